Source: an optimization exercise on an open RTL-to-GDS flow (aim: small area and a short achievable clock period). Production flows keep margins and buffers that such runs may drop. Where RTL was checked, it was by simulation tests only, not by an equivalence proof against the original. Runs are listed by start time; runs that overlapped did not see each other's results, and the first one shown may already differ from the original design. The series may have gaps, and a smaller design here may also do less where the tests do not look. For runs 2, 3, 5 to 7 and 9 to 11, only the layout was checked, not whether the RTL still works.

`config.mk`:
```
export PLATFORM = sky130hd
export DESIGN_NAME = inst_rom_resp
export DESIGN_NICKNAME = inst_rom_resp
export VERILOG_FILES = /design/flow/design.v
export SDC_FILE = /design/flow/constraint.sdc
export NUM_CORES = 4
export LEC_CHECK = 0
export CAP_MARGIN = 20
export CORE_MARGIN = 2
export CORE_UTILIZATION = 40
export SLEW_MARGIN = 20
```
`constraint.sdc`:
```
create_clock -name core_clock -period 3.3 [get_ports {clk_i_ROM}]
set_input_delay 0.6600 -clock core_clock [delete_from_list [all_inputs] [get_ports {clk_i_ROM}]]
set_output_delay 0.6600 -clock core_clock [all_outputs]
set_load 0.01 [all_outputs]
```
`design.v`:
```
module inst_rom_resp #(
  parameter int          DEPTH     = 64,
  parameter logic [31:0] NOP_INSTR = 32'h0000_0013
) (
  input  logic        clk_i_ROM,
  input  logic        reset_i_ROM,
  input  logic        chip_enable_i_ROM,
  input  logic [31:0] pc_addr_i_ROM,
  input  logic        load_en_i_ROM,
  input  logic [31:0] load_addr_i_ROM,
  input  logic [31:0] load_data_i_ROM,
  output logic [31:0] inst_o_ROM,
  output logic        inst_valid_o_ROM,
  output logic        addr_fault_o_ROM,
  output logic        load_err_o_ROM,
  output logic [15:0] fetch_cnt_o_ROM,
  output logic [1:0]  state_o_ROM
);
  localparam int          AW      = (DEPTH > 1) ? $clog2(DEPTH) : 1;
  localparam logic [31:0] DEPTH_W = 32'(DEPTH);
  typedef enum logic [1:0] {
    IDLE = 2'd0,
    RUN  = 2'd1,
    HALT = 2'd2,
    BAD  = 2'd3
  } state_t;
  state_t      state, state_nxt;
  logic [31:0] mem [DEPTH];
  logic pc_in_range, ld_in_range;
  logic fetch_ok, fetch_oob, fetch_nop, load_ok, load_bad;
  assign pc_in_range = (pc_addr_i_ROM < DEPTH_W);
  assign ld_in_range = (load_addr_i_ROM < DEPTH_W);
  always_comb begin
    state_nxt = state;
    fetch_ok  = 1'b0;
    fetch_oob = 1'b0;
    fetch_nop = 1'b0;
    case (state)
      IDLE: begin
        if (chip_enable_i_ROM) begin
          state_nxt = RUN;
          fetch_ok  = pc_in_range;
          fetch_oob = !pc_in_range;
        end
      end
      RUN: begin
        if (!chip_enable_i_ROM) begin
          state_nxt = IDLE;
        end else if (!pc_in_range) begin
          state_nxt = HALT;
          fetch_oob = 1'b1;
        end else begin
          fetch_ok = 1'b1;
        end
      end
      HALT: begin
        if (!chip_enable_i_ROM) state_nxt = IDLE;
        else                    fetch_nop = 1'b1;
      end
      default: state_nxt = IDLE;
    endcase
  end
  assign load_ok  = load_en_i_ROM && (state == IDLE) && !chip_enable_i_ROM && ld_in_range;
  assign load_bad = load_en_i_ROM && !load_ok;
  always_ff @(posedge clk_i_ROM) begin
    if (!reset_i_ROM) begin
      state            <= IDLE;
      inst_o_ROM       <= '0;
      inst_valid_o_ROM <= 1'b0;
      addr_fault_o_ROM <= 1'b0;
      load_err_o_ROM   <= 1'b0;
      fetch_cnt_o_ROM  <= '0;
    end else begin
      state            <= state_nxt;
      inst_valid_o_ROM <= fetch_ok || fetch_oob || fetch_nop;
      addr_fault_o_ROM <= fetch_oob;
      load_err_o_ROM   <= load_bad;
      if (fetch_ok)                   inst_o_ROM <= mem[pc_addr_i_ROM[AW-1:0]];
      else if (fetch_oob || fetch_nop) inst_o_ROM <= NOP_INSTR;
      if (fetch_ok && fetch_cnt_o_ROM != 16'hFFFF)
        fetch_cnt_o_ROM <= fetch_cnt_o_ROM + 16'd1;
    end
  end
  always_ff @(posedge clk_i_ROM) begin
    if (reset_i_ROM && load_ok)
      mem[load_addr_i_ROM[AW-1:0]] <= load_data_i_ROM;
  end
  assign state_o_ROM = state;
endmodule
```
`run.sh`:
```
#!/bin/bash
# synth_recipe.tcl (not shown) runs the flow's synth.tcl, then flattens the netlist and writes it again
# the make line also repeats each setting of config.mk as NAME=value (left out here)
make -C /OpenROAD-flow-scripts/flow DESIGN_CONFIG=/design/flow/config.mk WORK_HOME=/design/flow/orfs CLKGATE_MAP_FILE= SYNTH_SCRIPT=/design/flow/synth_recipe.tcl finish
```
==> results of run 1 <==
==> stage by stage <==
step	setup TNS, ns	utilization, %	area (sq um)	hold slack [ns]	worst slack [ns]
6_report	0	48.3	97300	0.200	0.481
5_1_grt	0	48.3	97300	0.172	0.285
4_1_cts	0	48.3	97300	0.116	0.411
3_5_place_dp	-44.63	44.8	90300	0.499	-0.197
3_3_place_gp	-168.63	44.8	90300	0.476	-0.555
2_1_floorplan	-185.04	-	81000	0.462	-0.207
==> registers in the layout, indices dropped and copies added (netlist names) <==
register          flops
fetch_cnt_o_ROM      16
inst_o_ROM           32
load_err_o_ROM        1
state                 2
addr_fault_o_ROM      1
inst_valid_o_ROM      1
mem                2048
==> cells in the final DEF (no fill, tap or decap), drive strengths merged, types with 53 or more instances in the layout <==
master,netlist,routed
a22oi,71,71
buf,156,506
clkbuf,42,264
clkdlybuf4s50,0,114
clkinv,0,91
dfxtp,53,53
edfxtp,2048,2048
mux2i,194,194
mux4,477,477
nand2,118,118
nor2,111,111
==> critical path: cells and delay by family, from the launching register on <==
| kind | cells | cell delay [ns] |
|---|---|---|
| buffers and inverters | 3 | 0.78 |
| flip-flops | 1 | 0.40 |
| AND/OR/NAND/NOR | 5 | 1.29 |
==> logic make-up (layout without fill, tap and decap cells) <==
group | Yosys count | after routing
mux | 677 | 677
flops | 2101 | 2101
compound gates | 300 | 300
other cells | 0 | 1
fa+ha+maj | 1 | 1
simple gates | 414 | 414
xor+xnor | 5 | 5
buf+inv | 203 | 1018
==> layer usage <==
layer	track usage, %	share of wire (%)
met1	34.0	41
met2	36.8	47
met3	4.44	9.4
met4	7.53	3.3
met5	0	0.034
==> path summary, 6_finish.rpt <==
kind / cells past startpoint / to / slack (ns)
setup / recovery: 8 / mem[3][0] / 0.48
hold / removal: 1 / mem[14][25] / 0.20
setup reg to reg: 8 / mem[3][0] / 0.48
hold reg to reg: 2 / fetch_cnt_o_ROM[9] / 0.51
==> area by class of cell <==
class                      instances  area [sq um]
clock inverter                   129          1440
antenna                            1          2.50
inverter                           5          18.8
multi-input combinational       1397         17600
fill                           16300        104000
timing repair buffer             620          6750
clock buffer                     264          5570
sequential                      2101         62600
tap                             2672          3340
==> run summary, run 1 <==
GR Util All Layers=a little under a quarter; simple-gate share of the synthesized area=2.50%; number of instances resized during post-cts repair=0; layout cell share with drive strength beyond 1=between 20 and 30%; average cell area after synthesis=about 22 sq um; dominant combinational cell family by area after synthesis=multiplexers; Post-Synthesis Cell Area=between 80,000 and 90,000 sq um; adder-cell area share of the yosys netlist=less than 1%; kind of launch point of the worst setup path=flip-flop; sinks on the clock net=2,101; wire length of the first global-routing pass=about 340 mm; Max Buffers Root-to-Sink=3; worst endpoint data arrival time=about 3.3 ns; status=complete, no violations; crit path capture type=flip-flop; Post-synth EDFFs=around 2k; cell accounting for the most synthesized area=sky130_fd_sc_hd__edfxtp_1; std cell rows=between 150 and 200; path class of the lowest-slack min-delay path=primary input to flip-flop; parity-gate share of the synthesized area counting xor and xnor cells=less than 1%; distinct cell type count of the synthesized netlist=74; final count of negative-setup-slack endpoints=0; htree depth=4; post-layout minimum cycle time=about 2.8 ns; max cap viols=0; Die Span Y=454 um; number of antenna violations at the first check in global routing=15; total nets after synthesis=3,802; post-CTS clock slew at the launch and capture registers of the worst setup and hold paths=0.06 ns; final antenna-violating net count=0; starting DRC count in detailed routing=roughly 5.8k; Final Cycle Share=between 80% and 90%; TritonCTS buffer count=about 210; clock latency at the later pin of the worst-skew pair=~0.86 ns; core region area=about 200,000 sq um; wire length after detailed routing=244 mm; Yosys Warn Count=1; clock tree from TritonCTS=built; Worst EP required=3.81 ns; transition time of the tightest slew-check pin=approximately 1.1 ns; Max stage delay cell, worst path=sky130_fd_sc_hd__nor3_1; initial cell density of the core=about two fifths; # placed instances=just under 7k; area share of the largest cell type after synthesis=75.9%; startpoint of the worst setup timing path=state[1]; dominant cells by area after synthesis=sky130_fd_sc_hd__edfxtp_1 76%, sky130_fd_sc_hd__mux4_2 12%, sky130_fd_sc_hd__mux2i_1 2.4%; startpoint of the lowest-slack hold path=load_data_i_ROM[25]; Slew Limit Headroom=about 30%; vias after detailed routing=~43k; clock skew after layout=roughly 0.053 ns; first drt pass iteration count=5; maximum number of pins on one net before global-route repair=65; Worst R2R Start=state[1]; number of non-filler instances in the completed layout=7,189; maximum fanout along the worst path=11; Die Footprint=~200,000 sq um; estimated wirelength of the detail-placed design=about 160 mm; cell at the root of the clock tree=sky130_fd_sc_hd__clkbuf_16; crit path kind=flip-flop to flip-flop; setup repair after global routing missed its margin=no; residual overflow from global routing=0; delay of the slowest critical-path stage=around 0.45 ns; compound-gate portion of the synthesized area=approximately 2.7%; DR DRC count=0; number of max-slew violations in the final report=0; endpoints failing hold=0; portion of netlist area occupied by mux cells=15.9%; hold bufs inserted after CTS=0; global placement routability congestion=0.875; Wirelength per Cell=33.9 um; x dimension of the die=about 450 um; synthesized netlist cell count=3,701; most common library cells after synthesis=2,048 x sky130_fd_sc_hd__edfxtp_1, 444 x sky130_fd_sc_hd__mux4_2, 194 x sky130_fd_sc_hd__mux2i_1; Port-buffer cells=152; number of synthesized register bits=approximately 2.1k; Net count, final=4,435; number of global-route vias before repair=about 42k; cell-by-cell trace of the critical path=nor4_1, nand4_1, nor3_1, buf_4, nand4_1, buf_12, nor2_4, buf_4; most frequent cell after synthesis=sky130_fd_sc_hd__edfxtp_1; via density per instance=~5.9; share of synthesized flip-flops with an asynchronous set or reset=0%; fmax=between 300 and 400 MHz; area growth from synthesis to layout=20.1%; dominant register cell in the synthesized netlist=sky130_fd_sc_hd__edfxtp_1; boundary pin count=about 150; register area share after synthesis=77.2%; number of buffers added for setup after CTS=0
Power of run 1 is not shown: the default activity estimate is doubtful for this run.
==> run 2, diff against run 1 <==
==> design.v (replaced) <==
module inst_rom_resp #(
  parameter int          DEPTH     = 64,
  parameter logic [31:0] NOP_INSTR = 32'h0000_0013
) (
  input  logic        clk_i_ROM,
  input  logic        reset_i_ROM,
  input  logic        chip_enable_i_ROM,
  input  logic [31:0] pc_addr_i_ROM,
  input  logic        load_en_i_ROM,
  input  logic [31:0] load_addr_i_ROM,
  input  logic [31:0] load_data_i_ROM,
  output logic [31:0] inst_o_ROM,
  output logic        inst_valid_o_ROM,
  output logic        addr_fault_o_ROM,
  output logic        load_err_o_ROM,
  output logic [15:0] fetch_cnt_o_ROM,
  output logic [1:0]  state_o_ROM
);
  localparam int AW = (DEPTH > 1) ? $clog2(DEPTH) : 1;
  logic [1:0]             state;
  logic [DEPTH-1:0][31:0] mem;     
  logic [DEPTH-1:0]       phase;
  logic en;
  logic pc_in_range, ld_in_range;
  logic active, fetch_ok, fetch_oob, fetch_nop, load_ok, load_bad;
  assign en = chip_enable_i_ROM;
  assign pc_in_range = ~|pc_addr_i_ROM[31:AW];
  assign ld_in_range = ~|load_addr_i_ROM[31:AW];
  assign active    = ~state[1];
  assign fetch_ok  = en & active & pc_in_range;
  assign fetch_oob = en & active & ~pc_in_range;
  assign fetch_nop = en & (state == 2'd2);
  assign load_ok  = load_en_i_ROM & (state == 2'd0) & ~en & ld_in_range;
  assign load_bad = load_en_i_ROM & ~load_ok;
  logic [DEPTH-1:0] we;
  always_comb begin
    for (int i = 0; i < DEPTH; i++)
      we[i] = reset_i_ROM & load_ok & (load_addr_i_ROM[AW-1:0] == AW'(i));
  end
  logic [31:0] rword;
  logic        rphase;
  always_comb begin
    rword  = '0;
    rphase = 1'b0;
    for (int i = 0; i < DEPTH; i++) begin
      if (pc_addr_i_ROM[AW-1:0] == AW'(i)) begin
        rword  = rword | mem[i];
        rphase = rphase | phase[i];
      end
    end
  end
  always_ff @(posedge clk_i_ROM) begin
    if (!reset_i_ROM) begin
      state            <= 2'd0;
      inst_o_ROM       <= '0;
      inst_valid_o_ROM <= 1'b0;
      addr_fault_o_ROM <= 1'b0;
      load_err_o_ROM   <= 1'b0;
      fetch_cnt_o_ROM  <= '0;
    end else begin
      case (state)
        2'd0:    state <= en ? 2'd1 : 2'd0;
        2'd1:    state <= !en ? 2'd0 : (pc_in_range ? 2'd1 : 2'd2);
        2'd2:    state <= en ? 2'd2 : 2'd0;
        default: state <= 2'd0;
      endcase
      inst_valid_o_ROM <= en & (state != 2'd3);
      addr_fault_o_ROM <= fetch_oob;
      load_err_o_ROM   <= load_bad;
      if (fetch_ok)                    inst_o_ROM <= rword ^ {32{rphase}};
      else if (fetch_oob || fetch_nop) inst_o_ROM <= NOP_INSTR;
      if (fetch_ok && fetch_cnt_o_ROM != 16'hFFFF)
        fetch_cnt_o_ROM <= fetch_cnt_o_ROM + 16'd1;
    end
  end
  inst_rom_array #(.DEPTH(DEPTH)) u_array (
    .clk_i  (clk_i_ROM),
    .we_i   (we),
    .hold_i (~we),
    .dn_i   (~load_data_i_ROM),
    .mem_o  (mem),
    .phase_o(phase)
  );
  assign state_o_ROM = state;
endmodule
module inst_rom_array #(
  parameter int DEPTH = 64
) (
  input  logic                   clk_i,
  input  logic [DEPTH-1:0]       we_i,
  input  logic [DEPTH-1:0]       hold_i,
  input  logic [31:0]            dn_i,
  output logic [DEPTH-1:0][31:0] mem_o,
  output logic [DEPTH-1:0]       phase_o
);
  always_ff @(posedge clk_i) begin
    for (int i = 0; i < DEPTH; i++) begin
      mem_o[i]   <= ~((mem_o[i] | {32{we_i[i]}}) & ({32{hold_i[i]}} | dn_i));
      phase_o[i] <= ~(phase_o[i] | we_i[i]);
    end
  end
endmodule
--- a/config.mk
+++ b/config.mk
@@ -7,5 +7,9 @@
 export LEC_CHECK = 0
 export CAP_MARGIN = 20
 export CORE_MARGIN = 2
-export CORE_UTILIZATION = 40
+export CORE_UTILIZATION = 60
+export CTS_BUF_LIST = sky130_fd_sc_hd__clkbuf_8 sky130_fd_sc_hd__clkbuf_16
+export SETUP_SLACK_MARGIN = 1.0
 export SLEW_MARGIN = 20
+export SYNTH_HIERARCHICAL = 1
+export SYNTH_MINIMUM_KEEP_SIZE = 0
==> run 2 against run 1 <==
Effect of this change:
- synthesized area down 4.6%
- the run now fails in global routing (5_1_grt)
- synthesized cell count up 99%
==> run summary, run 2 <==
number of synthesized register bits=2,165 (+3.0%); initial cell density of the core=60.5% (+20 points); register area share after synthesis=56.1% (-21 points); cell at the root of the clock tree=sky130_fd_sc_hd__clkbuf_16; dominant cells by area after synthesis=sky130_fd_sc_hd__dfxtp_1 56%, sky130_fd_sc_hd__o22ai_1 15%, sky130_fd_sc_hd__a22oi_1 8.5%; estimated wirelength of the detail-placed design=300 mm (+85%); Die Span Y=363 um (-20%); boundary pin count=153 (unchanged); total nets after synthesis=7,458 (+96%); cell accounting for the most synthesized area=sky130_fd_sc_hd__dfxtp_1; most frequent cell after synthesis=sky130_fd_sc_hd__dfxtp_1; synthesized netlist cell count=7,357 (+99%); distinct cell type count of the synthesized netlist=70 (-5.4%); htree depth=4 (unchanged); Post-synth EDFFs=0 (-100%); dominant register cell in the synthesized netlist=sky130_fd_sc_hd__dfxtp_1; global placement routability congestion=1.15 (+32%); GR Util All Layers=77.9%; Post-Synthesis Cell Area=77,300 sq um (-4.6%); Max Buffers Root-to-Sink=3 (unchanged); maximum number of pins on one net before global-route repair=65; average cell area after synthesis=10.5 sq um (-52%); most common library cells after synthesis=2,165 x sky130_fd_sc_hd__dfxtp_1, 1,883 x sky130_fd_sc_hd__o22ai_1, 872 x sky130_fd_sc_hd__a22oi_1; sinks on the clock net=2,165 (+3.0%); residual overflow from global routing=8; area share of the largest cell type after synthesis=56.1% (-20 points); status=did not finish; Failed at=global routing (5_1_grt); Yosys Warn Count=8 (+7); x dimension of the die=363 um (-20%); Port-buffer cells=152 (unchanged); std cell rows=131 (-21%); share of synthesized flip-flops with an asynchronous set or reset=0% (unchanged); First Err=[ERROR GRT-0232] Routing congestion too high. Check the congestion heatmap in the GUI.; hold bufs inserted after CTS=0 (unchanged); TritonCTS buffer count=205 (-1.9%)
==> run 2: cell count changes after synthesis, moves of 205 or more <==
cell / before / now
sky130_fd_sc_hd__mux4_2: 444 / 0
sky130_fd_sc_hd__o22ai_1: 18 / 1883
sky130_fd_sc_hd__buf_6: 19 / 233
sky130_fd_sc_hd__buf_2: 71 / 486
sky130_fd_sc_hd__a22oi_1: 71 / 872
sky130_fd_sc_hd__dfxtp_1: 53 / 2165
sky130_fd_sc_hd__nand2_1: 118 / 323
sky130_fd_sc_hd__edfxtp_1: 2048 / 0
==> run 2: how the worst max path moves through the flow <==
stage                     slack (ns)         startpoint                   to  cells past startpoint
after floorplan                 0.60   pc_addr_i_ROM[2]        inst_o_ROM[8]                     10
after CTS                       0.50     inst_o_ROM[18]       inst_o_ROM[18]                      1
after detailed placement       -0.98  chip_enable_i_ROM  u_array.mem_o[1618]                     12
after global placement         -1.04  chip_enable_i_ROM  u_array.mem_o[1618]                     12
==> run 2: cells by family after synthesis <==
group,Yosys count,synth area share [%]
AOI/OAI and AO/OA,3124,28.4
adders and majority gates,1,0.0162
and+or+nand+nor,934,5.95
DFF,2165,56.1
xor gates and xnor gates,42,0.476
buffers and inverters,1022,8.15
muxes,69,0.939
==> run 2: per-layer routing <==
metal	global-route usage [%]	GRT overflow
met1	80.4	0
met2	88.5	0
met3	67.2	0
met4	72.7	0
met5	47.7	8
==> run 2: repair_timing <==
action | in CTS
setup endpoints to repair | 2197
pin swaps | 15
gates cloned | 26
gates resized for setup | 242
setup buffers | 44
==> run 2: stage by stage <==
stage	area, sq um	hold WS (ns)	std cells	setup WS (ns)	util, %
CTS	94700	0.423	9546	0.502	74.1
detailed placement	85300	0.408	9104	-0.977	66.8
global placement	85300	0.401	9103	-1.04	66.8
floorplan	79700	0.386	7357	0.601	-
==> run 3, diff against run 2 <==
--- a/design.v
+++ b/design.v
@@ -18,8 +18,7 @@
 );
   localparam int AW = (DEPTH > 1) ? $clog2(DEPTH) : 1;
   logic [1:0]             state;
-  logic [DEPTH-1:0][31:0] mem;     
-  logic [DEPTH-1:0]       phase;
+  logic [DEPTH-1:0][31:0] mem;
   logic en;
   logic pc_in_range, ld_in_range;
   logic active, fetch_ok, fetch_oob, fetch_nop, load_ok, load_bad;
@@ -32,22 +31,33 @@
   assign fetch_nop = en & (state == 2'd2);
   assign load_ok  = load_en_i_ROM & (state == 2'd0) & ~en & ld_in_range;
   assign load_bad = load_en_i_ROM & ~load_ok;
+  logic          wr_pend;
+  logic [AW-1:0] wr_addr;
+  logic [31:0]   wr_data;
+  always_ff @(posedge clk_i_ROM) begin
+    wr_pend <= reset_i_ROM & load_ok;
+    wr_addr <= load_addr_i_ROM[AW-1:0];
+    wr_data <= load_data_i_ROM;
+  end
   logic [DEPTH-1:0] we;
   always_comb begin
     for (int i = 0; i < DEPTH; i++)
-      we[i] = reset_i_ROM & load_ok & (load_addr_i_ROM[AW-1:0] == AW'(i));
+      we[i] = wr_pend & (wr_addr == AW'(i));
   end
-  logic [31:0] rword;
-  logic        rphase;
+  logic wr_hit;
+  assign wr_hit = wr_pend & (pc_addr_i_ROM[AW-1:0] == wr_addr);
+  logic [DEPTH-1:0] rsel;
   always_comb begin
-    rword  = '0;
-    rphase = 1'b0;
-    for (int i = 0; i < DEPTH; i++) begin
-      if (pc_addr_i_ROM[AW-1:0] == AW'(i)) begin
-        rword  = rword | mem[i];
-        rphase = rphase | phase[i];
-      end
+    for (int i = 0; i < DEPTH; i++)
+      rsel[i] = (pc_addr_i_ROM[AW-1:0] == AW'(i));
+  end
+  logic [31:0] rword_n;
+  for (genvar b = 0; b < 32; b++) begin : g_rcol
+    logic [DEPTH-1:0] col;
+    for (genvar i = 0; i < DEPTH; i++) begin : g_w
+      assign col[i] = mem[i][b];
     end
+    inst_rom_rdcol u_col (.sel_i(rsel), .d_i(col), .y_n_o(rword_n[b]));
   end
   always_ff @(posedge clk_i_ROM) begin
     if (!reset_i_ROM) begin
@@ -67,7 +77,7 @@
       inst_valid_o_ROM <= en & (state != 2'd3);
       addr_fault_o_ROM <= fetch_oob;
       load_err_o_ROM   <= load_bad;
-      if (fetch_ok)                    inst_o_ROM <= rword ^ {32{rphase}};
+      if (fetch_ok)                    inst_o_ROM <= wr_hit ? wr_data : ~rword_n;
       else if (fetch_oob || fetch_nop) inst_o_ROM <= NOP_INSTR;
       if (fetch_ok && fetch_cnt_o_ROM != 16'hFFFF)
         fetch_cnt_o_ROM <= fetch_cnt_o_ROM + 16'd1;
@@ -77,9 +87,8 @@
     .clk_i  (clk_i_ROM),
     .we_i   (we),
     .hold_i (~we),
-    .dn_i   (~load_data_i_ROM),
-    .mem_o  (mem),
-    .phase_o(phase)
+    .d_i    (wr_data),
+    .mem_o  (mem)
   );
   assign state_o_ROM = state;
 endmodule
@@ -89,14 +98,70 @@
   input  logic                   clk_i,
   input  logic [DEPTH-1:0]       we_i,
   input  logic [DEPTH-1:0]       hold_i,
-  input  logic [31:0]            dn_i,
-  output logic [DEPTH-1:0][31:0] mem_o,
-  output logic [DEPTH-1:0]       phase_o
+  input  logic [31:0]            d_i,
+  output logic [DEPTH-1:0][31:0] mem_o
 );
-  always_ff @(posedge clk_i) begin
-    for (int i = 0; i < DEPTH; i++) begin
-      mem_o[i]   <= ~((mem_o[i] | {32{we_i[i]}}) & ({32{hold_i[i]}} | dn_i));
-      phase_o[i] <= ~(phase_o[i] | we_i[i]);
+  for (genvar w = 0; w < DEPTH; w++) begin : g_word
+    for (genvar b = 0; b < 32; b++) begin : g_bit
+      inst_rom_bit u_bit (
+        .clk_i (clk_i),
+        .we_i  (we_i[w]),
+        .hold_i(hold_i[w]),
+        .d_i   (d_i[b]),
+        .q_o   (mem_o[w][b])
+      );
     end
   end
 endmodule
+module inst_rom_bit (
+  input  logic clk_i,
+  input  logic we_i,
+  input  logic hold_i,
+  input  logic d_i,
+  output logic q_o
+);
+  always_ff @(posedge clk_i)
+    q_o <= (q_o | we_i) & (hold_i | d_i);
+endmodule
+module inst_rom_rdcol (
+  input  logic [63:0] sel_i,
+  input  logic [63:0] d_i,
+  output logic        y_n_o
+);
+  logic [7:0]  l2;
+  logic [3:0]  l3_n;
+  logic [1:0]  l4;
+  for (genvar i = 0; i < 8; i++) begin : g_l2
+    inst_rom_rd8 u (.sel_i(sel_i[8*i+:8]), .d_i(d_i[8*i+:8]), .y_o(l2[i]));
+  end
+  for (genvar i = 0; i < 4; i++) begin : g_l3
+    inst_rom_nor2 u (.a_i(l2[2*i]), .b_i(l2[2*i+1]), .y_o(l3_n[i]));
+  end
+  for (genvar i = 0; i < 2; i++) begin : g_l4
+    inst_rom_nand2 u (.a_i(l3_n[2*i]), .b_i(l3_n[2*i+1]), .y_o(l4[i]));
+  end
+  inst_rom_nor2 u_l5 (.a_i(l4[0]), .b_i(l4[1]), .y_o(y_n_o));
+endmodule
+module inst_rom_rd8 (
+  input  logic [7:0] sel_i,
+  input  logic [7:0] d_i,
+  output logic       y_o
+);
+  logic [3:0] p_n;
+  for (genvar i = 0; i < 4; i++) begin : g_p
+    assign p_n[i] = ~((sel_i[2*i] & d_i[2*i]) | (sel_i[2*i+1] & d_i[2*i+1]));
+  end
+  assign y_o = ~&p_n;
+endmodule
+module inst_rom_nor2 (
+  input  logic a_i, b_i,
+  output logic y_o
+);
+  assign y_o = ~(a_i | b_i);
+endmodule
+module inst_rom_nand2 (
+  input  logic a_i, b_i,
+  output logic y_o
+);
+  assign y_o = ~(a_i & b_i);
+endmodule
==> flow/run.sh (new file) <==
#!/bin/bash
# The standard layout, with two changes: ports get buf_4 buffers instead of the
# smallest (slow delay) buffer, and timing repair may swap a cell for one of
# another footprint. Each step's full output goes to a log file here.
set -euo pipefail
bash standard.sh synth > synth.log 2>&1
bash standard.sh finish MATCH_CELL_FOOTPRINT=0 \
  "BUFFER_PORTS_ARGS=-buffer_cell sky130_fd_sc_hd__buf_4" > layout.log 2>&1
==> standard.sh (new file) <==
#!/bin/bash
# synth_recipe.tcl (not shown) runs the flow's synth.tcl, then flattens the netlist and writes it again
# the make line also repeats each setting of config.mk as NAME=value (left out here)
make -C /OpenROAD-flow-scripts/flow DESIGN_CONFIG=/design/flow/config.mk WORK_HOME=/design/flow/orfs CLKGATE_MAP_FILE= SYNTH_SCRIPT=/design/flow/synth_recipe.tcl "${@:-finish}"
--- a/config.mk
+++ b/config.mk
@@ -7,9 +7,8 @@
 export LEC_CHECK = 0
 export CAP_MARGIN = 20
 export CORE_MARGIN = 2
-export CORE_UTILIZATION = 60
-export CTS_BUF_LIST = sky130_fd_sc_hd__clkbuf_8 sky130_fd_sc_hd__clkbuf_16
-export SETUP_SLACK_MARGIN = 1.0
+export CORE_UTILIZATION = 40
+export SETUP_SLACK_MARGIN = 1.1
 export SLEW_MARGIN = 20
 export SYNTH_HIERARCHICAL = 1
 export SYNTH_MINIMUM_KEEP_SIZE = 0
removed: run.sh
==> run 3 against run 2 <==
Effect of this change:
- synthesized area shrank 4.8%
- now clean on timing, DRC and antenna
- synthesized cell count shrank 16%
==> run summary, run 3 <==
status=complete, no violations; Yosys Warn Count=8 (unchanged); Die Span Y=433 um (+19%); via density per instance=6.66; global placement routability congestion=0.955 (-17%); maximum number of pins on one net before global-route repair=66; average cell area after synthesis=11.8 sq um (+13%); number of global-route vias before repair=~62k; startpoint of the lowest-slack hold path=load_en_i_ROM; final setup slack of the worst path=roughly 0.96 ns; dominant register cell in the synthesized netlist=sky130_fd_sc_hd__dfxtp_1; Setup WS pre-CTS=-0.376 ns (+0.602 ns); post-layout minimum cycle time=about 2.3 ns; wire length of the first global-routing pass=approximately 440 mm; share of synthesized flip-flops with an asynchronous set or reset=0% (unchanged); synthesized netlist cell count=6,209 (-16%); std cell rows=157 (+20%); wire length after detailed routing=between 300 and 400 mm; maximum fanout along the worst path=5; x dimension of the die=433 um (+19%); path class of the lowest-slack min-delay path=primary input to flip-flop; TritonCTS buffer count=214 (+4.4%); number of antenna violations at the first check in global routing=5; crit path capture type=flip-flop; first drt pass iteration count=6; Post-Synthesis Cell Area=73,500 sq um (-4.8%); cell accounting for the most synthesized area=sky130_fd_sc_hd__dfxtp_1; most common cell after layout, fill and taps aside=sky130_fd_sc_hd__dfxtp_1; number of max-slew violations in the final report=0; number of synthesized register bits=2,140 (-1.2%); startpoint of the worst setup timing path=pc_addr_i_ROM[3]; kind of launch point of the worst setup path=primary input; Worst EP required=around 4.1 ns; post-route setup TNS=0 ns; estimated wirelength of the detail-placed design=177 mm (-41%); vias after detailed routing=about 66k; starting DRC count in detailed routing=slightly below 8k; crit path kind=primary input to flip-flop; area share of the largest cell type after synthesis=58.3% (+2.2 points); layout cell share with drive strength beyond 1=between 20 and 25%; fmax=427 MHz; transition time of the tightest slew-check pin=1.20 ns; GR Util All Layers=31.5%; clock skew after layout=0.0364 ns; post-route standard cell area excluding fillers=95,300 sq um; Util after Layout=approximately 52%; worst endpoint data arrival time=around 3.1 ns; htree depth=4 (unchanged); final antenna-violating net count=0; Port-buffer cells=152 (unchanged); DR DRC count=0; cell at the root of the clock tree=sky130_fd_sc_hd__clkbuf_16; most frequent cell after synthesis=sky130_fd_sc_hd__dfxtp_1; distinct cell type count of the synthesized netlist=41 (-41%); Max Buffers Root-to-Sink=3 (unchanged); Wirelength per Cell=between 30 and 40 um; area growth from synthesis to layout=29.7%; boundary pin count=153 (unchanged); sinks on the clock net=2,140 (-1.2%); most common library cells after synthesis=2,140 x sky130_fd_sc_hd__dfxtp_1, 2,048 x sky130_fd_sc_hd__o22a_1, 1,024 x sky130_fd_sc_hd__a22oi_1; clock latency at the later pin of the worst-skew pair=0.87 ns; total nets after synthesis=6,310 (-15%); Reg2Reg Setup Slack=1.07 ns; Die Footprint=~190,000 sq um; Final Cycle Share=71.0%; max cap viols=0; initial cell density of the core=40.2% (-20 points); residual overflow from global routing=0; endpoints failing hold=0; setup repair after global routing missed its margin=yes; dominant cells by area after synthesis=sky130_fd_sc_hd__dfxtp_1 58%, sky130_fd_sc_hd__o22a_1 24%, sky130_fd_sc_hd__a22oi_1 10%; flip-flop count of the largest register, all copies and words added=2,048; clock tree from TritonCTS=built; Post-synth EDFFs=0 (unchanged); Net count, final=roughly 7.4k; Worst R2R Start=wr_addr[0]; core region area=~180,000 sq um; final count of negative-setup-slack endpoints=0; instance area at placement=82,000 sq um (-3.9%); commonest cells after routing, fill and taps aside=2,082 x sky130_fd_sc_hd__dfxtp_1, 2,048 x sky130_fd_sc_hd__o22a_1, 933 x sky130_fd_sc_hd__a22oi_1, 606 x sky130_fd_sc_hd__buf_4, 263 x sky130_fd_sc_hd__nand4_1; fill count=15.9k; Slew Limit Headroom=approximately 20%; register area share after synthesis=58.3% (+2.2 points); post-CTS clock slew at the launch and capture registers of the worst setup and hold paths=0.06 ns
## run 3: worst max-delay path, stage by stage
cell and delay [ns]:
sky130_fd_sc_hd__buf_12 0.09, sky130_fd_sc_hd__nor2b_4 0.26, sky130_fd_sc_hd__buf_6 0.14, sky130_fd_sc_hd__nand3_4 0.12, sky130_fd_sc_hd__buf_6 0.16, sky130_fd_sc_hd__nor2_4 0.36, sky130_fd_sc_hd__buf_6 0.19, sky130_fd_sc_hd__a22oi_2 0.09
sky130_fd_sc_hd__nand4_1 0.25, sky130_fd_sc_hd__nor2_1 0.09, sky130_fd_sc_hd__buf_6 0.16, sky130_fd_sc_hd__nand2_4 0.07, sky130_fd_sc_hd__nor2_4 0.04, sky130_fd_sc_hd__o31ai_2 0.05, sky130_fd_sc_hd__o21ai_1 0.10, sky130_fd_sc_hd__buf_4 0.17
sky130_fd_sc_hd__a21oi_2 0.11
## run 3: layout make-up
cell class	instances	area (sq um)	area share, %
repair buffers	860	8560	8.98
inverters	69	454	0.476
diodes	3	7.51	0.00787
clock inverters	77	990	1.04
repair inverters	42	315	0.331
clock buffers	322	6380	6.69
well taps	2464	3080	3.23
multi-input cells	3993	32500	34.1
flip-flops and latches	2140	43000	45.1
## run 3: path summary, 6_finish.rpt
path	end	depth (start not counted)
hold / removal	load_err_o_ROM	2
setup / recovery	inst_o_ROM[1]	17
hold reg to reg	u_array.g_word[16].g_bit[5].u_bit.q_o	1
setup reg to reg	u_array.g_word[50].g_bit[5].u_bit.q_o	5
## run 3: through the flow
stage / hold slack [ns] / instances
6_report: 0.0345 / 9970
5_1_grt: 0.0261 / 9967
4_1_cts: 0.000166 / 9873
3_5_place_dp: 0.461 / 9169
3_3_place_gp: 0.453 / 9168
2_1_floorplan: 0.448 / 6209
## run 3: what timing repair did
action / CTS / global route
hold buffers: 38 / 0
pin swaps: 114 / 193
gates resized for setup: 282 / 247
cloned: 73 / 9
setup endpoints to repair: 1565 / 1656
setup buffers: 194 / 85
hold endpoints to repair: 38 / 0
## run 3: cells by family (layout without fill, tap and decap cells)
logic type	after synthesis	count (layout)	synth area share (%)
muxes	7	7	0.0953
and+or+nand+nor	807	839	5.45
DFF	2140	2140	58.3
AOI/OAI and AO/OA	3140	3140	35.5
adders and majority gates	1	1	0.0170
other	0	3	0
buffers and inverters	108	1370	0.555
xor gates and xnor gates	6	6	0.0715
## run 3: per-layer routing
layer  vias to the layer above  share of wire [%]  global-route usage (%)
met5                         -                  0                       0
met4                         0                6.0                    17.0
met3                       695                9.7                    6.65
met2                      3607                 44                    48.6
met1                     33997                 40                    41.2
li1                      28141                  -                       -
## run 3: per-module statistics from Yosys (local to each module, per instance), excerpt
module          cells  copies in the design  flip-flops and latches  area, sq um
inst_rom_bit        2                  2048                       1         28.8
inst_rom_nor2       1                   160                       0         3.75
inst_rom_nand2      1                    64                       0         3.75
inst_rom_resp     609                     1                      92         4470
inst_rom_rd8        5                   256                       0         36.3
Power of run 3 is not shown: the default activity estimate is doubtful for this run.
==> run 4, diff against run 3 <==
--- a/design.v
+++ b/design.v
@@ -18,7 +18,8 @@
 );
   localparam int AW = (DEPTH > 1) ? $clog2(DEPTH) : 1;
   logic [1:0]             state;
-  logic [DEPTH-1:0][31:0] mem;
+  logic [DEPTH-1:0][31:0] mem;     
+  logic [DEPTH-1:0]       phase;
   logic en;
   logic pc_in_range, ld_in_range;
   logic active, fetch_ok, fetch_oob, fetch_nop, load_ok, load_bad;
@@ -52,6 +53,8 @@
       rsel[i] = (pc_addr_i_ROM[AW-1:0] == AW'(i));
   end
   logic [31:0] rword_n;
+  logic        rphase_n;
+  logic [31:0] rword;
   for (genvar b = 0; b < 32; b++) begin : g_rcol
     logic [DEPTH-1:0] col;
     for (genvar i = 0; i < DEPTH; i++) begin : g_w
@@ -59,6 +62,8 @@
     end
     inst_rom_rdcol u_col (.sel_i(rsel), .d_i(col), .y_n_o(rword_n[b]));
   end
+  inst_rom_rdcol u_pcol (.sel_i(rsel), .d_i(phase), .y_n_o(rphase_n));
+  assign rword = rword_n ^ {32{rphase_n}};
   always_ff @(posedge clk_i_ROM) begin
     if (!reset_i_ROM) begin
       state            <= 2'd0;
@@ -77,7 +82,7 @@
       inst_valid_o_ROM <= en & (state != 2'd3);
       addr_fault_o_ROM <= fetch_oob;
       load_err_o_ROM   <= load_bad;
-      if (fetch_ok)                    inst_o_ROM <= wr_hit ? wr_data : ~rword_n;
+      if (fetch_ok)                    inst_o_ROM <= wr_hit ? wr_data : rword;
       else if (fetch_oob || fetch_nop) inst_o_ROM <= NOP_INSTR;
       if (fetch_ok && fetch_cnt_o_ROM != 16'hFFFF)
         fetch_cnt_o_ROM <= fetch_cnt_o_ROM + 16'd1;
@@ -87,8 +92,9 @@
     .clk_i  (clk_i_ROM),
     .we_i   (we),
     .hold_i (~we),
-    .d_i    (wr_data),
-    .mem_o  (mem)
+    .dn_i   (~wr_data),
+    .mem_o  (mem),
+    .phase_o(phase)
   );
   assign state_o_ROM = state;
 endmodule
@@ -98,8 +104,9 @@
   input  logic                   clk_i,
   input  logic [DEPTH-1:0]       we_i,
   input  logic [DEPTH-1:0]       hold_i,
-  input  logic [31:0]            d_i,
-  output logic [DEPTH-1:0][31:0] mem_o
+  input  logic [31:0]            dn_i,
+  output logic [DEPTH-1:0][31:0] mem_o,
+  output logic [DEPTH-1:0]       phase_o
 );
   for (genvar w = 0; w < DEPTH; w++) begin : g_word
     for (genvar b = 0; b < 32; b++) begin : g_bit
@@ -107,21 +114,34 @@
         .clk_i (clk_i),
         .we_i  (we_i[w]),
         .hold_i(hold_i[w]),
-        .d_i   (d_i[b]),
+        .dn_i  (dn_i[b]),
         .q_o   (mem_o[w][b])
       );
     end
+    inst_rom_phase u_phase (
+      .clk_i (clk_i),
+      .we_i  (we_i[w]),
+      .q_o   (phase_o[w])
+    );
   end
 endmodule
 module inst_rom_bit (
   input  logic clk_i,
   input  logic we_i,
   input  logic hold_i,
-  input  logic d_i,
+  input  logic dn_i,
   output logic q_o
 );
   always_ff @(posedge clk_i)
-    q_o <= (q_o | we_i) & (hold_i | d_i);
+    q_o <= ~((q_o | we_i) & (hold_i | dn_i));
+endmodule
+module inst_rom_phase (
+  input  logic clk_i,
+  input  logic we_i,
+  output logic q_o
+);
+  always_ff @(posedge clk_i)
+    q_o <= ~(q_o | we_i);
 endmodule
 module inst_rom_rdcol (
   input  logic [63:0] sel_i,
==> run 4 against run 3 <==
Effect of this change:
- still clean on timing, DRC and antenna
- setup slack lost 0.11 ns
- synthesized cell count grew 3.6%
- register-to-register slack lost 0.02 ns
- design area shrank 3.1%
- synthesized area shrank 4.1%
- clock-buffer cell count shrank 4
- sequential cell count grew 64
- maximum frequency shrank 4.6%
- die area shrank 4.0%
- critical path depth is the same
- wire length shrank 3.0%
==> run summary, run 4 <==
wire length after detailed routing=299 mm (-3.0%); flip-flop count of the largest register, all copies and words added=2,048 (unchanged); final count of negative-setup-slack endpoints=0 (unchanged); depth of the worst hold-timing path=4 (+2); Wirelength per Cell=29.6 um (-4.2%); register area share after synthesis=62.5% (+4.3 points); final antenna-violating net count=0 (unchanged); boundary pin count=153 (unchanged); share of synthesized flip-flops with an asynchronous set or reset=0% (unchanged); area growth from synthesis to layout=31.0%; vias after detailed routing=67.5k (+1.5%); global placement routability congestion=0.925 (-3.2%); Max Buffers Root-to-Sink=3 (unchanged); Max stage delay cell, worst path=sky130_fd_sc_hd__nand4_1; clock skew after layout=0.0562 ns (+0.0199 ns); status=complete, no violations; number of max-slew violations in the final report=0 (unchanged); cell-by-cell trace of the critical path=buf_12, buf_6, buf_6, nand3_4, nor2_4, buf_12, buf_12, buf_4, buf_4, a22oi_2, nand4_1, nor2_4, nand2_4, nor2_4, xor2_2, mux2i_1, o21ai_1; crit path kind=primary input to flip-flop; fmax=407 MHz (-4.6%); cell at the root of the clock tree=sky130_fd_sc_hd__clkbuf_16; maximum fanout along the worst path=6 (+1); starting DRC count in detailed routing=7,923 (+2.7%); layout cell share with drive strength beyond 1=21.6% (-1.1 points); delay of the slowest critical-path stage=0.33 ns (-0.03 ns); path class of the lowest-slack min-delay path=primary input to flip-flop; estimated wirelength of the detail-placed design=185 mm (+4.5%); first drt pass iteration count=7 (+1); distinct cell type count of the synthesized netlist=43 (+4.9%); post-route standard cell area excluding fillers=92,400 sq um (-3.1%); TritonCTS buffer count=215 (+0.47%); core region area=176,000 sq um (-3.9%); std cell rows=154 (-1.9%); cell accounting for the most synthesized area=sky130_fd_sc_hd__dfxtp_1; kind of launch point of the worst setup path=primary input; crit path capture type=flip-flop; area share of the largest cell type after synthesis=62.5% (+4.3 points); Slew Limit Headroom=24.3% (+4.5 points); worst reg-to-reg path cell count=7 (+2); transition time of the tightest slew-check pin=1.14 ns (-0.0682 ns); post-layout minimum cycle time=2.45 ns (+0.113 ns); commonest cells after routing, fill and taps aside=2,183 x sky130_fd_sc_hd__dfxtp_1, 2,048 x sky130_fd_sc_hd__o22ai_1, 983 x sky130_fd_sc_hd__a22oi_1, 648 x sky130_fd_sc_hd__buf_4, 276 x sky130_fd_sc_hd__nand4_1; number of synthesized register bits=2,204 (+3.0%); setup repair after global routing missed its margin=yes; most common library cells after synthesis=2,204 x sky130_fd_sc_hd__dfxtp_1, 2,048 x sky130_fd_sc_hd__o22ai_1, 1,056 x sky130_fd_sc_hd__a22oi_1; Die Footprint=180,000 sq um (-4.0%); startpoint of the lowest-slack hold path=load_addr_i_ROM[14]; Final Cycle Share=74.4% (+3.4 points); initial cell density of the core=40.1% (-0.059 points); GR Util All Layers=31.7% (+0.19 points); # placed instances=9,453 (+3.1%); worst hold path endpoint=load_err_o_ROM; via density per instance=6.68 (+0.28%); Net count, final=7,676 (+3.4%); number of antenna violations at the first check in global routing=2 (-3); average cell area after synthesis=11.0 sq um (-7.4%); Port-buffer cells=152 (unchanged); residual overflow from global routing=0 (unchanged); x dimension of the die=424 um (-2.0%); htree depth=4 (unchanged); number of non-filler instances in the completed layout=10.1k (+1.2%); worst endpoint data arrival time=3.26 ns (+0.14 ns); antenna diode count=0 (-3); dominant cells by area after synthesis=sky130_fd_sc_hd__dfxtp_1 63%, sky130_fd_sc_hd__o22ai_1 18%, sky130_fd_sc_hd__a22oi_1 11%; wire length of the first global-routing pass=431 mm (-1.6%); clock latency at the later pin of the worst-skew pair=0.90 ns (+0.03 ns); Worst R2R Start=wr_addr[2]; DR DRC count=0 (unchanged); Yosys Warn Count=9 (+1); Worst EP required=4.11 ns (+0.03 ns); most frequent cell after synthesis=sky130_fd_sc_hd__dfxtp_1; Reg2Reg Capture Point=u_array.g_word[32].g_bit[28].u_bit.q_o; post-CTS clock slew at the launch and capture registers of the worst setup and hold paths=0.06 ns (about the same); Post-synth EDFFs=0 (unchanged); maximum number of pins on one net before global-route repair=65 (-1.5%); endpoints failing hold=0 (unchanged); number of global-route vias before repair=64.2k (+2.9%); instance area at placement=80,500 sq um (-1.8%); dominant register cell in the synthesized netlist=sky130_fd_sc_hd__dfxtp_1; most common cell after layout, fill and taps aside=sky130_fd_sc_hd__dfxtp_1; Die Span Y=424 um (-2.0%); Reg2Reg Setup Slack=1.05 ns (-0.02 ns); Post-Synthesis Cell Area=70,600 sq um (-4.1%); max cap viols=0 (unchanged); synthesized netlist cell count=6,435 (+3.6%); fill count=15.2k (-4.6%); total nets after synthesis=6,536 (+3.6%); clock tree from TritonCTS=built; sinks on the clock net=2,204 (+3.0%)
-- run 4: critical path: cells and delay by family --
family                    cells  cell delay [ns]
xor gates and xnor gates      1             0.14
muxes                         1             0.09
and+or+nand+nor               6             1.14
buffers and inverters         7             0.92
AOI/OAI and AO/OA             2             0.30
-- run 4: metal layers --
metal / wire, um / vias up / track usage (%)
li1: - / 29000 / -
met1: 116000 / 33532 / 41.0
met2: 131000 / 4101 / 47.8
met3: 30700 / 814 / 6.90
met4: 21800 / 4 / 20.5
met5: 34 / - / 0
-- run 4: timing repair --
item,CTS,global route
gates resized for setup,281,169
cloned,31,3
setup endpoints to repair,1212,366
hold endpoints to repair,40,0
setup buffers,130,41
hold buffers,40,0
pin swaps,122,132
-- run 4: cells by family after synthesis --
kind of cell	Yosys count	share of synthesized area (%)
compound gates	3169	29.9
flops	2204	62.5
fa+ha+maj	1	0.0177
mux	34	0.482
buf+inv	139	0.770
xor+xnor	39	0.484
simple gates	849	5.82
-- run 4: worst max-delay path by stage --
stage | startpoint | end | slack, ns | cells after the start
after floorplan | pc_addr_i_ROM[5] | inst_o_ROM[0] | 0.55 | 14
after global placement | pc_addr_i_ROM[3] | inst_o_ROM[19] | -0.39 | 16
after detailed placement | pc_addr_i_ROM[3] | inst_o_ROM[19] | -0.30 | 16
after CTS | pc_addr_i_ROM[1] | inst_o_ROM[19] | 1.0 | 17
after global routing | pc_addr_i_ROM[1] | inst_o_ROM[19] | 0.86 | 17
final | pc_addr_i_ROM[1] | inst_o_ROM[5] | 0.85 | 17
-- run 4: modules after synthesis (local to each module, per instance), excerpt --
module | flops+latches | cells inside | cell area (sq um)
inst_rom_bit | 1 | 2 | 26.3
inst_rom_nand2 | 0 | 1 | 3.75
inst_rom_phase | 1 | 2 | 23.8
inst_rom_nor2 | 0 | 1 | 3.75
inst_rom_rd8 | 0 | 5 | 36.3
inst_rom_resp | 92 | 660 | 4770
-- run 4: layout make-up --
| type | count | area, sq um | share of cell area [%] |
|---|---|---|---|
| flip-flops and latches | 2204 | 44200 | 47.8 |
| clock inverters | 77 | 1160 | 1.26 |
| clock buffers | 318 | 6340 | 6.86 |
| multi-input cells | 4096 | 27700 | 30.0 |
| inverters | 100 | 480 | 0.520 |
| repair inverters | 17 | 128 | 0.138 |
| well taps | 2340 | 2930 | 3.17 |
| repair buffers | 941 | 9520 | 10.3 |
-- run 4: metrics by stage --
step	TNS (ns)	hold slack, ns	worst slack [ns]	utilization, %
floorplan	0	0.385	0.546	-
global placement	-3.32	0.393	-0.395	45.8
global route	0	0.134	0.863	52.6
detailed placement	-3.23	0.397	-0.303	45.8
CTS	0	0.0857	0.996	51.9
finish	0	0.128	0.845	52.6
Power of run 4 is not shown: the default activity estimate is doubtful for this run.
==> run 5, diff against run 4 <==
--- a/design.v
+++ b/design.v
@@ -18,8 +18,7 @@
 );
   localparam int AW = (DEPTH > 1) ? $clog2(DEPTH) : 1;
   logic [1:0]             state;
-  logic [DEPTH-1:0][31:0] mem;     
-  logic [DEPTH-1:0]       phase;
+  logic [DEPTH-1:0][31:0] mem;
   logic en;
   logic pc_in_range, ld_in_range;
   logic active, fetch_ok, fetch_oob, fetch_nop, load_ok, load_bad;
@@ -35,35 +34,40 @@
   logic          wr_pend;
   logic [AW-1:0] wr_addr;
   logic [31:0]   wr_data;
+  logic [7:0]    wr_hi, wr_lo;
   always_ff @(posedge clk_i_ROM) begin
     wr_pend <= reset_i_ROM & load_ok;
     wr_addr <= load_addr_i_ROM[AW-1:0];
     wr_data <= load_data_i_ROM;
+    for (int i = 0; i < 8; i++) begin
+      wr_hi[i] <= reset_i_ROM & load_ok & (load_addr_i_ROM[5:3] == 3'(i));
+      wr_lo[i] <= (load_addr_i_ROM[2:0] == 3'(i));
+    end
   end
-  logic [DEPTH-1:0] we;
+  logic [DEPTH-1:0] we, hold;
   always_comb begin
-    for (int i = 0; i < DEPTH; i++)
-      we[i] = wr_pend & (wr_addr == AW'(i));
+    for (int i = 0; i < DEPTH; i++) begin
+      we[i]   = wr_hi[i/8] & wr_lo[i%8];
+      hold[i] = ~(wr_hi[i/8] & wr_lo[i%8]);
+    end
   end
   logic wr_hit;
   assign wr_hit = wr_pend & (pc_addr_i_ROM[AW-1:0] == wr_addr);
-  logic [DEPTH-1:0] rsel;
+  logic [7:0] rhi_n, rlo_n;
   always_comb begin
-    for (int i = 0; i < DEPTH; i++)
-      rsel[i] = (pc_addr_i_ROM[AW-1:0] == AW'(i));
+    for (int i = 0; i < 8; i++) begin
+      rhi_n[i] = ~(pc_addr_i_ROM[5:3] == 3'(i));
+      rlo_n[i] = ~(pc_addr_i_ROM[2:0] == 3'(i));
+    end
   end
   logic [31:0] rword_n;
-  logic        rphase_n;
-  logic [31:0] rword;
-  for (genvar b = 0; b < 32; b++) begin : g_rcol
-    logic [DEPTH-1:0] col;
+  for (genvar g = 0; g < 4; g++) begin : g_rgrp
+    logic [8*DEPTH-1:0] cols;
     for (genvar i = 0; i < DEPTH; i++) begin : g_w
-      assign col[i] = mem[i][b];
+      assign cols[8*i+:8] = mem[i][8*g+:8];
     end
-    inst_rom_rdcol u_col (.sel_i(rsel), .d_i(col), .y_n_o(rword_n[b]));
+    inst_rom_rdgrp u_grp (.hi_n_i(rhi_n), .lo_n_i(rlo_n), .d_i(cols), .y_n_o(rword_n[8*g+:8]));
   end
-  inst_rom_rdcol u_pcol (.sel_i(rsel), .d_i(phase), .y_n_o(rphase_n));
-  assign rword = rword_n ^ {32{rphase_n}};
   always_ff @(posedge clk_i_ROM) begin
     if (!reset_i_ROM) begin
       state            <= 2'd0;
@@ -82,7 +86,7 @@
       inst_valid_o_ROM <= en & (state != 2'd3);
       addr_fault_o_ROM <= fetch_oob;
       load_err_o_ROM   <= load_bad;
-      if (fetch_ok)                    inst_o_ROM <= wr_hit ? wr_data : rword;
+      if (fetch_ok)                    inst_o_ROM <= wr_hit ? wr_data : ~rword_n;
       else if (fetch_oob || fetch_nop) inst_o_ROM <= NOP_INSTR;
       if (fetch_ok && fetch_cnt_o_ROM != 16'hFFFF)
         fetch_cnt_o_ROM <= fetch_cnt_o_ROM + 16'd1;
@@ -91,10 +95,9 @@
   inst_rom_array #(.DEPTH(DEPTH)) u_array (
     .clk_i  (clk_i_ROM),
     .we_i   (we),
-    .hold_i (~we),
-    .dn_i   (~wr_data),
-    .mem_o  (mem),
-    .phase_o(phase)
+    .hold_i (hold),
+    .d_i    (wr_data),
+    .mem_o  (mem)
   );
   assign state_o_ROM = state;
 endmodule
@@ -104,9 +107,8 @@
   input  logic                   clk_i,
   input  logic [DEPTH-1:0]       we_i,
   input  logic [DEPTH-1:0]       hold_i,
-  input  logic [31:0]            dn_i,
-  output logic [DEPTH-1:0][31:0] mem_o,
-  output logic [DEPTH-1:0]       phase_o
+  input  logic [31:0]            d_i,
+  output logic [DEPTH-1:0][31:0] mem_o
 );
   for (genvar w = 0; w < DEPTH; w++) begin : g_word
     for (genvar b = 0; b < 32; b++) begin : g_bit
@@ -114,34 +116,39 @@
         .clk_i (clk_i),
         .we_i  (we_i[w]),
         .hold_i(hold_i[w]),
-        .dn_i  (dn_i[b]),
+        .d_i   (d_i[b]),
         .q_o   (mem_o[w][b])
       );
     end
-    inst_rom_phase u_phase (
-      .clk_i (clk_i),
-      .we_i  (we_i[w]),
-      .q_o   (phase_o[w])
-    );
   end
 endmodule
 module inst_rom_bit (
   input  logic clk_i,
   input  logic we_i,
   input  logic hold_i,
-  input  logic dn_i,
+  input  logic d_i,
   output logic q_o
 );
   always_ff @(posedge clk_i)
-    q_o <= ~((q_o | we_i) & (hold_i | dn_i));
+    q_o <= (q_o | we_i) & (hold_i | d_i);
 endmodule
-module inst_rom_phase (
-  input  logic clk_i,
-  input  logic we_i,
-  output logic q_o
+module inst_rom_rdgrp (
+  input  logic [7:0]       hi_n_i,
+  input  logic [7:0]       lo_n_i,
+  input  logic [511:0]     d_i,    
+  output logic [7:0]       y_n_o
 );
-  always_ff @(posedge clk_i)
-    q_o <= ~(q_o | we_i);
+  logic [63:0] sel;
+  for (genvar w = 0; w < 64; w++) begin : g_sel
+    inst_rom_nor2 u (.a_i(hi_n_i[w/8]), .b_i(lo_n_i[w%8]), .y_o(sel[w]));
+  end
+  for (genvar b = 0; b < 8; b++) begin : g_col
+    logic [63:0] col;
+    for (genvar w = 0; w < 64; w++) begin : g_w
+      assign col[w] = d_i[8*w+b];
+    end
+    inst_rom_rdcol u_col (.sel_i(sel), .d_i(col), .y_n_o(y_n_o[b]));
+  end
 endmodule
 module inst_rom_rdcol (
   input  logic [63:0] sel_i,
==> run 5 against run 4 <==
Effect of this change:
- critical path depth decreased by 4
- design area down 1.2%
- non-clock buffer count fell by 366
- register-to-register slack gained 0.05 ns
- via count down 4.1%
- maximum frequency rose by 4.1%
- core utilization shrank 3.3 points
- sequential cell count fell by 48
==> run summary, run 5 <==
status=complete, no violations; cell class contributing the biggest share of worst-path delay=simple AND/OR/NAND/NOR gates; cell at the root of the clock tree=sky130_fd_sc_hd__clkbuf_16; crit path kind=primary input to flip-flop; wire length of the first global-routing pass=416 mm (-3.6%); transition time of the tightest slew-check pin=1.23 ns (+0.0901 ns); Worst EP required=4.03 ns (-0.08 ns); max cap viols=0 (unchanged); estimated wirelength of the detail-placed design=183 mm (-1.2%); most used cell, CP=sky130_fd_sc_hd__buf_4; clock skew after layout=0.0312 ns (-0.0251 ns); GR Util All Layers=28.8% (-2.9 points); most common cell after layout, fill and taps aside=sky130_fd_sc_hd__dfxtp_1; Die Span Y=436 um (+2.8%); path class of the lowest-slack min-delay path=primary input to flip-flop; post-route standard cell area excluding fillers=91,300 sq um (-1.2%); number of synthesized register bits=2,156 (-2.2%); clock tree from TritonCTS=built; Wirelength per Cell=29.3 um (-1.1%); x dimension of the die=436 um (+2.8%); flip-flop count of the largest register, all copies and words added=2,048 (unchanged); kind of launch point of the worst setup path=primary input; number of buffer and inverter stages on the critical path=4 (-3); vias after detailed routing=64.7k (-4.1%); core region area=185,000 sq um (+5.4%); starting DRC count in detailed routing=7,281 (-8.1%); number of global-route vias before repair=61.7k (-3.9%); share of synthesized flip-flops with an asynchronous set or reset=0% (unchanged); area share of the largest cell type after synthesis=57.9% (-4.6 points); Post-synth EDFFs=0 (unchanged); average cell area after synthesis=11.7 sq um (+6.5%); Final Cycle Share=71.4% (-3.0 points); wire length after detailed routing=287 mm (-4.1%); register area share after synthesis=57.9% (-4.6 points); maximum fanout along the worst path=15 (+9); std cell rows=158 (+2.6%); TritonCTS buffer count=214 (-0.47%); Yosys Warn Count=8 (-1); synthesized netlist cell count=6,383 (-0.81%); crit path capture type=flip-flop; Net count, final=7,237 (-5.7%); worst endpoint data arrival time=3.08 ns (-0.18 ns); delay of the slowest critical-path stage=0.37 ns (+0.04 ns); post-CTS clock slew at the launch and capture registers of the worst setup and hold paths=0.07 ns (about the same); number of antenna violations at the first check in global routing=11 (+9); area growth from synthesis to layout=22.6%; sinks on the clock net=2,156 (-2.2%); boundary pin count=153 (unchanged); maximum number of pins on one net before global-route repair=66 (+1.5%); endpoints failing hold=0 (unchanged); post-layout minimum cycle time=2.36 ns (-0.0975 ns); first drt pass iteration count=6 (-1); initial cell density of the core=40.2% (+0.084 points); Post-Synthesis Cell Area=74,500 sq um (+5.6%); Die Footprint=190,000 sq um (+5.6%); instance area at placement=81,800 sq um (+1.6%); number of non-filler instances in the completed layout=9,792 (-3.0%); final antenna-violating net count=0 (unchanged); cell-by-cell trace of the critical path=buf_4, or3b_4, buf_12, buf_4, nor2_2, buf_4, a22oi_2, nand4_1, nor2_4, nand2_1, nor2_1, nand2_1, a32o_1; residual overflow from global routing=0 (unchanged); fmax=424 MHz (+4.1%); dominant register cell in the synthesized netlist=sky130_fd_sc_hd__dfxtp_1; cell accounting for the most synthesized area=sky130_fd_sc_hd__dfxtp_1; layout cell share with drive strength beyond 1=16.8% (-4.8 points); via density per instance=6.60 (-1.2%); setup repair after global routing missed its margin=yes; final count of negative-setup-slack endpoints=0 (unchanged); dominant cells by area after synthesis=sky130_fd_sc_hd__dfxtp_1 58%, sky130_fd_sc_hd__o22a_1 24%, sky130_fd_sc_hd__a22oi_1 10%; DR DRC count=0 (unchanged); Port-buffer cells=152 (unchanged); Max Buffers Root-to-Sink=3 (unchanged); global placement routability congestion=0.911 (-1.5%); Max stage delay cell, worst path=sky130_fd_sc_hd__nand4_1; number of max-slew violations in the final report=0 (unchanged); most frequent cell after synthesis=sky130_fd_sc_hd__dfxtp_1; clock latency at the later pin of the worst-skew pair=0.85 ns (-0.05 ns); htree depth=4 (unchanged); commonest cells after routing, fill and taps aside=2,098 x sky130_fd_sc_hd__dfxtp_1, 2,048 x sky130_fd_sc_hd__o22a_1, 946 x sky130_fd_sc_hd__a22oi_1, 457 x sky130_fd_sc_hd__buf_4, 267 x sky130_fd_sc_hd__nand4_1; total nets after synthesis=6,484 (-0.80%); Slew Limit Headroom=18.3% (-6.0 points); distinct cell type count of the synthesized netlist=44 (+2.3%); most common library cells after synthesis=2,156 x sky130_fd_sc_hd__dfxtp_1, 2,048 x sky130_fd_sc_hd__o22a_1, 1,024 x sky130_fd_sc_hd__a22oi_1; # placed instances=9,313 (-1.5%)
==> run 5: cell types whose count changed after synthesis, sizes merged, moves of 32 or more <==
cell	delta
o22a	+2048
dfxtp	-48
o21ai	-37
xor2	-32
o22ai	-2048
nor2	+113
a22oi	-32
==> run 5: cell families after synthesis <==
family                   Yosys count  synth area share [%]
AO/OA/AOI/OAI                   3123                  35.0
flip-flops                      2156                  57.9
AND/OR/NAND/NOR                  976                  6.27
buffers and inverters            108                 0.566
multiplexers                      11                 0.148
XOR/XNOR                           8                0.0940
adder cells (fa/ha/maj)            1                0.0168
==> run 5: final timing paths <==
path | startpoint | end | slack [ns] | cells past startpoint
hold reg to reg | u_array.g_word[36].g_bit[31].u_bit.q_o | u_array.g_word[36].g_bit[31].u_bit.q_o | 0.47 | 1
hold / removal | load_en_i_ROM | load_err_o_ROM | 0.08 | 2
setup / recovery | pc_addr_i_ROM[4] | inst_o_ROM[17] | 0.94 | 13
setup reg to reg | wr_lo[3] | u_array.g_word[27].g_bit[30].u_bit.q_o | 1.10 | 6
==> run 5: timing repair <==
action,4_1_cts,5_1_grt
setup buffers,10,24
cloned,5,8
hold endpoints to repair,38,0
hold buffers,38,0
endpoints found under the setup margin,55,94
gates resized for setup,176,220
pin swaps,31,81
==> run 5: area by class of cell <==
cell class	count	area, sq um
antenna	3	7.51
multi-input combinational	4119	32200
clock buffer	326	6250
timing repair buffer	575	5390
clock inverter	63	835
inverter	70	263
tap	2480	3100
sequential	2156	43300
fill	16738	93900
==> run 5: stage by stage <==
step	utilization (%)	hold WS [ns]	setup slack, ns	setup TNS, ns
6_report	49.3	0.0755	0.943	0
3_5_place_dp	44.2	0.461	-0.231	-2.18
5_1_grt	49.3	0.0477	0.962	0
4_1_cts	48.6	0.0217	0.969	0
2_1_floorplan	-	0.448	0.525	0
3_3_place_gp	44.2	0.453	-0.213	-2.57
==> run 5: modules after synthesis (local to each module, per instance), a selection <==
module / times used / flip-flops and latches / cells inside / cell area, sq um
inst_rom_resp: 1 / 108 / 527 / 4500
inst_rom_rd8: 256 / 0 / 5 / 36.3
inst_rom_bit: 2048 / 1 / 2 / 28.8
inst_rom_nand2: 64 / 0 / 1 / 3.75
inst_rom_nor2: 416 / 0 / 1 / 3.75
==> run 5: metal layers <==
layer	routed length [um]	part of all wire [%]	GRT usage (%)
met3	22900	8.0	4.76
met4	16000	5.6	14.7
met5	53	0.018	0
met1	118000	41	38.0
met2	130000	45	45.4
Power of run 5 is not shown: the default activity estimate is doubtful for this run.
==> run 6, diff against run 5 <==
--- a/config.mk
+++ b/config.mk
@@ -8,6 +8,8 @@
 export CAP_MARGIN = 20
 export CORE_MARGIN = 2
 export CORE_UTILIZATION = 40
+export CTS_CLUSTER_DIAMETER = 100
+export CTS_CLUSTER_SIZE = 30
 export SETUP_SLACK_MARGIN = 1.1
 export SLEW_MARGIN = 20
 export SYNTH_HIERARCHICAL = 1
==> run 6 against run 5 <==
Effect of this change:
- first-iteration DRC count increased by 2.6%
- synthesized area stayed put
- maximum frequency down 0.35%
- synthesized cell count is the same
- wire length fell by 0.71%
- highest routed layer unchanged
==> run summary, run 6 <==
Die Span Y=436 um (unchanged); dominant combinational cell family by area after synthesis=compound AO/OA/AOI/OAI gates; flip-flop count of the largest register, all copies and words added=2,048 (unchanged); portion of netlist area occupied by mux cells=0.148% (unchanged); htree depth=3 (-1); Worst EP required=3.98 ns (-0.05 ns); residual overflow from global routing=0 (unchanged); cell class contributing the biggest share of worst-path delay=simple AND/OR/NAND/NOR gates; average cell area after synthesis=11.7 sq um (unchanged); boundary pin count=153 (unchanged); transition time of the tightest slew-check pin=1.20 ns (-0.0262 ns); x dimension of the die=436 um (unchanged); final antenna-violating net count=0 (unchanged); Post-synth EDFFs=0 (unchanged); Net count, final=7,117 (-1.7%); top sig layer=met5; parity-gate share of the synthesized area counting xor and xnor cells=0.0940% (unchanged); share of synthesized flip-flops with an asynchronous set or reset=0% (unchanged); cell accounting for the most synthesized area=sky130_fd_sc_hd__dfxtp_1; number of antenna violations at the first check in global routing=12 (+1); adder-cell area share of the yosys netlist=0.0168% (unchanged); Max Buffers Root-to-Sink=3 (unchanged); post-layout minimum cycle time=2.37 ns (+0.00838 ns); simple-gate share of the synthesized area=6.27% (unchanged); length of routed met3 wiring=21.5 mm (-5.9%); post-CTS clock slew at the launch and capture registers of the worst setup and hold paths=0.11 ns (+0.04 ns); vias after detailed routing=63.5k (-1.8%); Util after Layout=47.2% (-2.1 points); maximum fanout along the worst path=8 (-7); starting DRC count in detailed routing=7,472 (+2.6%); dominant cells by area after synthesis=sky130_fd_sc_hd__dfxtp_1 58%, sky130_fd_sc_hd__o22a_1 24%, sky130_fd_sc_hd__a22oi_1 10%; Die Footprint=190,000 sq um (unchanged); cell-by-cell trace of the critical path=buf_12, or3b_4, buf_12, buf_8, nor2_4, a22oi_1, nand4_1, nor2_4, nand2_1, nor2_1, nand2_1, a32o_1; path class of the lowest-slack min-delay path=primary input to flip-flop; cell at the root of the clock tree=sky130_fd_sc_hd__clkbuf_16; Final Cycle Share=71.7% (+0.25 points); max cap viols=0 (unchanged); clock latency at the later pin of the worst-skew pair=0.78 ns (-0.07 ns); number of buffer and inverter stages on the critical path=3 (-1); wire length after detailed routing=285 mm (-0.71%); GR Util All Layers=28.5% (-0.24 points); area share of the largest cell type after synthesis=57.9% (unchanged); crit path kind=primary input to flip-flop; length of routed met2 wiring=129 mm (-0.41%); TritonCTS buffer count=83 (-61%); std cell rows=158 (unchanged); fmax=423 MHz (-0.35%); kind of launch point of the worst setup path=primary input; area growth from synthesis to layout=17.3%; DR DRC count=0 (unchanged); core region area=185,000 sq um (unchanged); final count of negative-setup-slack endpoints=0 (unchanged); total nets after synthesis=6,484 (unchanged); number of max-slew violations in the final report=0 (unchanged); layout cell share with drive strength beyond 1=16.3% (-0.46 points); global placement routability congestion=0.911 (unchanged); number of synthesized register bits=2,156 (unchanged); most common library cells after synthesis=2,156 x sky130_fd_sc_hd__dfxtp_1, 2,048 x sky130_fd_sc_hd__o22a_1, 1,024 x sky130_fd_sc_hd__a22oi_1; Port-buffer cells=152 (unchanged); number of global-route vias before repair=60.2k (-2.4%); via density per instance=6.67 (+1.1%); met1 routed wirelength after detailed routing=118 mm (about the same); status=complete, no violations; clock tree from TritonCTS=built; Yosys Warn Count=8 (unchanged); maximum number of pins on one net before global-route repair=66 (unchanged); synthesized netlist cell count=6,383 (unchanged); initial cell density of the core=40.2% (unchanged); commonest cells after routing, fill and taps aside=2,104 x sky130_fd_sc_hd__dfxtp_1, 2,048 x sky130_fd_sc_hd__o22a_1, 887 x sky130_fd_sc_hd__a22oi_1, 460 x sky130_fd_sc_hd__buf_4, 267 x sky130_fd_sc_hd__nand4_1; most frequent cell after synthesis=sky130_fd_sc_hd__dfxtp_1; wire length of the first global-routing pass=412 mm (-0.95%); register area share after synthesis=57.9% (unchanged); compound-gate portion of the synthesized area=35.0% (unchanged); dominant register cell in the synthesized netlist=sky130_fd_sc_hd__dfxtp_1; delay of the slowest critical-path stage=0.36 ns (about the same); endpoints failing hold=0 (unchanged); crit path capture type=flip-flop; Post-Synthesis Cell Area=74,500 sq um (unchanged); clock skew after layout=0.0492 ns (+0.0180 ns); most common cell after layout, fill and taps aside=sky130_fd_sc_hd__dfxtp_1; Wirelength per Cell=29.9 um (+2.2%); first drt pass iteration count=6 (unchanged); worst endpoint data arrival time=3.05 ns (-0.03 ns); distinct cell type count of the synthesized netlist=44 (unchanged); Slew Limit Headroom=20.1% (+1.7 points); sinks on the clock net=2,156 (unchanged); Max stage delay cell, worst path=sky130_fd_sc_hd__or3b_4; fill count=17.0k (+1.8%); setup repair after global routing missed its margin=yes; estimated wirelength of the detail-placed design=183 mm (unchanged)
run 6: per-module statistics from Yosys, one instance, submodules excluded, a selection:
module          times used  area (sq um)  cells  flip-flops and latches
inst_rom_nor2          416          3.75      1                       0
inst_rom_bit          2048          28.8      2                       1
inst_rom_nand2          64          3.75      1                       0
inst_rom_resp            1          4500    527                     108
inst_rom_rd8           256          36.3      5                       0
run 6: what timing repair did:
item                       in CTS  in global routing
hold endpoints to repair       29                  0
setup buffers                  20                 29
pin swaps                      88                142
gates cloned                   13                  5
setup endpoints to repair      48                138
resized for setup             308                270
hold buffers                   29                  0
run 6: final timing paths:
path / startpoint / endpoint / slack, ns / cells past startpoint
setup / recovery: pc_addr_i_ROM[4] / inst_o_ROM[20] / 0.93 / 12
hold / removal: load_data_i_ROM[21] / wr_data[21] / 0.04 / 1
setup reg to reg: wr_lo[1] / u_array.g_word[1].g_bit[30].u_bit.q_o / 1.16 / 5
hold reg to reg: u_array.g_word[7].g_bit[26].u_bit.q_o / u_array.g_word[7].g_bit[26].u_bit.q_o / 0.48 / 1
run 6: metrics by stage:
stage / area [sq um] / hold WS [ns] / worst slack [ns] / setup TNS, ns / cells
floorplan: 74500 / 0.448 / 0.525 / 0 / 6383
global placement: 81800 / 0.453 / -0.213 / -2.57 / 9313
detailed placement: 81800 / 0.461 / -0.231 / -2.18 / 9313
CTS: 85900 / 0.00631 / 0.993 / 0 / 9476
global route: 87400 / 0.00644 / 0.939 / 0 / 9515
finish: 87400 / 0.0413 / 0.935 / 0 / 9516
run 6: kinds of logic (layout without fill, tap and decap cells):
logic type      Yosys count  in the layout
fa+ha+maj                 1              1
mux                      11             11
flops                  2156           2156
xor+xnor                  8              8
simple gates            976            976
other cells               0              4
buf+inv                 108            757
compound gates         3123           3123
run 6: metal layers:
metal  up-vias  GRT usage, %
li1      27491             -
met1     32750          38.0
met2      2719          44.8
met3       526          4.33
met4        10          14.7
met5         -             0
run 6: area by class of cell:
type	instances	area, sq um	share of cell area, %
antenna	4	10.0	0.0114
clock buffer	94	2170	2.48
clock inverter	7	87.6	0.100
inverter	70	263	0.300
multi-input combinational	4119	32800	37.5
sequential	2156	43300	49.5
tap	2480	3100	3.55
timing repair buffer	586	5680	6.49
Power of run 6 is not shown: the default activity estimate is doubtful for this run.
==> run 7, diff against run 6 <==
--- a/design.v
+++ b/design.v
@@ -53,25 +53,30 @@
   end
   logic wr_hit;
   assign wr_hit = wr_pend & (pc_addr_i_ROM[AW-1:0] == wr_addr);
-  logic [7:0] rhi_n, rlo_n;
-  always_comb begin
-    for (int i = 0; i < 8; i++) begin
-      rhi_n[i] = ~(pc_addr_i_ROM[5:3] == 3'(i));
-      rlo_n[i] = ~(pc_addr_i_ROM[2:0] == 3'(i));
-    end
-  end
-  logic [31:0] rword_n;
+  logic [63:0] rhalf;    
   for (genvar g = 0; g < 4; g++) begin : g_rgrp
     logic [8*DEPTH-1:0] cols;
     for (genvar i = 0; i < DEPTH; i++) begin : g_w
       assign cols[8*i+:8] = mem[i][8*g+:8];
     end
-    inst_rom_rdgrp u_grp (.hi_n_i(rhi_n), .lo_n_i(rlo_n), .d_i(cols), .y_n_o(rword_n[8*g+:8]));
+    inst_rom_rdgrp u_grp (.addr_i(pc_addr_i_ROM[5:0]), .d_i(cols), .y_o(rhalf[16*g+:16]));
+  end
+  logic        rd_take;
+  logic [31:0] inst_other, inst_nxt;
+  assign rd_take = reset_i_ROM & fetch_ok & ~wr_hit;
+  always_comb begin
+    if (!reset_i_ROM)                inst_other = '0;
+    else if (fetch_ok)               inst_other = wr_hit ? wr_data : '0;
+    else if (fetch_oob || fetch_nop) inst_other = NOP_INSTR;
+    else                             inst_other = inst_o_ROM;
+  end
+  for (genvar b = 0; b < 32; b++) begin : g_onxt
+    inst_rom_ao221 u (.a_i(rd_take), .h0_i(rhalf[2*b]), .h1_i(rhalf[2*b+1]), .c_i(inst_other[b]), .y_o(inst_nxt[b]));
   end
   always_ff @(posedge clk_i_ROM) begin
+    inst_o_ROM <= inst_nxt;
     if (!reset_i_ROM) begin
       state            <= 2'd0;
-      inst_o_ROM       <= '0;
       inst_valid_o_ROM <= 1'b0;
       addr_fault_o_ROM <= 1'b0;
       load_err_o_ROM   <= 1'b0;
@@ -86,8 +91,6 @@
       inst_valid_o_ROM <= en & (state != 2'd3);
       addr_fault_o_ROM <= fetch_oob;
       load_err_o_ROM   <= load_bad;
-      if (fetch_ok)                    inst_o_ROM <= wr_hit ? wr_data : ~rword_n;
-      else if (fetch_oob || fetch_nop) inst_o_ROM <= NOP_INSTR;
       if (fetch_ok && fetch_cnt_o_ROM != 16'hFFFF)
         fetch_cnt_o_ROM <= fetch_cnt_o_ROM + 16'd1;
     end
@@ -133,31 +136,36 @@
     q_o <= (q_o | we_i) & (hold_i | d_i);
 endmodule
 module inst_rom_rdgrp (
-  input  logic [7:0]       hi_n_i,
-  input  logic [7:0]       lo_n_i,
+  input  logic [5:0]       addr_i,
   input  logic [511:0]     d_i,    
-  output logic [7:0]       y_n_o
-);
+  output logic [15:0]      y_o     
+);
+  logic [7:0] hi_n, lo_n;
+  always_comb begin
+    for (int i = 0; i < 8; i++) begin
+      hi_n[i] = ~(addr_i[5:3] == 3'(i));
+      lo_n[i] = ~(addr_i[2:0] == 3'(i));
+    end
+  end
   logic [63:0] sel;
   for (genvar w = 0; w < 64; w++) begin : g_sel
-    inst_rom_nor2 u (.a_i(hi_n_i[w/8]), .b_i(lo_n_i[w%8]), .y_o(sel[w]));
+    inst_rom_nor2 u (.a_i(hi_n[w/8]), .b_i(lo_n[w%8]), .y_o(sel[w]));
   end
   for (genvar b = 0; b < 8; b++) begin : g_col
     logic [63:0] col;
     for (genvar w = 0; w < 64; w++) begin : g_w
       assign col[w] = d_i[8*w+b];
     end
-    inst_rom_rdcol u_col (.sel_i(sel), .d_i(col), .y_n_o(y_n_o[b]));
+    inst_rom_rdcol u_col (.sel_i(sel), .d_i(col), .y_o(y_o[2*b+:2]));
   end
 endmodule
 module inst_rom_rdcol (
   input  logic [63:0] sel_i,
   input  logic [63:0] d_i,
-  output logic        y_n_o
+  output logic [1:0]  y_o
 );
   logic [7:0]  l2;
   logic [3:0]  l3_n;
-  logic [1:0]  l4;
   for (genvar i = 0; i < 8; i++) begin : g_l2
     inst_rom_rd8 u (.sel_i(sel_i[8*i+:8]), .d_i(d_i[8*i+:8]), .y_o(l2[i]));
   end
@@ -165,9 +173,8 @@
     inst_rom_nor2 u (.a_i(l2[2*i]), .b_i(l2[2*i+1]), .y_o(l3_n[i]));
   end
   for (genvar i = 0; i < 2; i++) begin : g_l4
-    inst_rom_nand2 u (.a_i(l3_n[2*i]), .b_i(l3_n[2*i+1]), .y_o(l4[i]));
-  end
-  inst_rom_nor2 u_l5 (.a_i(l4[0]), .b_i(l4[1]), .y_o(y_n_o));
+    inst_rom_nand2 u (.a_i(l3_n[2*i]), .b_i(l3_n[2*i+1]), .y_o(y_o[i]));
+  end
 endmodule
 module inst_rom_rd8 (
   input  logic [7:0] sel_i,
@@ -192,3 +199,9 @@
 );
   assign y_o = ~(a_i & b_i);
 endmodule
+module inst_rom_ao221 (
+  input  logic a_i, h0_i, h1_i, c_i,
+  output logic y_o
+);
+  assign y_o = (a_i & h0_i) | (a_i & h1_i) | c_i;
+endmodule
==> flow/run.sh (replaced) <==
#!/bin/bash
# The standard layout, with two changes: ports get buf_2 buffers instead of the
# smallest (slow delay) buffer, and timing repair may swap a cell for one of
# another footprint. Each step's full output goes to a log file here.
set -euo pipefail
bash standard.sh synth > synth.log 2>&1
bash standard.sh finish MATCH_CELL_FOOTPRINT=0 \
  "BUFFER_PORTS_ARGS=-buffer_cell sky130_fd_sc_hd__buf_2" > layout.log 2>&1
--- a/config.mk
+++ b/config.mk
@@ -7,7 +7,7 @@
 export LEC_CHECK = 0
 export CAP_MARGIN = 20
 export CORE_MARGIN = 2
-export CORE_UTILIZATION = 40
+export CORE_UTILIZATION = 52
 export CTS_CLUSTER_DIAMETER = 100
 export CTS_CLUSTER_SIZE = 30
 export SETUP_SLACK_MARGIN = 1.1
==> run 7 against run 6 <==
Effect of this change:
- sequential share of layout area rose by 0.58 points
- highest routed layer unchanged
- core utilization rose by 13 points
- critical endpoint is now inst_o_ROM[1]
- still clean
- clock skew down 0.014 ns
- synthesized area increased by 0.28%
- via count rose by 3.1%
- register-to-register slack lost 0.08 ns
- design area is 1.2% lower
- critical path depth up 1
- setup slack better by 0.090 ns
==> run summary, run 7 <==
most common cell after layout, fill and taps aside=sky130_fd_sc_hd__dfxtp_1; cell-by-cell trace of the critical path=buf_6, buf_12, clkbuf_16, nand3b_1, buf_4, nor2_2, a22oi_1, nand4_1, nor2_1, buf_4, nand2_1, o21ai_2, nand2b_1; wire length of the first global-routing pass=424 mm (+2.9%); cell at the root of the clock tree=sky130_fd_sc_hd__clkbuf_16; fmax=440 MHz (+4.0%); estimated wirelength of the detail-placed design=199 mm (+9.1%); share of synthesized flip-flops with an asynchronous set or reset=0% (unchanged); max cap viols=0 (unchanged); dominant register cell in the synthesized netlist=sky130_fd_sc_hd__dfxtp_1; sinks on the clock net=2,156 (unchanged); # placed instances=8,904 (-4.4%); most used cell, CP=sky130_fd_sc_hd__buf_4; initial cell density of the core=52.2% (+12 points); number of max-slew violations in the final report=0 (unchanged); number of global-route vias before repair=61.1k (+1.5%); htree depth=3 (unchanged); wire length after detailed routing=296 mm (+4.0%); number of non-filler instances in the completed layout=9,068 (-4.7%); x dimension of the die=383 um (-12%); commonest cells after routing, fill and taps aside=2,110 x sky130_fd_sc_hd__dfxtp_1, 2,048 x sky130_fd_sc_hd__o22a_1, 994 x sky130_fd_sc_hd__a22oi_1, 443 x sky130_fd_sc_hd__buf_4, 265 x sky130_fd_sc_hd__nand4_1; Final Cycle Share=68.9% (-2.7 points); post-CTS clock slew at the launch and capture registers of the worst setup and hold paths=0.12 ns (about the same); clock skew after layout=0.0349 ns (-0.0143 ns); total nets after synthesis=6,495 (+0.17%); DR DRC count=0 (unchanged); number of buffer and inverter stages on the critical path=5 (+2); Net count, final=7,251 (+1.9%); post-layout minimum cycle time=2.27 ns (-0.0904 ns); flip-flop count of the largest register, all copies and words added=2,048 (unchanged); transition time of the tightest slew-check pin=1.20 ns (-0.00206 ns); top sig layer=met5; delay of the slowest critical-path stage=0.36 ns (about the same); number of synthesized register bits=2,156 (unchanged); via density per instance=7.22 (+8.2%); most frequent cell after synthesis=sky130_fd_sc_hd__dfxtp_1; cell accounting for the most synthesized area=sky130_fd_sc_hd__dfxtp_1; startpoint of the lowest-slack hold path=load_data_i_ROM[2]; instance area at placement=82,200 sq um (+0.56%); vias after detailed routing=65.4k (+3.1%); boundary pin count=153 (unchanged); starting DRC count in detailed routing=8,574 (+15%); Post-synth EDFFs=0 (unchanged); dominant cells by area after synthesis=sky130_fd_sc_hd__dfxtp_1 58%, sky130_fd_sc_hd__o22a_1 24%, sky130_fd_sc_hd__a22oi_1 10%; Worst EP required=3.98 ns (about the same); endpoints failing hold=0 (unchanged); Util after Layout=60.4% (+13 points); maximum fanout along the worst path=8 (unchanged); area growth from synthesis to layout=15.6%; path class of the lowest-slack min-delay path=primary input to flip-flop; Reg2Reg Setup Slack=1.08 ns (-0.08 ns); clock latency at the later pin of the worst-skew pair=0.76 ns (-0.02 ns); Die Span Y=383 um (-12%); area share of the largest cell type after synthesis=57.8% (-0.16 points); crit path kind=primary input to flip-flop; TritonCTS buffer count=81 (-2.4%); Die Footprint=147,000 sq um (-23%); std cell rows=139 (-12%); global placement routability congestion=1.00 (+10%); distinct cell type count of the synthesized netlist=43 (-2.3%); Reg2Reg Capture Point=u_array.g_word[33].g_bit[2].u_bit.q_o; Max Buffers Root-to-Sink=3 (unchanged); residual overflow from global routing=0 (unchanged); setup repair after global routing missed its margin=yes; worst hold path endpoint=wr_data[2]; Max stage delay cell, worst path=sky130_fd_sc_hd__nor2_2; Post-Synthesis Cell Area=74,700 sq um (+0.28%); Wirelength per Cell=32.7 um (+9.1%); first drt pass iteration count=9 (+3); post-route standard cell area excluding fillers=86,400 sq um (-1.2%); length of routed met3 wiring=34.1 mm (+59%); met1 routed wirelength after detailed routing=123 mm (+3.7%); final count of negative-setup-slack endpoints=0 (unchanged); kind of launch point of the worst setup path=primary input; crit path capture type=flip-flop; worst reg-to-reg path cell count=6 (+1); number of antenna violations at the first check in global routing=14 (+2); Slew Limit Headroom=20.2% (+0.14 points); final antenna-violating net count=0 (unchanged); core region area=143,000 sq um (-23%); average cell area after synthesis=11.7 sq um (+0.11%); Worst R2R Start=wr_lo[1]; synthesized netlist cell count=6,394 (+0.17%); length of routed met2 wiring=127 mm (-1.7%); most common library cells after synthesis=2,156 x sky130_fd_sc_hd__dfxtp_1, 2,048 x sky130_fd_sc_hd__o22a_1, 1,024 x sky130_fd_sc_hd__a22oi_1; cell class contributing the biggest share of worst-path delay=simple AND/OR/NAND/NOR gates; layout cell share with drive strength beyond 1=15.5% (-0.84 points); number of gates on the worst path with buffers counted=13 (+1); depth of the worst hold-timing path=1 (unchanged); maximum number of pins on one net before global-route repair=66 (unchanged); worst endpoint data arrival time=2.96 ns (-0.09 ns); register area share after synthesis=57.8% (-0.16 points); clock tree from TritonCTS=built; Port-buffer cells=152 (unchanged); GR Util All Layers=38.8% (+10 points); Yosys Warn Count=9 (+1); status=complete, no violations
run 7: changes by cell type in the layout (fill, tap and decap cells not counted), sizes merged, moves of 16 or more:
cell    before  now
a32o        29    0
o21ai        3   36
nand3b       6   25
buf        540  665
nand2      176  147
nor2       428  402
clkbuf     111   95
a22o         0   29
or3b         4   24
nand2b      24   40
run 7: logic make-up after synthesis:
| group | synth area share, % |
|---|---|
| DFF | 57.8 |
| buffers and inverters | 0.469 |
| xor gates and xnor gates | 0.117 |
| muxes | 0.121 |
| and+or+nand+nor | 6.55 |
| AOI/OAI and AO/OA | 35.0 |
| adders and majority gates | 0.0167 |
run 7: per-stage QoR:
| step | setup TNS (ns) | hold slack [ns] | setup WS (ns) |
|---|---|---|---|
| CTS | 0 | 0.0117 | 1.06 |
| global route | 0 | 0.0158 | 1.03 |
| finish | 0 | 0.0431 | 1.03 |
| global placement | -6.93 | 0.453 | -0.564 |
| detailed placement | -6.10 | 0.461 | -0.540 |
| floorplan | 0 | 0.448 | 0.818 |
run 7: worst max path at each step:
stage	startpoint	endpoint	slack [ns]
after CTS	pc_addr_i_ROM[3]	inst_o_ROM[8]	1.06
after detailed placement	pc_addr_i_ROM[4]	inst_o_ROM[8]	-0.54
after floorplan	pc_addr_i_ROM[27]	fetch_cnt_o_ROM[5]	0.82
after global placement	pc_addr_i_ROM[4]	inst_o_ROM[8]	-0.56
final	pc_addr_i_ROM[3]	inst_o_ROM[1]	1.03
after global routing	pc_addr_i_ROM[5]	inst_o_ROM[6]	1.03
run 7: per-layer routing:
layer	global-route usage [%]	up-vias
met1	54.3	33468
met4	14.8	10
met3	9.36	578
met2	57.7	3582
li1	-	27806
met5	0	-
run 7: what timing repair did:
action                                 CTS  global route
resized for setup                      251           156
pin swaps                               18            63
hold buffers                            31             0
setup endpoints to repair               43            99
setup buffers                           16            14
endpoints found under the hold margin   31             0
gates cloned                             1             4
run 7: final cells by class:
type / count / area [sq um]
fillers: 12195 / 56700
flip-flops and latches: 2156 / 43300
diodes: 4 / 10.0
inverters: 65 / 244
well taps: 1903 / 2380
clock buffers: 91 / 2150
clock inverters: 3 / 22.5
multi-input cells: 4146 / 32500
repair buffers: 700 / 5830
run 7: modules after synthesis (local to each module, per instance), excerpt:
module,cells inside,copies in the design
inst_rom_nor2,1,384
inst_rom_ao221,2,32
inst_rom_bit,2,2048
inst_rom_rdgrp,16,4
inst_rom_nand2,1,64
inst_rom_resp,442,1
inst_rom_rd8,5,256
Power of run 7 is not shown: the default activity estimate is doubtful for this run.
==> run 8, diff against run 7 <==
--- a/design.v
+++ b/design.v
@@ -53,13 +53,20 @@
   end
   logic wr_hit;
   assign wr_hit = wr_pend & (pc_addr_i_ROM[AW-1:0] == wr_addr);
+  logic [7:0] rhi_n, rlo_n;
+  always_comb begin
+    for (int i = 0; i < 8; i++) begin
+      rhi_n[i] = ~(pc_addr_i_ROM[5:3] == 3'(i));
+      rlo_n[i] = ~(pc_addr_i_ROM[2:0] == 3'(i));
+    end
+  end
   logic [63:0] rhalf;    
   for (genvar g = 0; g < 4; g++) begin : g_rgrp
     logic [8*DEPTH-1:0] cols;
     for (genvar i = 0; i < DEPTH; i++) begin : g_w
       assign cols[8*i+:8] = mem[i][8*g+:8];
     end
-    inst_rom_rdgrp u_grp (.addr_i(pc_addr_i_ROM[5:0]), .d_i(cols), .y_o(rhalf[16*g+:16]));
+    inst_rom_rdgrp u_grp (.hi_n_i(rhi_n), .lo_n_i(rlo_n), .d_i(cols), .y_o(rhalf[16*g+:16]));
   end
   logic        rd_take;
   logic [31:0] inst_other, inst_nxt;
@@ -136,20 +143,14 @@
     q_o <= (q_o | we_i) & (hold_i | d_i);
 endmodule
 module inst_rom_rdgrp (
-  input  logic [5:0]       addr_i,
+  input  logic [7:0]       hi_n_i,
+  input  logic [7:0]       lo_n_i,
   input  logic [511:0]     d_i,    
   output logic [15:0]      y_o     
 );
-  logic [7:0] hi_n, lo_n;
-  always_comb begin
-    for (int i = 0; i < 8; i++) begin
-      hi_n[i] = ~(addr_i[5:3] == 3'(i));
-      lo_n[i] = ~(addr_i[2:0] == 3'(i));
-    end
-  end
   logic [63:0] sel;
   for (genvar w = 0; w < 64; w++) begin : g_sel
-    inst_rom_nor2 u (.a_i(hi_n[w/8]), .b_i(lo_n[w%8]), .y_o(sel[w]));
+    inst_rom_nor2 u (.a_i(hi_n_i[w/8]), .b_i(lo_n_i[w%8]), .y_o(sel[w]));
   end
   for (genvar b = 0; b < 8; b++) begin : g_col
     logic [63:0] col;
==> flow/run.sh (replaced) <==
#!/bin/bash
# The standard layout, with two changes: ports get buf_4 buffers instead of the
# smallest (slow delay) buffer, and timing repair may swap a cell for one of
# another footprint. Each step's full output goes to a log file here.
set -euo pipefail
bash standard.sh synth > synth.log 2>&1
bash standard.sh finish MATCH_CELL_FOOTPRINT=0 \
  "BUFFER_PORTS_ARGS=-buffer_cell sky130_fd_sc_hd__buf_4" > layout.log 2>&1
--- a/config.mk
+++ b/config.mk
@@ -7,7 +7,7 @@
 export LEC_CHECK = 0
 export CAP_MARGIN = 20
 export CORE_MARGIN = 2
-export CORE_UTILIZATION = 52
+export CORE_UTILIZATION = 40
 export CTS_CLUSTER_DIAMETER = 100
 export CTS_CLUSTER_SIZE = 30
 export SETUP_SLACK_MARGIN = 1.1
==> run 8 against run 7 <==
Effect of this change:
- first-iteration DRC count fell by 16%
- highest routed layer unchanged
- synthesized cell count fell by 0.66%
- global-route usage fell by 11 points
- die area rose by 29%
- sequential cell count did not move
- largest cell class unchanged
- critical path type unchanged
- wire length fell by 6.2%
==> run summary, run 8 <==
setup repair after global routing missed its margin=yes; kind of launch point of the worst setup path=primary input; most frequent cell after synthesis=sky130_fd_sc_hd__dfxtp_1; Max Buffers Root-to-Sink=3 (unchanged); number of non-filler instances in the completed layout=9,391 (+3.6%); startpoint of the worst setup timing path=pc_addr_i_ROM[1]; average cell area after synthesis=11.7 sq um (+0.14%); x dimension of the die=435 um (+14%); cell at the root of the clock tree=sky130_fd_sc_hd__clkbuf_16; endpoints failing hold=0 (unchanged); number of global-route vias before repair=59.1k (-3.2%); core region area=185,000 sq um (+29%); starting DRC count in detailed routing=7,164 (-16%); dominant register cell in the synthesized netlist=sky130_fd_sc_hd__dfxtp_1; global placement routability congestion=0.913 (-9.1%); fill count=17.2k (+41%); total nets after synthesis=6,453 (-0.65%); final antenna-violating net count=0 (unchanged); number of antenna violations at the first check in global routing=4 (-10); first drt pass iteration count=9 (unchanged); most common cell after layout, fill and taps aside=sky130_fd_sc_hd__dfxtp_1; Final Cycle Share=69.5% (+0.58 points); Post-synth EDFFs=0 (unchanged); startpoint of the lowest-slack hold path=load_addr_i_ROM[5]; crit path capture type=flip-flop; most common library cells after synthesis=2,156 x sky130_fd_sc_hd__dfxtp_1, 2,048 x sky130_fd_sc_hd__o22a_1, 1,024 x sky130_fd_sc_hd__a22oi_1; post-layout minimum cycle time=2.29 ns (+0.0192 ns); final setup slack of the worst path=1.01 ns (-0.0192 ns); maximum fanout along the worst path=9 (+1); number of max-slew violations in the final report=0 (unchanged); Util after Layout=46.2% (-14 points); htree depth=3 (unchanged); share of synthesized flip-flops with an asynchronous set or reset=0% (unchanged); crit path kind=primary input to flip-flop; GR Util All Layers=27.7% (-11 points); clock skew after layout=0.0545 ns (+0.0196 ns); Worst EP required=3.95 ns (-0.03 ns); path class of the lowest-slack min-delay path=primary input to flip-flop; register area share after synthesis=58.1% (+0.30 points); post-CTS clock slew at the launch and capture registers of the worst setup and hold paths=0.12 ns (about the same); Yosys Warn Count=8 (-1); number of synthesized register bits=2,156 (unchanged); layout cell share with drive strength beyond 1=12.3% (-3.2 points); cell accounting for the most synthesized area=sky130_fd_sc_hd__dfxtp_1; transition time of the tightest slew-check pin=1.20 ns (+0.00707 ns); Die Span Y=435 um (+14%); Net count, final=6,991 (-3.6%); status=complete, no violations; synthesized netlist cell count=6,352 (-0.66%); Post-Synthesis Cell Area=74,400 sq um (-0.51%); maximum number of pins on one net before global-route repair=66 (unchanged); Die Footprint=189,000 sq um (+29%); max cap viols=0 (unchanged); multi-input combinational cell area=31,800 sq um (-2.1%); wire length of the first global-routing pass=401 mm (-5.3%); final count of negative-setup-slack endpoints=0 (unchanged); Worst R2R Start=wr_lo[2]; TritonCTS buffer count=84 (+3.7%); boundary pin count=153 (unchanged); final hold slack=0.0450 ns (+0.00192 ns); Wirelength per Cell=29.6 um (-9.4%); vias after detailed routing=62.6k (-4.4%); via density per instance=6.66 (-7.6%); clock tree from TritonCTS=built; DR DRC count=0 (unchanged); std cell rows=158 (+14%); commonest cells after routing, fill and taps aside=2,107 x sky130_fd_sc_hd__dfxtp_1, 2,048 x sky130_fd_sc_hd__o22a_1, 1,000 x sky130_fd_sc_hd__a22oi_1, 387 x sky130_fd_sc_hd__buf_4, 267 x sky130_fd_sc_hd__nand4_1; Port-buffer cells=152 (unchanged); area share of the largest cell type after synthesis=58.1% (+0.30 points); # placed instances=9,223 (+3.6%); Slew Limit Headroom=19.7% (-0.47 points); flip-flop count of the largest register, all copies and words added=2,048 (unchanged); estimated wirelength of the detail-placed design=179 mm (-10%); initial cell density of the core=40.2% (-12 points); sequential standard cell area=43,300 sq um (about the same); worst endpoint data arrival time=2.95 ns (about the same); dominant cells by area after synthesis=sky130_fd_sc_hd__dfxtp_1 58%, sky130_fd_sc_hd__o22a_1 24%, sky130_fd_sc_hd__a22oi_1 10%; residual overflow from global routing=0 (unchanged); clock latency at the later pin of the worst-skew pair=0.76 ns (about the same); area growth from synthesis to layout=14.9%; sinks on the clock net=2,156 (unchanged); wire length after detailed routing=278 mm (-6.2%); Setup WS pre-CTS=-0.00379 ns (+0.536 ns); distinct cell type count of the synthesized netlist=47 (+9.3%); fmax=436 MHz (-0.84%)
[run 8: cell types whose count changed after synthesis, sizes merged, moves of 3 or more]
cell,change
mux2i,-8
nand3b,-18
nor2,-6
xnor2,-3
a21oi,+12
nand3,-7
and4,+3
clkbuf,-4
buf,+9
nand2b,-6
or3b,-20
o21ai,+4
[run 8: final timing paths]
check	to	slack, ns	cells past startpoint
worst min-delay path	wr_addr[5]	0.05	1
worst min register to register	u_array.g_word[38].g_bit[3].u_bit.q_o	0.48	1
worst max-delay path	inst_o_ROM[25]	1.01	11
worst max register to register	u_array.g_word[58].g_bit[24].u_bit.q_o	1.18	6
[run 8: stage by stage]
step                      setup TNS [ns]  cell area, sq um
after floorplan                        0             74400
after global placement           -0.0844             81200
after detailed placement        -0.00379             81200
after CTS                              0             84200
after global routing                   0             85400
final                                  0             85400
[run 8: repair_timing]
item | in CTS | in global routing
pin swaps | 7 | 55
hold endpoints to repair | 30 | 0
setup buffers | 0 | 20
hold buffers | 30 | 0
resized for setup | 102 | 219
cloned | 0 | 10
endpoints found under the setup margin | 396 | 57
[run 8: cells by family (layout without fill, tap and decap cells)]
| group | count (synthesis) | count (layout) | synth area share [%] |
|---|---|---|---|
| simple gates | 921 | 922 | 6.01 |
| mux | 1 | 1 | 0.0135 |
| fa+ha+maj | 1 | 1 | 0.0168 |
| compound gates | 3167 | 3167 | 35.3 |
| flops | 2156 | 2156 | 58.1 |
| xor+xnor | 8 | 8 | 0.0942 |
| other cells | 0 | 2 | 0 |
| buf+inv | 98 | 654 | 0.537 |
[run 8: critical path, cell delays in order]
cell and delay (ns):
sky130_fd_sc_hd__buf_4 0.16, sky130_fd_sc_hd__or3b_4 0.35, sky130_fd_sc_hd__buf_4 0.17, sky130_fd_sc_hd__clkbuf_16 0.23, sky130_fd_sc_hd__nor2_4 0.10, sky130_fd_sc_hd__a22oi_1 0.22, sky130_fd_sc_hd__nand4_1 0.29, sky130_fd_sc_hd__nor2_4 0.28
sky130_fd_sc_hd__nand2_1 0.19, sky130_fd_sc_hd__o21ai_1 0.19, sky130_fd_sc_hd__nand2b_1 0.07
[run 8: area by class of cell]
class	count	area share, %
timing repair buffer	483	5.34
sequential	2156	50.7
clock buffer	99	2.67
inverter	66	0.294
antenna	2	0.00586
tap	2480	3.63
multi-input combinational	4099	37.2
clock inverter	6	0.130
[run 8: modules after synthesis, one instance, submodules excluded, a selection]
module	area, sq um	cells inside	times used	flip-flops and latches
inst_rom_resp	4080	464	1	108
inst_rom_rd8	36.3	5	256	0
inst_rom_ao221	11.3	2	32	0
inst_rom_nor2	3.75	1	384	0
inst_rom_nand2	3.75	1	64	0
inst_rom_bit	28.8	2	2048	1
[run 8: metal layers]
metal / routed length, um / GRT usage [%] / up-vias
li1: - / - / 27216
met2: 124000 / 43.2 / 2713
met5: 62 / 0 / -
met4: 10900 / 10.8 / 4
met3: 22500 / 3.96 / 380
met1: 120000 / 38.6 / 32278
Power of run 8 is not shown: the default activity estimate is doubtful for this run.
==> run 9, diff against run 8 <==
--- a/design.v
+++ b/design.v
@@ -53,20 +53,13 @@
   end
   logic wr_hit;
   assign wr_hit = wr_pend & (pc_addr_i_ROM[AW-1:0] == wr_addr);
-  logic [7:0] rhi_n, rlo_n;
-  always_comb begin
-    for (int i = 0; i < 8; i++) begin
-      rhi_n[i] = ~(pc_addr_i_ROM[5:3] == 3'(i));
-      rlo_n[i] = ~(pc_addr_i_ROM[2:0] == 3'(i));
-    end
-  end
   logic [63:0] rhalf;    
   for (genvar g = 0; g < 4; g++) begin : g_rgrp
     logic [8*DEPTH-1:0] cols;
     for (genvar i = 0; i < DEPTH; i++) begin : g_w
       assign cols[8*i+:8] = mem[i][8*g+:8];
     end
-    inst_rom_rdgrp u_grp (.hi_n_i(rhi_n), .lo_n_i(rlo_n), .d_i(cols), .y_o(rhalf[16*g+:16]));
+    inst_rom_rdgrp u_grp (.addr_i(pc_addr_i_ROM[5:0]), .d_i(cols), .y_o(rhalf[16*g+:16]));
   end
   logic        rd_take;
   logic [31:0] inst_other, inst_nxt;
@@ -143,14 +136,20 @@
     q_o <= (q_o | we_i) & (hold_i | d_i);
 endmodule
 module inst_rom_rdgrp (
-  input  logic [7:0]       hi_n_i,
-  input  logic [7:0]       lo_n_i,
+  input  logic [5:0]       addr_i,
   input  logic [511:0]     d_i,    
   output logic [15:0]      y_o     
 );
+  logic [7:0] hi_n, lo_n;
+  always_comb begin
+    for (int i = 0; i < 8; i++) begin
+      hi_n[i] = ~(addr_i[5:3] == 3'(i));
+      lo_n[i] = ~(addr_i[2:0] == 3'(i));
+    end
+  end
   logic [63:0] sel;
   for (genvar w = 0; w < 64; w++) begin : g_sel
-    inst_rom_nor2 u (.a_i(hi_n_i[w/8]), .b_i(lo_n_i[w%8]), .y_o(sel[w]));
+    inst_rom_nor2 u (.a_i(hi_n[w/8]), .b_i(lo_n[w%8]), .y_o(sel[w]));
   end
   for (genvar b = 0; b < 8; b++) begin : g_col
     logic [63:0] col;
==> flow/run.sh (replaced) <==
#!/bin/bash
# The standard layout, with two changes: ports get buf_2 buffers instead of the
# smallest (slow delay) buffer, and timing repair may swap a cell for one of
# another footprint. Each step's full output goes to a log file here.
set -euo pipefail
bash standard.sh synth > synth.log 2>&1
bash standard.sh finish MATCH_CELL_FOOTPRINT=0 \
  "BUFFER_PORTS_ARGS=-buffer_cell sky130_fd_sc_hd__buf_2" > layout.log 2>&1
--- a/config.mk
+++ b/config.mk
@@ -8,9 +8,9 @@
 export CAP_MARGIN = 20
 export CORE_MARGIN = 2
 export CORE_UTILIZATION = 40
-export CTS_CLUSTER_DIAMETER = 100
-export CTS_CLUSTER_SIZE = 30
-export SETUP_SLACK_MARGIN = 1.1
+export CTS_CLUSTER_DIAMETER = 80
+export CTS_CLUSTER_SIZE = 24
+export SETUP_SLACK_MARGIN = 1.25
 export SLEW_MARGIN = 20
 export SYNTH_HIERARCHICAL = 1
 export SYNTH_MINIMUM_KEEP_SIZE = 0
==> run 9 against run 8 <==
Effect of this change:
- still clean
- sequential cell count stayed put
- non-clock buffer count is 403 higher
- via count is 4.7% higher
- highest routed layer is now met4
==> run summary, run 9 <==
layout cell share with drive strength beyond 1=21.9% (+9.7 points); kind of launch point of the worst setup path=primary input; wire length after detailed routing=294 mm (+5.7%); estimated wirelength of the detail-placed design=199 mm (+11%); final setup slack of the worst path=0.988 ns (-0.0178 ns); Worst EP required=3.96 ns (about the same); Net count, final=7,469 (+6.8%); # placed instances=9,648 (+4.6%); residual overflow from global routing=0 (unchanged); most common library cells after synthesis=2,156 x sky130_fd_sc_hd__dfxtp_1, 2,048 x sky130_fd_sc_hd__o22a_1, 1,024 x sky130_fd_sc_hd__a22oi_1; Die Footprint=190,000 sq um (+0.51%); total nets after synthesis=6,495 (+0.65%); core region area=186,000 sq um (+0.32%); clock skew after layout=0.0406 ns (-0.0139 ns); area growth from synthesis to layout=23.2%; setup repair after global routing missed its margin=yes; final count of negative-setup-slack endpoints=0 (unchanged); via density per instance=6.61 (-0.85%); std cell rows=158 (unchanged); Slew Limit Headroom=16.9% (-2.8 points); number of antenna violations at the first check in global routing=6 (+2); cell class contributing the biggest share of worst-path delay=simple AND/OR/NAND/NOR gates; Max Buffers Root-to-Sink=3 (unchanged); initial cell density of the core=40.3% (+0.079 points); global placement routability congestion=0.971 (+6.4%); dominant cells by area after synthesis=sky130_fd_sc_hd__dfxtp_1 58%, sky130_fd_sc_hd__o22a_1 24%, sky130_fd_sc_hd__a22oi_1 10%; number of global-route vias before repair=62.1k (+5.0%); Post-synth EDFFs=0 (unchanged); area share of the largest cell type after synthesis=57.8% (-0.30 points); most common cell after layout, fill and taps aside=sky130_fd_sc_hd__dfxtp_1; Setup WS pre-CTS=-0.922 ns (-0.918 ns); endpoints failing hold=0 (unchanged); most frequent cell after synthesis=sky130_fd_sc_hd__dfxtp_1; number of synthesized register bits=2,156 (unchanged); Final Cycle Share=70.1% (+0.54 points); Port-buffer cells=152 (unchanged); DR DRC count=0 (unchanged); synthesized netlist cell count=6,394 (+0.66%); max cap viols=0 (unchanged); average cell area after synthesis=11.7 sq um (-0.14%); worst endpoint data arrival time=2.98 ns (+0.03 ns); delay of the slowest critical-path stage=0.32 ns (-0.03 ns); dominant register cell in the synthesized netlist=sky130_fd_sc_hd__dfxtp_1; maximum fanout along the worst path=8 (-1); Die Span Y=436 um (+0.26%); cell-by-cell trace of the critical path=buf_12, buf_16, buf_12, buf_6, nand3_4, nor2_4, buf_6, a22oi_2, nand4_1, nor2_4, nand2_4, o21ai_2, nand2b_1; sinks on the clock net=2,156 (unchanged); register area share after synthesis=57.8% (-0.30 points); maximum number of pins on one net before global-route repair=66 (unchanged); Wirelength per Cell=29.6 um (+0.14%); crit path capture type=flip-flop; transition time of the tightest slew-check pin=1.25 ns (+0.0427 ns); fill count=16.7k (-2.7%); x dimension of the die=436 um (+0.26%); Yosys Warn Count=9 (+1); share of synthesized flip-flops with an asynchronous set or reset=0% (unchanged); htree depth=3 (unchanged); final antenna-violating net count=0 (unchanged); TritonCTS buffer count=113 (+35%); crit path kind=primary input to flip-flop; cell accounting for the most synthesized area=sky130_fd_sc_hd__dfxtp_1; number of max-slew violations in the final report=0 (unchanged); post-layout minimum cycle time=2.31 ns (+0.0178 ns); number of buffer and inverter stages on the critical path=5 (+2); number of non-filler instances in the completed layout=9,917 (+5.6%); cell at the root of the clock tree=sky130_fd_sc_hd__clkbuf_16; Post-Synthesis Cell Area=74,700 sq um (+0.52%); path class of the lowest-slack min-delay path=primary input to flip-flop; Max stage delay cell, worst path=sky130_fd_sc_hd__nor2_4; GR Util All Layers=29.5% (+1.8 points); status=complete, no violations; distinct cell type count of the synthesized netlist=43 (-8.5%); post-CTS clock slew at the launch and capture registers of the worst setup and hold paths=0.09 ns (-0.03 ns); commonest cells after routing, fill and taps aside=2,081 x sky130_fd_sc_hd__dfxtp_1, 2,048 x sky130_fd_sc_hd__o22a_1, 863 x sky130_fd_sc_hd__a22oi_1, 557 x sky130_fd_sc_hd__buf_4, 265 x sky130_fd_sc_hd__nand4_1; clock latency at the later pin of the worst-skew pair=0.79 ns (+0.03 ns); wire length of the first global-routing pass=425 mm (+5.9%); starting DRC count in detailed routing=7,148 (-0.22%); vias after detailed routing=65.5k (+4.7%); boundary pin count=153 (unchanged); fmax=433 MHz (-0.77%); flip-flop count of the largest register, all copies and words added=2,048 (unchanged); clock tree from TritonCTS=built; first drt pass iteration count=9 (unchanged)
run 9: final cells by class:
| cell class | instances | area, sq um | share of cell area (%) |
|---|---|---|---|
| multi-input cells | 4146 | 33800 | 36.7 |
| inverters | 65 | 251 | 0.273 |
| flip-flops and latches | 2156 | 43400 | 47.1 |
| clock inverters | 55 | 696 | 0.756 |
| well taps | 2480 | 3100 | 3.37 |
| repair buffers | 886 | 7890 | 8.57 |
| clock buffers | 126 | 2960 | 3.21 |
| diodes | 3 | 7.51 | 0.00816 |
run 9: cell families after synthesis:
group           Yosys count  share of synthesized area, %
xor+xnor                 10                         0.117
fa+ha+maj                 1                        0.0167
flops                  2156                          57.8
compound gates         3149                          35.0
buf+inv                  92                         0.469
simple gates            977                          6.55
mux                       9                         0.121
run 9: per-layer routing:
| layer | up-vias | routed length, um | GRT usage, % |
|---|---|---|---|
| met5 | - | 0 | 0 |
| met4 | 0 | 15700 | 14.9 |
| met3 | 516 | 25300 | 4.35 |
| met2 | 3132 | 127000 | 44.1 |
| met1 | 33558 | 126000 | 41.3 |
| li1 | 28329 | - | - |
run 9: path summary, 6_finish.rpt:
path,depth (start not counted),slack [ns],to,from
min reg2reg,1,0.48,u_array.g_word[29].g_bit[0].u_bit.q_o,u_array.g_word[29].g_bit[0].u_bit.q_o
min,1,0.12,wr_addr[2],load_addr_i_ROM[2]
max reg2reg,5,1.27,u_array.g_word[9].g_bit[19].u_bit.q_o,wr_hi[1]
max,13,0.99,inst_o_ROM[6],pc_addr_i_ROM[3]
run 9: stage by stage:
| step | utilization (%) | hold slack, ns | instance area (sq um) | TNS [ns] |
|---|---|---|---|---|
| finish | 49.6 | 0.118 | 92000 | 0 |
| detailed placement | 45.5 | 0.461 | 84500 | -8.68 |
| global route | 49.6 | 0.0964 | 92000 | 0 |
| CTS | 48.8 | 0.0642 | 90600 | 0 |
| floorplan | - | 0.448 | 74800 | 0 |
| global placement | 45.5 | 0.453 | 84500 | -9.97 |
run 9: repair_timing:
item                       in CTS  in global routing
cloned                          3                  0
pin swaps                     135                182
hold buffers                   32                  0
resized for setup             529                320
hold endpoints to repair       32                  0
setup buffers                  31                 19
setup endpoints to repair     463                347
run 9: Yosys stat by module, one instance, submodules excluded, excerpt:
module          cell area, sq um  flip-flops and latches  copies in the design
inst_rom_ao221              11.3                       0                    32
inst_rom_bit                28.8                       1                  2048
inst_rom_nand2              3.75                       0                    64
inst_rom_nor2               3.75                       0                   384
inst_rom_rd8                36.3                       0                   256
inst_rom_rdgrp               120                       0                     4
inst_rom_resp               3990                     108                     1
Power of run 9 is not shown: the default activity estimate is doubtful for this run.
==> run 10, diff against run 9 <==
--- a/config.mk
+++ b/config.mk
@@ -10,7 +10,7 @@
 export CORE_UTILIZATION = 40
 export CTS_CLUSTER_DIAMETER = 80
 export CTS_CLUSTER_SIZE = 24
-export SETUP_SLACK_MARGIN = 1.25
+export SETUP_SLACK_MARGIN = 1.1
 export SLEW_MARGIN = 20
 export SYNTH_HIERARCHICAL = 1
 export SYNTH_MINIMUM_KEEP_SIZE = 0
==> run 10 against run 9 <==
Effect of this change:
- sequential cell count is the same
- critical path depth fell by 1
- global-route usage about the same
- core utilization is 2.2 points lower
- die area did not move
- via count fell by 1.0%
- sequential share of layout area up 2.1 points
==> run summary, run 10 <==
Net count, final=7,212 (-3.4%); estimated wirelength of the detail-placed design=198 mm (-0.50%); final count of negative-setup-slack endpoints=0 (unchanged); Die Span Y=436 um (unchanged); Max Buffers Root-to-Sink=3 (unchanged); via density per instance=6.72 (+1.7%); layout cell share with drive strength beyond 1=15.5% (-6.4 points); dominant cells by area after synthesis=sky130_fd_sc_hd__dfxtp_1 58%, sky130_fd_sc_hd__o22a_1 24%, sky130_fd_sc_hd__a22oi_1 10%; Worst EP required=4.02 ns (+0.06 ns); final antenna-violating net count=0 (unchanged); core region area=186,000 sq um (unchanged); number of non-filler instances in the completed layout=9,653 (-2.7%); Die Footprint=190,000 sq um (unchanged); maximum fanout along the worst path=13 (+5); crit path capture type=flip-flop; std cell rows=158 (unchanged); share of synthesized flip-flops with an asynchronous set or reset=0% (unchanged); htree depth=3 (unchanged); fmax=430 MHz (-0.64%); starting DRC count in detailed routing=7,964 (+11%); clock tree from TritonCTS=built; most used cell, CP=sky130_fd_sc_hd__buf_4; flip-flop count of the largest register, all copies and words added=2,048 (unchanged); fill count=17.1k (+2.2%); path class of the lowest-slack min-delay path=primary input to flip-flop; clock skew after layout=0.0558 ns (+0.0152 ns); Post-synth EDFFs=0 (unchanged); cell accounting for the most synthesized area=sky130_fd_sc_hd__dfxtp_1; Port-buffer cells=152 (unchanged); GR Util All Layers=29.5% (about the same); most common cell after layout, fill and taps aside=sky130_fd_sc_hd__dfxtp_1; Post-Synthesis Cell Area=74,700 sq um (unchanged); cell at the root of the clock tree=sky130_fd_sc_hd__clkbuf_16; Final Cycle Share=70.5% (+0.45 points); setup repair after global routing missed its margin=yes; residual overflow from global routing=0 (unchanged); number of buffer and inverter stages on the critical path=4 (-1); most common library cells after synthesis=2,156 x sky130_fd_sc_hd__dfxtp_1, 2,048 x sky130_fd_sc_hd__o22a_1, 1,024 x sky130_fd_sc_hd__a22oi_1; post-CTS clock slew at the launch and capture registers of the worst setup and hold paths=0.10 ns (about the same); initial cell density of the core=40.3% (unchanged); Slew Limit Headroom=18.9% (+2.0 points); transition time of the tightest slew-check pin=1.22 ns (-0.0300 ns); number of max-slew violations in the final report=0 (unchanged); distinct cell type count of the synthesized netlist=43 (unchanged); post-layout minimum cycle time=2.33 ns (+0.0149 ns); final hold slack=0.0946 ns (-0.0235 ns); commonest cells after routing, fill and taps aside=2,103 x sky130_fd_sc_hd__dfxtp_1, 2,048 x sky130_fd_sc_hd__o22a_1, 1,002 x sky130_fd_sc_hd__a22oi_1, 389 x sky130_fd_sc_hd__buf_4, 265 x sky130_fd_sc_hd__nand4_1; vias after detailed routing=64.9k (-1.0%); area share of the largest cell type after synthesis=57.8% (unchanged); clock latency at the later pin of the worst-skew pair=0.81 ns (+0.02 ns); kind of launch point of the worst setup path=primary input; dominant register cell in the synthesized netlist=sky130_fd_sc_hd__dfxtp_1; sequential standard cell area=43,300 sq um (-0.14%); Wirelength per Cell=30.4 um (+2.5%); most frequent cell after synthesis=sky130_fd_sc_hd__dfxtp_1; number of global-route vias before repair=60.3k (-2.9%); wire length after detailed routing=293 mm (-0.27%); total nets after synthesis=6,495 (unchanged); crit path kind=primary input to flip-flop; worst endpoint data arrival time=3.05 ns (+0.07 ns); register area share after synthesis=57.8% (unchanged); cell class contributing the biggest share of worst-path delay=simple AND/OR/NAND/NOR gates; area growth from synthesis to layout=17.8%; x dimension of the die=436 um (unchanged); first drt pass iteration count=7 (-2); wire length of the first global-routing pass=424 mm (-0.23%); endpoints failing hold=0 (unchanged); maximum number of pins on one net before global-route repair=66 (unchanged); Yosys Warn Count=9 (unchanged); TritonCTS buffer count=111 (-1.8%); synthesized netlist cell count=6,394 (unchanged); # placed instances=9,422 (-2.3%); sinks on the clock net=2,156 (unchanged); multi-input combinational cell area=32,600 sq um (-3.4%); status=complete, no violations; average cell area after synthesis=11.7 sq um (unchanged); global placement routability congestion=0.950 (-2.1%); boundary pin count=153 (unchanged); number of antenna violations at the first check in global routing=6 (unchanged); cell-by-cell trace of the critical path=buf_6, buf_4, or3_4, buf_4, nor2_4, a22oi_1, nand4_1, nor2_1, buf_4, nand2_1, o21ai_1, nand2b_1; Max stage delay cell, worst path=sky130_fd_sc_hd__or3_4; number of synthesized register bits=2,156 (unchanged); max cap viols=0 (unchanged); delay of the slowest critical-path stage=0.49 ns (+0.17 ns); DR DRC count=0 (unchanged)
run 10: worst paths after layout:
check / start / endpoint / slack (ns) / cells past startpoint
setup / recovery: pc_addr_i_ROM[4] / inst_o_ROM[10] / 0.97 / 12
hold / removal: load_addr_i_ROM[5] / wr_addr[5] / 0.09 / 1
setup reg to reg: state[1] / inst_o_ROM[0] / 1.17 / 7
hold reg to reg: u_array.g_word[45].g_bit[31].u_bit.q_o / u_array.g_word[45].g_bit[31].u_bit.q_o / 0.48 / 1
run 10: layout make-up:
cell class / count / share of cell area, %
repair buffers: 631 / 5.78
clock buffers: 131 / 3.41
multi-input cells: 4146 / 37.1
inverters: 65 / 0.277
well taps: 2480 / 3.53
clock inverters: 40 / 0.727
flip-flops and latches: 2156 / 49.2
diodes: 4 / 0.0114
run 10: modules after synthesis (local to each module, per instance), a selection:
| module | times used | cells | flops+latches |
|---|---|---|---|
| inst_rom_resp | 1 | 442 | 108 |
| inst_rom_rdgrp | 4 | 16 | 0 |
| inst_rom_rd8 | 256 | 5 | 0 |
| inst_rom_bit | 2048 | 2 | 1 |
| inst_rom_ao221 | 32 | 2 | 0 |
| inst_rom_nand2 | 64 | 1 | 0 |
| inst_rom_nor2 | 384 | 1 | 0 |
run 10: metal layers:
metal	track usage, %	part of all wire (%)	vias to the layer above
li1	-	-	27807
met1	43.0	44	33361
met2	42.3	42	3231
met3	5.48	9.8	459
met4	12.6	4.6	2
met5	0	0.0038	-
run 10: timing repair:
action,in CTS,in global routing
resized for setup,298,155
setup buffers,16,7
endpoints found under the hold margin,32,0
hold buffers,32,0
endpoints found under the setup margin,73,319
cloned,0,0
pin swaps,34,42
run 10: cells by family after synthesis:
kind of cell	share of synthesized area, %
flops	57.8
fa+ha+maj	0.0167
simple gates	6.55
compound gates	35.0
buf+inv	0.469
mux	0.121
xor+xnor	0.117
run 10: worst register-to-register path, stage by stage (launching register included):
cell                       delay, ns
sky130_fd_sc_hd__dfxtp_1        0.40
sky130_fd_sc_hd__and2b_2        0.35
sky130_fd_sc_hd__nand4b_4       0.16
sky130_fd_sc_hd__or2_0          0.28
sky130_fd_sc_hd__buf_4          0.23
sky130_fd_sc_hd__a21oi_1        0.05
sky130_fd_sc_hd__nor2_1         0.44
sky130_fd_sc_hd__nand2b_1       0.18
run 10: through the flow:
stage	worst slack [ns]	util, %	setup TNS (ns)	area [sq um]
final	0.973	47.4	0	88000
after global routing	0.995	47.4	0	88000
after CTS	1.00	47.0	0	87300
after detailed placement	-0.551	44.3	-10.95	82300
after global placement	-0.716	44.3	-12.86	82300
after floorplan	0.818	-	0	74800
Power of run 10 is not shown: the default activity estimate is doubtful for this run.
==> run 11, diff against run 10 <==
--- a/config.mk
+++ b/config.mk
@@ -10,7 +10,7 @@
 export CORE_UTILIZATION = 40
 export CTS_CLUSTER_DIAMETER = 80
 export CTS_CLUSTER_SIZE = 24
-export SETUP_SLACK_MARGIN = 1.1
+export SETUP_SLACK_MARGIN = 0.9
 export SLEW_MARGIN = 20
 export SYNTH_HIERARCHICAL = 1
 export SYNTH_MINIMUM_KEEP_SIZE = 0
==> run 11 against run 10 <==
Effect of this change:
- sequential share of layout area shrank 0.15 points
- non-clock buffer count grew 4
- wire length shrank 0.94%
- critical endpoint is now inst_o_ROM[6]
- core utilization grew 0.12 points
- maximum frequency shrank 7.6%
- clock-buffer cell count grew 6
- global-route usage shrank 0.22 points
- die area is the same
- first-iteration DRC count shrank 3.7%
==> run summary, run 11 <==
status=complete, no violations; layout cell share with drive strength beyond 1=15.0% (-0.52 points); Wirelength per Cell=29.9 um (-1.4%); Worst EP required=4.01 ns (about the same); number of synthesized register bits=2,156 (unchanged); GR Util All Layers=29.3% (-0.22 points); boundary pin count=153 (unchanged); Post-synth EDFFs=0 (unchanged); std cell rows=158 (unchanged); DR DRC count=0 (unchanged); Die Footprint=190,000 sq um (unchanged); clock tree from TritonCTS=built; wire length of the first global-routing pass=420 mm (-0.85%); initial cell density of the core=40.3% (unchanged); Yosys Warn Count=9 (unchanged); flip-flop count of the largest register, all copies and words added=2,048 (unchanged); clock skew after layout=0.0534 ns (-0.00238 ns); endpoints failing hold=0 (unchanged); maximum number of pins on one net before global-route repair=66 (unchanged); vias after detailed routing=64.5k (-0.61%); final count of negative-setup-slack endpoints=0 (unchanged); crit path kind=primary input to flip-flop; average cell area after synthesis=11.7 sq um (unchanged); delay of the slowest critical-path stage=0.35 ns (-0.14 ns); worst endpoint data arrival time=3.23 ns (+0.18 ns); Max stage delay cell, worst path=sky130_fd_sc_hd__nand4_1; global placement routability congestion=0.941 (-0.93%); dominant register cell in the synthesized netlist=sky130_fd_sc_hd__dfxtp_1; most used cell, CP=sky130_fd_sc_hd__nor2_4; Reg2Reg Setup Slack=1.00 ns (-0.17 ns); core region area=186,000 sq um (unchanged); total nets after synthesis=6,495 (unchanged); TritonCTS buffer count=117 (+5.4%); sinks on the clock net=2,156 (unchanged); dominant cells by area after synthesis=sky130_fd_sc_hd__dfxtp_1 58%, sky130_fd_sc_hd__o22a_1 24%, sky130_fd_sc_hd__a22oi_1 10%; synthesized netlist cell count=6,394 (unchanged); register area share after synthesis=57.8% (unchanged); worst reg-to-reg path cell count=6 (-1); most frequent cell after synthesis=sky130_fd_sc_hd__dfxtp_1; Post-Synthesis Cell Area=74,700 sq um (unchanged); Reg2Reg Capture Point=inst_o_ROM[0]; fmax=397 MHz (-7.6%); post-layout minimum cycle time=2.52 ns (+0.191 ns); worst hold path endpoint=wr_addr[2]; number of max-slew violations in the final report=0 (unchanged); Final Cycle Share=76.3% (+5.8 points); residual overflow from global routing=0 (unchanged); cell accounting for the most synthesized area=sky130_fd_sc_hd__dfxtp_1; max cap viols=0 (unchanged); commonest cells after routing, fill and taps aside=2,120 x sky130_fd_sc_hd__dfxtp_1, 2,048 x sky130_fd_sc_hd__o22a_1, 1,012 x sky130_fd_sc_hd__a22oi_1, 385 x sky130_fd_sc_hd__buf_4, 265 x sky130_fd_sc_hd__nand4_1; clock latency at the later pin of the worst-skew pair=0.82 ns (about the same); crit path capture type=flip-flop; Worst R2R Start=state[1]; number of antenna violations at the first check in global routing=15 (+9); estimated wirelength of the detail-placed design=198 mm (-0.19%); depth of the worst hold-timing path=1 (unchanged); distinct cell type count of the synthesized netlist=43 (unchanged); area share of the largest cell type after synthesis=57.8% (unchanged); Port-buffer cells=152 (unchanged); Max Buffers Root-to-Sink=3 (unchanged); number of global-route vias before repair=60.3k (+0.068%); setup repair after global routing missed its margin=yes; first drt pass iteration count=7 (unchanged); path class of the lowest-slack min-delay path=primary input to flip-flop; maximum fanout along the worst path=14 (+1); Slew Limit Headroom=17.7% (-1.2 points); final hold slack=0.0483 ns (-0.0464 ns); share of synthesized flip-flops with an asynchronous set or reset=0% (unchanged); via density per instance=6.65 (-1.1%); post-CTS clock slew at the launch and capture registers of the worst setup and hold paths=0.09 ns (about the same); kind of launch point of the worst setup path=primary input; cell-by-cell trace of the critical path=clkbuf_4, buf_12, or3_1, buf_4, nor2_4, a22oi_1, nand4_1, nor2_4, nand2_2, o21ai_1, nand2b_1; Die Span Y=436 um (unchanged); wire length after detailed routing=290 mm (-0.94%); final antenna-violating net count=0 (unchanged); startpoint of the lowest-slack hold path=load_addr_i_ROM[2]; transition time of the tightest slew-check pin=1.23 ns (+0.0176 ns); Net count, final=7,222 (+0.14%); most common cell after layout, fill and taps aside=sky130_fd_sc_hd__dfxtp_1; htree depth=3 (unchanged); starting DRC count in detailed routing=7,671 (-3.7%); x dimension of the die=436 um (unchanged); cell at the root of the clock tree=sky130_fd_sc_hd__clkbuf_16; most common library cells after synthesis=2,156 x sky130_fd_sc_hd__dfxtp_1, 2,048 x sky130_fd_sc_hd__o22a_1, 1,024 x sky130_fd_sc_hd__a22oi_1; area growth from synthesis to layout=18.0%
run 11: what timing repair did:
action                                  CTS  global route
endpoints found under the setup margin   36            33
hold endpoints to repair                 33             0
pin swaps                                 6            26
hold buffers                             33             0
gates resized for setup                 189           134
setup buffers                             7             1
run 11: worst max-delay path: cells and delay by family:
family	cells	cell delay [ns]
simple gates	6	1.32
compound gates	2	0.52
buf+inv	3	0.67
run 11: per-module statistics from Yosys (local to each module, per instance), a selection:
| module | times used | flip-flops and latches | cells inside |
|---|---|---|---|
| inst_rom_rd8 | 256 | 0 | 5 |
| inst_rom_nand2 | 64 | 0 | 1 |
| inst_rom_rdgrp | 4 | 0 | 16 |
| inst_rom_nor2 | 384 | 0 | 1 |
| inst_rom_ao221 | 32 | 0 | 2 |
| inst_rom_bit | 2048 | 1 | 2 |
| inst_rom_resp | 1 | 108 | 442 |
run 11: how the worst max path moves through the flow:
stage | from | endpoint | slack, ns | depth (start not counted)
floorplan | pc_addr_i_ROM[27] | fetch_cnt_o_ROM[5] | 0.82 | 6
global placement | pc_addr_i_ROM[3] | inst_o_ROM[1] | -0.90 | 11
detailed placement | pc_addr_i_ROM[3] | inst_o_ROM[1] | -0.80 | 11
CTS | inst_o_ROM[1] | inst_o_ROM[1] | 0.78 | 1
global route | pc_addr_i_ROM[0] | inst_o_ROM[20] | 0.82 | 12
finish | pc_addr_i_ROM[0] | inst_o_ROM[6] | 0.78 | 11
run 11: cell families (layout without fill, tap and decap cells):
group           after synthesis  count (layout)  synth area share (%)
buf+inv                      92             904                 0.469
mux                           9               9                 0.121
fa+ha+maj                     1               1                0.0167
compound gates             3149            3149                  35.0
simple gates                977             977                  6.55
xor+xnor                     10              10                 0.117
other cells                   0              14                     0
flops                      2156            2156                  57.8
run 11: metal layers:
| metal | part of all wire [%] | track usage, % | wire length (um) | vias to the layer above |
|---|---|---|---|---|
| met3 | 9.8 | 5.34 | 28400 | 475 |
| met1 | 43 | 42.2 | 126000 | 32953 |
| met4 | 4.6 | 12.4 | 13300 | 8 |
| met2 | 42 | 42.7 | 122000 | 3169 |
| li1 | - | - | - | 27861 |
| met5 | 0.041 | 0 | 119 | - |
run 11: layout make-up:
| type | instances | area [sq um] |
|---|---|---|
| inverters | 65 | 244 |
| clock buffers | 137 | 3110 |
| diodes | 14 | 35.0 |
| multi-input cells | 4146 | 32300 |
| clock inverters | 67 | 912 |
| flip-flops and latches | 2156 | 43300 |
| repair buffers | 635 | 5260 |
| well taps | 2480 | 3100 |
| fillers | 16895 | 97400 |
run 11: stage by stage:
stage | utilization, % | setup slack (ns) | instance area (sq um) | setup TNS, ns | cells
after detailed placement | 44.5 | -0.797 | 82700 | -14.82 | 9440
after CTS | 47.2 | 0.781 | 87700 | 0 | 9684
after global routing | 47.5 | 0.822 | 88200 | 0 | 9691
final | 47.5 | 0.782 | 88200 | 0 | 9700
after global placement | 44.5 | -0.896 | 82700 | -15.98 | 9439
after floorplan | - | 0.817 | 74800 | 0 | 6394
Power of run 11 is not shown: the default activity estimate is doubtful for this run.
==> run 12, diff against run 11 <==
--- a/design.v
+++ b/design.v
@@ -53,13 +53,20 @@
   end
   logic wr_hit;
   assign wr_hit = wr_pend & (pc_addr_i_ROM[AW-1:0] == wr_addr);
+  logic [7:0] rhi_n, rlo_n;
+  always_comb begin
+    for (int i = 0; i < 8; i++) begin
+      rhi_n[i] = ~(pc_addr_i_ROM[5:3] == 3'(i));
+      rlo_n[i] = ~(pc_addr_i_ROM[2:0] == 3'(i));
+    end
+  end
   logic [63:0] rhalf;    
   for (genvar g = 0; g < 4; g++) begin : g_rgrp
     logic [8*DEPTH-1:0] cols;
     for (genvar i = 0; i < DEPTH; i++) begin : g_w
       assign cols[8*i+:8] = mem[i][8*g+:8];
     end
-    inst_rom_rdgrp u_grp (.addr_i(pc_addr_i_ROM[5:0]), .d_i(cols), .y_o(rhalf[16*g+:16]));
+    inst_rom_rdgrp u_grp (.hi_n_i(rhi_n), .lo_n_i(rlo_n), .d_i(cols), .y_o(rhalf[16*g+:16]));
   end
   logic        rd_take;
   logic [31:0] inst_other, inst_nxt;
@@ -136,20 +143,14 @@
     q_o <= (q_o | we_i) & (hold_i | d_i);
 endmodule
 module inst_rom_rdgrp (
-  input  logic [5:0]       addr_i,
+  input  logic [7:0]       hi_n_i,
+  input  logic [7:0]       lo_n_i,
   input  logic [511:0]     d_i,    
   output logic [15:0]      y_o     
 );
-  logic [7:0] hi_n, lo_n;
-  always_comb begin
-    for (int i = 0; i < 8; i++) begin
-      hi_n[i] = ~(addr_i[5:3] == 3'(i));
-      lo_n[i] = ~(addr_i[2:0] == 3'(i));
-    end
-  end
   logic [63:0] sel;
   for (genvar w = 0; w < 64; w++) begin : g_sel
-    inst_rom_nor2 u (.a_i(hi_n[w/8]), .b_i(lo_n[w%8]), .y_o(sel[w]));
+    inst_rom_nor2 u (.a_i(hi_n_i[w/8]), .b_i(lo_n_i[w%8]), .y_o(sel[w]));
   end
   for (genvar b = 0; b < 8; b++) begin : g_col
     logic [63:0] col;
--- a/config.mk
+++ b/config.mk
@@ -8,9 +8,9 @@
 export CAP_MARGIN = 20
 export CORE_MARGIN = 2
 export CORE_UTILIZATION = 40
-export CTS_CLUSTER_DIAMETER = 80
-export CTS_CLUSTER_SIZE = 24
-export SETUP_SLACK_MARGIN = 0.9
+export CTS_CLUSTER_DIAMETER = 100
+export CTS_CLUSTER_SIZE = 28
+export SETUP_SLACK_MARGIN = 1.1
 export SLEW_MARGIN = 20
 export SYNTH_HIERARCHICAL = 1
 export SYNTH_MINIMUM_KEEP_SIZE = 0
==> run 12 against run 11 <==
Effect of this change:
- still clean on timing, DRC and antenna
- sequential share of layout area up 1.6 points
- global-route usage down 1.8 points
- core utilization down 1.3 points
- register-to-register slack better by 0.21 ns
- die area down 0.51%
- wire length down 5.5%
- hold slack better by 0.085 ns
- clock skew up 0.014 ns
- maximum frequency up 11%
==> run summary, run 12 <==
global placement routability congestion=0.909 (-3.4%); worst reg-to-reg path cell count=6 (unchanged); depth of the worst hold-timing path=1 (unchanged); distinct cell type count of the synthesized netlist=47 (+9.3%); instance area at placement=80,900 sq um (-2.2%); fill count=17.2k (+2.0%); wire length after detailed routing=274 mm (-5.5%); kind of launch point of the worst setup path=primary input; area growth from synthesis to layout=14.9%; Worst EP required=3.99 ns (-0.02 ns); setup repair after global routing missed its margin=yes; dominant cells by area after synthesis=sky130_fd_sc_hd__dfxtp_1 58%, sky130_fd_sc_hd__o22a_1 24%, sky130_fd_sc_hd__a22oi_1 10%; via density per instance=6.65 (about the same); GR met2 Demand/Resource=41.2% (-1.5 points); transition time of the tightest slew-check pin=1.24 ns (+0.00797 ns); vias after detailed routing=62.7k (-2.8%); most common library cells after synthesis=2,156 x sky130_fd_sc_hd__dfxtp_1, 2,048 x sky130_fd_sc_hd__o22a_1, 1,024 x sky130_fd_sc_hd__a22oi_1; final antenna-violating net count=0 (unchanged); most utilized layer in the global route result=met2; cell accounting for the most synthesized area=sky130_fd_sc_hd__dfxtp_1; Post-synth EDFFs=0 (unchanged); starting DRC count in detailed routing=6,954 (-9.3%); delay of the slowest critical-path stage=0.34 ns (about the same); Die Span Y=435 um (-0.26%); synthesized netlist cell count=6,352 (-0.66%); post-route standard cell area excluding fillers=85,500 sq um (-3.1%); sinks on the clock net=2,156 (unchanged); residual overflow from global routing=0 (unchanged); total nets after synthesis=6,453 (-0.65%); average cell area after synthesis=11.7 sq um (+0.14%); number of synthesized register bits=2,156 (unchanged); endpoints failing hold=0 (unchanged); met1 capacity usage during global routing=38.8% (-3.4 points); commonest cells after routing, fill and taps aside=2,102 x sky130_fd_sc_hd__dfxtp_1, 2,048 x sky130_fd_sc_hd__o22a_1, 992 x sky130_fd_sc_hd__a22oi_1, 275 x sky130_fd_sc_hd__buf_4, 267 x sky130_fd_sc_hd__nand4_1; clock tree from TritonCTS=built; std cell rows=158 (unchanged); antenna diode count=0 (-14); Max Buffers Root-to-Sink=3 (unchanged); first drt pass iteration count=6 (-1); met3 track demand over resource in global routing=4.08% (-1.3 points); Wirelength per Cell=29.1 um (-2.8%); clock skew after layout=0.0676 ns (+0.0142 ns); flip-flop count of the largest register, all copies and words added=2,048 (unchanged); htree depth=3 (unchanged); Max stage delay cell, worst path=sky130_fd_sc_hd__nor2_1; crit path capture type=flip-flop; Net count, final=7,031 (-2.6%); worst hold path endpoint=wr_addr[0]; number of global-route vias before repair=59.1k (-2.0%); post-CTS clock slew at the launch and capture registers of the worst setup and hold paths=0.11 ns (+0.02 ns); most frequent cell after synthesis=sky130_fd_sc_hd__dfxtp_1; layout cell share with drive strength beyond 1=13.6% (-1.4 points); Final Cycle Share=68.9% (-7.4 points); cell class contributing the biggest share of worst-path delay=simple AND/OR/NAND/NOR gates; core region area=185,000 sq um (-0.32%); Post-Synthesis Cell Area=74,400 sq um (-0.51%); path class of the lowest-slack min-delay path=primary input to flip-flop; DR DRC count=0 (unchanged); TritonCTS buffer count=88 (-25%); dominant register cell in the synthesized netlist=sky130_fd_sc_hd__dfxtp_1; max cap viols=0 (unchanged); Slew Limit Headroom=17.2% (-0.53 points); clock latency at the later pin of the worst-skew pair=0.78 ns (-0.04 ns); GR Util All Layers=27.4% (-1.8 points); register area share after synthesis=58.1% (+0.30 points); Reg2Reg Setup Slack=1.21 ns (+0.21 ns); initial cell density of the core=40.2% (-0.079 points); Reg2Reg Capture Point=u_array.g_word[30].g_bit[5].u_bit.q_o; estimated wirelength of the detail-placed design=179 mm (-9.7%); x dimension of the die=435 um (-0.26%); maximum fanout along the worst path=16 (+2); wire length of the first global-routing pass=399 mm (-5.0%); number of antenna violations at the first check in global routing=6 (-9); most used cell, CP=sky130_fd_sc_hd__buf_12; maximum number of pins on one net before global-route repair=66 (unchanged); number of max-slew violations in the final report=0 (unchanged); most common cell after layout, fill and taps aside=sky130_fd_sc_hd__dfxtp_1; post-layout minimum cycle time=2.27 ns (-0.245 ns); final count of negative-setup-slack endpoints=0 (unchanged); cell-by-cell trace of the critical path=clkbuf_4, nand3b_1, buf_12, buf_12, nor2_4, a22oi_1, nand4_1, nor2_1, nand2_1, o21ai_1, nand2b_1; startpoint of the lowest-slack hold path=load_addr_i_ROM[0]; worst endpoint data arrival time=2.96 ns (-0.27 ns); Port-buffer cells=152 (unchanged); area share of the largest cell type after synthesis=58.1% (+0.30 points); share of synthesized flip-flops with an asynchronous set or reset=0% (unchanged); crit path kind=primary input to flip-flop; cell at the root of the clock tree=sky130_fd_sc_hd__clkbuf_16; Worst R2R Start=wr_lo[6]; number of buffer and inverter stages on the critical path=3 (unchanged); boundary pin count=153 (unchanged); Die Footprint=189,000 sq um (-0.51%); status=complete, no violations; fmax=440 MHz (+11%); Yosys Warn Count=8 (-1)
## run 12: worst max path at each step
| stage | start | endpoint | depth (start not counted) |
|---|---|---|---|
| 2_1_floorplan | pc_addr_i_ROM[0] | inst_o_ROM[0] | 9 |
| 3_3_place_gp | pc_addr_i_ROM[3] | inst_o_ROM[25] | 14 |
| 3_5_place_dp | pc_addr_i_ROM[1] | inst_o_ROM[25] | 11 |
| 4_1_cts | pc_addr_i_ROM[0] | inst_o_ROM[25] | 13 |
| 5_1_grt | pc_addr_i_ROM[3] | inst_o_ROM[30] | 10 |
| 6_report | pc_addr_i_ROM[5] | inst_o_ROM[11] | 11 |
## run 12: routing by layer
metal | part of all wire, % | up-vias
li1 | - | 27310
met1 | 44 | 32345
met2 | 43 | 2615
met3 | 7.9 | 400
met4 | 4.8 | 2
met5 | 0.0047 | -
## run 12: stage by stage
step	worst slack [ns]	instances	setup TNS (ns)	hold WS, ns	utilization [%]
5_1_grt	1.01	9429	0	0.123	46.2
2_1_floorplan	0.717	6352	0	0.448	-
6_report	1.03	9429	0	0.133	46.2
3_3_place_gp	-0.348	9243	-3.71	0.453	43.7
3_5_place_dp	-0.282	9243	-2.94	0.461	43.7
4_1_cts	0.991	9399	0	0.0870	45.6
## run 12: per-module statistics from Yosys, one instance, submodules excluded, excerpt
module / flops+latches / times used / cells
inst_rom_nand2: 0 / 64 / 1
inst_rom_resp: 108 / 1 / 464
inst_rom_rd8: 0 / 256 / 5
inst_rom_ao221: 0 / 32 / 2
inst_rom_bit: 1 / 2048 / 2
inst_rom_nor2: 0 / 384 / 1
## run 12: area by class of cell
type                            instances  area [sq um]  share of cell area, %
Inverter                               66           251                  0.294
Multi-Input combinational cell       4098         32000                   37.5
Clock inverter                         13           175                  0.205
Sequential cell                      2156         43300                   50.7
Tap cell                             2480          3100                   3.63
Timing Repair Buffer                  520          4360                   5.10
Clock buffer                           96          2250                   2.64
## run 12: worst register-to-register path: stages (launching register included)
cell                      delay, ns
sky130_fd_sc_hd__dfxtp_2       0.71
sky130_fd_sc_hd__buf_4         0.22
sky130_fd_sc_hd__nand2_1       0.08
sky130_fd_sc_hd__buf_4         0.30
sky130_fd_sc_hd__inv_1         0.10
sky130_fd_sc_hd__buf_4         0.38
sky130_fd_sc_hd__o22a_1        0.22
## run 12: cell families after synthesis
family | count (synthesis) | synth area share (%)
AO/OA/AOI/OAI | 3167 | 35.3
flip-flops | 2156 | 58.1
AND/OR/NAND/NOR | 921 | 6.01
buffers and inverters | 98 | 0.537
XOR/XNOR | 8 | 0.0942
multiplexers | 1 | 0.0135
adder cells (fa/ha/maj) | 1 | 0.0168
## run 12: repair_timing
| item | in CTS | in global routing |
|---|---|---|
| setup endpoints to repair | 177 | 78 |
| pin swaps | 25 | 52 |
| hold buffers | 33 | 0 |
| cloned | 0 | 8 |
| resized for setup | 192 | 215 |
| hold endpoints to repair | 33 | 0 |
| setup buffers | 14 | 22 |
Power of run 12 is not shown: the default activity estimate is doubtful for this run.
==> run 13, diff against run 12 <==
==> flow/run.sh (replaced) <==
#!/bin/bash
# The standard layout, with two changes: ports get buf_4 buffers instead of the
# smallest (slow delay) buffer, and timing repair may swap a cell for one of
# another footprint. Each step's full output goes to a log file here.
set -euo pipefail
bash standard.sh synth > synth.log 2>&1
bash standard.sh finish MATCH_CELL_FOOTPRINT=0 \
  "BUFFER_PORTS_ARGS=-buffer_cell sky130_fd_sc_hd__buf_4" > layout.log 2>&1
--- a/config.mk
+++ b/config.mk
@@ -9,7 +9,8 @@
 export CORE_MARGIN = 2
 export CORE_UTILIZATION = 40
 export CTS_CLUSTER_DIAMETER = 100
-export CTS_CLUSTER_SIZE = 28
+export CTS_CLUSTER_SIZE = 30
+export PLACE_DENSITY = 0.7
 export SETUP_SLACK_MARGIN = 1.1
 export SLEW_MARGIN = 20
 export SYNTH_HIERARCHICAL = 1
==> run 13 against run 12 <==
Effect of this change:
- synthesized cell count unchanged
- die area stayed put
- critical endpoint is now inst_o_ROM[10]
- register-to-register slack got worse by 0.12 ns
- sequential share of layout area increased by 0.33 points
- critical path depth unchanged
- synthesized area is the same
==> run summary, run 13 <==
fill count=17.1k (-0.96%); TritonCTS buffer count=84 (-4.5%); status=complete, no violations; Worst R2R Start=wr_lo[7]; path class of the lowest-slack min-delay path=primary input to flip-flop; flip-flop count of the largest register, all copies and words added=2,048 (unchanged); dominant register cell in the synthesized netlist=sky130_fd_sc_hd__dfxtp_1; maximum number of pins on one net before global-route repair=66 (unchanged); Worst EP required=3.97 ns (-0.02 ns); Max Buffers Root-to-Sink=3 (unchanged); post-layout minimum cycle time=2.38 ns (+0.104 ns); core region area=185,000 sq um (unchanged); residual overflow from global routing=0 (unchanged); post-CTS clock slew at the launch and capture registers of the worst setup and hold paths=0.11 ns (about the same); post-route standard cell area excluding fillers=84,900 sq um (-0.68%); transition time of the tightest slew-check pin=1.20 ns (-0.0455 ns); Port-buffer cells=152 (unchanged); Reg2Reg Capture Point=u_array.g_word[39].g_bit[29].u_bit.q_o; most common library cells after synthesis=2,156 x sky130_fd_sc_hd__dfxtp_1, 2,048 x sky130_fd_sc_hd__o22a_1, 1,024 x sky130_fd_sc_hd__a22oi_1; commonest cells after routing, fill and taps aside=2,107 x sky130_fd_sc_hd__dfxtp_1, 2,048 x sky130_fd_sc_hd__o22a_1, 1,006 x sky130_fd_sc_hd__a22oi_1, 407 x sky130_fd_sc_hd__buf_4, 267 x sky130_fd_sc_hd__nand4_1; sinks on the clock net=2,156 (unchanged); number of gates on the worst path with buffers counted=11 (unchanged); number of max-slew violations in the final report=0 (unchanged); startpoint of the worst setup timing path=pc_addr_i_ROM[0]; fmax=421 MHz (-4.4%); cell-by-cell trace of the critical path=buf_4, nor2_1, nand2_2, buf_12, nor2_1, a22oi_1, nand4_1, nor2_1, nand2_1, o21ai_1, nand2b_1; most frequent cell after synthesis=sky130_fd_sc_hd__dfxtp_1; number of synthesized register bits=2,156 (unchanged); cell at the root of the clock tree=sky130_fd_sc_hd__clkbuf_16; endpoints failing hold=0 (unchanged); area growth from synthesis to layout=14.2%; average cell area after synthesis=11.7 sq um (unchanged); Die Span Y=435 um (unchanged); cell accounting for the most synthesized area=sky130_fd_sc_hd__dfxtp_1; register area share after synthesis=58.1% (unchanged); area share of the largest cell type after synthesis=58.1% (unchanged); Reg2Reg Setup Slack=1.09 ns (-0.12 ns); number of global-route vias before repair=59.8k (+1.1%); clock latency at the later pin of the worst-skew pair=0.77 ns (about the same); wire length of the first global-routing pass=388 mm (-2.8%); critical path endpoint=inst_o_ROM[10]; Die Footprint=189,000 sq um (unchanged); final setup slack of the worst path=0.923 ns (-0.104 ns); kind of launch point of the worst setup path=primary input; via density per instance=6.77 (+1.9%); Post-synth EDFFs=0 (unchanged); Wirelength per Cell=28.1 um (-3.4%); Util after Layout=45.9% (-0.31 points); dominant cells by area after synthesis=sky130_fd_sc_hd__dfxtp_1 58%, sky130_fd_sc_hd__o22a_1 24%, sky130_fd_sc_hd__a22oi_1 10%; most common cell after layout, fill and taps aside=sky130_fd_sc_hd__dfxtp_1; GR Util All Layers=26.4% (-1.1 points); instance area at placement=81,100 sq um (+0.29%); maximum fanout along the worst path=19 (+3); initial cell density of the core=40.2% (unchanged); share of synthesized flip-flops with an asynchronous set or reset=0% (unchanged); DR DRC count=0 (unchanged); number of buffer and inverter stages on the critical path=2 (-1); worst endpoint data arrival time=3.04 ns (+0.08 ns); htree depth=3 (unchanged); Setup WS pre-CTS=-0.182 ns (+0.0993 ns); setup repair after global routing missed its margin=yes; final count of negative-setup-slack endpoints=0 (unchanged); most used cell, CP=sky130_fd_sc_hd__nor2_1; Net count, final=6,986 (-0.64%); Slew Limit Headroom=20.2% (+3.0 points); layout cell share with drive strength beyond 1=11.9% (-1.7 points); distinct cell type count of the synthesized netlist=47 (unchanged); estimated wirelength of the detail-placed design=172 mm (-3.5%); Post-Synthesis Cell Area=74,400 sq um (unchanged); wire length after detailed routing=264 mm (-3.8%); crit path capture type=flip-flop; clock tree from TritonCTS=built; crit path kind=primary input to flip-flop; global placement routability congestion=0.893 (-1.8%); final antenna-violating net count=0 (unchanged); x dimension of the die=435 um (unchanged); Yosys Warn Count=8 (unchanged); std cell rows=158 (unchanged); total nets after synthesis=6,453 (unchanged); first drt pass iteration count=6 (unchanged); synthesized netlist cell count=6,352 (unchanged); delay of the slowest critical-path stage=0.35 ns (about the same); vias after detailed routing=63.6k (+1.4%); max cap viols=0 (unchanged); Final Cycle Share=72.0% (+3.2 points); cell class contributing the biggest share of worst-path delay=simple AND/OR/NAND/NOR gates; boundary pin count=153 (unchanged); worst reg-to-reg path cell count=5 (-1); starting DRC count in detailed routing=7,906 (+14%); number of antenna violations at the first check in global routing=8 (+2); Max stage delay cell, worst path=sky130_fd_sc_hd__a22oi_1; clock skew after layout=0.0492 ns (-0.0185 ns)
==> run 13: cell families after synthesis <==
kind of cell / after synthesis / synth area share (%)
AOI/OAI and AO/OA: 3167 / 35.3
buffers and inverters: 98 / 0.537
DFF: 2156 / 58.1
adders and majority gates: 1 / 0.0168
xor gates and xnor gates: 8 / 0.0942
muxes: 1 / 0.0135
and+or+nand+nor: 921 / 6.01
==> run 13: worst min path at each step <==
stage / to / depth (start not counted) / from / slack, ns
2_1_floorplan: u_array.g_word[0].g_bit[0].u_bit.q_o / 1 / u_array.g_word[0].g_bit[0].u_bit.q_o / 0.45
3_3_place_gp: u_array.g_word[24].g_bit[28].u_bit.q_o / 1 / u_array.g_word[24].g_bit[28].u_bit.q_o / 0.45
3_5_place_dp: u_array.g_word[13].g_bit[19].u_bit.q_o / 1 / u_array.g_word[13].g_bit[19].u_bit.q_o / 0.46
4_1_cts: wr_data[2] / 1 / load_data_i_ROM[2] / 0.006
5_1_grt: wr_data[3] / 1 / load_data_i_ROM[3] / 0.02
6_report: wr_data[4] / 1 / load_data_i_ROM[4] / 0.04
==> run 13: per-stage QoR <==
step / hold WS [ns] / setup TNS (ns) / cells
3_3_place_gp: 0.453 / -2.67 / 9235
2_1_floorplan: 0.448 / 0 / 6352
5_1_grt: 0.0174 / 0 / 9385
4_1_cts: 0.00647 / 0 / 9366
6_report: 0.0356 / 0 / 9386
3_5_place_dp: 0.461 / -1.67 / 9235
==> run 13: routing by layer <==
layer  track usage (%)  routed length (um)
met4              13.4               14500
met2              39.6              114000
met1              36.2              109000
met5                 0                  26
met3              4.79               26300
==> run 13: Yosys stat by module, one instance, submodules excluded, excerpt <==
module          flops+latches  cells  cell area (sq um)
inst_rom_nor2               0      1               3.75
inst_rom_nand2              0      1               3.75
inst_rom_resp             108    464               4080
inst_rom_ao221              0      2               11.3
inst_rom_bit                1      2               28.8
inst_rom_rd8                0      5               36.3
==> run 13: layout make-up <==
class | instances | area, sq um | share of cell area (%)
sequential | 2156 | 43300 | 51.0
multi-input combinational | 4099 | 31700 | 37.3
timing repair buffer | 478 | 4170 | 4.91
tap | 2480 | 3100 | 3.66
clock buffer | 91 | 2180 | 2.57
inverter | 66 | 248 | 0.292
clock inverter | 14 | 215 | 0.254
antenna | 2 | 5.00 | 0.00590
==> run 13: what timing repair did <==
item                       4_1_cts  5_1_grt
setup buffers                    0       16
gates resized for setup        151      131
pin swaps                       16       33
setup endpoints to repair      199       94
hold buffers                    25        0
cloned                           1        2
hold endpoints to repair        25        0
Power of run 13 is not shown: the default activity estimate is doubtful for this run.

port drivers added, routing unchanged:
The flow's constraints put no driver on any port. The routed layouts listed below were extracted and timed again, unchanged, in two steps.
Step 1: set_driving_cell puts a clkbuf_16 on clk_i_ROM and a buf_2 on each other input, an assumption about the parent block.
Step 2 also shifts input and output timing later by t, the mid clock arrival at the registers, as if the neighbouring blocks saw the same clock.
Slacks: ideal ports / drivers / drivers and shift; pairs: ideal ports / drivers.
| run | t, ns | slack for setup (ns) | hold WS [ns] | worst setup path at the end |
|---|---|---|---|---|
| run 1 | 0.915 | 0.481 / 0.414 / -0.311 | 0.200 / 0.133 / 0.508 | input to register |
| run 3 | 0.943 | 0.958 / 0.834 / -0.108 | 0.035 / -0.019 / 0.471 | input to register |
| run 4 | 0.946 | 0.845 / 0.862 / -0.083 | 0.128 / 0.076 / 0.411 | input to register |
| run 5 | 0.927 | 0.943 / 0.949 / 0.022 | 0.075 / 0.019 / 0.471 | input to register |
| run 6 | 0.835 | 0.935 / 0.884 / 0.049 | 0.041 / -0.010 / 0.482 | input to register |
| run 7 | 0.826 | 1.025 / 0.950 / 0.124 | 0.043 / -0.009 / 0.482 | input to register |
| run 8 | 0.824 | 1.006 / 1.016 / 0.249 | 0.045 / -0.015 / 0.484 | input to register |
| run 9 | 0.857 | 0.988 / 0.993 / 0.137 | 0.118 / 0.069 / 0.478 | input to register |
| run 10 | 0.871 | 0.973 / 1.011 / 0.149 | 0.095 / 0.035 / 0.479 | input to register |
| run 11 | 0.883 | 0.782 / 0.827 / -0.056 | 0.048 / 0.051 / 0.477 | input to register |
| run 12 | 0.840 | 1.027 / 1.065 / 0.245 | 0.133 / 0.067 / 0.482 | input to register |
| run 13 | 0.836 | 0.923 / 0.880 / 0.045 | 0.036 / -0.028 / 0.481 | input to register |
Met with ideal ports but missed after step 2: setup timing in run 1, run 3, run 4 and run 11. For run 3, which loses most, drivers alone change the setup slack by -0.124 ns; drivers and shift together by -1.066 ns.
